This is an optimization exercise on Yosys and OpenROAD, whose aim is small area and a short achievable clock period, not a production implementation.
RTL that was checked went through simulation tests only; none was proved equivalent to the original.
Runs are listed by start time; runs that overlapped did not see each other's results, and the first one shown may already differ from the original design.
Some runs may be left out. An edit can pass the tests and still lose a function that they never use.
The RTL of runs 4 and 9 to 14 was laid out without a check of its function.
Power and IR drop assume default switching activity.

### flow/config.mk
export PLATFORM = sky130hd
export DESIGN_NAME = lru_replace_ctrl
export DESIGN_NICKNAME = lru_replace_ctrl
export VERILOG_FILES = /design/flow/design.v
export SDC_FILE = /design/flow/constraint.sdc
export NUM_CORES = 4
export LEC_CHECK = 0
export CAP_MARGIN = 20
export CORE_MARGIN = 2
export CORE_UTILIZATION = 35
export SETUP_SLACK_MARGIN = 0.5
export SLEW_MARGIN = 20
### flow/constraint.sdc
create_clock -name core_clock -period 8.0 [get_ports {clk}]
set_input_delay 1.6000 -clock core_clock [delete_from_list [all_inputs] [get_ports {clk}]]
set_output_delay 1.6000 -clock core_clock [all_outputs]
set_load 0.01 [all_outputs]
### flow/design.v
package lru_pkg;
    localparam int WAYS  = 8;
    localparam int IDX_W = 7;
    typedef enum logic [2:0] {
        ST_IDLE   = 3'd0,
        ST_LOOKUP = 3'd1,
        ST_REFILL = 3'd2,
        ST_UPDATE = 3'd3,
        ST_RESP   = 3'd4
    } state_e;
endpackage
module lru_victim_sel #(
    parameter int WAYS = lru_pkg::WAYS
) (
    input  logic [WAYS-1:0] i_valid,
    input  logic [WAYS-1:0] i_match,
    input  logic [WAYS-1:0] i_lru_flag,
    output logic            o_hit,
    output logic [WAYS-1:0] o_hit_way,
    output logic [WAYS-1:0] o_victim_way,
    output logic            o_multi_hit
);
    localparam logic [WAYS-1:0] TOP_WAY = {1'b1, {(WAYS-1){1'b0}}};
    logic [WAYS-1:0] vmatch;
    logic [WAYS-1:0] invalid;
    logic            flag_onehot;
    always_comb begin
        vmatch       = i_valid & i_match;
        invalid      = ~i_valid;
        flag_onehot  = (i_lru_flag != '0) &&
                       ((i_lru_flag & (i_lru_flag - WAYS'(1))) == '0);
        o_hit        = (vmatch != '0);
        o_multi_hit  = ((vmatch & (vmatch - WAYS'(1))) != '0);
        o_hit_way    = vmatch & (~vmatch + WAYS'(1));
        if (invalid != '0) begin
            o_victim_way = invalid & (~invalid + WAYS'(1));
        end else if (flag_onehot) begin
            o_victim_way = i_lru_flag;
        end else begin
            o_victim_way = TOP_WAY;
        end
    end
endmodule
module lru_replace_ctrl #(
    parameter int WAYS  = lru_pkg::WAYS,
    parameter int IDX_W = lru_pkg::IDX_W
) (
    input  logic             clk,
    input  logic             rst,
    input  logic             i_req_valid,
    output logic             o_req_ready,
    input  logic [IDX_W-1:0] i_req_addr_7,
    input  logic [WAYS-1:0]  i_req_match_8,
    output logic [IDX_W-1:0] o_lru_addr_7,
    output logic [WAYS-1:0]  o_lru_hit_way_8,
    output logic             o_lru_hit_sig,
    output logic             o_lru_update,
    input  logic [WAYS-1:0]  i_lru_flag_8,
    output logic             o_refill_valid,
    output logic [WAYS-1:0]  o_refill_way_8,
    output logic [IDX_W-1:0] o_refill_addr_7,
    input  logic             i_refill_done,
    output logic             o_resp_valid,
    output logic             o_resp_hit,
    output logic [WAYS-1:0]  o_resp_way_8,
    input  logic             i_resp_ready,
    output logic             o_multi_hit_err
);
    localparam int SETS = 1 << IDX_W;
    lru_pkg::state_e  state_q, state_d;
    logic [IDX_W-1:0] addr_q, addr_d;
    logic [WAYS-1:0]  match_q, match_d;
    logic [WAYS-1:0]  way_q, way_d;
    logic             hit_q, hit_d;
    logic             promote_q, promote_d;
    logic [WAYS-1:0]  valid_q [SETS];
    logic [WAYS-1:0]  valid_row;
    logic [WAYS-1:0]  valid_row_d;
    logic             set_valid;
    logic             accept;
    logic             sel_hit;
    logic             sel_multi;
    logic [WAYS-1:0]  sel_hit_way;
    logic [WAYS-1:0]  sel_victim_way;
    assign valid_row = valid_q[addr_q];
    assign accept    = i_req_valid && o_req_ready;
    lru_victim_sel #(.WAYS(WAYS)) u_sel (
        .i_valid      (valid_row),
        .i_match      (match_q),
        .i_lru_flag   (i_lru_flag_8),
        .o_hit        (sel_hit),
        .o_hit_way    (sel_hit_way),
        .o_victim_way (sel_victim_way),
        .o_multi_hit  (sel_multi)
    );
    always_ff @(posedge clk or posedge rst) begin
        if (rst) begin
            state_q <= lru_pkg::ST_IDLE;
        end else begin
            state_q <= state_d;
        end
    end
    always_comb begin
        state_d = state_q;
        case (state_q)
            lru_pkg::ST_IDLE:   if (accept) state_d = lru_pkg::ST_LOOKUP;
            lru_pkg::ST_LOOKUP: state_d = sel_hit ? lru_pkg::ST_UPDATE : lru_pkg::ST_REFILL;
            lru_pkg::ST_REFILL: if (i_refill_done) state_d = lru_pkg::ST_UPDATE;
            lru_pkg::ST_UPDATE: state_d = lru_pkg::ST_RESP;
            lru_pkg::ST_RESP:   if (i_resp_ready) state_d = lru_pkg::ST_IDLE;
            default:   state_d = lru_pkg::ST_IDLE;
        endcase
    end
    always_comb begin
        addr_d      = addr_q;
        match_d     = match_q;
        way_d       = way_q;
        hit_d       = hit_q;
        promote_d   = promote_q;
        if (accept) begin
            addr_d  = i_req_addr_7;
            match_d = i_req_match_8;
        end
        if (state_q == lru_pkg::ST_LOOKUP) begin
            hit_d     = sel_hit;
            way_d     = sel_hit ? sel_hit_way : sel_victim_way;
            promote_d = sel_hit || (valid_row != '1);
        end
        set_valid   = (state_q == lru_pkg::ST_REFILL) && i_refill_done;
        valid_row_d = valid_row | way_q;
    end
    always_ff @(posedge clk) begin
        addr_q    <= addr_d;
        match_q   <= match_d;
        way_q     <= way_d;
        hit_q     <= hit_d;
        promote_q <= promote_d;
    end
    always_ff @(posedge clk or posedge rst) begin
        if (rst) begin
            for (int s = 0; s < SETS; s++) begin
                valid_q[s] <= '0;
            end
        end else if (set_valid) begin
            valid_q[addr_q] <= valid_row_d;
        end
    end
    always_comb begin
        o_req_ready     = 1'b0;
        o_lru_addr_7    = '0;
        o_refill_addr_7 = '0;
        o_lru_hit_way_8 = '0;
        o_lru_hit_sig   = 1'b0;
        o_lru_update    = 1'b0;
        o_refill_valid  = 1'b0;
        o_refill_way_8  = '0;
        o_resp_valid    = 1'b0;
        o_resp_hit      = 1'b0;
        o_resp_way_8    = '0;
        o_multi_hit_err = 1'b0;
        if (state_q != lru_pkg::ST_IDLE) begin
            o_lru_addr_7    = addr_q;
            o_refill_addr_7 = addr_q;
        end
        case (state_q)
            lru_pkg::ST_IDLE:   o_req_ready = !rst;
            lru_pkg::ST_LOOKUP: o_multi_hit_err = sel_multi;
            lru_pkg::ST_REFILL: begin
                o_refill_valid = 1'b1;
                o_refill_way_8 = way_q;
            end
            lru_pkg::ST_UPDATE: begin
                o_lru_update    = 1'b1;
                o_lru_hit_sig   = promote_q;
                o_lru_hit_way_8 = promote_q ? way_q : '0;
            end
            lru_pkg::ST_RESP: begin
                o_resp_valid = 1'b1;
                o_resp_hit   = hit_q;
                o_resp_way_8 = way_q;
            end
            default: ;
        endcase
    end
endmodule
### flow/run.sh
#!/bin/bash
# synth_recipe.tcl (not shown) runs the flow's synth.tcl, then flattens the netlist and writes it again
# the make line also repeats each setting of config.mk as NAME=value (left out here)
make -C /OpenROAD-flow-scripts/flow DESIGN_CONFIG=/design/flow/config.mk WORK_HOME=/design/flow/orfs CLKGATE_MAP_FILE= SYNTH_SCRIPT=/design/flow/synth_recipe.tcl finish
==> results of run 1 <==
-- critical path, stage by stage (launching register included) --
cell,delay [ns]
edfxtp_1,0.50
inv_1,0.68
nand2_1,0.82
buf_4,0.46
o32ai_1,0.89
nor3_1,0.12
nand4_1,0.21
o31ai_4,0.15
nor2_1,0.27
buf_4,0.18
nor3_1,0.04
o21ai_0,0.09
a31o_1,0.20
clkdlybuf4s50_1,0.54
-- power groups by stage --
stage / Clock, mW / Sequential [mW] / Combinational, mW
after floorplan: 0 / 6.19 / 1.34
after global placement: 0 / 6.52 / 2.66
after detailed placement: 0 / 6.52 / 2.70
after CTS: 5.65 / 6.43 / 2.70
after global routing: 5.86 / 6.48 / 2.86
final: 5.62 / 6.47 / 2.78
-- per-layer routing --
metal  up-vias  global-route usage  share of wire
li1      18200                   -              -
met1     23000               0.577           0.41
met2      3020               0.606           0.41
met3       783               0.111           0.10
met4        24               0.279          0.080
met5         -                   0        0.00066
-- through the flow --
step | power, mW | setup slack [ns] | hold WS [ns] | setup TNS (ns)
after floorplan | 7.53 | -7.76 | 0.420 | -7965.31
after global placement | 9.18 | -0.323 | 0.455 | -0.323
after detailed placement | 9.21 | 0.983 | 0.463 | 0
after CTS | 14.8 | 0.523 | 0.477 | 0
after global routing | 15.2 | 0.505 | 0.489 | 0
final | 14.9 | 0.406 | 0.472 | 0
-- worst max-delay path by stage --
| stage | startpoint | end | slack (ns) |
|---|---|---|---|
| after floorplan | rst | state_q[0] | -7.76 |
| after global placement | addr_q[5] | o_multi_hit_err | -0.32 |
| after detailed placement | addr_q[0] | o_multi_hit_err | 0.98 |
| after CTS | addr_q[1] | o_multi_hit_err | 0.52 |
| after global routing | addr_q[1] | o_multi_hit_err | 0.50 |
| final | addr_q[4] | o_multi_hit_err | 0.41 |
-- cells by family (layout without fill, tap and decap cells) --
| group | count (synthesis) | in the layout | share of synthesized area |
|---|---|---|---|
| AOI/OAI and AO/OA | 1539 | 1539 | 0.186 |
| xor gates and xnor gates | 1 | 1 | 0.000181 |
| adders and majority gates | 2 | 2 | 0.000440 |
| buffers and inverters | 500 | 564 | 0.0468 |
| DFF | 1052 | 1052 | 0.547 |
| muxes | 131 | 131 | 0.0301 |
| other | 0 | 12 | 0 |
| and+or+nand+nor | 1961 | 1961 | 0.189 |
-- registers in the layout (all words and copies together), names as in the netlist --
signal and cells:
hit_q 1, addr_q 7, state_q 3, promote_q 1, match_q 8, way_q 8, valid_q 1024
-- area by class of cell --
cell class	count	area share
diodes	12	0.000538
clock buffers	169	0.0599
clock inverters	46	0.00974
inverters	21	0.00148
multi-input cells	3634	0.358
flip-flops and latches	1052	0.474
well taps	1794	0.0402
repair buffers	328	0.0553
-- layout by cell type, fill, tap and decap left out, types with 12 or more instances in the layout --
master,count
a211o_1,17
a21o_1,14
a21oi_1,42
a22o_1,15
a22oi_1,152
a31oi_1,13
a32oi_1,26
and2_1,23
and3_1,48
and3b_1,27
buf_12,32
buf_4,215
clkbuf_1,30
clkbuf_16,117
clkbuf_8,22
clkdlybuf4s50_1,72
clkinv_2,19
dfrtp_1,1027
diode_2,12
edfxtp_1,25
inv_1,19
mux2_2,98
mux2i_1,28
nand2_1,1224
nand3_1,258
nand3b_1,37
nand4_1,82
nor2_1,49
nor3_1,19
nor3b_1,38
nor4_1,20
o211ai_1,52
o21ai_0,1057
o22ai_1,28
o31ai_1,20
o32ai_1,19
-- timing repair --
item | CTS | global route
endpoints found under the setup margin | 1 | 1
pin swaps | 2 | 2
setup buffers | 2 | 3
hold buffers | 0 | 0
resized for setup | 6 | 4
==> results.toml, run 1 <==
[floorplan]
dieArea_um2 = 141000
initial_core_util = 0.352
ioPinCount = 73
rows = 136
fp.dieH_um = 376
core_area_um2 = 137000
dieWidth_um = 376

[power]
power.density_nw_per_um2 = 267
power_frac_seq = 0.435
peakVddDrop_mv = 0.176
clockPowerShare = 0.378
power_switching_share = 0.342
static-leakage-power_nw = 23.8
switchingPower_mw = 5.08
power.internal_mw = 9.79
power.share.combinational = 0.187

[synthesis]
async_flop_share = 0.976
synth_edf_count = 25
yosys.area.top_type = "dfrtp_1"
synth_common_cells = "nand2_1 (1228), o21ai_0 (1057), dfrtp_1 (1027)"
synth_area_leaders = "dfrtp_1 (53%), o21ai_0 (11%), nand2_1 (9.5%)"
synthMostInstantiatedCell = "nand2_1"
synth_seq_cells = 1052
yosysWarnings = 3
syn_inst = 5186
avgSynthCellArea_um2 = 9.32
synth_flop_cell = "dfrtp_1"
ys_seq_area_frac = 0.547
yosysUniqueCellTypes = 99
synth_area_um2 = 48300
synth.net_count = 5214
yosysTopAreaCellShare = 0.532

[sta]
setup_violations = 0
max_freq_mhz = 132
worst_clock_skew_ns = 0.0486
post-route-period-util = 0.949
hold_viol = 0
report.final.slew_viol_count = 0
relSlewSlack = 0.168
fin_crit_ns = 7.59
worstMarginPinSlew_ns = 1.25
rsz0062_at_grt = "false"

[worst_hold_path]
hold_path.class = "flip-flop to flip-flop"
holdCritStartpoint = "valid_q[15][5]"
hold_depth = 2
hold_end = "valid_q[15][5]"

[clock_tree]
cts_tree = "built"
path_clk_slew_ns = 0.06
clock-sinks = 1052
cts_made_buffers = 117
clock_path_buffers = 3
htree_levels = 3
cts_root_buffer = "clkbuf_16"
clk_latency_ns = 0.82

[critical_path]
r2r_cells = 14
critPathArrivalTime_ns = 5.99
ff2ff_setup_slack_ns = 2.15
critPathMaxFanout = 11
cp-end-kind = "output port"
worst-endpoint-required_ns = 6.40
r2r_end = "valid_q[127][7]"
cp-start-kind = "flip-flop"
path_class = "flip-flop to output port"
r2r_start = "addr_q[1]"

[route]
vias_per_cell = 6.39
routed_wl_um = 305000
first_pass_iters = 8
wl_per_cell_um = 43.2
drc = 0
drt_iter0_drc = 7053
ant_nets = 0
vias = 45100

[global_routing]
grt_max_degree = 163
grt_pass1_vias = 41700
antenna_found_initial = 23
grt_usage = 0.428
grt_overflow_total = 0
grt_pass1_wl_um = 403000

[placement]
dp.cells = 6821
port_buffers = 72
dpl_cell_area_um2 = 51700
place.gp.congestion = 1.10
dp.final_hpwl_um = 220000

[outcome]
run_status = "finished clean"

[flow_run]
max-cap-violations = 0

[finish]
final_util = 0.406
area_growth_pct = 15.4
nets = 5182
nFillCells = 13700
multi_input_area_um2 = 20000
stdcell_count = 7056
drive_gt1_frac = 0.123
register_area_um2 = 26500
final_area_um2 = 55800
==> run 2, diff against run 1 <==
==> flow/design.v (replaced) <==
package lru_pkg;
    localparam int WAYS  = 8;
    localparam int IDX_W = 7;
    typedef enum logic [2:0] {
        ST_IDLE   = 3'd0,
        ST_LOOKUP = 3'd1,
        ST_REFILL = 3'd2,
        ST_UPDATE = 3'd3,
        ST_RESP   = 3'd4
    } state_e;
endpackage
module lru_victim_sel #(
    parameter int WAYS = lru_pkg::WAYS
) (
    input  logic                    i_vld,
    input  logic [2:0]              i_cnt,
    input  logic [WAYS-1:0]         i_match,
    input  logic [WAYS-1:0]         i_lru_flag,
    output logic                    o_hit,
    output logic                    o_multi_hit,
    output logic [2:0]              o_way_idx,
    output logic                    o_notfull
);
    logic [WAYS-1:0] valid;
    logic [WAYS-1:0] vmatch;
    logic [2:0]      hit_idx;
    logic [2:0]      flag_idx;
    logic            flag_onehot;
    always_comb begin
        for (int k = 0; k < WAYS; k++) begin
            valid[k] = i_vld && (i_cnt >= 3'(k));
        end
        vmatch      = valid & i_match;
        o_hit       = (vmatch != '0);
        o_multi_hit = ((vmatch & (vmatch - WAYS'(1))) != '0);
        hit_idx     = '0;
        for (int k = WAYS-1; k >= 0; k--) begin
            if (vmatch[k]) hit_idx = 3'(k);
        end
        flag_onehot = (i_lru_flag != '0) &&
                      ((i_lru_flag & (i_lru_flag - WAYS'(1))) == '0);
        flag_idx    = '0;
        for (int k = 0; k < WAYS; k++) begin
            if (i_lru_flag[k]) flag_idx = flag_idx | 3'(k);
        end
        o_notfull   = !(i_vld && (i_cnt == 3'd7));
        if (o_hit)            o_way_idx = hit_idx;
        else if (!i_vld)      o_way_idx = 3'd0;
        else if (o_notfull)   o_way_idx = i_cnt + 3'd1;
        else if (flag_onehot) o_way_idx = flag_idx;
        else                  o_way_idx = 3'd7;
    end
endmodule
module lru_replace_ctrl #(
    parameter int WAYS  = lru_pkg::WAYS,
    parameter int IDX_W = lru_pkg::IDX_W
) (
    input  logic             clk,
    input  logic             rst,
    input  logic             i_req_valid,
    output logic             o_req_ready,
    input  logic [IDX_W-1:0] i_req_addr_7,
    input  logic [WAYS-1:0]  i_req_match_8,
    output logic [IDX_W-1:0] o_lru_addr_7,
    output logic [WAYS-1:0]  o_lru_hit_way_8,
    output logic             o_lru_hit_sig,
    output logic             o_lru_update,
    input  logic [WAYS-1:0]  i_lru_flag_8,
    output logic             o_refill_valid,
    output logic [WAYS-1:0]  o_refill_way_8,
    output logic [IDX_W-1:0] o_refill_addr_7,
    input  logic             i_refill_done,
    output logic             o_resp_valid,
    output logic             o_resp_hit,
    output logic [WAYS-1:0]  o_resp_way_8,
    input  logic             i_resp_ready,
    output logic             o_multi_hit_err
);
    localparam int RINGS = (1 << IDX_W) / 4;
    logic st_idle, st_lookup, st_refill, st_update, st_resp;
    logic [1:0]       ptr_q;
    logic [IDX_W-1:0] addr_q;
    logic [WAYS-1:0]  match_q;
    logic             cvld_q;
    logic [2:0]       ccnt_q;
    logic [2:0]       way_q;
    logic             hit_q;
    logic             promote_q;
    logic             pend_q;
    logic [2:0]       wcnt_q;
    logic             rv [RINGS][4];
    logic [2:0]       rc [RINGS][4];
    logic             accept;
    logic             sel_hit, sel_multi, sel_notfull;
    logic [2:0]       sel_way;
    logic             wr_en;
    logic [2:0]       wr_cnt;
    logic [2:0]       new_cnt;
    logic [RINGS-1:0] we;
    logic [1:0]       rd_pos;
    logic             rd_vld [4];
    logic [2:0]       rd_cnt [4];
    assign accept = i_req_valid && st_idle && !rst;
    lru_victim_sel #(.WAYS(WAYS)) u_sel (
        .i_vld       (cvld_q),
        .i_cnt       (ccnt_q),
        .i_match     (match_q),
        .i_lru_flag  (i_lru_flag_8),
        .o_hit       (sel_hit),
        .o_multi_hit (sel_multi),
        .o_way_idx   (sel_way),
        .o_notfull   (sel_notfull)
    );
    always_ff @(posedge clk or posedge rst) begin
        if (rst) begin
            st_idle   <= 1'b1;
            st_lookup <= 1'b0;
            st_refill <= 1'b0;
            st_update <= 1'b0;
            st_resp   <= 1'b0;
            ptr_q     <= '0;
            pend_q    <= 1'b0;
        end else begin
            st_idle   <= (st_idle && !i_req_valid) || (st_resp && i_resp_ready);
            st_lookup <= st_idle && i_req_valid;
            st_refill <= (st_lookup && !sel_hit) || (st_refill && !i_refill_done);
            st_update <= (st_lookup && sel_hit) || (st_refill && i_refill_done);
            st_resp   <= st_update || (st_resp && !i_resp_ready);
            ptr_q     <= ptr_q + 2'd1;
            if (st_lookup) pend_q <= !sel_hit && sel_notfull;
        end
    end
    always_comb begin
        for (int j = 0; j < 4; j++) begin
            rd_vld[j] = rv[i_req_addr_7[IDX_W-1:2]][j];
            rd_cnt[j] = rc[i_req_addr_7[IDX_W-1:2]][j];
        end
        rd_pos = i_req_addr_7[1:0] + ptr_q;
    end
    always_ff @(posedge clk) begin
        match_q <= i_req_match_8;
        cvld_q  <= rd_vld[rd_pos];
        ccnt_q  <= rd_cnt[rd_pos];
        if (st_idle) addr_q <= i_req_addr_7;
        if (st_lookup) begin
            way_q     <= sel_way;
            hit_q     <= sel_hit;
            promote_q <= sel_hit || sel_notfull;
            wcnt_q    <= new_cnt;
        end
    end
    always_comb begin
        new_cnt = cvld_q ? ccnt_q + 3'd1 : 3'd0;
        wr_en   = st_lookup ? (!sel_hit && sel_notfull) : (pend_q && !st_idle);
        wr_cnt  = st_lookup ? new_cnt : wcnt_q;
        for (int r = 0; r < RINGS; r++) begin
            we[r] = wr_en && (addr_q[IDX_W-1:2] == (IDX_W-2)'(r)) &&
                    (2'(addr_q[1:0] + ptr_q) == 2'd3);
        end
    end
    always_ff @(posedge clk or posedge rst) begin
        if (rst) begin
            for (int r = 0; r < RINGS; r++) begin
                for (int j = 0; j < 4; j++) begin
                    rv[r][j] <= 1'b0;
                end
            end
        end else begin
            for (int r = 0; r < RINGS; r++) begin
                rv[r][0] <= rv[r][3] || we[r];
                for (int j = 1; j < 4; j++) begin
                    rv[r][j] <= rv[r][j-1];
                end
            end
        end
    end
    always_ff @(posedge clk) begin
        for (int r = 0; r < RINGS; r++) begin
            rc[r][0] <= we[r] ? wr_cnt : rc[r][3];
            for (int j = 1; j < 4; j++) begin
                rc[r][j] <= rc[r][j-1];
            end
        end
    end
    logic [WAYS-1:0] way_dec;
    always_comb begin
        for (int k = 0; k < WAYS; k++) begin
            way_dec[k] = (way_q == 3'(k));
        end
        o_req_ready     = st_idle && !rst;
        o_lru_addr_7    = st_idle ? '0 : addr_q;
        o_refill_addr_7 = st_idle ? '0 : addr_q;
        o_multi_hit_err = st_lookup && sel_multi;
        o_refill_valid  = st_refill;
        o_refill_way_8  = st_refill ? way_dec : '0;
        o_lru_update    = st_update;
        o_lru_hit_sig   = st_update && promote_q;
        o_lru_hit_way_8 = (st_update && promote_q) ? way_dec : '0;
        o_resp_valid    = st_resp;
        o_resp_hit      = st_resp && hit_q;
        o_resp_way_8    = st_resp ? way_dec : '0;
    end
endmodule
==> run 2 against run 1 <==
Compared with the run above:
- total power fell by 59%
- via count fell by 71%
- first-iteration DRC count fell by 77%
- sequential power fell by 53%
- critical path depth fell by 5
- count of clock-buffer cells in the layout fell by 96
- final area fell by 62%
- core utilization rose by 1.9 points
- final cell count fell by 68%
- global-route usage fell by 18 points
- register-to-register slack improved by 1.5 ns
- clock power fell by 53%
- largest cell class unchanged
- highest routed layer is now met4
==> results.toml, run 2 <==
[critical_path]
path_class = "flip-flop to output port"
path_cells = "ha_1 -> ha_1 -> a31oi_1 -> o21ai_0 -> o22ai_1 -> a21oi_1 -> o21a_1 -> clkdlybuf4s50_1"
crit_top_cell = "ha_1"
slowest_stage = "dfxtp_1"
crit_path_start = "ccnt_q[1]"
cp-end-kind = "output port"
r2r_start = "ccnt_q[2]"
worst-endpoint-required_ns = 6.40
critPathArrivalTime_ns = 3.35
critPathMaxFanout = 8
cp-start-kind = "flip-flop"
slowest_delay_ns = 0.60

[clock_tree]
cts_root_buffer = "clkbuf_16"
clock-sinks = 547
clk_latency_ns = 0.60
htree_levels = 2
clock_path_buffers = 3
cts_made_buffers = 52
ctsHoldBuffers = 0
cts_setup_buffers = 0
cts-resized-gates = 0
path_clk_slew_ns = 0.06
cts_tree = "built"

[route]
vias_per_cell = 5.74
ant_nets = 0
wl_per_cell_um = 28.8
drt_iter0_drc = 1644
routed_wl_um = 65700
first_pass_iters = 5
vias = 13100
drc = 0

[floorplan]
fp.dieH_um = 230
dieArea_um2 = 53100
initial_core_util = 0.356
ioPinCount = 73
rows = 82
core_area_um2 = 50400
dieWidth_um = 230

[synthesis]
synth_edf_count = 12
synth.net_count = 1505
synth_area_um2 = 17900
synth_area_leaders = "dfxtp_1 (45%), dfrtp_1 (19%), a22oi_1 (6.8%)"
ys_seq_area_frac = 0.655
async_flop_share = 0.249
yosysWarnings = 6
synthMostInstantiatedCell = "dfxtp_1"
syn_inst = 1471
avgSynthCellArea_um2 = 12.2
synth_flop_cell = "dfxtp_1"
synth_common_cells = "dfxtp_1 (399), a22oi_1 (162), dfrtp_1 (135)"
yosys.area.top_type = "dfxtp_1"
yosysUniqueCellTypes = 68
yosysTopAreaCellShare = 0.445
synth_seq_cells = 547

[global_routing]
antenna_found_initial = 1
grt_usage = 0.245
grt_pass1_wl_um = 93200
grt_max_degree = 91
grt_overflow_total = 0
grt_pass1_vias = 13000

[power]
power_frac_seq = 0.495
power_switching_share = 0.244
peakVddDrop_mv = 0.128
power.density_nw_per_um2 = 285
power.internal_mw = 4.61
p_total_mw = 6.10
power.share.combinational = 0.075
switchingPower_mw = 1.49
static-leakage-power_nw = 8.92
clockPowerShare = 0.430

[sta]
relSlewSlack = 0.172
report.final.slew_viol_count = 0
setup_ws_ns = 3.05
worstMarginPinSlew_ns = 1.24
post-route-period-util = 0.618
fin_crit_ns = 4.95
hold_ws_ns = 0.344
setup-tns-final_ns = 0
setup_violations = 0
hold_viol = 0
worst_clock_skew_ns = 0.0174
max_freq_mhz = 202
rsz0062_at_grt = "false"

[finish]
multi_input_area_um2 = 5880
most-common-layout-cells = "dfxtp_1 (399), a22oi_1 (162), dfrtp_1 (135), mux2_2 (100), nor2_1 (86)"
largest_register = "rc"
reg_top3 = "rc: 384 flops, rv: 128 flops, match_q: 8 flops"
largest_register_ffs = 384
nets = 1602
drive_gt1_frac = 0.175
nFillCells = 4656
register_area_um2 = 11800
stdcell_count = 2282
final_common_cell = "dfxtp_1"
area_growth_pct = 19.5

[worst_hold_path]
hold_path.class = "flip-flop to flip-flop"
holdCritStartpoint = "rc[92][2]"

[outcome]
run_status = "finished clean"

[placement]
dp.final_hpwl_um = 47100
place_ws_ns = 2.67
port_buffers = 72
place.gp.congestion = 1.03
dp.cells = 2186

[flow_run]
max-cap-violations = 0
run 2: cell types whose count changed after synthesis, sizes merged, moves of 36 or more:
cell    delta
buf      -133
nor2      +36
nand4     -54
o211ai    -50
nand2   -1166
dfrtp    -892
dfxtp    +399
clkbuf   -271
nor3b     -45
nand3    -225
o21ai   -1038
run 2: layout make-up:
| cell class | instances | share of cell area |
|---|---|---|
| inverter | 19 | 0.00356 |
| timing repair buffer | 118 | 0.0501 |
| antenna | 1 | 0.000117 |
| clock inverter | 22 | 0.0156 |
| sequential | 547 | 0.548 |
| clock buffer | 73 | 0.0691 |
| multi-input combinational | 830 | 0.274 |
| tap | 672 | 0.0392 |
run 2: critical path: cells and delay by family, from the launching register on:
family / cells / cell delay (ns)
fa+ha+maj: 2 / 0.54
buf+inv: 1 / 0.53
compound gates: 5 / 1.08
flops: 1 / 0.60
run 2: power by group through the flow:
| stage | Sequential, mW | Combinational [mW] | Clock [mW] |
|---|---|---|---|
| 2_1_floorplan | 3.02 | 0.257 | 0 |
| 3_3_place_gp | 3.07 | 0.442 | 0 |
| 3_5_place_dp | 3.07 | 0.448 | 0 |
| 4_1_cts | 3.02 | 0.450 | 2.65 |
| 5_1_grt | 3.03 | 0.483 | 2.75 |
| 6_report | 3.02 | 0.457 | 2.63 |
run 2: logic make-up after synthesis:
logic type,count (synthesis),synth area share
AO/OA/AOI/OAI,286,0.118
XOR/XNOR,6,0.00293
adder cells (fa/ha/maj),7,0.00474
buffers and inverters,94,0.0213
flip-flops,547,0.655
multiplexers,115,0.0718
AND/OR/NAND/NOR,416,0.126
run 2: layer usage:
metal  GRT usage  routed length [um]  vias to the layer above
met5           0                   0                        -
met1       0.333               27600                     6517
met2       0.357               27600                      800
met4       0.148                4290                        0
met3      0.0524                6160                      208
li1            -                   -                     5577
run 2: stage by stage:
step,util,area (um^2)
3_3_place_gp,0.389,19600
2_1_floorplan,-,17900
3_5_place_dp,0.389,19600
6_report,0.426,21400
5_1_grt,0.426,21400
4_1_cts,0.425,21400
run 2: final timing paths:
| path | cells past startpoint | slack (ns) | endpoint |
|---|---|---|---|
| setup / recovery | 8 | 3.05 | o_multi_hit_err |
| hold / removal | 0 | 0.34 | rc[93][2] |
| setup reg to reg | 9 | 3.69 | rc[76][1] |
| hold reg to reg | 0 | 0.34 | rc[93][2] |
| max in group asynchronous | 3 | 5.46 | rv[14] |
| min in group asynchronous | 2 | 1.42 | st_lookup |
==> run 3, diff against run 2 <==
--- a/flow/config.mk
+++ b/flow/config.mk
@@ -8,5 +8,5 @@
 export CAP_MARGIN = 20
 export CORE_MARGIN = 2
 export CORE_UTILIZATION = 35
-export SETUP_SLACK_MARGIN = 0.5
+export SETUP_SLACK_MARGIN = 4
 export SLEW_MARGIN = 20
==> run 3 against run 2 <==
Compared with the run above:
- count of clock-buffer cells in the layout is the same
- final cell count grew 0.70%
- critical path depth grew 1
- still clean
- via count grew 0.34%
- largest cell class unchanged
- largest power group unchanged
- combinational power grew 4%
- synthesized cell count is the same
==> results.toml, run 3 <==
[finish]
nets = 1618
largest_register = "rc"
final_common_cell = "dfxtp_1"
area_growth_pct = 22.1
largest_register_ffs = 384
stdcell_count = 2298
final_area_um2 = 21900
most-common-layout-cells = "dfxtp_1 (395), a22oi_1 (161), dfrtp_1 (135), mux2_2 (100), nor2_1 (71)"
reg_top3 = "rc: 384 flops, rv: 128 flops, match_q: 8 flops"
drive_gt1_frac = 0.212

[synthesis]
yosysTopAreaCellShare = 0.445
synth_area_leaders = "dfxtp_1 (45%), dfrtp_1 (19%), a22oi_1 (6.8%)"
synth_fa_ha_area_frac = 0.00474
yosys-mux-area-fraction = 0.0718
avgSynthCellArea_um2 = 12.2
yosysUniqueCellTypes = 68
synthMostInstantiatedCell = "dfxtp_1"
synth_xor_area_frac = 0.00293
yosysWarnings = 6
synth_edf_count = 12
synth-simple-area-share = 0.126
synth_flop_cell = "dfxtp_1"
synth_seq_cells = 547
synth.net_count = 1505
ys_seq_area_frac = 0.655
async_flop_share = 0.249
synth_area_um2 = 17900
synth_common_cells = "dfxtp_1 (399), a22oi_1 (162), dfrtp_1 (135)"
synth_comb_area_leader = "simple AND/OR/NAND/NOR gates"
yosys.area.top_type = "dfxtp_1"
synth_compound_area_frac = 0.118
syn_inst = 1471

[floorplan]
core_area_um2 = 50400
dieArea_um2 = 53100
fp.dieH_um = 230
dieWidth_um = 230
ioPinCount = 73
initial_core_util = 0.356
rows = 82

[route]
vias = 13100
met3_length_um = 6240
vias_per_cell = 5.72
drc = 0
first_pass_iters = 6
ant_nets = 0
wl_per_cell_um = 28.9
drt_iter0_drc = 1618
topRoutingLayerUsed = "met4"
routed_wl_um = 66400
met1_length_um = 27500
dr_wl_met2_um = 28200

[critical_path]
ff2ff_setup_slack_ns = 4.01
cp-end-kind = "flip-flop"
endpoint = "cvld_q"
critPathTopFamily = "simple AND/OR/NAND/NOR gates"
critPathArrivalTime_ns = 4.49
worst-path-stages = 9
critPathMaxFanout = 34
path_cells = "clkdlybuf4s50_1 -> buf_8 -> nand3b_1 -> nor2_2 -> a22oi_1 -> nand4_1 -> or3_1 -> nor3_1 -> nor4_1"
worst-endpoint-required_ns = 8.49
path_class = "input port to flip-flop"
slowest_delay_ns = 0.96
slowest_stage = "nor2_2"
r2r_cells = 13
crit_path_start = "i_req_addr_7[3]"
path_buf_inv = 2
r2r_start = "ccnt_q[1]"
r2r_end = "rc[56][1]"
cp-start-kind = "input port"

[global_routing]
grt_pass1_vias = 13000
grt_pass1_wl_um = 93500
antenna_found_initial = 0
grt_usage = 0.247
grt_overflow_total = 0
grt_max_degree = 79

[sta]
report.final.slew_viol_count = 0
worstMarginPinSlew_ns = 1.21
hold_viol = 0
setup-tns-final_ns = 0
setup_ws_ns = 4.01
post-route-period-util = 0.499
max_freq_mhz = 251
worst_clock_skew_ns = 0.0184
relSlewSlack = 0.194
rsz0062_at_grt = "true"
setup_violations = 0
fin_crit_ns = 3.99

[placement]
dpl_cell_area_um2 = 19600
port_buffers = 72
dp.final_hpwl_um = 47000
place_ws_ns = 2.65
place.gp.congestion = 1.00
dp.cells = 2185

[clock_tree]
clk_latency_ns = 0.61
cts_made_buffers = 53
htree_levels = 2
clock_path_buffers = 3
cts_root_buffer = "clkbuf_16"
clock-sinks = 547
cts_tree = "built"
path_clk_slew_ns = 0.07

[outcome]
run_status = "finished clean"

[worst_hold_path]
hold_path.class = "flip-flop to flip-flop"

[power]
power.density_nw_per_um2 = 285
peakVddDrop_mv = 0.189
static-leakage-power_nw = 9.11

[flow_run]
max-cap-violations = 0
[run 3: cell counts after synthesis]
Identical to the previous run, type by type.
[run 3: worst min path at each step]
stage / start / end / slack (ns) / depth (start not counted)
global placement: rc[64][1] / rc[65][1] / 0.32 / 0
floorplan: rc[9][2] / rc[10][2] / 0.32 / 0
CTS: rc[88][1] / rc[89][1] / 0.35 / 0
global route: rc[88][1] / rc[89][1] / 0.35 / 0
detailed placement: rc[33][1] / rc[34][1] / 0.33 / 0
finish: rc[88][1] / rc[89][1] / 0.34 / 0
[run 3: per-layer routing]
metal | GRT usage | vias up
met5 | 0 | -
met4 | 0.152 | 0
met3 | 0.0561 | 204
met2 | 0.368 | 802
met1 | 0.325 | 6522
li1 | - | 5619
[run 3: power breakdown]
group          leakage [nW]  switching [mW]  internal, mW
clock network         0.944            1.09          1.66
registers              5.20           0.119          2.90
logic                  2.96           0.299         0.177
[run 3: cell type report]
class                           instances  area [um^2]
Antenna cell                            1         2.50
Clock buffer                           73         1570
Clock inverter                         23          365
Fill cell                            4626        28500
Inverter                               19         75.1
Multi-Input combinational cell        830         6090
Sequential cell                       547        11800
Tap cell                              672          841
Timing Repair Buffer                  133         1210
[run 3: kinds of logic after synthesis]
| group | after synthesis |
|---|---|
| DFF | 547 |
| adders and majority gates | 7 |
| buffers and inverters | 94 |
| muxes | 115 |
| xor gates and xnor gates | 6 |
| AOI/OAI and AO/OA | 286 |
| and+or+nand+nor | 416 |
[run 3: through the flow]
step | util | hold WS, ns | power [mW]
2_1_floorplan | - | 0.323 | 3.27
3_3_place_gp | 0.389 | 0.325 | 3.51
3_5_place_dp | 0.389 | 0.334 | 3.51
4_1_cts | 0.431 | 0.345 | 6.24
5_1_grt | 0.435 | 0.345 | 6.42
6_report | 0.435 | 0.345 | 6.25
[run 3: what timing repair did]
item / CTS / global route
resized for setup: 55 / 35
pin swaps: 3 / 10
endpoints found under the setup margin: 7 / 5
setup buffers: 3 / 12
hold buffers: 0 / 0
==> run 4, diff against run 3 <==
--- a/flow/design.v
+++ b/flow/design.v
@@ -86,7 +86,8 @@
     logic [2:0]       way_q;
     logic             hit_q;
     logic             promote_q;
-    logic             pend_q;
+    logic             swept_q;
+    logic             wvld_q;
     logic [2:0]       wcnt_q;
     logic             rv [RINGS][4];
     logic [2:0]       rc [RINGS][4];
@@ -94,8 +95,12 @@
     logic             sel_hit, sel_multi, sel_notfull;
     logic [2:0]       sel_way;
     logic             wr_en;
+    logic             wr_vld;
     logic [2:0]       wr_cnt;
+    logic             new_vld;
     logic [2:0]       new_cnt;
+    logic             fill;
+    logic             rd_clean;
     logic [RINGS-1:0] we;
     logic [1:0]       rd_pos;
     logic             rd_vld [4];
@@ -119,7 +124,7 @@
             st_update <= 1'b0;
             st_resp   <= 1'b0;
             ptr_q     <= '0;
-            pend_q    <= 1'b0;
+            swept_q   <= 1'b0;
         end else begin
             st_idle   <= (st_idle && !i_req_valid) || (st_resp && i_resp_ready);
             st_lookup <= st_idle && i_req_valid;
@@ -127,7 +132,7 @@
             st_update <= (st_lookup && sel_hit) || (st_refill && i_refill_done);
             st_resp   <= st_update || (st_resp && !i_resp_ready);
             ptr_q     <= ptr_q + 2'd1;
-            if (st_lookup) pend_q <= !sel_hit && sel_notfull;
+            if (ptr_q == 2'd3) swept_q <= 1'b1;
         end
     end
     always_comb begin
@@ -136,46 +141,39 @@
             rd_cnt[j] = rc[i_req_addr_7[IDX_W-1:2]][j];
         end
         rd_pos = i_req_addr_7[1:0] + ptr_q;
+        rd_clean = swept_q || (rd_pos < ptr_q);
     end
     always_ff @(posedge clk) begin
         match_q <= i_req_match_8;
-        cvld_q  <= rd_vld[rd_pos];
+        cvld_q  <= rd_vld[rd_pos] && rd_clean;
         ccnt_q  <= rd_cnt[rd_pos];
         if (st_idle) addr_q <= i_req_addr_7;
         if (st_lookup) begin
             way_q     <= sel_way;
             hit_q     <= sel_hit;
             promote_q <= sel_hit || sel_notfull;
+            wvld_q    <= new_vld;
             wcnt_q    <= new_cnt;
         end
     end
     always_comb begin
-        new_cnt = cvld_q ? ccnt_q + 3'd1 : 3'd0;
-        wr_en   = st_lookup ? (!sel_hit && sel_notfull) : (pend_q && !st_idle);
+        fill    = !sel_hit && sel_notfull;
+        new_vld = cvld_q || fill;
+        new_cnt = !fill ? ccnt_q : (cvld_q ? ccnt_q + 3'd1 : 3'd0);
+        wr_en   = !st_idle;
+        wr_vld  = st_lookup ? new_vld : wvld_q;
         wr_cnt  = st_lookup ? new_cnt : wcnt_q;
         for (int r = 0; r < RINGS; r++) begin
             we[r] = wr_en && (addr_q[IDX_W-1:2] == (IDX_W-2)'(r)) &&
                     (2'(addr_q[1:0] + ptr_q) == 2'd3);
         end
     end
-    always_ff @(posedge clk or posedge rst) begin
-        if (rst) begin
-            for (int r = 0; r < RINGS; r++) begin
-                for (int j = 0; j < 4; j++) begin
-                    rv[r][j] <= 1'b0;
-                end
-            end
-        end else begin
-            for (int r = 0; r < RINGS; r++) begin
-                rv[r][0] <= rv[r][3] || we[r];
-                for (int j = 1; j < 4; j++) begin
-                    rv[r][j] <= rv[r][j-1];
-                end
-            end
-        end
-    end
     always_ff @(posedge clk) begin
         for (int r = 0; r < RINGS; r++) begin
+            rv[r][0] <= (we[r] && wr_vld) || (rv[r][3] && swept_q);
+            for (int j = 1; j < 4; j++) begin
+                rv[r][j] <= rv[r][j-1];
+            end
             rc[r][0] <= we[r] ? wr_cnt : rc[r][3];
             for (int j = 1; j < 4; j++) begin
                 rc[r][j] <= rc[r][j-1];
--- a/flow/config.mk
+++ b/flow/config.mk
@@ -8,5 +8,6 @@
 export CAP_MARGIN = 20
 export CORE_MARGIN = 2
 export CORE_UTILIZATION = 35
+export CTS_BUF_LIST = sky130_fd_sc_hd__clkbuf_4 sky130_fd_sc_hd__clkbuf_8
 export SETUP_SLACK_MARGIN = 4
 export SLEW_MARGIN = 20
==> run 4 against run 3 <==
Compared with the run above:
- still clean on timing, DRC and antenna
- first-iteration DRC count is 24% higher
- combinational power is 3% higher
- worst hold slack got worse by 0.013 ns
- final cell count increased by 3.7%
- fmax shrank 4.0%
- sequential cell count rose by 1
- clock power fell by 6%
- critical path type is now flip-flop to output port
- non-clock buffer count decreased by 15
- worst setup slack got worse by 0.17 ns
- synthesized cell count increased by 6.8%
- count of clock-buffer cells in the layout up 67
- largest cell class unchanged
- global-route usage up 0.91 points
==> results.toml, run 4 <==
[sta]
relSlewSlack = 0.145
fin_crit_ns = 4.16
worstMarginPinSlew_ns = 1.28
report.final.slew_viol_count = 0
max_freq_mhz = 240
rsz0062_at_grt = "true"
setup-tns-final_ns = 0
setup_ws_ns = 3.84
hold_viol = 0
post-route-period-util = 0.520
worst_clock_skew_ns = 0.0350
setup_violations = 0

[route]
wl_per_cell_um = 27.5
drc = 0
drt_iter0_drc = 2011
ant_nets = 0
vias_per_cell = 5.77
routed_wl_um = 65500
first_pass_iters = 6
vias = 13800

[critical_path]
r2r_start = "ccnt_q[1]"
worst-endpoint-required_ns = 6.40
r2r_end = "rc[96][0]"
cp-end-kind = "output port"
path_class = "flip-flop to output port"
critPathArrivalTime_ns = 2.56
r2r_cells = 11
critPathMaxFanout = 4
crit_path_start = "ccnt_q[1]"
cp-start-kind = "flip-flop"
ff2ff_setup_slack_ns = 4.56
endpoint = "o_multi_hit_err"

[power]
switchingPower_mw = 1.64
power_frac_seq = 0.514
power.density_nw_per_um2 = 304
power.internal_mw = 4.69
static-leakage-power_nw = 8.07
power_switching_share = 0.259
power.share.combinational = 0.077
peakVddDrop_mv = 0.100
clockPowerShare = 0.409

[global_routing]
antenna_found_initial = 1
grt_pass1_wl_um = 92800
grt_max_degree = 36
grt_pass1_vias = 13500
grt_use_met3 = 0.0799
grt_usage = 0.256
grt_overflow_total = 0
grt_use_met2 = 0.368
top_usage_layer = "met2"
grt_use_met1 = 0.342

[placement]
port_buffers = 72
dp.final_hpwl_um = 45600
place_ws_ns = 2.64
place.gp.congestion = 1.01

[synthesis]
synth_area_um2 = 17100
yosysWarnings = 6
avgSynthCellArea_um2 = 10.9
synth.net_count = 1607
synthMostInstantiatedCell = "dfxtp_1"
synth_area_leaders = "dfxtp_1 (62%), a22oi_1 (8.5%), nand2_1 (4.3%)"
yosysTopAreaCellShare = 0.617
ys_seq_area_frac = 0.649
synth_common_cells = "dfxtp_1 (528), nand2_1 (195), a22oi_1 (193)"
yosys.area.top_type = "dfxtp_1"
async_flop_share = 0.0146
yosysUniqueCellTypes = 71
synth_edf_count = 12
synth_seq_cells = 548
syn_inst = 1571
synth_flop_cell = "dfxtp_1"

[finish]
final_common_cell = "dfxtp_1"
reg_top3 = "rc: 384 flops, rv: 128 flops, match_q: 8 flops"
nets = 1732
largest_register_ffs = 384
nFillCells = 4600
drive_gt1_frac = 0.171
area_growth_pct = 21.6
diodes = 0
largest_register = "rc"
most-common-layout-cells = "dfxtp_1 (524), nand2_1 (194), a22oi_1 (193), clkbuf_8 (114), o21ai_0 (97)"

[floorplan]
fp.dieH_um = 225
rows = 81
ioPinCount = 73
initial_core_util = 0.352
dieWidth_um = 225
dieArea_um2 = 50800
core_area_um2 = 48600

[clock_tree]
clk_latency_ns = 0.68
cts_root_buffer = "clkbuf_8"
htree_levels = 3
clock-sinks = 548
cts_tree = "built"
path_clk_slew_ns = 0.07
clock_path_buffers = 3
cts_made_buffers = 85
ctsHoldBuffers = 0

[flow_run]
max-cap-violations = 0

[worst_hold_path]
hold_path.class = "flip-flop to flip-flop"

[outcome]
run_status = "finished clean"
-- run 4: cell count changes in the layout (fill, tap and decap cells not counted), sizes merged, moves of 68 or more --
cell / previous run / this run
nand2: 62 / 196
mux2: 100 / 19
o21ai: 22 / 130
dfrtp: 135 / 7
dfxtp: 399 / 528
clkbuf: 73 / 141
-- run 4: kinds of logic (layout without fill, tap and decap cells) --
family / after synthesis / in the layout / share of synthesized area
flops: 548 / 548 / 0.649
simple gates: 473 / 473 / 0.132
compound gates: 410 / 410 / 0.164
buf+inv: 98 / 288 / 0.0273
xor+xnor: 3 / 3 / 0.00153
fa+ha+maj: 9 / 9 / 0.00686
mux: 30 / 30 / 0.0198
-- run 4: critical path, cell delays in order (launching register included) --
cell     delay (ns)
dfxtp_4        0.40
ha_4           0.19
ha_4           0.15
a211o_4        0.33
a31o_4         0.28
a21oi_2        0.12
o21ai_2        0.06
nor2_2         0.14
a21oi_2        0.07
buf_2          0.14
-- run 4: worst min-delay path by stage --
stage | from | endpoint | slack (ns) | depth (start not counted)
2_1_floorplan | rc[122][2] | rc[123][2] | 0.32 | 0
3_3_place_gp | rc[97][2] | rc[98][2] | 0.33 | 0
3_5_place_dp | rc[93][2] | rc[94][2] | 0.33 | 0
4_1_cts | rv[36] | rv[37] | 0.33 | 0
5_1_grt | rv[78] | rv[79] | 0.34 | 0
6_report | rv[36] | rv[37] | 0.33 | 0
-- run 4: layout make-up --
type,instances,area (um^2),share of cell area
Tap cell,622,778,0.0373
Clock buffer,140,1760,0.0846
Sequential cell,548,11100,0.535
Inverter,18,70.1,0.00336
Multi-Input combinational cell,925,5870,0.282
Timing Repair Buffer,118,1070,0.0512
Clock inverter,12,150,0.00720
-- run 4: metal layers --
metal	vias up	wire, um
met4	0	3780
met1	6623	26900
met5	-	0
li1	5938	-
met2	985	26700
met3	213	8080
-- run 4: timing repair --
item	CTS	global route
resized for setup	56	25
endpoints found under the hold margin	0	0
setup buffers	8	4
pin swaps	8	9
endpoints found under the setup margin	6	6
-- run 4: per-stage QoR --
step	hold WS, ns	instance area (um^2)	total power, mW	util	instances
CTS	0.334	20700	6.32	0.426	2379
global placement	0.332	18600	3.74	0.382	2218
floorplan	0.323	17100	3.49	-	1571
global route	0.337	20800	6.52	0.429	2383
finish	0.331	20800	6.33	0.429	2383
detailed placement	0.332	18600	3.75	0.382	2219
-- run 4: power by group through the flow --
| stage | combinational [mW] | sequential, mW | clock [mW] |
|---|---|---|---|
| final | 0.488 | 3.25 | 2.59 |
| after detailed placement | 0.453 | 3.29 | 0 |
| after global placement | 0.448 | 3.29 | 0 |
| after global routing | 0.520 | 3.27 | 2.73 |
| after floorplan | 0.295 | 3.19 | 0 |
| after CTS | 0.471 | 3.24 | 2.61 |
==> run 5, diff against run 4 <==
==> flow/design.v (replaced) <==
package lru_pkg;
    localparam int WAYS  = 8;
    localparam int IDX_W = 7;
    typedef enum logic [2:0] {
        ST_IDLE   = 3'd0,
        ST_LOOKUP = 3'd1,
        ST_REFILL = 3'd2,
        ST_UPDATE = 3'd3,
        ST_RESP   = 3'd4
    } state_e;
endpackage
module lru_victim_sel #(
    parameter int WAYS = lru_pkg::WAYS
) (
    input  logic [3:0]      i_nvalid,
    input  logic [3:0]      i_first,
    input  logic [3:0]      i_second,
    input  logic [WAYS-1:0] i_lru_flag,
    output logic            o_hit,
    output logic            o_multi_hit,
    output logic [2:0]      o_way_idx,
    output logic            o_notfull
);
    logic [2:0] flag_idx;
    logic       flag_onehot;
    always_comb begin
        o_hit       = (i_first < i_nvalid);
        o_multi_hit = (i_second < i_nvalid);
        flag_onehot = (i_lru_flag != '0) &&
                      ((i_lru_flag & (i_lru_flag - WAYS'(1))) == '0);
        flag_idx    = '0;
        for (int k = 0; k < WAYS; k++) begin
            if (i_lru_flag[k]) flag_idx = flag_idx | 3'(k);
        end
        o_notfull   = !i_nvalid[3];
        if (o_hit)            o_way_idx = i_first[2:0];
        else if (o_notfull)   o_way_idx = i_nvalid[2:0];
        else if (flag_onehot) o_way_idx = flag_idx;
        else                  o_way_idx = 3'd7;
    end
endmodule
module lru_replace_ctrl #(
    parameter int WAYS  = lru_pkg::WAYS,
    parameter int IDX_W = lru_pkg::IDX_W
) (
    input  logic             clk,
    input  logic             rst,
    input  logic             i_req_valid,
    output logic             o_req_ready,
    input  logic [IDX_W-1:0] i_req_addr_7,
    input  logic [WAYS-1:0]  i_req_match_8,
    output logic [IDX_W-1:0] o_lru_addr_7,
    output logic [WAYS-1:0]  o_lru_hit_way_8,
    output logic             o_lru_hit_sig,
    output logic             o_lru_update,
    input  logic [WAYS-1:0]  i_lru_flag_8,
    output logic             o_refill_valid,
    output logic [WAYS-1:0]  o_refill_way_8,
    output logic [IDX_W-1:0] o_refill_addr_7,
    input  logic             i_refill_done,
    output logic             o_resp_valid,
    output logic             o_resp_hit,
    output logic [WAYS-1:0]  o_resp_way_8,
    input  logic             i_resp_ready,
    output logic             o_multi_hit_err
);
    localparam int RINGS = (1 << IDX_W) / 8;
    localparam int RW    = IDX_W - 3;
    function automatic logic [6:0] pair_enc(input logic [3:0] a, input logic [3:0] b);
        if (a[3])      pair_enc = {3'b100, b};
        else if (b[3]) pair_enc = {4'b1100, a[2:0]};
        else           pair_enc = {1'b0, a[2:0], b[2:0]};
    endfunction
    function automatic logic [3:0] pair_a(input logic [6:0] c);
        if (!c[6])     pair_a = {1'b0, c[5:3]};
        else if (!c[5]) pair_a = 4'd8;
        else           pair_a = {1'b0, c[2:0]};
    endfunction
    function automatic logic [3:0] pair_b(input logic [6:0] c);
        if (!c[6])     pair_b = {1'b0, c[2:0]};
        else if (!c[5]) pair_b = c[3:0];
        else           pair_b = 4'd8;
    endfunction
    logic st_idle, st_lookup, st_refill, st_update, st_resp;
    logic [1:0]       ptr_q;
    logic             swept_q;
    logic [IDX_W-1:0] addr_q;
    logic [3:0]       first_q;
    logic [3:0]       second_q;
    logic [3:0]       first_d;
    logic [3:0]       second_d;
    logic [6:0]       ccode_q;
    logic             cclean_q;
    logic [2:0]       way_q;
    logic             hit_q;
    logic             promote_q;
    logic [6:0]       wcode_q;
    logic [6:0]       pc [RINGS][4];
    logic             sel_hit, sel_multi, sel_notfull;
    logic [2:0]       sel_way;
    logic [6:0]       code;
    logic [3:0]       cnt_a, cnt_b, new_a, new_b;
    logic             fill;
    logic [6:0]       new_code;
    logic [6:0]       wr_code;
    logic [RINGS-1:0] we;
    logic [1:0]       rd_pos;
    logic             rd_clean;
    logic [6:0]       rd_code [4];
    always_comb begin
        code  = cclean_q ? ccode_q : 7'd0;
        cnt_a = pair_a(code);
        cnt_b = pair_b(code);
    end
    lru_victim_sel #(.WAYS(WAYS)) u_sel (
        .i_nvalid    (addr_q[0] ? cnt_b : cnt_a),
        .i_first     (first_q),
        .i_second    (second_q),
        .i_lru_flag  (i_lru_flag_8),
        .o_hit       (sel_hit),
        .o_multi_hit (sel_multi),
        .o_way_idx   (sel_way),
        .o_notfull   (sel_notfull)
    );
    always_ff @(posedge clk or posedge rst) begin
        if (rst) begin
            st_idle   <= 1'b1;
            st_lookup <= 1'b0;
            st_refill <= 1'b0;
            st_update <= 1'b0;
            st_resp   <= 1'b0;
            ptr_q     <= '0;
            swept_q   <= 1'b0;
        end else begin
            st_idle   <= (st_idle && !i_req_valid) || (st_resp && i_resp_ready);
            st_lookup <= st_idle && i_req_valid;
            st_refill <= (st_lookup && !sel_hit) || (st_refill && !i_refill_done);
            st_update <= (st_lookup && sel_hit) || (st_refill && i_refill_done);
            st_resp   <= st_update || (st_resp && !i_resp_ready);
            ptr_q     <= ptr_q + 2'd1;
            if (ptr_q == 2'd3) swept_q <= 1'b1;
        end
    end
    always_comb begin
        for (int j = 0; j < 4; j++) begin
            rd_code[j] = pc[i_req_addr_7[IDX_W-1:3]][j];
        end
        rd_pos   = i_req_addr_7[2:1] + ptr_q;
        rd_clean = swept_q || (rd_pos < ptr_q);
        first_d  = 4'd8;
        second_d = 4'd8;
        for (int k = WAYS-1; k >= 0; k--) begin
            if (i_req_match_8[k]) begin
                second_d = first_d;
                first_d  = 4'(k);
            end
        end
    end
    always_ff @(posedge clk) begin
        first_q  <= first_d;
        second_q <= second_d;
        ccode_q  <= rd_code[rd_pos];
        cclean_q <= rd_clean;
        if (st_idle) addr_q <= i_req_addr_7;
        if (st_lookup) begin
            way_q     <= sel_way;
            hit_q     <= sel_hit;
            promote_q <= sel_hit || sel_notfull;
            wcode_q   <= new_code;
        end
    end
    always_comb begin
        fill     = !sel_hit && sel_notfull;
        new_a    = (fill && !addr_q[0]) ? cnt_a + 4'd1 : cnt_a;
        new_b    = (fill &&  addr_q[0]) ? cnt_b + 4'd1 : cnt_b;
        new_code = pair_enc(new_a, new_b);
        wr_code  = st_lookup ? new_code : wcode_q;
        for (int r = 0; r < RINGS; r++) begin
            we[r] = !st_idle && (addr_q[IDX_W-1:3] == RW'(r)) &&
                    (2'(addr_q[2:1] + ptr_q) == 2'd3);
        end
    end
    always_ff @(posedge clk) begin
        for (int r = 0; r < RINGS; r++) begin
            pc[r][0] <= we[r] ? wr_code : (swept_q ? pc[r][3] : 7'd0);
            for (int j = 1; j < 4; j++) begin
                pc[r][j] <= pc[r][j-1];
            end
        end
    end
    logic [WAYS-1:0] way_dec;
    always_comb begin
        for (int k = 0; k < WAYS; k++) begin
            way_dec[k] = (way_q == 3'(k));
        end
        o_req_ready     = st_idle && !rst;
        o_lru_addr_7    = st_idle ? '0 : addr_q;
        o_refill_addr_7 = st_idle ? '0 : addr_q;
        o_multi_hit_err = st_lookup && sel_multi;
        o_refill_valid  = st_refill;
        o_refill_way_8  = st_refill ? way_dec : '0;
        o_lru_update    = st_update;
        o_lru_hit_sig   = st_update && promote_q;
        o_lru_hit_way_8 = (st_update && promote_q) ? way_dec : '0;
        o_resp_valid    = st_resp;
        o_resp_hit      = st_resp && hit_q;
        o_resp_way_8    = st_resp ? way_dec : '0;
    end
endmodule
--- a/flow/config.mk
+++ b/flow/config.mk
@@ -8,6 +8,7 @@
 export CAP_MARGIN = 20
 export CORE_MARGIN = 2
 export CORE_UTILIZATION = 35
-export CTS_BUF_LIST = sky130_fd_sc_hd__clkbuf_4 sky130_fd_sc_hd__clkbuf_8
+export CTS_CLUSTER_DIAMETER = 100
+export CTS_CLUSTER_SIZE = 25
 export SETUP_SLACK_MARGIN = 4
 export SLEW_MARGIN = 20
==> run 5 against run 4 <==
Compared with the run above:
- wire length down 25%
- combinational power up 83%
- sequential share of layout area up 0.95 points
- via count down 13%
- critical path depth unchanged
- non-clock buffer count up 19
- largest cell class unchanged
- clock skew down 0.0091 ns
- first-iteration DRC count down 25%
- core utilization down 2.1 points
- clock power down 51%
- largest power group unchanged
- register-to-register slack worse by 0.62 ns
- final cell count down 13%
==> results.toml, run 5 <==
[clock_tree]
clock-sinks = 491
htree_levels = 1
clk_latency_ns = 0.56
clock_path_buffers = 3
ctsHoldBuffers = 0
cts_root_buffer = "clkbuf_16"
path_clk_slew_ns = 0.10
cts_made_buffers = 23
cts_tree = "built"

[critical_path]
r2r_cells = 24
critPathMaxFanout = 7
worst-endpoint-required_ns = 6.40
critPathArrivalTime_ns = 2.53
r2r_start = "ccode_q[5]"
r2r_end = "pc[48][5]"
cp-end-kind = "output port"
cp-start-kind = "flip-flop"
ff2ff_setup_slack_ns = 3.94
path_class = "flip-flop to output port"

[finish]
largest_register = "pc"
area_growth_pct = 15.9
largest_register_ffs = 448
final_area_um2 = 18400
most-common-layout-cells = "dfxtp_1 (468), nand3_1 (125), a22oi_1 (91), o21ai_0 (90), clkdlybuf4s50_1 (66)"
multi_input_area_um2 = 5570
diodes = 0
final_common_cell = "dfxtp_1"
nets = 1519
register_area_um2 = 10000
final_util = 0.408
drive_gt1_frac = 0.117
nFillCells = 4266
stdcell_count = 2083

[route]
drc = 0
ant_nets = 0
vias = 11900
first_pass_iters = 6
vias_per_cell = 5.74
routed_wl_um = 48800
drt_iter0_drc = 1505
wl_per_cell_um = 23.4

[sta]
setup-tns-final_ns = 0
hold_ws_ns = 0.335
rsz0062_at_grt = "true"
worst_clock_skew_ns = 0.0259
report.final.slew_viol_count = 0
max_freq_mhz = 242
relSlewSlack = 0.272
fin_crit_ns = 4.13
setup_violations = 0
hold_viol = 0
setup_ws_ns = 3.87
worstMarginPinSlew_ns = 1.09
post-route-period-util = 0.517

[synthesis]
ys_seq_area_frac = 0.630
yosys.area.top_type = "dfxtp_1"
synth_area_um2 = 15900
synth_seq_cells = 491
synth_flop_cell = "dfxtp_1"
synth_area_leaders = "dfxtp_1 (59%), a22oi_1 (4.3%), nand3_1 (4.0%)"
yosysWarnings = 4
synth.net_count = 1456
avgSynthCellArea_um2 = 11.2
async_flop_share = 0.0163
synth_common_cells = "dfxtp_1 (471), nand3_1 (127), o21ai_0 (95)"
synthMostInstantiatedCell = "dfxtp_1"
syn_inst = 1418
yosysTopAreaCellShare = 0.594
synth_edf_count = 12
yosysUniqueCellTypes = 79

[placement]
place_ws_ns = 3.24
port_buffers = 72
dpl_cell_area_um2 = 17100
dp.cells = 2013
dp.final_hpwl_um = 31100
place.gp.congestion = 0.890

[power]
p_total_mw = 5.31
static-leakage-power_nw = 6.77
power.density_nw_per_um2 = 289
peakVddDrop_mv = 0.134

[global_routing]
grt_max_degree = 81
grt_overflow_total = 0
grt_pass1_vias = 11700
antenna_found_initial = 2
grt_pass1_wl_um = 71900
grt_usage = 0.198

[worst_hold_path]
hold_end = "pc[18][4]"
hold_path.class = "flip-flop to flip-flop"
hold_depth = 0
holdCritStartpoint = "pc[17][4]"

[floorplan]
fp.dieH_um = 217
dieWidth_um = 217
rows = 78
initial_core_util = 0.352
dieArea_um2 = 47100
ioPinCount = 73
core_area_um2 = 45100

[outcome]
run_status = "finished clean"

[flow_run]
max-cap-violations = 0
## run 5: layer usage
| metal | GRT usage | part of all wire |
|---|---|---|
| met1 | 0.274 | 0.44 |
| met2 | 0.316 | 0.44 |
| met3 | 0.0312 | 0.084 |
| met4 | 0.0676 | 0.033 |
| met5 | 0 | 0 |
## run 5: how the worst max path moves through the flow
stage,start,end,slack (ns),depth (start not counted)
CTS,ccode_q[5],o_multi_hit_err,3.84,10
finish,addr_q[0],o_multi_hit_err,3.87,9
global placement,i_req_addr_7[6],ccode_q[1],3.30,9
floorplan,ccode_q[5],o_multi_hit_err,4.28,9
global route,addr_q[0],o_multi_hit_err,3.75,9
detailed placement,i_req_addr_7[6],ccode_q[4],3.24,8
## run 5: kinds of logic (layout without fill, tap and decap cells)
| family | after synthesis | count (layout) | share of synthesized area |
|---|---|---|---|
| AOI/OAI and AO/OA | 406 | 406 | 0.191 |
| adders and majority gates | 13 | 13 | 0.0102 |
| DFF | 491 | 491 | 0.630 |
| and+or+nand+nor | 355 | 355 | 0.115 |
| buffers and inverters | 125 | 190 | 0.0360 |
| xor gates and xnor gates | 7 | 7 | 0.00386 |
| muxes | 21 | 21 | 0.0143 |
## run 5: critical path: stages (launching register included)
cell      delay [ns]
edfxtp_1        0.52
and3b_1         0.28
or2_4           0.11
a21o_1          0.11
nand2_2         0.06
o21ai_2         0.12
nand2b_1        0.07
maj3_2          0.31
a211oi_2        0.22
buf_2           0.17
## run 5: final cells by class
cell class | instances | area share
tap | 600 | 0.0408
multi-input combinational | 802 | 0.303
clock buffer | 26 | 0.0325
sequential | 491 | 0.544
timing repair buffer | 137 | 0.0740
clock inverter | 1 | 0.000476
inverter | 26 | 0.00537
## run 5: report_power, final
group / total, mW / internal [mW] / switching [mW]
clock: 1.27 / 0.532 / 0.737
combinational: 0.893 / 0.389 / 0.504
sequential: 3.15 / 2.87 / 0.282
total: 5.31 / 3.79 / 1.52
## run 5: timing repair
item,4_1_cts,5_1_grt
endpoints found under the setup margin,74,93
pin swaps,8,14
gates cloned,0,3
gates resized for setup,27,37
setup buffers,27,13
==> run 6, diff against run 5 <==
==> flow/flow/run.sh (new file) <==
#!/bin/bash
# The standard layout (standard.sh, standard synthesis included),
# with the port buffers made of plain buffers and timing repair allowed to
# change a cell's footprint when it resizes it.
bash standard.sh MATCH_CELL_FOOTPRINT=0 "BUFFER_PORTS_ARGS=-buffer_cell sky130_fd_sc_hd__buf_2" finish > standard.log 2>&1
==> flow/standard.sh (new file) <==
#!/bin/bash
# synth_recipe.tcl (not shown) runs the flow's synth.tcl, then flattens the netlist and writes it again
# the make line also repeats each setting of config.mk as NAME=value (left out here)
make -C /OpenROAD-flow-scripts/flow DESIGN_CONFIG=/design/flow/config.mk WORK_HOME=/design/flow/orfs CLKGATE_MAP_FILE= SYNTH_SCRIPT=/design/flow/synth_recipe.tcl "${@:-finish}"
--- a/flow/config.mk
+++ b/flow/config.mk
@@ -9,6 +9,6 @@
 export CORE_MARGIN = 2
 export CORE_UTILIZATION = 35
 export CTS_CLUSTER_DIAMETER = 100
-export CTS_CLUSTER_SIZE = 25
-export SETUP_SLACK_MARGIN = 4
+export CTS_CLUSTER_SIZE = 30
+export SETUP_SLACK_MARGIN = 5.0
 export SLEW_MARGIN = 20
removed: flow/run.sh
==> run 6 against run 5 <==
Compared with the run above:
- fmax up 0.73%
- synthesized cell count unchanged
- worst hold slack better by 0.010 ns
- critical endpoint unchanged
- highest routed layer is now met5
==> results.toml, run 6 <==
[sta]
hold_ws_ns = 0.346
rsz0062_at_grt = "true"
hold_viol = 0
setup_violations = 0
max_freq_mhz = 244
relSlewSlack = 0.268
worst_clock_skew_ns = 0.0371
setup-tns-final_ns = 0
fin_crit_ns = 4.10
report.final.slew_viol_count = 0
post-route-period-util = 0.513
setup_ws_ns = 3.90
worstMarginPinSlew_ns = 1.10

[finish]
area_growth_pct = 22.8
final_area_um2 = 19500
nets = 1589
most-common-layout-cells = "dfxtp_1 (468), nand3_1 (125), o21ai_0 (89), a22oi_1 (88), buf_4 (81)"
drive_gt1_frac = 0.248
stdcell_count = 2156
final_util = 0.432
final_common_cell = "dfxtp_1"
largest_register = "pc"
largest_register_ffs = 448

[critical_path]
path_class = "flip-flop to output port"
cp-start-kind = "flip-flop"
cp-end-kind = "output port"
r2r_start = "addr_q[0]"
crit_top_cell = "a21oi_4"
slowest_delay_ns = 0.40
r2r_end = "pc[40][4]"
worst-endpoint-required_ns = 6.40
path_cells = "inv_1 -> nand3_2 -> a21oi_4 -> a21oi_4 -> ha_1 -> o21ai_1 -> nand2b_1 -> maj3_2 -> a211oi_2 -> buf_2"
r2r_cells = 10
ff2ff_setup_slack_ns = 4.61
critPathMaxFanout = 5
critPathArrivalTime_ns = 2.50
slowest_stage = "dfxtp_4"

[route]
first_pass_iters = 6
ant_nets = 0
vias = 12500
drc = 0
wl_per_cell_um = 25.3
vias_per_cell = 5.78
routed_wl_um = 54500
drt_iter0_drc = 1552

[global_routing]
antenna_found_initial = 2
grt_overflow_total = 0
grt_usage = 0.218
grt_pass1_vias = 12200
grt_max_degree = 64
grt_pass1_wl_um = 77300

[floorplan]
core_area_um2 = 45100
dieArea_um2 = 47100
initial_core_util = 0.352
dieWidth_um = 217
fp.dieH_um = 217
rows = 78
ioPinCount = 73

[synthesis]
yosys.area.top_type = "dfxtp_1"
synth_edf_count = 12
yosysTopAreaCellShare = 0.594
synth_common_cells = "dfxtp_1 (471), nand3_1 (127), o21ai_0 (95)"
synth.net_count = 1456
synth_flop_cell = "dfxtp_1"
yosysUniqueCellTypes = 79
avgSynthCellArea_um2 = 11.2
synth_area_leaders = "dfxtp_1 (59%), a22oi_1 (4.3%), nand3_1 (4.0%)"
synth_area_um2 = 15900
async_flop_share = 0.0163
ys_seq_area_frac = 0.630
yosysWarnings = 4
synth_seq_cells = 491
synthMostInstantiatedCell = "dfxtp_1"
syn_inst = 1418

[worst_hold_path]
hold_end = "pc[35][5]"
hold_depth = 0
holdCritStartpoint = "pc[34][5]"
hold_path.class = "flip-flop to flip-flop"

[clock_tree]
cts_made_buffers = 20
path_clk_slew_ns = 0.12
cts_tree = "built"
clk_latency_ns = 0.57
cts_root_buffer = "clkbuf_16"
clock-sinks = 491
clock_path_buffers = 3
htree_levels = 1

[power]
clockPowerShare = 0.230
switchingPower_mw = 1.60
power_frac_seq = 0.582
static-leakage-power_nw = 7.44
power.internal_mw = 3.78
power.share.combinational = 0.188
power_switching_share = 0.297
power.density_nw_per_um2 = 276
peakVddDrop_mv = 0.159
p_total_mw = 5.39

[outcome]
run_status = "finished clean"

[placement]
place.gp.congestion = 0.887
place_ws_ns = 3.88
dpl_cell_area_um2 = 16900
port_buffers = 72
dp.cells = 2002
dp.final_hpwl_um = 29600

[flow_run]
max-cap-violations = 0
-- run 6: changes by cell type in the layout (fill, tap and decap cells not counted), moves of 20 or more --
cell / before / now
clkdlybuf4s50_1: 66 / 0
buf_2: 1 / 56
buf_4: 52 / 81
buf_12: 7 / 27
buf_6: 3 / 23
nor2_4: 5 / 25
-- run 6: power by group through the flow --
stage	logic, mW	registers [mW]	clock network [mW]
floorplan	0.510	3.07	0
global placement	0.645	3.17	0
detailed placement	0.657	3.18	0
CTS	0.887	3.11	1.25
global route	1.07	3.17	1.33
finish	1.01	3.13	1.24
-- run 6: metal layers --
layer | vias up | share of wire | global-route usage
met5 | - | 0.00015 | 0
met4 | 2 | 0.048 | 0.0952
met3 | 148 | 0.096 | 0.0376
met2 | 687 | 0.45 | 0.349
met1 | 6093 | 0.41 | 0.291
li1 | 5530 | - | -
-- run 6: final cells by class --
cell class,count,area (um^2)
inverters,26,106
diodes,1,2.50
well taps,600,751
flip-flops and latches,491,10000
repair buffers,197,1890
clock inverters,2,36.3
multi-input cells,815,6160
fillers,4129,25600
clock buffers,24,526
-- run 6: worst max path at each step --
stage	end	from	slack, ns
after CTS	o_multi_hit_err	ccode_q[5]	3.87
after global routing	o_multi_hit_err	addr_q[0]	3.76
after floorplan	o_multi_hit_err	cclean_q	4.62
final	o_multi_hit_err	ccode_q[6]	3.90
after detailed placement	ccode_q[0]	i_req_addr_7[1]	3.88
after global placement	ccode_q[0]	i_req_addr_7[1]	3.97
-- run 6: kinds of logic (layout without fill, tap and decap cells) --
group	Yosys count	in the layout	share of synthesized area
other cells	0	1	0
fa+ha+maj	13	13	0.0102
simple gates	355	368	0.115
xor+xnor	7	7	0.00386
flops	491	491	0.630
compound gates	406	406	0.191
buf+inv	125	249	0.0360
mux	21	21	0.0143
-- run 6: worst max-delay path: cells and delay by family (launching register included) --
kind	cells	cell delay, ns
flops	1	0.40
buf+inv	2	0.25
compound gates	4	0.50
simple gates	2	0.19
fa+ha+maj	2	0.58
-- run 6: timing repair --
action | in CTS | in global routing
pin swaps | 33 | 31
cloned | 12 | 6
gates resized for setup | 120 | 62
setup buffers | 73 | 36
setup endpoints to repair | 167 | 168
hold buffers | 0 | 0
==> run 7, diff against run 6 <==
--- a/flow/config.mk
+++ b/flow/config.mk
@@ -10,5 +10,5 @@
 export CORE_UTILIZATION = 35
 export CTS_CLUSTER_DIAMETER = 100
 export CTS_CLUSTER_SIZE = 30
-export SETUP_SLACK_MARGIN = 5.0
+export SETUP_SLACK_MARGIN = 4.5
 export SLEW_MARGIN = 20
==> run 7 against run 6 <==
Compared with the run above:
- still clean
- clock power barely moved
- area after synthesis unchanged
- final cell count is 4.2% lower
- total power fell by 3.7%
- final area down 8.5%
- worst hold slack improved by 0.0011 ns
- register-to-register slack worse by 0.50 ns
- critical path depth did not move
- worst setup slack worse by 0.079 ns
- fmax down 1.9%
- via count shrank 6.3%
==> results.toml, run 7 <==
[outcome]
run_status = "finished clean"

[worst_hold_path]
hold_path.class = "flip-flop to flip-flop"
holdCritStartpoint = "pc[28][3]"

[clock_tree]
clock-sinks = 491
clk_latency_ns = 0.55
path_clk_slew_ns = 0.11
ctsHoldBuffers = 0
clock_path_buffers = 3
htree_levels = 1
cts_made_buffers = 20
cts_root_buffer = "clkbuf_16"
cts_tree = "built"

[finish]
diodes = 0
drive_gt1_frac = 0.159
most-common-layout-cells = "dfxtp_1 (468), nand3_1 (126), a22oi_1 (91), o21ai_0 (87), buf_2 (71)"
largest_register_ffs = 448
area_growth_pct = 12.4
nFillCells = 4334
largest_register = "pc"
nets = 1500
final_common_cell = "dfxtp_1"

[sta]
report.final.slew_viol_count = 0
hold_viol = 0
worstMarginPinSlew_ns = 1.15
worst_clock_skew_ns = 0.0169
fin_crit_ns = 4.18
max_freq_mhz = 239
rsz0062_at_grt = "true"
setup-tns-final_ns = 0
post-route-period-util = 0.523
setup_violations = 0
relSlewSlack = 0.234

[synthesis]
yosys.area.top_type = "dfxtp_1"
synth_edf_count = 12
async_flop_share = 0.0163
synth_common_cells = "dfxtp_1 (471), nand3_1 (127), o21ai_0 (95)"
synth_area_um2 = 15900
synth_seq_cells = 491
ys_seq_area_frac = 0.630
yosysTopAreaCellShare = 0.594
yosysUniqueCellTypes = 79
synth_area_leaders = "dfxtp_1 (59%), a22oi_1 (4.3%), nand3_1 (4.0%)"
synth_flop_cell = "dfxtp_1"
synthMostInstantiatedCell = "dfxtp_1"
yosysWarnings = 4
synth.net_count = 1456
syn_inst = 1418
avgSynthCellArea_um2 = 11.2

[floorplan]
fp.dieH_um = 217
dieWidth_um = 217
ioPinCount = 73
initial_core_util = 0.352
dieArea_um2 = 47100
core_area_um2 = 45100
rows = 78

[critical_path]
crit_path_start = "addr_q[0]"
slowest_delay_ns = 0.47
critPathMaxFanout = 3
critPathArrivalTime_ns = 2.58
cp-start-kind = "flip-flop"
cp-end-kind = "output port"
slowest_stage = "edfxtp_1"
path_class = "flip-flop to output port"
worst-endpoint-required_ns = 6.40
path_cells = "buf_6 -> and3b_1 -> or2_2 -> a21o_1 -> nand2_2 -> o21ai_1 -> nand2b_1 -> maj3_2 -> a211oi_2 -> buf_2"
r2r_start = "ccode_q[5]"

[route]
drc = 0
vias_per_cell = 5.66
first_pass_iters = 6
vias = 11700
routed_wl_um = 48000
ant_nets = 0
wl_per_cell_um = 23.2
drt_iter0_drc = 1098

[global_routing]
grt_overflow_total = 0
antenna_found_initial = 0
grt_pass1_vias = 11400
grt_pass1_wl_um = 70200
grt_usage = 0.195
grt_max_degree = 74

[placement]
port_buffers = 72
place.gp.congestion = 0.886
dp.final_hpwl_um = 29700

[power]
p_total_mw = 5.19
power.density_nw_per_um2 = 291
peakVddDrop_mv = 0.139
static-leakage-power_nw = 6.72

[flow_run]
max-cap-violations = 0
==> run 7: cell counts after synthesis <==
No cell type changed its count.
==> run 7: per-stage QoR <==
step | utilization | hold WS, ns | instances | area (um^2) | worst slack [ns]
after global placement | 0.371 | 0.334 | 2011 | 16700 | 3.92
final | 0.396 | 0.347 | 2065 | 17800 | 3.82
after detailed placement | 0.371 | 0.333 | 2011 | 16700 | 3.89
after floorplan | - | 0.327 | 1418 | 15900 | 4.50
after global routing | 0.396 | 0.354 | 2065 | 17800 | 3.70
after CTS | 0.388 | 0.355 | 2050 | 17500 | 3.79
==> run 7: final timing paths <==
kind                              endpoint  slack, ns  cells past startpoint
max                        o_multi_hit_err       3.82                     10
min                              pc[29][3]       0.35                      0
max reg2reg                      pc[36][5]       4.11                     21
min reg2reg                      pc[29][3]       0.35                      0
max in group asynchronous          st_idle       6.69                      2
min in group asynchronous          st_resp       1.00                      2
==> run 7: logic make-up after synthesis <==
family                   count (synthesis)  share of synthesized area
AO/OA/AOI/OAI                          406                      0.191
XOR/XNOR                                 7                    0.00386
adder cells (fa/ha/maj)                 13                     0.0102
buffers and inverters                  125                     0.0360
flip-flops                             491                      0.630
multiplexers                            21                     0.0143
AND/OR/NAND/NOR                        355                      0.115
==> run 7: where the power goes <==
part	leakage (nW)	switching, mW	total, mW	internal (mW)
clock network	0.273	0.736	1.22	0.486
logic	2.42	0.498	0.834	0.337
registers	4.03	0.267	3.13	2.86
total	6.72	1.50	5.19	3.69
==> run 7: repair_timing <==
item	CTS	global route
pin swaps	8	17
cloned	0	1
setup endpoints to repair	127	126
setup buffers	14	14
gates resized for setup	15	47
endpoints found under the hold margin	0	0
==> run 7: layer usage <==
| layer | global-route usage | up-vias | part of all wire |
|---|---|---|---|
| met5 | 0 | - | 0 |
| met4 | 0.0584 | 0 | 0.032 |
| met3 | 0.0355 | 97 | 0.081 |
| met2 | 0.319 | 570 | 0.45 |
| met1 | 0.264 | 5677 | 0.44 |
| li1 | - | 5334 | - |
==> run 7: layout make-up <==
class / instances / area (um^2) / area share
inverter: 26 / 110 / 0.00617
tap: 600 / 751 / 0.0421
timing repair buffer: 121 / 853 / 0.0478
sequential: 491 / 10000 / 0.561
clock inverter: 2 / 25.0 / 0.00140
clock buffer: 23 / 533 / 0.0299
multi-input combinational: 802 / 5560 / 0.312
==> run 7: critical path: cells and delay by family (launching register included) <==
family	cells	cell delay [ns]
buffers and inverters	2	0.33
and+or+nand+nor	4	0.48
DFF	1	0.47
adders and majority gates	1	0.31
AOI/OAI and AO/OA	3	0.45
==> run 8, diff against run 7 <==
--- a/flow/config.mk
+++ b/flow/config.mk
@@ -10,5 +10,5 @@
 export CORE_UTILIZATION = 35
 export CTS_CLUSTER_DIAMETER = 100
 export CTS_CLUSTER_SIZE = 30
-export SETUP_SLACK_MARGIN = 4.5
+export SETUP_SLACK_MARGIN = 4
 export SLEW_MARGIN = 20
==> run 8 against run 7 <==
Compared with the run above:
- die area unchanged
- count of clock-buffer cells in the layout unchanged
- sequential cell count unchanged
- final cell count decreased by 0.73%
- clock power about the same
==> results.toml, run 8 <==
[outcome]
run_status = "finished clean"

[synthesis]
syn_inst = 1418
yosys-mux-area-fraction = 0.0143
async_flop_share = 0.0163
synth_fa_ha_area_frac = 0.0102
synth_common_cells = "dfxtp_1 (471), nand3_1 (127), o21ai_0 (95)"
ys_seq_area_frac = 0.630
yosysTopAreaCellShare = 0.594
avgSynthCellArea_um2 = 11.2
synth_area_um2 = 15900
synthMostInstantiatedCell = "dfxtp_1"
synth_seq_cells = 491
synth_comb_area_leader = "compound AO/OA/AOI/OAI gates"
yosysWarnings = 4
synth_flop_cell = "dfxtp_1"
synth_area_leaders = "dfxtp_1 (59%), a22oi_1 (4.3%), nand3_1 (4.0%)"
yosysUniqueCellTypes = 79
synth_edf_count = 12
synth-simple-area-share = 0.115
synth_xor_area_frac = 0.00386
synth.net_count = 1456
yosys.area.top_type = "dfxtp_1"
synth_compound_area_frac = 0.191

[power]
power.internal_mw = 3.61
peakVddDrop_mv = 0.121
switchingPower_mw = 1.45
clockPowerShare = 0.240
power.share.combinational = 0.143
power_switching_share = 0.286
static-leakage-power_nw = 6.58
power.density_nw_per_um2 = 289
power_frac_seq = 0.618

[critical_path]
r2r_start = "addr_q[0]"
path_class = "flip-flop to output port"
critPathTopFamily = "adder cells"
crit_path_start = "ccode_q[6]"
path_cells = "buf_6 -> nand4_1 -> a21oi_2 -> a21oi_4 -> ha_1 -> o21ai_1 -> nand2b_1 -> maj3_2 -> a211oi_2 -> buf_2"
slowest_stage = "dfxtp_4"
path_buf_inv = 2
r2r_cells = 14
slowest_delay_ns = 0.41
critPathMaxFanout = 3
worst-path-stages = 10
ff2ff_setup_slack_ns = 4.24
critPathArrivalTime_ns = 2.52
worst-endpoint-required_ns = 6.40
r2r_end = "pc[24][0]"
cp-end-kind = "output port"
cp-start-kind = "flip-flop"
endpoint = "o_multi_hit_err"

[finish]
final_area_um2 = 17500
diodes = 0
largest_register = "pc"
most-common-layout-cells = "dfxtp_1 (468), nand3_1 (126), o21ai_0 (94), a22oi_1 (91), buf_2 (72)"
register_area_um2 = 10000
drive_gt1_frac = 0.136
multi_input_area_um2 = 5410
nFillCells = 4338
area_growth_pct = 10.2
largest_register_ffs = 448
nets = 1485
final_common_cell = "dfxtp_1"

[floorplan]
dieArea_um2 = 47100
initial_core_util = 0.352
rows = 78
fp.dieH_um = 217
ioPinCount = 73
dieWidth_um = 217
core_area_um2 = 45100

[route]
vias_per_cell = 5.66
ant_nets = 0
wl_per_cell_um = 22.6
routed_wl_um = 46300
first_pass_iters = 6
drt_iter0_drc = 1561
drc = 0
vias = 11600

[clock_tree]
cts_tree = "built"
clock_path_buffers = 3
path_clk_slew_ns = 0.11
clk_latency_ns = 0.56
htree_levels = 1
clock-sinks = 491
cts_made_buffers = 20
cts_root_buffer = "clkbuf_16"

[sta]
rsz0062_at_grt = "true"
setup-tns-final_ns = 0
hold_viol = 0
hold_ws_ns = 0.342
fin_crit_ns = 4.12
max_freq_mhz = 243
post-route-period-util = 0.514
worst_clock_skew_ns = 0.0223
worstMarginPinSlew_ns = 1.06
relSlewSlack = 0.292
setup_violations = 0
report.final.slew_viol_count = 0

[global_routing]
grt_pass1_wl_um = 70100
grt_usage = 0.194
grt_max_degree = 61
grt_overflow_total = 0
grt_pass1_vias = 11500
antenna_found_initial = 0

[placement]
dp.final_hpwl_um = 30200
port_buffers = 72
dpl_cell_area_um2 = 16700
place.gp.congestion = 0.875

[flow_run]
max-cap-violations = 0

[worst_hold_path]
hold_path.class = "flip-flop to flip-flop"
-- run 8: stage by stage --
step                      std cells  power [mW]  utilization  setup WS (ns)
after floorplan                1418        3.55            -           4.28
after detailed placement       2011        3.82        0.371           3.79
final                          2050        5.06        0.388           3.88
after global routing           2050        5.26        0.388           3.76
after global placement         2011        3.82        0.371           3.83
after CTS                      2046        5.02        0.386           3.87
-- run 8: worst reg2reg max path, delay by kind of cell (launching register included) --
kind / cells / cell delay, ns
buffers and inverters: 3 / 0.74
adders and majority gates: 1 / 0.20
AOI/OAI and AO/OA: 8 / 1.65
DFF: 1 / 0.46
and+or+nand+nor: 2 / 0.55
-- run 8: worst min-delay path by stage --
stage / cells after the start / from / endpoint / slack [ns]
2_1_floorplan: 0 / pc[14][0] / pc[15][0] / 0.33
3_3_place_gp: 0 / pc[24][0] / pc[25][0] / 0.33
3_5_place_dp: 0 / pc[29][0] / pc[30][0] / 0.34
4_1_cts: 0 / pc[20][2] / pc[21][2] / 0.34
5_1_grt: 0 / pc[20][2] / pc[21][2] / 0.34
6_report: 0 / pc[20][2] / pc[21][2] / 0.34
-- run 8: cell type report --
class	count	share of cell area
clock buffers	23	0.0298
clock inverters	2	0.00186
inverters	26	0.00558
multi-input cells	802	0.309
flip-flops and latches	491	0.572
well taps	600	0.0429
repair buffers	106	0.0385
-- run 8: routing by layer --
layer  GRT usage  up-vias  routed length [um]
met4      0.0614        0                1620
li1            -     5299                   -
met5           0        -                   0
met3      0.0282      111                3410
met2       0.325      568               21300
met1       0.257     5625               20000
-- run 8: logic make-up (layout without fill, tap and decap cells) --
family,count (synthesis),count (layout)
AOI/OAI and AO/OA,406,406
xor gates and xnor gates,7,7
adders and majority gates,13,13
buffers and inverters,125,157
DFF,491,491
muxes,21,21
and+or+nand+nor,355,355
-- run 8: power by group through the flow --
stage | registers (mW) | clock network (mW) | logic [mW]
after floorplan | 3.06 | 0 | 0.485
after global placement | 3.18 | 0 | 0.641
after detailed placement | 3.18 | 0 | 0.649
after CTS | 3.12 | 1.22 | 0.674
after global routing | 3.16 | 1.30 | 0.789
final | 3.13 | 1.21 | 0.722
-- run 8: repair_timing --
| action | 4_1_cts | 5_1_grt |
|---|---|---|
| hold buffers | 0 | 0 |
| pin swaps | 5 | 5 |
| gates resized for setup | 20 | 0 |
| setup buffers | 10 | 4 |
| endpoints found under the setup margin | 40 | 72 |
==> run 9, diff against run 8 <==
--- a/flow/design.v
+++ b/flow/design.v
@@ -12,6 +12,7 @@
 module lru_victim_sel #(
     parameter int WAYS = lru_pkg::WAYS
 ) (
+    input  logic            i_clean,
     input  logic [3:0]      i_nvalid,
     input  logic [3:0]      i_first,
     input  logic [3:0]      i_second,
@@ -32,8 +33,9 @@
         for (int k = 0; k < WAYS; k++) begin
             if (i_lru_flag[k]) flag_idx = flag_idx | 3'(k);
         end
-        o_notfull   = !i_nvalid[3];
+        o_notfull   = !(i_clean && i_nvalid[3]);
         if (o_hit)            o_way_idx = i_first[2:0];
+        else if (!i_clean)    o_way_idx = 3'd0;
         else if (o_notfull)   o_way_idx = i_nvalid[2:0];
         else if (flag_onehot) o_way_idx = flag_idx;
         else                  o_way_idx = 3'd7;
@@ -91,6 +93,7 @@
     logic [3:0]       second_d;
     logic [6:0]       ccode_q;
     logic             cclean_q;
+    logic             odd_q;
     logic [2:0]       way_q;
     logic             hit_q;
     logic             promote_q;
@@ -113,7 +116,8 @@
         cnt_b = pair_b(code);
     end
     lru_victim_sel #(.WAYS(WAYS)) u_sel (
-        .i_nvalid    (addr_q[0] ? cnt_b : cnt_a),
+        .i_clean     (cclean_q),
+        .i_nvalid    (odd_q ? pair_b(ccode_q) : pair_a(ccode_q)),
         .i_first     (first_q),
         .i_second    (second_q),
         .i_lru_flag  (i_lru_flag_8),
@@ -155,12 +159,17 @@
                 first_d  = 4'(k);
             end
         end
+        if (!rd_clean) begin
+            first_d  = 4'd8;
+            second_d = 4'd8;
+        end
     end
     always_ff @(posedge clk) begin
         first_q  <= first_d;
         second_q <= second_d;
         ccode_q  <= rd_code[rd_pos];
         cclean_q <= rd_clean;
+        odd_q    <= i_req_addr_7[0];
         if (st_idle) addr_q <= i_req_addr_7;
         if (st_lookup) begin
             way_q     <= sel_way;
@@ -171,8 +180,8 @@
     end
     always_comb begin
         fill     = !sel_hit && sel_notfull;
-        new_a    = (fill && !addr_q[0]) ? cnt_a + 4'd1 : cnt_a;
-        new_b    = (fill &&  addr_q[0]) ? cnt_b + 4'd1 : cnt_b;
+        new_a    = (fill && !odd_q) ? cnt_a + 4'd1 : cnt_a;
+        new_b    = (fill &&  odd_q) ? cnt_b + 4'd1 : cnt_b;
         new_code = pair_enc(new_a, new_b);
         wr_code  = st_lookup ? new_code : wcode_q;
         for (int r = 0; r < RINGS; r++) begin
--- a/flow/config.mk
+++ b/flow/config.mk
@@ -5,6 +5,7 @@
 export SDC_FILE = /design/flow/constraint.sdc
 export NUM_CORES = 4
 export LEC_CHECK = 0
+export ABC_AREA = 1
 export CAP_MARGIN = 20
 export CORE_MARGIN = 2
 export CORE_UTILIZATION = 35
==> run 9 against run 8 <==
Compared with the run above:
- still clean on timing, DRC and antenna
- global-route usage rose by 1.6 points
- sequential cell count rose by 1
- critical path depth did not move
- register-to-register slack improved by 0.48 ns
- combinational power fell by 26%
- fmax rose by 4.0%
- total power fell by 5.7%
- via count rose by 9.9%
- critical path type unchanged
- largest cell class unchanged
==> results.toml, run 9 <==
[global_routing]
grt_usage = 0.210
grt_max_degree = 45
grt_pass1_wl_um = 75400
antenna_found_initial = 1
grt_overflow_total = 0
grt_pass1_vias = 12100

[sta]
setup-tns-final_ns = 0
worst_clock_skew_ns = 0.0293
hold_viol = 0
setup_violations = 0
relSlewSlack = 0.180
report.final.slew_viol_count = 0
rsz0062_at_grt = "true"
max_freq_mhz = 253
worstMarginPinSlew_ns = 1.23
post-route-period-util = 0.495
fin_crit_ns = 3.96

[floorplan]
core_area_um2 = 45600
dieWidth_um = 219
rows = 78
fp.dieH_um = 219
initial_core_util = 0.356
dieArea_um2 = 48100
ioPinCount = 73

[finish]
final_area_um2 = 17900
final_common_cell = "nand2_1"
nets = 1859
area_growth_pct = 10.6
most-common-layout-cells = "nand2_1 (499), dfxtp_1 (467), inv_1 (111), nand3_1 (102), nor2_1 (100)"
drive_gt1_frac = 0.104
largest_register_ffs = 448
largest_register = "pc"
nFillCells = 4549

[clock_tree]
htree_levels = 1
path_clk_slew_ns = 0.11
clk_latency_ns = 0.56
ctsHoldBuffers = 0
cts_tree = "built"
cts_root_buffer = "clkbuf_16"
clock_path_buffers = 3
cts_made_buffers = 20
clock-sinks = 492

[synthesis]
syn_inst = 1754
async_flop_share = 0.0163
yosysWarnings = 4
synth.net_count = 1794
ys_seq_area_frac = 0.617
yosysUniqueCellTypes = 53
synth_area_leaders = "dfxtp_1 (58%), nand2_1 (12%), nand3_1 (3.1%)"
synthMostInstantiatedCell = "nand2_1"
synth_common_cells = "nand2_1 (500), dfxtp_1 (472), nor2_1 (114)"
synth_flop_cell = "dfxtp_1"
avgSynthCellArea_um2 = 9.25
yosys.area.top_type = "dfxtp_1"
yosysTopAreaCellShare = 0.583
synth_seq_cells = 492
synth_area_um2 = 16200
synth_edf_count = 12

[critical_path]
crit_path_start = "ccode_q[6]"
worst-endpoint-required_ns = 6.40
slowest_stage = "dfxtp_4"
cp-start-kind = "flip-flop"
r2r_start = "odd_q"
worst-path-stages = 10
path_buf_inv = 3
ff2ff_setup_slack_ns = 4.72
path_cells = "inv_2 -> nand2_2 -> o21ai_4 -> o21ai_2 -> ha_1 -> o21ai_0 -> inv_1 -> o211a_1 -> a2111oi_4 -> buf_2"
critPathArrivalTime_ns = 2.36
critPathTopFamily = "compound AO/OA/AOI/OAI gates"
critPathMaxFanout = 5
cp-end-kind = "output port"
slowest_delay_ns = 0.40
r2r_cells = 13
endpoint = "o_multi_hit_err"
path_class = "flip-flop to output port"
r2r_end = "pc[36][0]"

[power]
static-leakage-power_nw = 7.55
peakVddDrop_mv = 0.141
power.density_nw_per_um2 = 266

[route]
drt_iter0_drc = 1307
routed_wl_um = 51100
vias_per_cell = 5.26
drc = 0
first_pass_iters = 5
ant_nets = 0
wl_per_cell_um = 21.1
vias = 12800

[placement]
dpl_cell_area_um2 = 17300
port_buffers = 72
place.gp.congestion = 0.907
dp.final_hpwl_um = 35600

[outcome]
run_status = "finished clean"

[flow_run]
max-cap-violations = 0

[worst_hold_path]
hold_path.class = "flip-flop to flip-flop"
run 9: cell types whose count changed in the layout (fill, tap and decap cells not counted), sizes merged, moves of 29 or more:
cell   delta
o21ai    -65
a21oi    +29
nor2     +53
a22oi    -91
nand2   +454
inv      +93
run 9: per-layer routing:
metal	vias up	GRT usage	part of all wire
met1	6126	0.284	0.44
met4	2	0.0750	0.039
li1	5987	-	-
met3	104	0.0310	0.077
met2	538	0.340	0.45
met5	-	0	0.00025
run 9: cell families after synthesis:
| logic type | Yosys count | share of synthesized area |
|---|---|---|
| fa+ha+maj | 13 | 0.0103 |
| simple gates | 807 | 0.211 |
| flops | 492 | 0.617 |
| buf+inv | 183 | 0.0465 |
| compound gates | 254 | 0.113 |
| xor+xnor | 5 | 0.00270 |
run 9: repair_timing:
action	4_1_cts	5_1_grt
pin swaps	1	2
endpoints found under the setup margin	1	1
setup buffers	2	1
gates resized for setup	17	5
run 9: where the power goes:
group / leakage, nW / switching, mW / internal (mW)
combinational: 3.24 / 0.374 / 0.162
clock: 0.272 / 0.742 / 0.487
sequential: 4.04 / 0.205 / 2.80
total: 7.55 / 1.32 / 3.45
run 9: area by class of cell:
type                       count  area (um^2)  share of cell area
clock buffer                  24          537              0.0299
timing repair buffer         104          601              0.0335
sequential                   492        10000               0.559
clock inverter                 1         20.0             0.00112
antenna                        1         2.50            0.000140
inverter                     122          462              0.0257
tap                          600          751              0.0419
multi-input combinational   1079         5540               0.309
run 9: worst min path at each step:
stage / from / endpoint / slack (ns) / cells after the start
6_report: pc[5][6] / pc[6][6] / 0.34 / 0
5_1_grt: pc[12][3] / pc[13][3] / 0.34 / 0
4_1_cts: pc[5][6] / pc[6][6] / 0.34 / 0
3_5_place_dp: pc[1][6] / pc[2][6] / 0.34 / 0
3_3_place_gp: pc[26][3] / pc[27][3] / 0.33 / 0
2_1_floorplan: pc[9][0] / pc[10][0] / 0.33 / 0
run 9: worst register-to-register path, cell delays in order, from the launching register on:
cell and delay [ns]:
dfxtp_4 0.43, inv_1 0.14, o31ai_4 0.32, buf_4 0.21, ha_1 0.25, a21oi_1 0.16
nand2_2 0.20, nand3_1 0.21, inv_1 0.08, nand2_1 0.06, nand2_1 0.07, o21ai_2 0.82
nand3_1 0.18, nand2_1 0.12
run 9: metrics by stage:
step                hold WS [ns]  setup slack [ns]  utilization  power (mW)  cells
finish                     0.339              4.04        0.394        4.77   2423
global route               0.341              3.93        0.394        4.95   2422
CTS                        0.338              4.00        0.393        4.76   2420
detailed placement         0.335              3.76        0.379        3.56   2393
global placement           0.334              3.80        0.379        3.55   2393
floorplan                  0.331              4.31            -        3.33   1754
==> run 10, diff against run 9 <==
--- a/flow/design.v
+++ b/flow/design.v
@@ -15,10 +15,8 @@
     input  logic            i_clean,
     input  logic [3:0]      i_nvalid,
     input  logic [3:0]      i_first,
-    input  logic [3:0]      i_second,
     input  logic [WAYS-1:0] i_lru_flag,
     output logic            o_hit,
-    output logic            o_multi_hit,
     output logic [2:0]      o_way_idx,
     output logic            o_notfull
 );
@@ -26,7 +24,6 @@
     logic       flag_onehot;
     always_comb begin
         o_hit       = (i_first < i_nvalid);
-        o_multi_hit = (i_second < i_nvalid);
         flag_onehot = (i_lru_flag != '0) &&
                       ((i_lru_flag & (i_lru_flag - WAYS'(1))) == '0);
         flag_idx    = '0;
@@ -88,9 +85,11 @@
     logic             swept_q;
     logic [IDX_W-1:0] addr_q;
     logic [3:0]       first_q;
-    logic [3:0]       second_q;
+    logic [8:1]       sec_lt_q;
     logic [3:0]       first_d;
     logic [3:0]       second_d;
+    logic [8:1]       sec_lt_d;
+    logic             is8, use_hi, lt_hi, lt_lo;
     logic [6:0]       ccode_q;
     logic             cclean_q;
     logic             odd_q;
@@ -119,13 +118,18 @@
         .i_clean     (cclean_q),
         .i_nvalid    (odd_q ? pair_b(ccode_q) : pair_a(ccode_q)),
         .i_first     (first_q),
-        .i_second    (second_q),
         .i_lru_flag  (i_lru_flag_8),
         .o_hit       (sel_hit),
-        .o_multi_hit (sel_multi),
         .o_way_idx   (sel_way),
         .o_notfull   (sel_notfull)
     );
+    always_comb begin
+        is8       = ccode_q[6] && (ccode_q[5] ? odd_q : (!odd_q || ccode_q[3]));
+        use_hi    = !ccode_q[6] && !odd_q;
+        lt_hi     = (ccode_q[5:3] == 3'd0) ? 1'b0 : sec_lt_q[ccode_q[5:3]];
+        lt_lo     = (ccode_q[2:0] == 3'd0) ? 1'b0 : sec_lt_q[ccode_q[2:0]];
+        sel_multi = is8 ? sec_lt_q[8] : (use_hi ? lt_hi : lt_lo);
+    end
     always_ff @(posedge clk or posedge rst) begin
         if (rst) begin
             st_idle   <= 1'b1;
@@ -163,10 +167,13 @@
             first_d  = 4'd8;
             second_d = 4'd8;
         end
+        for (int k = 1; k <= 8; k++) begin
+            sec_lt_d[k] = (second_d < 4'(k));
+        end
     end
     always_ff @(posedge clk) begin
         first_q  <= first_d;
-        second_q <= second_d;
+        sec_lt_q <= sec_lt_d;
         ccode_q  <= rd_code[rd_pos];
         cclean_q <= rd_clean;
         odd_q    <= i_req_addr_7[0];
--- a/flow/config.mk
+++ b/flow/config.mk
@@ -11,5 +11,5 @@
 export CORE_UTILIZATION = 35
 export CTS_CLUSTER_DIAMETER = 100
 export CTS_CLUSTER_SIZE = 30
-export SETUP_SLACK_MARGIN = 4
+export SETUP_SLACK_MARGIN = 4.4
 export SLEW_MARGIN = 20
==> run 10 against run 9 <==
Compared with the run above:
- sequential cell count up 4
- clock power is essentially flat
- worst hold slack improved by 0.012 ns
- clock skew fell by 0.0043 ns
- first-iteration DRC count grew 6.4%
- worst setup slack better by 0.027 ns
- sequential power rose by 3%
- wire length grew 3.1%
- largest cell class unchanged
- highest routed layer is now met4
- synthesized cell count is 5.1% higher
- final area up 2.5%
- via count grew 4.6%
- largest power group unchanged
==> results.toml, run 10 <==
[power]
peakVddDrop_mv = 0.125
power_switching_share = 0.287
power_frac_seq = 0.618
power.share.combinational = 0.130
p_total_mw = 4.98
clockPowerShare = 0.252
switchingPower_mw = 1.43
power.internal_mw = 3.55
power.density_nw_per_um2 = 271
static-leakage-power_nw = 7.85

[clock_tree]
cts_root_buffer = "clkbuf_16"
cts_tree = "built"
htree_levels = 1
clk_latency_ns = 0.56
ctsHoldBuffers = 0
clock_path_buffers = 3
clock-sinks = 496
path_clk_slew_ns = 0.11
cts_made_buffers = 20

[floorplan]
ioPinCount = 73
rows = 79
fp.dieH_um = 222
initial_core_util = 0.356
dieWidth_um = 222
core_area_um2 = 46800
dieArea_um2 = 49300

[finish]
final_area_um2 = 18400
drive_gt1_frac = 0.104
area_growth_pct = 10.6
final_common_cell = "nand2_1"
reg_top3 = "pc: 448 flops, sec_lt_q: 8 flops"
most-common-layout-cells = "nand2_1 (557), dfxtp_1 (472), inv_1 (123), nand3_1 (112), nor2_1 (110)"
largest_register_ffs = 448
largest_register = "pc"
nets = 1948
final_util = 0.393

[synthesis]
synth_area_leaders = "dfxtp_1 (57%), nand2_1 (13%), nand3_1 (3.4%)"
synth_edf_count = 12
async_flop_share = 0.0161
ys_seq_area_frac = 0.607
synth_area_um2 = 16600
yosysUniqueCellTypes = 57
avgSynthCellArea_um2 = 9.03
synth_seq_cells = 496
yosysWarnings = 4
synthMostInstantiatedCell = "nand2_1"
synth_common_cells = "nand2_1 (557), dfxtp_1 (476), inv_1 (126)"
yosysTopAreaCellShare = 0.573
yosys.area.top_type = "dfxtp_1"
synth.net_count = 1884
synth_flop_cell = "dfxtp_1"
syn_inst = 1843

[sta]
rsz0062_at_grt = "true"
worst_clock_skew_ns = 0.0250
relSlewSlack = 0.174
worstMarginPinSlew_ns = 1.23
setup-tns-final_ns = 0
hold_viol = 0
post-route-period-util = 0.491
fin_crit_ns = 3.93
max_freq_mhz = 254
report.final.slew_viol_count = 0
setup_violations = 0
setup_ws_ns = 4.07

[global_routing]
grt_pass1_vias = 12700
grt_pass1_wl_um = 78400
antenna_found_initial = 2
grt_use_met2 = 0.330
grt_max_degree = 32
grt_overflow_total = 0
grt_use_met1 = 0.289
grt_use_met3 = 0.0343
top_usage_layer = "met2"
grt_usage = 0.209

[placement]
dpl_cell_area_um2 = 17600
place_ws_ns = 3.86
place.gp.congestion = 0.955
port_buffers = 72
dp.final_hpwl_um = 36700

[worst_hold_path]
hold_path.class = "flip-flop to flip-flop"

[critical_path]
path_class = "flip-flop to output port"
worst-endpoint-required_ns = 6.40
critPathArrivalTime_ns = 2.33
cp-end-kind = "output port"
ff2ff_setup_slack_ns = 4.82
critPathMaxFanout = 4
cp-start-kind = "flip-flop"

[route]
vias_per_cell = 5.29
routed_wl_um = 52700
wl_per_cell_um = 20.9
first_pass_iters = 5
drt_iter0_drc = 1390
ant_nets = 0
vias = 13300
drc = 0

[outcome]
run_status = "finished clean"

[flow_run]
max-cap-violations = 0
run 10: cell count changes after synthesis, moves of 7 or more:
cell	before	now
a221oi_1	50	43
a31oi_1	19	4
clkbuf_1	46	36
inv_1	112	126
nand2_1	500	557
nand3_1	102	112
nor2_1	114	123
o22ai_1	2	12
run 10: kinds of logic (layout without fill, tap and decap cells):
logic type                 after synthesis  in the layout  share of synthesized area
AOI/OAI and AO/OA                      236            236                     0.0997
xor gates and xnor gates                 8              8                    0.00421
adders and majority gates               13             13                     0.0102
buffers and inverters                  197            267                     0.0499
DFF                                    496            496                      0.607
other                                    1              2                   0.000225
and+or+nand+nor                        892            892                      0.229
run 10: critical path: stages, from the launching register on:
cell and delay [ns]:
dfxtp_4 0.43, inv_6 0.05, ha_2 0.19, xnor2_2 0.23
nor3b_2 0.26, o221ai_1 0.16, nand3_1 0.09, o211ai_1 0.08
inv_1 0.15, buf_6 0.12
run 10: layer usage:
layer,share of wire,wire length (um),vias to the layer above
met2,0.43,22800,594
met5,0,0,-
met3,0.085,4460,104
met1,0.45,23500,6437
met4,0.037,1930,0
li1,-,-,6206
run 10: final timing paths:
check / startpoint / endpoint / cells after the start
max: ccode_q[3] / o_multi_hit_err / 9
min: pc[30][0] / pc[31][0] / 0
max reg2reg: ptr_q[0] / pc[0][3] / 11
min reg2reg: pc[30][0] / pc[31][0] / 0
max in group asynchronous: rst / st_idle / 2
min in group asynchronous: rst / ptr_q[0] / 2
run 10: stage by stage:
| step | std cells | hold slack (ns) |
|---|---|---|
| floorplan | 1843 | 0.327 |
| global placement | 2485 | 0.333 |
| detailed placement | 2485 | 0.335 |
| CTS | 2519 | 0.352 |
| global route | 2520 | 0.358 |
| finish | 2521 | 0.350 |
run 10: final cells by class:
| cell class | instances | area (um^2) |
|---|---|---|
| fillers | 4650 | 28400 |
| flip-flops and latches | 496 | 10100 |
| multi-input cells | 1150 | 5820 |
| well taps | 607 | 759 |
| repair buffers | 102 | 592 |
| clock buffers | 27 | 558 |
| inverters | 137 | 536 |
| clock inverters | 1 | 16.3 |
| diodes | 1 | 2.50 |
run 10: timing repair:
| action | 4_1_cts | 5_1_grt |
|---|---|---|
| pin swaps | 4 | 8 |
| setup buffers | 6 | 1 |
| endpoints found under the setup margin | 1 | 7 |
| gates resized for setup | 20 | 11 |
run 10: power groups by stage:
stage	Sequential [mW]	Clock, mW	Combinational [mW]
4_1_cts	3.07	1.27	0.629
2_1_floorplan	3.03	0	0.442
6_report	3.08	1.25	0.650
3_3_place_gp	3.12	0	0.598
3_5_place_dp	3.12	0	0.609
5_1_grt	3.12	1.36	0.712
==> run 11, diff against run 10 <==
--- a/flow/design.v
+++ b/flow/design.v
@@ -15,8 +15,10 @@
     input  logic            i_clean,
     input  logic [3:0]      i_nvalid,
     input  logic [3:0]      i_first,
+    input  logic [3:0]      i_second,
     input  logic [WAYS-1:0] i_lru_flag,
     output logic            o_hit,
+    output logic            o_multi_hit,
     output logic [2:0]      o_way_idx,
     output logic            o_notfull
 );
@@ -24,6 +26,7 @@
     logic       flag_onehot;
     always_comb begin
         o_hit       = (i_first < i_nvalid);
+        o_multi_hit = (i_second < i_nvalid);
         flag_onehot = (i_lru_flag != '0) &&
                       ((i_lru_flag & (i_lru_flag - WAYS'(1))) == '0);
         flag_idx    = '0;
@@ -85,11 +88,9 @@
     logic             swept_q;
     logic [IDX_W-1:0] addr_q;
     logic [3:0]       first_q;
-    logic [8:1]       sec_lt_q;
+    logic [3:0]       second_q;
     logic [3:0]       first_d;
     logic [3:0]       second_d;
-    logic [8:1]       sec_lt_d;
-    logic             is8, use_hi, lt_hi, lt_lo;
     logic [6:0]       ccode_q;
     logic             cclean_q;
     logic             odd_q;
@@ -118,18 +119,13 @@
         .i_clean     (cclean_q),
         .i_nvalid    (odd_q ? pair_b(ccode_q) : pair_a(ccode_q)),
         .i_first     (first_q),
+        .i_second    (second_q),
         .i_lru_flag  (i_lru_flag_8),
         .o_hit       (sel_hit),
+        .o_multi_hit (sel_multi),
         .o_way_idx   (sel_way),
         .o_notfull   (sel_notfull)
     );
-    always_comb begin
-        is8       = ccode_q[6] && (ccode_q[5] ? odd_q : (!odd_q || ccode_q[3]));
-        use_hi    = !ccode_q[6] && !odd_q;
-        lt_hi     = (ccode_q[5:3] == 3'd0) ? 1'b0 : sec_lt_q[ccode_q[5:3]];
-        lt_lo     = (ccode_q[2:0] == 3'd0) ? 1'b0 : sec_lt_q[ccode_q[2:0]];
-        sel_multi = is8 ? sec_lt_q[8] : (use_hi ? lt_hi : lt_lo);
-    end
     always_ff @(posedge clk or posedge rst) begin
         if (rst) begin
             st_idle   <= 1'b1;
@@ -167,13 +163,10 @@
             first_d  = 4'd8;
             second_d = 4'd8;
         end
-        for (int k = 1; k <= 8; k++) begin
-            sec_lt_d[k] = (second_d < 4'(k));
-        end
     end
     always_ff @(posedge clk) begin
         first_q  <= first_d;
-        sec_lt_q <= sec_lt_d;
+        second_q <= second_d;
         ccode_q  <= rd_code[rd_pos];
         cclean_q <= rd_clean;
         odd_q    <= i_req_addr_7[0];
==> run 11 against run 10 <==
Compared with the run above:
- clock skew shrank 0.00082 ns
- combinational power shrank 17%
- worst setup slack gained 0.0099 ns
- largest cell class unchanged
- register-to-register slack gained 0.09 ns
- die area shrank 2.5%
- critical endpoint unchanged
- sequential cell count shrank 4
- first-iteration DRC count is essentially flat
==> results.toml, run 11 <==
[critical_path]
ff2ff_setup_slack_ns = 4.91
critPathTopFamily = "compound AO/OA/AOI/OAI gates"
path_cells = "inv_1 -> nor2_1 -> o22ai_2 -> ha_1 -> o211a_1 -> a2111oi_4 -> buf_2"
slowest_delay_ns = 0.42
worst-endpoint-required_ns = 6.40
r2r_end = "pc[52][5]"
critPathArrivalTime_ns = 2.32
cp-end-kind = "output port"
r2r_start = "ccode_q[5]"
critPathMaxFanout = 8
slowest_stage = "dfxtp_4"
worst-path-stages = 7
r2r_cells = 17
path_class = "flip-flop to output port"
cp-start-kind = "flip-flop"
path_buf_inv = 2

[finish]
stdcell_count = 2423
area_growth_pct = 10.7
drive_gt1_frac = 0.106
final_area_um2 = 18000
final_util = 0.394
nFillCells = 4533
most-common-layout-cells = "nand2_1 (499), dfxtp_1 (467), inv_1 (111), nand3_1 (102), nor2_1 (96)"
nets = 1859
largest_register = "pc"
largest_register_ffs = 448
final_common_cell = "nand2_1"

[placement]
dp.cells = 2393
dpl_cell_area_um2 = 17300
dp.final_hpwl_um = 35900
port_buffers = 72
place_ws_ns = 4.00
place.gp.congestion = 0.927

[synthesis]
yosysWarnings = 4
avgSynthCellArea_um2 = 9.25
synth_common_cells = "nand2_1 (500), dfxtp_1 (472), nor2_1 (114)"
synth_area_leaders = "dfxtp_1 (58%), nand2_1 (12%), nand3_1 (3.1%)"
synthMostInstantiatedCell = "nand2_1"
yosysTopAreaCellShare = 0.583
synth.net_count = 1794
synth_seq_cells = 492
synth_edf_count = 12
yosysUniqueCellTypes = 53
syn_inst = 1754
synth_flop_cell = "dfxtp_1"
async_flop_share = 0.0163
synth_area_um2 = 16200
ys_seq_area_frac = 0.617
yosys.area.top_type = "dfxtp_1"

[global_routing]
grt_overflow_total = 0
grt_pass1_vias = 12300
grt_max_degree = 45
antenna_found_initial = 0
grt_usage = 0.212
grt_pass1_wl_um = 76200

[worst_hold_path]
hold_end = "pc[55][3]"
hold_path.class = "flip-flop to flip-flop"
hold_depth = 0
holdCritStartpoint = "pc[54][3]"

[sta]
hold_ws_ns = 0.333
report.final.slew_viol_count = 0
setup_ws_ns = 4.08
rsz0062_at_grt = "true"
worst_clock_skew_ns = 0.0242
post-route-period-util = 0.490
relSlewSlack = 0.116
setup-tns-final_ns = 0
worstMarginPinSlew_ns = 1.32
setup_violations = 0
hold_viol = 0
max_freq_mhz = 255
fin_crit_ns = 3.92

[clock_tree]
clk_latency_ns = 0.56
htree_levels = 1
cts_root_buffer = "clkbuf_16"
cts_made_buffers = 20
ctsHoldBuffers = 0
path_clk_slew_ns = 0.11
cts_tree = "built"
clock_path_buffers = 3
clock-sinks = 492

[route]
vias_per_cell = 5.28
vias = 12800
first_pass_iters = 5
wl_per_cell_um = 21.3
routed_wl_um = 51600
ant_nets = 0
drt_iter0_drc = 1389
drc = 0

[floorplan]
fp.dieH_um = 219
rows = 78
dieArea_um2 = 48100
core_area_um2 = 45600
ioPinCount = 73
dieWidth_um = 219
initial_core_util = 0.356

[power]
static-leakage-power_nw = 7.55
p_total_mw = 4.78
peakVddDrop_mv = 0.127
power.density_nw_per_um2 = 266

[flow_run]
max-cap-violations = 0

[outcome]
run_status = "finished clean"
## run 11: changes by cell type after synthesis, moves of 9 or more
cell	change
a31oi_1	+15
clkbuf_1	+10
nand2_1	-57
o22ai_1	-10
inv_1	-14
nor2_1	-9
nand3_1	-10
## run 11: cells by family after synthesis
logic type / synth area share
DFF: 0.617
adders and majority gates: 0.0103
and+or+nand+nor: 0.211
buffers and inverters: 0.0465
xor gates and xnor gates: 0.00270
AOI/OAI and AO/OA: 0.113
## run 11: worst max-delay path by stage
stage                    start               to
floorplan           ccode_q[5]  o_multi_hit_err
detailed placement  ccode_q[5]  o_multi_hit_err
CTS                 ccode_q[5]  o_multi_hit_err
finish                   odd_q  o_multi_hit_err
global placement    ccode_q[5]  o_multi_hit_err
global route        ccode_q[6]  o_multi_hit_err
## run 11: worst reg2reg max path: stages (launching register included)
cell,delay [ns]
dfxtp_4,0.38
inv_1,0.12
nor2_2,0.07
nor2_2,0.12
o31ai_4,0.10
buf_4,0.17
ha_1,0.29
nand2_1,0.06
inv_1,0.05
nand2_1,0.06
nand2_2,0.20
nand3_1,0.21
nand2_1,0.11
nand2_1,0.10
o21ai_2,0.55
nand2_4,0.22
nand2_1,0.12
o31ai_1,0.06
## run 11: final cells by class
cell class	instances	area [um^2]	area share
flip-flops and latches	492	10000	0.559
multi-input cells	1079	5550	0.309
well taps	600	751	0.0418
repair buffers	104	601	0.0334
clock buffers	24	537	0.0299
inverters	122	462	0.0257
clock inverters	1	20.0	0.00111
diodes	1	2.50	0.000139
## run 11: repair_timing
item / in CTS / in global routing
setup endpoints to repair: 1 / 1
pin swaps: 2 / 1
resized for setup: 20 / 2
setup buffers: 4 / 0
## run 11: power breakdown
part           leakage (nW)  total [mW]  switching, mW  internal (mW)
sequential             4.04        3.01          0.205           2.80
clock                 0.272        1.24          0.754          0.487
combinational          3.24       0.538          0.375          0.162
## run 11: metal layers
metal	GRT usage	wire (um)
met1	0.294	22600
met2	0.331	22500
met3	0.0367	4470
met4	0.0777	2010
met5	0	0
==> run 12, diff against run 11 <==
--- a/flow/design.v
+++ b/flow/design.v
@@ -15,10 +15,8 @@
     input  logic            i_clean,
     input  logic [3:0]      i_nvalid,
     input  logic [3:0]      i_first,
-    input  logic [3:0]      i_second,
     input  logic [WAYS-1:0] i_lru_flag,
     output logic            o_hit,
-    output logic            o_multi_hit,
     output logic [2:0]      o_way_idx,
     output logic            o_notfull
 );
@@ -26,7 +24,6 @@
     logic       flag_onehot;
     always_comb begin
         o_hit       = (i_first < i_nvalid);
-        o_multi_hit = (i_second < i_nvalid);
         flag_onehot = (i_lru_flag != '0) &&
                       ((i_lru_flag & (i_lru_flag - WAYS'(1))) == '0);
         flag_idx    = '0;
@@ -88,9 +85,11 @@
     logic             swept_q;
     logic [IDX_W-1:0] addr_q;
     logic [3:0]       first_q;
-    logic [3:0]       second_q;
+    logic [8:1]       sec_lt_q;
     logic [3:0]       first_d;
     logic [3:0]       second_d;
+    logic [8:1]       sec_lt_d;
+    logic             is8, use_hi, lt_hi, lt_lo;
     logic [6:0]       ccode_q;
     logic             cclean_q;
     logic             odd_q;
@@ -119,13 +118,24 @@
         .i_clean     (cclean_q),
         .i_nvalid    (odd_q ? pair_b(ccode_q) : pair_a(ccode_q)),
         .i_first     (first_q),
-        .i_second    (second_q),
         .i_lru_flag  (i_lru_flag_8),
         .o_hit       (sel_hit),
-        .o_multi_hit (sel_multi),
         .o_way_idx   (sel_way),
         .o_notfull   (sel_notfull)
     );
+    logic [7:0] hi_dec, lo_dec;
+    always_comb begin
+        is8    = ccode_q[6] && (ccode_q[5] ? odd_q : (!odd_q || ccode_q[3]));
+        use_hi = !ccode_q[6] && !odd_q;
+        for (int k = 0; k < 8; k++) begin
+            hi_dec[k] = (ccode_q[5:3] == 3'(k));
+            lo_dec[k] = (ccode_q[2:0] == 3'(k));
+        end
+        lt_hi = |(hi_dec[7:1] & sec_lt_q[7:1]);
+        lt_lo = |(lo_dec[7:1] & sec_lt_q[7:1]);
+        sel_multi = (is8 && sec_lt_q[8]) || (!is8 && use_hi && lt_hi) ||
+                    (!is8 && !use_hi && lt_lo);
+    end
     always_ff @(posedge clk or posedge rst) begin
         if (rst) begin
             st_idle   <= 1'b1;
@@ -163,10 +173,13 @@
             first_d  = 4'd8;
             second_d = 4'd8;
         end
+        for (int k = 1; k <= 8; k++) begin
+            sec_lt_d[k] = (second_d < 4'(k));
+        end
     end
     always_ff @(posedge clk) begin
         first_q  <= first_d;
-        second_q <= second_d;
+        sec_lt_q <= sec_lt_d;
         ccode_q  <= rd_code[rd_pos];
         cclean_q <= rd_clean;
         odd_q    <= i_req_addr_7[0];
--- a/flow/config.mk
+++ b/flow/config.mk
@@ -11,5 +11,5 @@
 export CORE_UTILIZATION = 35
 export CTS_CLUSTER_DIAMETER = 100
 export CTS_CLUSTER_SIZE = 30
-export SETUP_SLACK_MARGIN = 4.4
+export SETUP_SLACK_MARGIN = 4.3
 export SLEW_MARGIN = 20
==> run 12 against run 11 <==
Compared with the run above:
- area after synthesis rose by 1.8%
- synthesized cell count rose by 3.8%
- final area rose by 0.67%
- fmax rose by 6.8%
- total power fell by 3.9%
- count of clock-buffer cells in the layout rose by 1
- sequential power fell by 3%
- die area rose by 1.7%
- worst hold slack improved by 0.013 ns
- sequential share of layout area rose by 0.058 points
- non-clock buffer count fell by 12
- critical path type unchanged
- highest routed layer unchanged
==> results.toml, run 12 <==
[outcome]
run_status = "finished clean"

[placement]
place_ws_ns = 4.04
dp.final_hpwl_um = 35300
place.gp.congestion = 0.887
port_buffers = 72

[synthesis]
synth_seq_cells = 496
synth_area_leaders = "dfxtp_1 (58%), nand2_1 (13%), nand3_1 (3.1%)"
synth_flop_cell = "dfxtp_1"
synth.net_count = 1858
synthMostInstantiatedCell = "nand2_1"
yosysTopAreaCellShare = 0.577
yosys.area.top_type = "dfxtp_1"
avgSynthCellArea_um2 = 9.06
synth_common_cells = "nand2_1 (562), dfxtp_1 (476), nor2_1 (126)"
syn_inst = 1821
synth_edf_count = 12
async_flop_share = 0.0161
yosysWarnings = 4
synth_area_um2 = 16500
ys_seq_area_frac = 0.611
yosysUniqueCellTypes = 55

[global_routing]
grt_usage = 0.189
grt_pass1_vias = 12500
grt_max_degree = 33
grt_pass1_wl_um = 71500
grt_overflow_total = 0
antenna_found_initial = 1

[sta]
setup_ws_ns = 4.33
report.final.slew_viol_count = 0
fin_crit_ns = 3.67
rsz0062_at_grt = "false"
worstMarginPinSlew_ns = 0.942
setup-tns-final_ns = 0
relSlewSlack = 0.371
setup_violations = 0
hold_ws_ns = 0.346
hold_viol = 0
worst_clock_skew_ns = 0.0305
max_freq_mhz = 272
post-route-period-util = 0.459

[route]
routed_wl_um = 47400
drc = 0
wl_per_cell_um = 19.0
vias = 12700
first_pass_iters = 5
ant_nets = 0
drt_iter0_drc = 1027
vias_per_cell = 5.12

[finish]
nFillCells = 4633
reg_top3 = "pc: 448 flops, sec_lt_q: 8 flops"
most-common-layout-cells = "nand2_1 (562), dfxtp_1 (470), inv_1 (117), nor2_1 (115), nand3_1 (102)"
area_growth_pct = 9.52
largest_register_ffs = 448
drive_gt1_frac = 0.0946
nets = 1913
largest_register = "pc"
final_common_cell = "nand2_1"

[critical_path]
r2r_end = "pc[16][6]"
worst-endpoint-required_ns = 6.40
crit_path_start = "addr_q[6]"
slowest_stage = "nor2_1"
ff2ff_setup_slack_ns = 4.61
path_cells = "inv_1 -> nor2_1 -> buf_2"
cp-start-kind = "flip-flop"
critPathArrivalTime_ns = 2.07
r2r_start = "ccode_q[6]"
slowest_delay_ns = 0.62
path_class = "flip-flop to output port"
cp-end-kind = "output port"
endpoint = "o_lru_addr_7[6]"
critPathMaxFanout = 5
r2r_cells = 16

[floorplan]
rows = 79
dieArea_um2 = 48900
core_area_um2 = 46600
dieWidth_um = 221
fp.dieH_um = 221
initial_core_util = 0.354
ioPinCount = 73

[clock_tree]
path_clk_slew_ns = 0.11
cts_root_buffer = "clkbuf_16"
cts_tree = "built"
htree_levels = 1
cts_made_buffers = 20
clock_path_buffers = 3
clock-sinks = 496
clk_latency_ns = 0.56
ctsHoldBuffers = 0

[power]
peakVddDrop_mv = 0.128
p_total_mw = 4.60
power.density_nw_per_um2 = 254
static-leakage-power_nw = 7.70

[flow_run]
max-cap-violations = 0

[worst_hold_path]
hold_path.class = "flip-flop to flip-flop"
## run 12: changes by cell type after synthesis, moves of 5 or more
cell      previous run  this run
clkbuf_1            46        36
inv_1              112       117
nor2_1             114       126
a31oi_1             19         8
nand2_1            500       562
nor3_1               8        13
## run 12: worst max-delay path: cells and delay by family (launching register included)
kind                   cells  cell delay, ns
DFF                        1            0.51
and+or+nand+nor            1            0.62
buffers and inverters      2            0.38
## run 12: logic make-up (layout without fill, tap and decap cells)
| family | count (synthesis) | after routing | share of synthesized area |
|---|---|---|---|
| and+or+nand+nor | 890 | 890 | 0.229 |
| other | 1 | 2 | 0.000227 |
| DFF | 496 | 496 | 0.611 |
| buffers and inverters | 187 | 247 | 0.0479 |
| AOI/OAI and AO/OA | 233 | 233 | 0.101 |
| adders and majority gates | 9 | 9 | 0.00728 |
| xor gates and xnor gates | 5 | 5 | 0.00265 |
## run 12: repair_timing
item                       CTS  global route
setup buffers                0             0
gates resized for setup      2             9
setup endpoints to repair    1             5
hold endpoints to repair     0             0
## run 12: where the power goes
part | internal (mW) | switching (mW)
Combinational | 0.130 | 0.317
Clock | 0.487 | 0.750
Sequential | 2.74 | 0.173
## run 12: metal layers
metal / vias up / track usage / share of wire
met5: - / 0 / 0
met1: 6147 / 0.252 / 0.44
met4: 0 / 0.0626 / 0.033
met3: 79 / 0.0284 / 0.062
met2: 391 / 0.312 / 0.46
li1: 6119 / - / -
## run 12: area by class of cell
type	instances	area, um^2	share of cell area
Sequential cell	496	10100	0.559
Multi-Input combinational cell	1138	5650	0.313
Tap cell	607	759	0.0420
Clock buffer	25	541	0.0299
Timing Repair Buffer	92	510	0.0282
Inverter	128	480	0.0266
Clock inverter	2	21.3	0.00118
Antenna cell	1	2.50	0.000138
## run 12: metrics by stage
| stage | utilization | cells | area [um^2] |
|---|---|---|---|
| 6_report | 0.388 | 2489 | 18100 |
| 5_1_grt | 0.388 | 2488 | 18100 |
| 4_1_cts | 0.388 | 2488 | 18100 |
| 3_5_place_dp | 0.376 | 2461 | 17500 |
| 3_3_place_gp | 0.376 | 2461 | 17500 |
| 2_1_floorplan | - | 1821 | 16500 |
## run 12: worst min-delay path by stage
stage               from         to  slack, ns  cells after the start
6_report       pc[18][5]  pc[19][5]       0.35                      0
5_1_grt        pc[17][6]  pc[18][6]       0.36                      0
2_1_floorplan  pc[17][2]  pc[18][2]       0.33                      0
3_3_place_gp   pc[34][5]  pc[35][5]       0.33                      0
4_1_cts        pc[18][5]  pc[19][5]       0.35                      0
3_5_place_dp   pc[26][1]  pc[27][1]       0.33                      0
==> run 13, diff against run 12 <==
--- a/flow/config.mk
+++ b/flow/config.mk
@@ -11,5 +11,5 @@
 export CORE_UTILIZATION = 35
 export CTS_CLUSTER_DIAMETER = 100
 export CTS_CLUSTER_SIZE = 30
-export SETUP_SLACK_MARGIN = 4.3
+export SETUP_SLACK_MARGIN = 4.6
 export SLEW_MARGIN = 20
==> run 13 against run 12 <==
Compared with the run above:
- still clean
- die area unchanged
- non-clock buffer count is 8 higher
- final cell count rose by 0.36%
- clock power barely moved
- highest routed layer is now met5
==> results.toml, run 13 <==
[outcome]
run_status = "finished clean"

[critical_path]
slowest_delay_ns = 0.44
r2r_end = "pc[0][6]"
ff2ff_setup_slack_ns = 4.85
critPathArrivalTime_ns = 1.90
path_class = "flip-flop to output port"
cp-end-kind = "output port"
slowest_stage = "dfxtp_4"
r2r_start = "ccode_q[5]"
critPathTopFamily = "flip-flops"
r2r_cells = 17
critPathMaxFanout = 4
path_buf_inv = 3
worst-endpoint-required_ns = 6.40
cp-start-kind = "flip-flop"
path_cells = "inv_2 -> a21oi_1 -> o21ai_1 -> o311ai_2 -> o211ai_1 -> nand3_1 -> nand2_1 -> inv_1 -> buf_2"

[floorplan]
dieWidth_um = 221
core_area_um2 = 46600
fp.dieH_um = 221
dieArea_um2 = 48900
initial_core_util = 0.354
rows = 79
ioPinCount = 73

[finish]
largest_register_ffs = 448
multi_input_area_um2 = 5710
register_area_um2 = 10100
final_common_cell = "nand2_1"
final_area_um2 = 18200
most-common-layout-cells = "nand2_1 (561), dfxtp_1 (470), inv_1 (112), nor2_1 (110), nand3_1 (102)"
nets = 1923
drive_gt1_frac = 0.107
nFillCells = 4613
reg_top3 = "pc: 448 flops, sec_lt_q: 8 flops"
largest_register = "pc"
diodes = 0
area_growth_pct = 10.5

[clock_tree]
cts_tree = "built"
htree_levels = 1
clock-sinks = 496
clk_latency_ns = 0.57
cts_made_buffers = 20
clock_path_buffers = 3
path_clk_slew_ns = 0.12
cts_root_buffer = "clkbuf_16"

[sta]
hold_ws_ns = 0.347
hold_viol = 0
worst_clock_skew_ns = 0.0343
rsz0062_at_grt = "true"
fin_crit_ns = 3.50
worstMarginPinSlew_ns = 0.934
relSlewSlack = 0.377
report.final.slew_viol_count = 0
setup_violations = 0
setup-tns-final_ns = 0
post-route-period-util = 0.438
setup_ws_ns = 4.50
max_freq_mhz = 286

[global_routing]
grt_overflow_total = 0
grt_usage = 0.189
grt_pass1_wl_um = 71800
grt_pass1_vias = 12600
antenna_found_initial = 2
grt_max_degree = 33

[synthesis]
avgSynthCellArea_um2 = 9.06
synth_comb_area_leader = "simple AND/OR/NAND/NOR gates"
synth_compound_area_frac = 0.101
yosys-mux-area-fraction = 0
synth_area_leaders = "dfxtp_1 (58%), nand2_1 (13%), nand3_1 (3.1%)"
yosysWarnings = 4
yosysUniqueCellTypes = 55
yosys.area.top_type = "dfxtp_1"
syn_inst = 1821
synth.net_count = 1858
synthMostInstantiatedCell = "nand2_1"
synth_area_um2 = 16500
synth-simple-area-share = 0.229
synth_common_cells = "nand2_1 (562), dfxtp_1 (476), nor2_1 (126)"
async_flop_share = 0.0161
ys_seq_area_frac = 0.611
synth_seq_cells = 496
yosysTopAreaCellShare = 0.577
synth_edf_count = 12
synth_xor_area_frac = 0.00265
synth_fa_ha_area_frac = 0.00728
synth_flop_cell = "dfxtp_1"

[route]
routed_wl_um = 47900
wl_per_cell_um = 19.2
vias_per_cell = 5.12
dr_wl_met2_um = 22100
drc = 0
vias = 12800
met3_length_um = 3020
drt_iter0_drc = 1012
topRoutingLayerUsed = "met5"
ant_nets = 0
met1_length_um = 21200
first_pass_iters = 5

[flow_run]
max-cap-violations = 0

[worst_hold_path]
hold_path.class = "flip-flop to flip-flop"
hold_depth = 0
holdCritStartpoint = "pc[18][5]"
hold_end = "pc[19][5]"

[power]
peakVddDrop_mv = 0.129
static-leakage-power_nw = 7.73
power.density_nw_per_um2 = 253

[placement]
place_ws_ns = 4.04
dpl_cell_area_um2 = 17500
port_buffers = 72
dp.final_hpwl_um = 35300
place.gp.congestion = 0.887
[run 13: worst register-to-register path: stages, from the launching register on]
cell and delay, ns:
dfxtp_4 0.42, buf_4 0.15, nand2_2 0.09, o22ai_1 0.23, o21ai_0 0.18, ha_1 0.30
nand2_1 0.06, nand2_1 0.04, nand2_1 0.06, nand2_2 0.18, nand3_1 0.16, nand2_2 0.09
inv_2 0.15, nand2_1 0.18, o21ai_4 0.28, inv_1 0.32, nand2_1 0.12, nand2_1 0.06
[run 13: layer usage]
layer  global-route usage  vias to the layer above
met5                    0                        -
met1                0.253                     6146
met4               0.0641                        2
li1                     -                     6136
met3               0.0270                       89
met2                0.313                      416
[run 13: through the flow]
step,power [mW],utilization,instances
after CTS,4.61,0.389,2491
final,4.62,0.392,2498
after global routing,4.79,0.392,2498
after floorplan,3.21,-,1821
after global placement,3.40,0.376,2461
after detailed placement,3.41,0.376,2461
[run 13: logic make-up (layout without fill, tap and decap cells)]
group,after synthesis,after routing
xor+xnor,5,5
compound gates,233,233
flops,496,496
buf+inv,187,257
other cells,1,1
fa+ha+maj,9,9
simple gates,890,890
[run 13: report_power, final]
group,switching [mW],leakage (nW),internal (mW)
Sequential,0.176,4.07,2.74
Clock,0.748,0.274,0.487
Combinational,0.325,3.38,0.138
Total,1.25,7.73,3.37
[run 13: how the worst max path moves through the flow]
stage	startpoint	end	slack [ns]	cells past startpoint
2_1_floorplan	rst	o_req_ready	4.63	1
3_3_place_gp	i_req_addr_7[6]	ccode_q[6]	3.98	9
3_5_place_dp	i_req_addr_7[6]	ccode_q[2]	4.04	9
4_1_cts	ccode_q[5]	o_multi_hit_err	4.49	11
5_1_grt	ccode_q[1]	o_multi_hit_err	4.39	8
6_report	ccode_q[2]	o_multi_hit_err	4.50	9
[run 13: final cells by class]
cell class / count / area share
Sequential cell: 496 / 0.555
Multi-Input combinational cell: 1138 / 0.313
Tap cell: 607 / 0.0416
Timing Repair Buffer: 100 / 0.0318
Clock buffer: 25 / 0.0296
Inverter: 128 / 0.0274
Clock inverter: 2 / 0.00117
Timing Repair inverter: 2 / 0.000686
[run 13: repair_timing]
action / in CTS / in global routing
gates resized for setup: 19 / 24
endpoints found under the setup margin: 14 / 17
hold endpoints to repair: 0 / 0
pin swaps: 1 / 6
setup buffers: 3 / 5
cloned: 0 / 2
hold buffers: 0 / 0
==> run 14, diff against run 13 <==
==> flow/flow/run.sh (replaced) <==
#!/bin/bash
# The standard layout (standard.sh, its synthesis script included) with
# three changes:
#  - ABC maps the logic with flow/abc_area.script (ABC_AREA is 1), an
#    area-recovering mapping, in place of ORFS's abc_area.script; the flow
#    scripts are otherwise ORFS's own, copied unchanged;
#  - the port buffers are plain buffers;
#  - timing repair may change a cell's footprint when it resizes it.
set -e
rm -rf scripts_abc
cp -r "$FLOW_HOME/scripts" scripts_abc
cp flow/abc_area.script scripts_abc/abc_area.script
bash standard.sh SCRIPTS_DIR="$PWD/scripts_abc" MATCH_CELL_FOOTPRINT=0 \
    "BUFFER_PORTS_ARGS=-buffer_cell sky130_fd_sc_hd__buf_2" finish > standard.log 2>&1
==> flow/flow/abc_area.script (new file) <==
&get -n
&st
&dch
&nf -R 1000
&put
topo
stime -c
buffer -c
upsize -c
dnsize -c
==> run 14 against run 13 <==
Compared with the run above:
- critical path depth decreased by 6
- die area is 5.9% lower
- largest power group unchanged
- still clean
- count of clock-buffer cells in the layout is 2 higher
- worst setup slack improved by 0.017 ns
==> results.toml, run 14 <==
[outcome]
run_status = "finished clean"

[global_routing]
grt_use_met1 = 0.226
top_usage_layer = "met2"
grt_usage = 0.172
grt_pass1_wl_um = 62100
antenna_found_initial = 1
grt_overflow_total = 0
grt_use_met2 = 0.287
grt_max_degree = 49
grt_use_met3 = 0.0262
grt_pass1_vias = 10900

[critical_path]
cp-end-kind = "output port"
worst-endpoint-required_ns = 6.40
path_class = "input port to output port"
critPathArrivalTime_ns = 1.88
slowest_stage = "buf_2"
cp-start-kind = "input port"
critPathMaxFanout = 2
slowest_delay_ns = 0.13
path_cells = "buf_6 -> nor2_2 -> buf_2"

[synthesis]
synth_area_um2 = 15500
synth.net_count = 1445
yosysWarnings = 4
yosysUniqueCellTypes = 64
synthMostInstantiatedCell = "dfxtp_1"
synth_area_leaders = "dfxtp_1 (61%), a222oi_1 (4.3%), nand2_1 (3.7%)"
synth_seq_cells = 496
yosys.area.top_type = "dfxtp_1"
avgSynthCellArea_um2 = 11.0
async_flop_share = 0.0161
synth_common_cells = "dfxtp_1 (476), nand2_1 (152), o21ai_0 (107)"
synth_edf_count = 12
synth_flop_cell = "dfxtp_1"
syn_inst = 1408
ys_seq_area_frac = 0.650
yosysTopAreaCellShare = 0.614

[sta]
post-route-period-util = 0.435
setup-tns-final_ns = 0
max_freq_mhz = 287
setup_violations = 0
report.final.slew_viol_count = 0
relSlewSlack = 0.458
fin_crit_ns = 3.48
hold_viol = 0
worst_clock_skew_ns = 0.0193
rsz0062_at_grt = "true"
worstMarginPinSlew_ns = 0.810

[floorplan]
rows = 77
dieWidth_um = 215
initial_core_util = 0.352
fp.dieH_um = 215
dieArea_um2 = 46000
ioPinCount = 73
core_area_um2 = 44000

[clock_tree]
clock-sinks = 496
path_clk_slew_ns = 0.11
cts_made_buffers = 20
cts_tree = "built"
htree_levels = 1
clock_path_buffers = 3
cts_root_buffer = "clkbuf_16"
clk_latency_ns = 0.54

[route]
ant_nets = 0
drt_iter0_drc = 1152
drc = 0
first_pass_iters = 8
wl_per_cell_um = 19.9
vias_per_cell = 5.40
vias = 11000
routed_wl_um = 40600

[finish]
drive_gt1_frac = 0.124
final_util = 0.393
largest_register = "pc"
largest_register_ffs = 448
final_common_cell = "dfxtp_1"
diodes = 0
nets = 1482
reg_top3 = "pc: 448 flops, sec_lt_q: 8 flops"
area_growth_pct = 11.6
most-common-layout-cells = "dfxtp_1 (470), nand2_1 (152), o21ai_0 (100), buf_2 (68), a222oi_1 (67)"

[power]
power.density_nw_per_um2 = 281
p_total_mw = 4.86
peakVddDrop_mv = 0.142
static-leakage-power_nw = 6.30

[placement]
place.gp.congestion = 0.865
dp.final_hpwl_um = 28500
port_buffers = 72

[flow_run]
max-cap-violations = 0

[worst_hold_path]
hold_path.class = "flip-flop to flip-flop"
## run 14: cell types whose count changed after synthesis, moves of 13 or more
cell      change
a221oi_1     -13
a222oi_1     +67
a22o_1       -16
a22oi_1      +39
and2_1       +19
and3_1       +19
clkbuf_1     +36
inv_1        -87
nand2_1     -410
nand3_1      -72
nand4_1      -34
nor2_1       -64
nor2b_1      +13
o21ai_0      +63
## run 14: cells by family after synthesis
logic type | after synthesis | synth area share
AOI/OAI and AO/OA | 401 | 0.188
and+or+nand+nor | 366 | 0.112
buffers and inverters | 119 | 0.0317
DFF | 496 | 0.650
muxes | 8 | 0.00597
adders and majority gates | 9 | 0.00774
xor gates and xnor gates | 8 | 0.00452
other | 1 | 0.000242
## run 14: through the flow
step	area, um^2	hold WS [ns]	setup slack [ns]	cells
floorplan	15600	0.330	4.60	1408
finish	17300	0.347	4.52	2043
CTS	17300	0.346	4.48	2042
global placement	16500	0.333	3.91	2004
detailed placement	16500	0.336	3.80	2004
global route	17300	0.347	4.46	2043
## run 14: timing repair
action | in CTS | in global routing
resized for setup | 28 | 16
hold buffers | 0 | 0
setup endpoints to repair | 133 | 55
setup buffers | 10 | 1
pin swaps | 14 | 11
## run 14: cell type report
class / count / area [um^2]
flip-flops and latches: 496 / 10100
multi-input cells: 793 / 5120
clock inverters: 1 / 16.3
repair buffers: 103 / 644
inverters: 31 / 119
fillers: 4260 / 26700
clock buffers: 27 / 558
well taps: 592 / 741
## run 14: worst max-delay path, delay by kind of cell
kind,cells,cell delay [ns]
simple gates,1,0.06
buf+inv,2,0.22
## run 14: power breakdown
group          internal (mW)  switching, mW
clock                  0.498          0.722
combinational          0.210          0.362
sequential              2.85          0.219
total                   3.55           1.30
## run 14: metal layers
metal  wire length [um]  vias up
met5                  0        -
met4               1380        0
met3               2580       70
met2              19200      378
li1                   -     5212
met1              17500     5372
## run 14: path summary, 6_finish.rpt
path                            start     endpoint  slack, ns  depth (start not counted)
max in group asynchronous         rst      st_idle       6.60                          3
min in group asynchronous         rst     ptr_q[0]       1.11                          3
setup / recovery                  rst  o_req_ready       4.52                          3
hold reg to reg             pc[37][2]    pc[38][2]       0.35                          0
hold / removal              pc[37][2]    pc[38][2]       0.35                          0
setup reg to reg           ccode_q[6]    pc[52][5]       4.86                         16
==> run 15, diff against run 14 <==
--- a/flow/design.v
+++ b/flow/design.v
@@ -77,7 +77,7 @@
     endfunction
     function automatic logic [3:0] pair_b(input logic [6:0] c);
         if (!c[6])     pair_b = {1'b0, c[2:0]};
-        else if (!c[5]) pair_b = c[3:0];
+        else if (!c[5]) pair_b = c[3] ? 4'd8 : {1'b0, c[2:0]};
         else           pair_b = 4'd8;
     endfunction
     logic st_idle, st_lookup, st_refill, st_update, st_resp;
==> run 15 against run 14 <==
Compared with the run above:
- critical path type is now flip-flop to output port
- total power shrank 7.9%
- wire length increased by 5.1%
- highest routed layer unchanged
- clock skew fell by 0.0053 ns
- still clean
- register-to-register slack worse by 0.21 ns
==> results.toml, run 15 <==
[outcome]
run_status = "finished clean"

[worst_hold_path]
hold_path.class = "flip-flop to flip-flop"
hold_depth = 0

[finish]
largest_register_ffs = 448
multi_input_area_um2 = 5310
area_growth_pct = 12.1
final_common_cell = "dfxtp_1"
nets = 1489
largest_register = "pc"
nFillCells = 4325
reg_top3 = "pc: 448 flops, sec_lt_q: 8 flops"
register_area_um2 = 10100
final_area_um2 = 17500
diodes = 0
most-common-layout-cells = "dfxtp_1 (471), nand2_1 (116), o21ai_0 (100), nand3_1 (92), a222oi_1 (73)"
drive_gt1_frac = 0.146

[floorplan]
dieArea_um2 = 46400
initial_core_util = 0.354
rows = 77
fp.dieH_um = 215
core_area_um2 = 44100
ioPinCount = 73
dieWidth_um = 215

[route]
first_pass_iters = 6
routed_wl_um = 42700
drc = 0
vias_per_cell = 5.46
wl_per_cell_um = 20.8
ant_nets = 0
vias = 11200
drt_iter0_drc = 1257

[power]
power_frac_seq = 0.631
power.internal_mw = 3.34
peakVddDrop_mv = 0.146
static-leakage-power_nw = 6.47
power.share.combinational = 0.094
clockPowerShare = 0.275
power.density_nw_per_um2 = 255
power_switching_share = 0.254
switchingPower_mw = 1.14

[placement]
port_buffers = 72
dp.final_hpwl_um = 29300
place.gp.congestion = 0.859
dpl_cell_area_um2 = 16600

[critical_path]
critPathArrivalTime_ns = 2.00
path_class = "flip-flop to output port"
cp-end-kind = "output port"
path_cells = "inv_4 -> nor2_4 -> a211oi_4 -> a311oi_1 -> o21ai_1 -> a21oi_1 -> buf_2"
cp-start-kind = "flip-flop"
r2r_cells = 19
ff2ff_setup_slack_ns = 4.65
slowest_delay_ns = 0.45
critPathMaxFanout = 6
slowest_stage = "dfxtp_4"
worst-endpoint-required_ns = 6.40

[sta]
hold_ws_ns = 0.347
post-route-period-util = 0.450
relSlewSlack = 0.433
fin_crit_ns = 3.60
rsz0062_at_grt = "true"
setup-tns-final_ns = 0
report.final.slew_viol_count = 0
hold_viol = 0
setup_violations = 0
worst_clock_skew_ns = 0.0140
worstMarginPinSlew_ns = 0.848
max_freq_mhz = 278

[global_routing]
grt_overflow_total = 0
antenna_found_initial = 1
grt_max_degree = 55
grt_usage = 0.178
grt_pass1_wl_um = 65000
grt_pass1_vias = 10800

[synthesis]
synth_seq_cells = 496
synth_area_um2 = 15600
synth_area_leaders = "dfxtp_1 (61%), a222oi_1 (4.7%), o21ai_0 (3.3%)"
synthMostInstantiatedCell = "dfxtp_1"
yosysWarnings = 4
synth_edf_count = 12
async_flop_share = 0.0161
yosysUniqueCellTypes = 71
yosysTopAreaCellShare = 0.609
avgSynthCellArea_um2 = 11.1
synth_common_cells = "dfxtp_1 (476), nand2_1 (117), o21ai_0 (103)"
ys_seq_area_frac = 0.645
synth_flop_cell = "dfxtp_1"
syn_inst = 1412
yosys.area.top_type = "dfxtp_1"
synth.net_count = 1449

[flow_run]
max-cap-violations = 0

[clock_tree]
clk_latency_ns = 0.55
cts_made_buffers = 20
cts_root_buffer = "clkbuf_16"
cts_tree = "built"
clock-sinks = 496
ctsHoldBuffers = 0
htree_levels = 1
path_clk_slew_ns = 0.12
clock_path_buffers = 3
-- run 15: power groups by stage --
stage                     Clock, mW  Sequential, mW  Combinational (mW)
after global placement            0            2.87               0.368
after floorplan                   0            2.82               0.266
after CTS                      1.24            2.82               0.403
final                          1.23            2.82               0.421
after detailed placement          0            2.87               0.375
after global routing           1.33            2.85               0.458
-- run 15: per-stage QoR --
step | total power [mW] | cells | setup slack (ns) | utilization
6_report | 4.47 | 2048 | 4.40 | 0.397
3_5_place_dp | 3.25 | 2010 | 3.80 | 0.376
5_1_grt | 4.63 | 2048 | 4.31 | 0.397
3_3_place_gp | 3.24 | 2010 | 3.68 | 0.376
2_1_floorplan | 3.09 | 1412 | 4.60 | -
4_1_cts | 4.46 | 2044 | 4.43 | 0.393
-- run 15: cells by family (layout without fill, tap and decap cells) --
group | count (synthesis) | in the layout | synth area share
other | 1 | 1 | 0.000240
AO/OA/AOI/OAI | 388 | 388 | 0.181
buffers and inverters | 114 | 158 | 0.0322
AND/OR/NAND/NOR | 390 | 390 | 0.124
multiplexers | 7 | 7 | 0.00560
adder cells (fa/ha/maj) | 9 | 9 | 0.00768
flip-flops | 496 | 496 | 0.645
XOR/XNOR | 7 | 7 | 0.00392
-- run 15: final timing paths --
| path | startpoint | endpoint |
|---|---|---|
| max in group asynchronous | rst | st_idle |
| min in group asynchronous | rst | swept_q |
| max | ccode_q[5] | o_multi_hit_err |
| min | pc[21][6] | pc[22][6] |
| min reg2reg | pc[21][6] | pc[22][6] |
| max reg2reg | ccode_q[5] | pc[24][3] |
-- run 15: area by class of cell --
type / instances / share of cell area
multi-input combinational: 802 / 0.303
tap: 592 / 0.0422
clock buffer: 24 / 0.0312
timing repair buffer: 105 / 0.0397
inverter: 27 / 0.00614
sequential: 496 / 0.577
clock inverter: 2 / 0.000999
-- run 15: worst max-delay path, delay by kind of cell, from the launching register on --
family                 cells  cell delay (ns)
AO/OA/AOI/OAI              4             0.61
flip-flops                 1             0.45
buffers and inverters      2             0.25
AND/OR/NAND/NOR            1             0.13
-- run 15: timing repair --
item / CTS / global route
setup endpoints to repair: 122 / 130
setup buffers: 8 / 4
gates cloned: 0 / 0
pin swaps: 8 / 9
resized for setup: 20 / 36
-- run 15: layer usage --
layer	up-vias	wire length, um	GRT usage	share of wire
li1	5258	-	-	-
met1	5456	19300	0.255	0.45
met2	426	19700	0.289	0.46
met3	52	2710	0.0198	0.063
met4	0	998	0.0425	0.023
met5	-	0	0	0
==> run 16, diff against run 15 <==
==> flow/flow/abc_area.script (replaced) <==
&get -n
&st
&dch
&nf -R 1000
&put
==> run 16 against run 15 <==
Compared with the run above:
- wire length decreased by 0.50%
- worst hold slack worse by 0.0034 ns
- combinational power is 5.0% lower
- sequential cell count unchanged
- sequential share of layout area rose by 0.49 points
- die area shrank 3.3%
- register-to-register slack lost 0.04 ns
- first-iteration DRC count up 3.3%
- worst setup slack gained 0.053 ns
- via count rose by 1.2%
- count of clock-buffer cells in the layout is the same
==> results.toml, run 16 <==
[synthesis]
synth_area_leaders = "dfxtp_1 (63%), a222oi_1 (4.8%), o21ai_0 (4.7%)"
synth.net_count = 1369
yosysWarnings = 4
synth_common_cells = "dfxtp_1 (476), o21ai_0 (142), nand2_1 (118)"
yosysUniqueCellTypes = 50
ys_seq_area_frac = 0.667
synth_seq_cells = 496
synthMostInstantiatedCell = "dfxtp_1"
synth_area_um2 = 15100
synth_flop_cell = "dfxtp_1"
avgSynthCellArea_um2 = 11.4
yosys.area.top_type = "dfxtp_1"
async_flop_share = 0.0161
yosysTopAreaCellShare = 0.630
syn_inst = 1332
synth_edf_count = 12

[floorplan]
initial_core_util = 0.353
fp.dieH_um = 212
rows = 76
dieArea_um2 = 44900
core_area_um2 = 42900
dieWidth_um = 212
ioPinCount = 73

[route]
first_pass_iters = 6
vias_per_cell = 5.54
drc = 0
vias = 11300
routed_wl_um = 42500
wl_per_cell_um = 20.8
drt_iter0_drc = 1298
ant_nets = 0

[clock_tree]
path_clk_slew_ns = 0.12
cts_made_buffers = 20
clk_latency_ns = 0.55
cts_root_buffer = "clkbuf_16"
ctsHoldBuffers = 0
cts_tree = "built"
clock-sinks = 496
htree_levels = 1
clock_path_buffers = 3

[sta]
max_freq_mhz = 282
worst_clock_skew_ns = 0.0219
hold_ws_ns = 0.344
fin_crit_ns = 3.54
report.final.slew_viol_count = 0
hold_viol = 0
rsz0062_at_grt = "true"
setup_ws_ns = 4.46
worstMarginPinSlew_ns = 0.835
setup-tns-final_ns = 0
relSlewSlack = 0.442
post-route-period-util = 0.443
setup_violations = 0

[placement]
place.gp.congestion = 0.879
place_ws_ns = 3.59
dp.final_hpwl_um = 29400
dpl_cell_area_um2 = 16500
port_buffers = 72
dp.cells = 2005

[global_routing]
antenna_found_initial = 0
grt_max_degree = 47
grt_pass1_vias = 11000
grt_overflow_total = 0
grt_pass1_wl_um = 64400
grt_usage = 0.185

[power]
power.density_nw_per_um2 = 255
clockPowerShare = 0.275
static-leakage-power_nw = 6.33
p_total_mw = 4.44
peakVddDrop_mv = 0.151
power.internal_mw = 3.32
power_switching_share = 0.253
power_frac_seq = 0.635
power.share.combinational = 0.090
switchingPower_mw = 1.12

[critical_path]
critPathTopFamily = "multiplexers"
path_class = "flip-flop to output port"
slowest_stage = "mux4_2"
cp-start-kind = "flip-flop"
critPathMaxFanout = 8
cp-end-kind = "output port"
path_cells = "mux4_2 -> o21ai_1 -> a21oi_2 -> buf_2"
worst-endpoint-required_ns = 6.40
slowest_delay_ns = 0.54
critPathArrivalTime_ns = 1.94
path_buf_inv = 1

[finish]
final_area_um2 = 17400
final_common_cell = "dfxtp_1"
area_growth_pct = 15.0
drive_gt1_frac = 0.132
largest_register_ffs = 448
nFillCells = 4098
nets = 1493
most-common-layout-cells = "dfxtp_1 (471), o21ai_0 (128), nand2_1 (115), nand3_1 (92), a222oi_1 (73)"
reg_top3 = "pc: 448 flops, sec_lt_q: 8 flops"
stdcell_count = 2045
register_area_um2 = 10100
multi_input_area_um2 = 5170
largest_register = "pc"
final_util = 0.405

[outcome]
run_status = "finished clean"

[worst_hold_path]
hold_path.class = "flip-flop to flip-flop"

[flow_run]
max-cap-violations = 0
-- run 16: cells by family after synthesis --
group,Yosys count,synth area share
other,1,0.000248
AO/OA/AOI/OAI,388,0.180
buffers and inverters,34,0.0102
multiplexers,7,0.00579
AND/OR/NAND/NOR,390,0.125
flip-flops,496,0.667
adder cells (fa/ha/maj),9,0.00795
XOR/XNOR,7,0.00406
-- run 16: what timing repair did --
action | in CTS | in global routing
resized for setup | 34 | 45
setup endpoints to repair | 126 | 130
pin swaps | 6 | 9
setup buffers | 10 | 4
-- run 16: worst paths after layout --
check                            from              end  slack (ns)  depth (start not counted)
max                        ccode_q[1]  o_multi_hit_err        4.46                          4
min                          pc[1][6]         pc[2][6]        0.34                          0
max reg2reg                ccode_q[1]        pc[52][1]        4.61                         17
min reg2reg                  pc[1][6]         pc[2][6]        0.34                          0
max in group asynchronous         rst          st_idle        6.72                          3
min in group asynchronous         rst         ptr_q[1]        1.04                          3
-- run 16: power groups by stage --
stage               registers [mW]  logic (mW)  clock network (mW)
finish                        2.82       0.400                1.22
global route                  2.84       0.439                1.33
CTS                           2.81       0.382                1.24
detailed placement            2.87       0.358                   0
global placement              2.86       0.354                   0
floorplan                     2.82       0.215                   0
-- run 16: cell type report --
class / count / area share
antenna: 1 / 0.000144
tap: 585 / 0.0421
sequential: 496 / 0.582
clock buffer: 24 / 0.0309
clock inverter: 1 / 0.000936
timing repair buffer: 109 / 0.0404
multi-input combinational: 802 / 0.298
inverter: 27 / 0.00626
-- run 16: metal layers --
layer,wire (um),track usage,vias to the layer above
met3,2510,0.0203,57
li1,-,-,5258
met2,19800,0.311,402
met5,0,0,-
met1,19200,0.256,5606
met4,969,0.0427,0
==> run 17, diff against run 16 <==
==> flow/flow/abc_area.script (replaced) <==
&get -n
&st
&dch
&nf -R 1000
&put
topo
stime -c
buffer -c
upsize -c
dnsize -c
--- a/flow/config.mk
+++ b/flow/config.mk
@@ -11,5 +11,5 @@
 export CORE_UTILIZATION = 35
 export CTS_CLUSTER_DIAMETER = 100
 export CTS_CLUSTER_SIZE = 30
-export SETUP_SLACK_MARGIN = 4.6
+export SETUP_SLACK_MARGIN = 4.5
 export SLEW_MARGIN = 20
==> run 17 against run 16 <==
Compared with the run above:
- first-iteration DRC count grew 0.46%
- area after synthesis rose by 3.4%
- wire length decreased by 0.53%
- register-to-register slack about the same
- fmax hardly changed
- non-clock buffer count grew 4
- core utilization decreased by 1.0 points
- sequential power is essentially flat
- final area increased by 0.25%
- sequential cell count is the same
- sequential share of layout area down 0.17 points
- total power hardly changed
- highest routed layer unchanged
==> results.toml, run 17 <==
[outcome]
run_status = "finished clean"

[synthesis]
synth_seq_cells = 496
yosysUniqueCellTypes = 71
synth_area_um2 = 15600
yosysWarnings = 4
async_flop_share = 0.0161
synth_common_cells = "dfxtp_1 (476), nand2_1 (117), o21ai_0 (103)"
synthMostInstantiatedCell = "dfxtp_1"
synth_flop_cell = "dfxtp_1"
synth.net_count = 1449
avgSynthCellArea_um2 = 11.1
yosys.area.top_type = "dfxtp_1"
synth_edf_count = 12
syn_inst = 1412
yosysTopAreaCellShare = 0.609
synth_area_leaders = "dfxtp_1 (61%), a222oi_1 (4.7%), o21ai_0 (3.3%)"
ys_seq_area_frac = 0.645

[global_routing]
grt_max_degree = 50
grt_overflow_total = 0
grt_use_met3 = 0.0208
grt_pass1_vias = 11000
grt_pass1_wl_um = 64400
grt_usage = 0.176
grt_use_met1 = 0.240
grt_use_met2 = 0.299
top_usage_layer = "met2"
antenna_found_initial = 1

[clock_tree]
clk_latency_ns = 0.55
clock_path_buffers = 3
ctsHoldBuffers = 0
htree_levels = 1
clock-sinks = 496
cts_root_buffer = "clkbuf_16"
path_clk_slew_ns = 0.12
cts_tree = "built"
cts_made_buffers = 20

[route]
routed_wl_um = 42300
wl_per_cell_um = 20.6
ant_nets = 0
drt_iter0_drc = 1304
vias_per_cell = 5.44
first_pass_iters = 9
drc = 0
vias = 11200

[sta]
report.final.slew_viol_count = 0
relSlewSlack = 0.439
fin_crit_ns = 3.55
hold_viol = 0
worstMarginPinSlew_ns = 0.840
rsz0062_at_grt = "true"
max_freq_mhz = 282
setup_violations = 0
post-route-period-util = 0.443
setup-tns-final_ns = 0
worst_clock_skew_ns = 0.0316

[floorplan]
initial_core_util = 0.354
dieArea_um2 = 46400
dieWidth_um = 215
rows = 77
ioPinCount = 73
core_area_um2 = 44100
fp.dieH_um = 215

[critical_path]
ff2ff_setup_slack_ns = 4.61
path_cells = "o21ai_2 -> a21oi_1 -> a31oi_1 -> a311oi_1 -> a22oi_1 -> a21oi_1 -> buf_2"
worst-endpoint-required_ns = 6.40
slowest_delay_ns = 0.41
cp-start-kind = "flip-flop"
path_class = "flip-flop to output port"
critPathMaxFanout = 7
cp-end-kind = "output port"
slowest_stage = "dfxtp_4"
critPathArrivalTime_ns = 1.95
crit_top_cell = "a21oi_1"

[finish]
diodes = 0
register_area_um2 = 10100
most-common-layout-cells = "dfxtp_1 (471), nand2_1 (117), o21ai_0 (98), nand3_1 (92), a222oi_1 (73)"
final_common_cell = "dfxtp_1"
drive_gt1_frac = 0.141
largest_register_ffs = 448
area_growth_pct = 11.5
reg_top3 = "pc: 448 flops, sec_lt_q: 8 flops"
stdcell_count = 2055
multi_input_area_um2 = 5190
nFillCells = 4282
largest_register = "pc"
nets = 1497

[flow_run]
max-cap-violations = 0

[placement]
dp.cells = 2011
place.gp.congestion = 0.845
dp.final_hpwl_um = 29400
port_buffers = 72

[worst_hold_path]
hold_path.class = "flip-flop to flip-flop"

[power]
p_total_mw = 4.44
power.density_nw_per_um2 = 255
peakVddDrop_mv = 0.131
static-leakage-power_nw = 6.44
==> run 17: cell types whose count changed after synthesis, sizes merged <==
| cell | previous run | this run |
|---|---|---|
| clkbuf | 0 | 69 |
| clkinv | 27 | 0 |
| inv | 0 | 27 |
| buf | 7 | 18 |
| nand2b | 16 | 15 |
| or2b | 0 | 1 |
==> run 17: worst max-delay path, delay by kind of cell, from the launching register on <==
family | cells | cell delay [ns]
AOI/OAI and AO/OA | 6 | 0.82
DFF | 1 | 0.41
buffers and inverters | 1 | 0.17
==> run 17: final cells by class <==
type | instances | area share
clock buffers | 24 | 0.0308
clock inverters | 1 | 0.000933
inverters | 27 | 0.00603
multi-input cells | 802 | 0.298
flip-flops and latches | 496 | 0.580
well taps | 592 | 0.0425
repair buffers | 113 | 0.0419
==> run 17: final timing paths <==
kind                       depth (start not counted)       start         endpoint
setup / recovery                                   7  ccode_q[5]  o_multi_hit_err
hold / removal                                     0    pc[5][0]         pc[6][0]
setup reg to reg                                  18  ccode_q[6]        pc[32][2]
hold reg to reg                                    0    pc[5][0]         pc[6][0]
max in group asynchronous                          2         rst          st_idle
min in group asynchronous                          2         rst         ptr_q[0]
==> run 17: cells by family (layout without fill, tap and decap cells) <==
| family | after synthesis | count (layout) | synth area share |
|---|---|---|---|
| adder cells (fa/ha/maj) | 9 | 9 | 0.00768 |
| multiplexers | 7 | 7 | 0.00560 |
| flip-flops | 496 | 496 | 0.645 |
| XOR/XNOR | 7 | 7 | 0.00392 |
| buffers and inverters | 114 | 165 | 0.0322 |
| AO/OA/AOI/OAI | 388 | 388 | 0.181 |
| other | 1 | 1 | 0.000240 |
| AND/OR/NAND/NOR | 390 | 390 | 0.124 |
==> run 17: power breakdown <==
group          switching (mW)  leakage, nW  internal (mW)
Clock                   0.730        0.270          0.486
Sequential              0.132         4.06           2.69
Combinational           0.253         2.11          0.152
==> run 17: stage by stage <==
step                worst slack (ns)  instance area, um^2  hold slack (ns)   util
finish                          4.45                17400            0.338  0.395
global route                    4.37                17400            0.343  0.395
CTS                             4.44                17300            0.337  0.392
detailed placement              3.73                16600            0.335  0.376
global placement                3.85                16600            0.332  0.376
floorplan                       4.50                15600            0.326      -
==> run 17: per-layer routing <==
metal | vias to the layer above | wire, um
met4 | 0 | 871
li1 | 5281 | -
met3 | 53 | 2310
met5 | - | 0
met1 | 5497 | 19100
met2 | 358 | 20000
==> run 17: what timing repair did <==
action / 4_1_cts / 5_1_grt
setup buffers: 10 / 9
pin swaps: 7 / 4
gates resized for setup: 18 / 14
setup endpoints to repair: 106 / 120
==> run 18, diff against run 17 <==
--- a/flow/design.v
+++ b/flow/design.v
@@ -145,7 +145,9 @@
             st_resp   <= 1'b0;
             ptr_q     <= '0;
             swept_q   <= 1'b0;
+            sec_lt_q  <= '0;
         end else begin
+            sec_lt_q  <= sec_lt_d;
             st_idle   <= (st_idle && !i_req_valid) || (st_resp && i_resp_ready);
             st_lookup <= st_idle && i_req_valid;
             st_refill <= (st_lookup && !sel_hit) || (st_refill && !i_refill_done);
@@ -174,12 +176,11 @@
             second_d = 4'd8;
         end
         for (int k = 1; k <= 8; k++) begin
-            sec_lt_d[k] = (second_d < 4'(k));
+            sec_lt_d[k] = (second_d < 4'(k)) && i_req_valid && st_idle;
         end
     end
     always_ff @(posedge clk) begin
         first_q  <= first_d;
-        sec_lt_q <= sec_lt_d;
         ccode_q  <= rd_code[rd_pos];
         cclean_q <= rd_clean;
         odd_q    <= i_req_addr_7[0];
@@ -218,7 +219,7 @@
         o_req_ready     = st_idle && !rst;
         o_lru_addr_7    = st_idle ? '0 : addr_q;
         o_refill_addr_7 = st_idle ? '0 : addr_q;
-        o_multi_hit_err = st_lookup && sel_multi;
+        o_multi_hit_err = sel_multi;
         o_refill_valid  = st_refill;
         o_refill_way_8  = st_refill ? way_dec : '0;
         o_lru_update    = st_update;
--- a/flow/config.mk
+++ b/flow/config.mk
@@ -11,5 +11,5 @@
 export CORE_UTILIZATION = 35
 export CTS_CLUSTER_DIAMETER = 100
 export CTS_CLUSTER_SIZE = 30
-export SETUP_SLACK_MARGIN = 4.5
+export SETUP_SLACK_MARGIN = 4.6
 export SLEW_MARGIN = 20
==> run 18 against run 17 <==
Compared with the run above:
- register-to-register slack improved by 0.08 ns
- sequential cell count unchanged
- total power increased by 4.0%
- clock power barely moved
- worst hold slack worse by 0.0016 ns
- count of clock-buffer cells in the layout stayed put
- final cell count is 0.19% lower
- final area up 0.43%
- synthesized cell count decreased by 0.42%
- combinational power is 23% higher
- largest power group unchanged
- highest routed layer unchanged
==> results.toml, run 18 <==
[outcome]
run_status = "finished clean"

[power]
power.share.combinational = 0.108
static-leakage-power_nw = 6.36
clockPowerShare = 0.263
power_frac_seq = 0.629
peakVddDrop_mv = 0.127
power_switching_share = 0.261
switchingPower_mw = 1.21
power.internal_mw = 3.41
power.density_nw_per_um2 = 264

[route]
vias_per_cell = 5.44
first_pass_iters = 9
vias = 11100
drc = 0
ant_nets = 0
wl_per_cell_um = 21.5
routed_wl_um = 44000
drt_iter0_drc = 1521

[critical_path]
slowest_stage = "dfxtp_4"
ff2ff_setup_slack_ns = 4.69
critPathMaxFanout = 4
path_buf_inv = 1
cp-start-kind = "flip-flop"
path_class = "flip-flop to output port"
worst-endpoint-required_ns = 6.40
slowest_delay_ns = 0.43
critPathArrivalTime_ns = 1.89
path_cells = "o21ai_1 -> o21bai_1 -> a311o_1 -> o21ai_2 -> buf_2"
cp-end-kind = "output port"
critPathTopFamily = "compound AO/OA/AOI/OAI gates"

[clock_tree]
cts_tree = "built"
clk_latency_ns = 0.55
cts_made_buffers = 20
htree_levels = 1
clock_path_buffers = 3
ctsHoldBuffers = 0
cts_root_buffer = "clkbuf_16"
clock-sinks = 496
path_clk_slew_ns = 0.11

[finish]
final_common_cell = "dfxtp_1"
area_growth_pct = 12.6
largest_register_ffs = 448
drive_gt1_frac = 0.145
final_area_um2 = 17500
most-common-layout-cells = "dfxtp_1 (462), nand2_1 (176), o21ai_1 (116), a222oi_1 (71), buf_2 (66)"
nets = 1493
diodes = 0
final_util = 0.398
largest_register = "pc"
reg_top3 = "pc: 448 flops, sec_lt_q: 8 flops"

[synthesis]
async_flop_share = 0.0323
synth_flop_cell = "dfxtp_1"
synth_edf_count = 12
synth_area_um2 = 15500
avgSynthCellArea_um2 = 11.1
synth_common_cells = "dfxtp_1 (468), nand2_1 (177), o21ai_1 (115)"
synth_seq_cells = 496
synth_area_leaders = "dfxtp_1 (60%), a222oi_1 (4.6%), nand2_1 (4.3%)"
yosys.area.top_type = "dfxtp_1"
yosysTopAreaCellShare = 0.603
ys_seq_area_frac = 0.652
yosysUniqueCellTypes = 69
synth.net_count = 1443
synthMostInstantiatedCell = "dfxtp_1"
syn_inst = 1406
yosysWarnings = 4

[sta]
post-route-period-util = 0.437
worstMarginPinSlew_ns = 0.766
report.final.slew_viol_count = 0
hold_viol = 0
max_freq_mhz = 286
setup_violations = 0
relSlewSlack = 0.489
fin_crit_ns = 3.49
hold_ws_ns = 0.337
setup-tns-final_ns = 0
worst_clock_skew_ns = 0.0254
rsz0062_at_grt = "true"

[placement]
dp.final_hpwl_um = 29700
dpl_cell_area_um2 = 16500
place.gp.congestion = 0.880
port_buffers = 72

[global_routing]
grt_pass1_vias = 10700
grt_pass1_wl_um = 65700
grt_overflow_total = 0
grt_max_degree = 32
antenna_found_initial = 2
grt_usage = 0.184

[floorplan]
initial_core_util = 0.353
dieWidth_um = 215
dieArea_um2 = 46100
fp.dieH_um = 215
ioPinCount = 73
core_area_um2 = 44000
rows = 77

[worst_hold_path]
hold_path.class = "flip-flop to flip-flop"

[flow_run]
max-cap-violations = 0
-- run 18: cell types whose count changed in the layout (fill, tap and decap cells not counted), moves of 7 or more --
cell,change
dfxtp_1,-9
nand4_1,-8
o21ai_0,-83
and2_1,+12
nand2_1,+59
a22oi_1,-8
o21ai_1,+83
a41oi_1,+8
nand3_1,-74
dfrtp_1,+9
a22o_1,+7
-- run 18: final timing paths --
check                            from               to  depth (start not counted)
max                        ccode_q[2]  o_multi_hit_err                          5
max in group asynchronous         rst        st_refill                          2
max reg2reg                ccode_q[6]        pc[36][2]                         16
min in group asynchronous         rst         ptr_q[0]                          2
min reg2reg                 pc[50][5]        pc[51][5]                          0
min                         pc[50][5]        pc[51][5]                          0
-- run 18: per-stage QoR --
stage	instances	worst slack, ns	power [mW]
after floorplan	1406	4.61	3.20
after global placement	2006	3.74	3.38
after detailed placement	2006	3.74	3.39
after CTS	2042	4.49	4.62
after global routing	2051	4.43	4.80
final	2051	4.51	4.62
-- run 18: kinds of logic (layout without fill, tap and decap cells) --
| family | count (synthesis) | count (layout) | share of synthesized area |
|---|---|---|---|
| DFF | 496 | 496 | 0.652 |
| buffers and inverters | 111 | 164 | 0.0304 |
| adders and majority gates | 9 | 9 | 0.00773 |
| other | 1 | 1 | 0.000241 |
| xor gates and xnor gates | 7 | 7 | 0.00394 |
| muxes | 6 | 6 | 0.00515 |
| AOI/OAI and AO/OA | 388 | 388 | 0.183 |
| and+or+nand+nor | 388 | 388 | 0.118 |
-- run 18: repair_timing --
item / CTS / global route
endpoints found under the hold margin: 0 / 0
setup buffers: 11 / 9
pin swaps: 9 / 16
gates resized for setup: 37 / 25
endpoints found under the setup margin: 126 / 133
-- run 18: final cells by class --
type	count	area, um^2
Sequential cell	496	10200
Clock inverter	1	16.3
Timing Repair Buffer	109	731
Clock buffer	24	537
Fill cell	4220	26500
Inverter	30	118
Multi-Input combinational cell	799	5210
Tap cell	592	741
-- run 18: layer usage --
metal,part of all wire,global-route usage,vias to the layer above
li1,-,-,5219
met1,0.45,0.253,5459
met2,0.46,0.302,405
met3,0.060,0.0269,66
met4,0.029,0.0481,0
met5,0,0,-
-- run 18: power groups by stage --
stage               registers, mW  clock network [mW]  logic (mW)
finish                       2.91                1.22       0.499
global route                 2.93                1.32       0.542
CTS                          2.90                1.23       0.485
detailed placement           2.95                   0       0.436
global placement             2.95                   0       0.432
floorplan                    2.90                   0       0.306
==> run 19, diff against run 18 <==
--- a/flow/design.v
+++ b/flow/design.v
@@ -145,9 +145,7 @@
             st_resp   <= 1'b0;
             ptr_q     <= '0;
             swept_q   <= 1'b0;
-            sec_lt_q  <= '0;
         end else begin
-            sec_lt_q  <= sec_lt_d;
             st_idle   <= (st_idle && !i_req_valid) || (st_resp && i_resp_ready);
             st_lookup <= st_idle && i_req_valid;
             st_refill <= (st_lookup && !sel_hit) || (st_refill && !i_refill_done);
@@ -176,11 +174,12 @@
             second_d = 4'd8;
         end
         for (int k = 1; k <= 8; k++) begin
-            sec_lt_d[k] = (second_d < 4'(k)) && i_req_valid && st_idle;
+            sec_lt_d[k] = (second_d < 4'(k));
         end
     end
     always_ff @(posedge clk) begin
         first_q  <= first_d;
+        sec_lt_q <= sec_lt_d;
         ccode_q  <= rd_code[rd_pos];
         cclean_q <= rd_clean;
         odd_q    <= i_req_addr_7[0];
@@ -219,7 +218,7 @@
         o_req_ready     = st_idle && !rst;
         o_lru_addr_7    = st_idle ? '0 : addr_q;
         o_refill_addr_7 = st_idle ? '0 : addr_q;
-        o_multi_hit_err = sel_multi;
+        o_multi_hit_err = st_lookup && sel_multi;
         o_refill_valid  = st_refill;
         o_refill_way_8  = st_refill ? way_dec : '0;
         o_lru_update    = st_update;
--- a/flow/config.mk
+++ b/flow/config.mk
@@ -8,8 +8,8 @@
 export ABC_AREA = 1
 export CAP_MARGIN = 20
 export CORE_MARGIN = 2
-export CORE_UTILIZATION = 35
+export CORE_UTILIZATION = 55
 export CTS_CLUSTER_DIAMETER = 100
-export CTS_CLUSTER_SIZE = 30
-export SETUP_SLACK_MARGIN = 4.6
+export CTS_CLUSTER_SIZE = 28
+export SETUP_SLACK_MARGIN = 4.5
 export SLEW_MARGIN = 20
==> run 19 against run 18 <==
Compared with the run above:
- sequential share of layout area grew 0.80 points
- clock power hardly changed
- clock skew up 0.0030 ns
- core utilization increased by 22 points
- highest routed layer unchanged
==> results.toml, run 19 <==
[route]
drt_iter0_drc = 1276
vias_per_cell = 6.08
wl_per_cell_um = 23.1
ant_nets = 0
first_pass_iters = 6
vias = 11200
routed_wl_um = 42400
drc = 0

[flow_run]
max-cap-violations = 0

[clock_tree]
path_clk_slew_ns = 0.11
cts_made_buffers = 21
htree_levels = 1
clock-sinks = 496
clock_path_buffers = 3
clk_latency_ns = 0.56
cts_root_buffer = "clkbuf_16"
cts_tree = "built"

[sta]
worstMarginPinSlew_ns = 0.857
fin_crit_ns = 3.54
post-route-period-util = 0.442
setup_violations = 0
hold_viol = 0
relSlewSlack = 0.427
rsz0062_at_grt = "true"
max_freq_mhz = 283
worst_clock_skew_ns = 0.0284
setup-tns-final_ns = 0
hold_ws_ns = 0.336
report.final.slew_viol_count = 0

[finish]
drive_gt1_frac = 0.144
largest_register_ffs = 448
nFillCells = 2302
nets = 1495
largest_register = "pc"
reg_top3 = "pc: 448 flops, sec_lt_q: 8 flops"
area_growth_pct = 9.95
final_common_cell = "dfxtp_1"
diodes = 0
most-common-layout-cells = "dfxtp_1 (471), nand2_1 (117), o21ai_0 (100), nand3_1 (92), a222oi_1 (73)"

[critical_path]
path_class = "flip-flop to output port"
path_cells = "dlymetal6s2s_1 -> nor2b_1 -> o21ai_0 -> a22oi_1 -> a21oi_1 -> buf_2"
critPathArrivalTime_ns = 1.94
slowest_stage = "dfxtp_4"
cp-end-kind = "output port"
worst-endpoint-required_ns = 6.40
ff2ff_setup_slack_ns = 4.65
slowest_delay_ns = 0.38
critPathMaxFanout = 6
cp-start-kind = "flip-flop"

[floorplan]
fp.dieH_um = 173
core_area_um2 = 27900
dieWidth_um = 173
ioPinCount = 73
initial_core_util = 0.561
dieArea_um2 = 29800
rows = 61

[global_routing]
grt_max_degree = 50
grt_pass1_wl_um = 64100
grt_overflow_total = 0
grt_usage = 0.277
antenna_found_initial = 3
grt_pass1_vias = 10400

[synthesis]
synth_area_leaders = "dfxtp_1 (61%), a222oi_1 (4.7%), o21ai_0 (3.3%)"
synth_flop_cell = "dfxtp_1"
synth_seq_cells = 496
synth_edf_count = 12
async_flop_share = 0.0161
synth_common_cells = "dfxtp_1 (476), nand2_1 (117), o21ai_0 (103)"
yosysTopAreaCellShare = 0.609
yosys.area.top_type = "dfxtp_1"
yosysWarnings = 4
ys_seq_area_frac = 0.645
avgSynthCellArea_um2 = 11.1
synthMostInstantiatedCell = "dfxtp_1"
syn_inst = 1412
synth.net_count = 1449
synth_area_um2 = 15600
yosysUniqueCellTypes = 71

[placement]
port_buffers = 72
dp.final_hpwl_um = 29100
place.gp.congestion = 0.874

[power]
static-leakage-power_nw = 6.45
power.density_nw_per_um2 = 259
peakVddDrop_mv = 0.207

[outcome]
run_status = "finished clean"

[worst_hold_path]
hold_path.class = "flip-flop to flip-flop"
==> run 19: cell types whose count changed after synthesis, moves of 12 or more <==
| cell | delta |
|---|---|
| and2_1 | -12 |
| nand2_1 | -60 |
| nand3_1 | +74 |
| o21ai_0 | +82 |
| o21ai_1 | -85 |
==> run 19: logic make-up after synthesis <==
kind of cell	count (synthesis)	synth area share
DFF	496	0.645
and+or+nand+nor	390	0.124
AOI/OAI and AO/OA	388	0.181
buffers and inverters	114	0.0322
adders and majority gates	9	0.00768
xor gates and xnor gates	7	0.00392
muxes	7	0.00560
other	1	0.000240
==> run 19: layer usage <==
metal	global-route usage	part of all wire	wire length [um]
met5	0	0	0
met4	0.0812	0.029	1220
met3	0.0295	0.057	2410
met2	0.453	0.46	19400
met1	0.391	0.46	19400
==> run 19: timing repair <==
action / 4_1_cts / 5_1_grt
setup buffers: 9 / 9
resized for setup: 20 / 16
hold endpoints to repair: 0 / 0
cloned: 0 / 0
pin swaps: 9 / 6
endpoints found under the setup margin: 120 / 103
hold buffers: 0 / 0
==> run 19: worst max-delay path: cells and delay by family, from the launching register on <==
| kind | cells | cell delay (ns) |
|---|---|---|
| flops | 1 | 0.38 |
| simple gates | 1 | 0.14 |
| compound gates | 3 | 0.53 |
| buf+inv | 2 | 0.34 |
==> run 19: final cells by class <==
type / instances / area (um^2) / area share
timing repair buffer: 110 / 738 / 0.0429
clock buffer: 24 / 537 / 0.0312
clock inverter: 2 / 17.5 / 0.00102
inverter: 27 / 109 / 0.00633
multi-input combinational: 802 / 5210 / 0.303
tap: 378 / 473 / 0.0275
sequential: 496 / 10100 / 0.588
==> run 19: through the flow <==
step	worst slack, ns	cells	instance area (um^2)	power [mW]	utilization
6_report	4.46	1839	17200	4.46	0.617
5_1_grt	4.36	1839	17200	4.62	0.617
4_1_cts	4.45	1830	17000	4.44	0.611
3_5_place_dp	3.93	1795	16300	3.24	0.585
3_3_place_gp	3.78	1795	16300	3.23	0.585
2_1_floorplan	4.50	1412	15600	3.09	-
==> run 19: power by group <==
part,switching (mW),internal [mW]
Combinational,0.262,0.161
Clock,0.730,0.486
Sequential,0.130,2.69
==> run 19: worst paths after layout <==
path / cells past startpoint / to / start
min in group asynchronous: 2 / st_refill / rst
max in group asynchronous: 2 / st_idle / rst
worst max register to register: 17 / pc[32][2] / ccode_q[3]
worst min-delay path: 0 / pc[23][0] / pc[22][0]
worst max-delay path: 6 / o_multi_hit_err / ccode_q[3]
worst min register to register: 0 / pc[23][0] / pc[22][0]
==> run 20, diff against run 19 <==
--- a/flow/design.v
+++ b/flow/design.v
@@ -145,7 +145,9 @@
             st_resp   <= 1'b0;
             ptr_q     <= '0;
             swept_q   <= 1'b0;
+            sec_lt_q  <= '0;
         end else begin
+            sec_lt_q  <= sec_lt_d;
             st_idle   <= (st_idle && !i_req_valid) || (st_resp && i_resp_ready);
             st_lookup <= st_idle && i_req_valid;
             st_refill <= (st_lookup && !sel_hit) || (st_refill && !i_refill_done);
@@ -174,12 +176,11 @@
             second_d = 4'd8;
         end
         for (int k = 1; k <= 8; k++) begin
-            sec_lt_d[k] = (second_d < 4'(k));
+            sec_lt_d[k] = (second_d < 4'(k)) && i_req_valid && st_idle;
         end
     end
     always_ff @(posedge clk) begin
         first_q  <= first_d;
-        sec_lt_q <= sec_lt_d;
         ccode_q  <= rd_code[rd_pos];
         cclean_q <= rd_clean;
         odd_q    <= i_req_addr_7[0];
@@ -218,7 +219,7 @@
         o_req_ready     = st_idle && !rst;
         o_lru_addr_7    = st_idle ? '0 : addr_q;
         o_refill_addr_7 = st_idle ? '0 : addr_q;
-        o_multi_hit_err = st_lookup && sel_multi;
+        o_multi_hit_err = sel_multi;
         o_refill_valid  = st_refill;
         o_refill_way_8  = st_refill ? way_dec : '0;
         o_lru_update    = st_update;
--- a/flow/config.mk
+++ b/flow/config.mk
@@ -8,7 +8,7 @@
 export ABC_AREA = 1
 export CAP_MARGIN = 20
 export CORE_MARGIN = 2
-export CORE_UTILIZATION = 55
+export CORE_UTILIZATION = 35
 export CTS_CLUSTER_DIAMETER = 100
 export CTS_CLUSTER_SIZE = 28
 export SETUP_SLACK_MARGIN = 4.5
==> run 20 against run 19 <==
Compared with the run above:
- still clean on timing, DRC and antenna
- combinational power increased by 21%
- global-route usage decreased by 9.2 points
- sequential power increased by 4%
- non-clock buffer count decreased by 7
- via count increased by 0.48%
- first-iteration DRC count decreased by 1.0%
- synthesized cell count decreased by 0.42%
- final cell count increased by 11%
- worst hold slack improved by 0.0054 ns
- highest routed layer is now met5
==> results.toml, run 20 <==
[placement]
dp.final_hpwl_um = 30000
place.gp.congestion = 0.936
port_buffers = 72

[sta]
relSlewSlack = 0.358
report.final.slew_viol_count = 0
max_freq_mhz = 283
setup_violations = 0
worstMarginPinSlew_ns = 0.963
hold_ws_ns = 0.342
post-route-period-util = 0.442
worst_clock_skew_ns = 0.0255
hold_viol = 0
setup-tns-final_ns = 0
rsz0062_at_grt = "true"
fin_crit_ns = 3.53

[critical_path]
slowest_delay_ns = 0.39
cp-end-kind = "output port"
path_cells = "inv_4 -> o21ai_2 -> o21bai_1 -> a311o_1 -> o21ai_2 -> buf_2"
critPathTopFamily = "compound AO/OA/AOI/OAI gates"
slowest_stage = "dfxtp_4"
cp-start-kind = "flip-flop"
path_class = "flip-flop to output port"
worst-endpoint-required_ns = 6.40
crit_top_cell = "o21ai_2"
critPathArrivalTime_ns = 1.93
path_buf_inv = 2
critPathMaxFanout = 4

[synthesis]
synth_seq_cells = 496
yosys.area.top_type = "dfxtp_1"
yosysUniqueCellTypes = 69
synth_area_leaders = "dfxtp_1 (60%), a222oi_1 (4.6%), nand2_1 (4.3%)"
synth_flop_cell = "dfxtp_1"
ys_seq_area_frac = 0.652
avgSynthCellArea_um2 = 11.1
yosysTopAreaCellShare = 0.603
syn_inst = 1406
synth_area_um2 = 15500
synth_edf_count = 12
synthMostInstantiatedCell = "dfxtp_1"
synth_common_cells = "dfxtp_1 (468), nand2_1 (177), o21ai_1 (115)"
async_flop_share = 0.0323
yosysWarnings = 4
synth.net_count = 1443

[floorplan]
ioPinCount = 73
dieWidth_um = 215
rows = 77
core_area_um2 = 44000
fp.dieH_um = 215
dieArea_um2 = 46100
initial_core_util = 0.353

[finish]
largest_register_ffs = 448
drive_gt1_frac = 0.144
register_area_um2 = 10200
multi_input_area_um2 = 5200
most-common-layout-cells = "dfxtp_1 (462), nand2_1 (176), o21ai_1 (110), a222oi_1 (71), buf_2 (70)"
nFillCells = 4239
area_growth_pct = 12.0
nets = 1490
reg_top3 = "pc: 448 flops, sec_lt_q: 8 flops"
largest_register = "pc"
diodes = 0
final_common_cell = "dfxtp_1"

[global_routing]
grt_max_degree = 30
grt_pass1_wl_um = 66400
grt_overflow_total = 0
grt_usage = 0.185
antenna_found_initial = 1
grt_pass1_vias = 10900

[clock_tree]
clk_latency_ns = 0.55
cts_made_buffers = 21
clock_path_buffers = 3
clock-sinks = 496
path_clk_slew_ns = 0.11
cts_root_buffer = "clkbuf_16"
htree_levels = 1
cts_tree = "built"

[power]
static-leakage-power_nw = 6.30
peakVddDrop_mv = 0.134
power.density_nw_per_um2 = 267

[route]
vias_per_cell = 5.49
first_pass_iters = 9
vias = 11200
ant_nets = 0
drt_iter0_drc = 1263
routed_wl_um = 44100
drc = 0
wl_per_cell_um = 21.6

[outcome]
run_status = "finished clean"

[flow_run]
max-cap-violations = 0

[worst_hold_path]
hold_path.class = "flip-flop to flip-flop"
run 20: cell count changes in the layout (fill, tap and decap cells not counted), sizes merged, moves of 4 or more:
cell	change
nand3	-74
nand2	+60
and2	+11
a22oi	-9
a41oi	+8
dfrtp	+8
dfxtp	-8
nand4	-8
a22o	+7
buf	-7
a21oi	-4
a221oi	+4
run 20: layout make-up:
type | count | share of cell area
multi-input cells | 801 | 0.298
inverters | 30 | 0.00690
clock inverters | 1 | 0.000503
flip-flops and latches | 496 | 0.583
repair buffers | 103 | 0.0381
well taps | 592 | 0.0425
clock buffers | 24 | 0.0308
run 20: cell families after synthesis:
family / share of synthesized area
xor+xnor: 0.00394
mux: 0.00515
buf+inv: 0.0304
compound gates: 0.183
simple gates: 0.118
flops: 0.652
other cells: 0.000241
fa+ha+maj: 0.00773
run 20: power breakdown:
part,switching [mW],internal [mW]
Clock,0.730,0.483
Combinational,0.332,0.181
Sequential,0.172,2.74
Total,1.23,3.41
run 20: metal layers:
layer	GRT usage	up-vias	part of all wire
met3	0.0209	69	0.058
li1	-	5202	-
met4	0.0556	2	0.029
met2	0.306	411	0.46
met5	0	-	0.00020
met1	0.255	5545	0.45
run 20: timing repair:
action	CTS	global route
endpoints found under the hold margin	0	0
pin swaps	5	13
endpoints found under the setup margin	110	106
resized for setup	23	31
gates cloned	2	0
hold buffers	0	0
setup buffers	7	7
run 20: stage by stage:
| step | worst slack (ns) | utilization | power [mW] | cell area, um^2 | cells |
|---|---|---|---|---|---|
| after floorplan | 4.49 | - | 3.20 | 15600 | 1406 |
| after detailed placement | 3.72 | 0.375 | 3.39 | 16500 | 2006 |
| after global placement | 3.71 | 0.375 | 3.38 | 16500 | 2006 |
| final | 4.47 | 0.396 | 4.64 | 17400 | 2047 |
| after CTS | 4.39 | 0.392 | 4.63 | 17300 | 2040 |
| after global routing | 4.42 | 0.396 | 4.81 | 17400 | 2047 |
run 20: worst paths after layout:
kind	end	cells past startpoint	slack, ns	start
worst max-delay path	o_multi_hit_err	6	4.47	ccode_q[1]
worst min-delay path	pc[54][0]	0	0.34	pc[53][0]
worst max register to register	pc[60][2]	17	4.65	ccode_q[6]
worst min register to register	pc[54][0]	0	0.34	pc[53][0]
max in group asynchronous	sec_lt_q[1]	2	6.45	rst
min in group asynchronous	ptr_q[0]	2	1.12	rst
==> run 21, diff against run 20 <==
--- a/flow/config.mk
+++ b/flow/config.mk
@@ -8,8 +8,8 @@
 export ABC_AREA = 1
 export CAP_MARGIN = 20
 export CORE_MARGIN = 2
-export CORE_UTILIZATION = 35
+export CORE_UTILIZATION = 55
 export CTS_CLUSTER_DIAMETER = 100
 export CTS_CLUSTER_SIZE = 28
-export SETUP_SLACK_MARGIN = 4.5
+export SETUP_SLACK_MARGIN = 4.6
 export SLEW_MARGIN = 20
==> run 21 against run 20 <==
Compared with the run above:
- area after synthesis is the same
- non-clock buffer count grew 5
- final area shrank 0.52%
- die area shrank 36%
- sequential power is essentially flat
- count of clock-buffer cells in the layout grew 2
- wire length grew 1.8%
- core utilization grew 23 points
- global-route usage grew 11 points
- largest power group unchanged
==> results.toml, run 21 <==
[outcome]
run_status = "finished clean"

[synthesis]
synth.net_count = 1443
yosysUniqueCellTypes = 69
yosysTopAreaCellShare = 0.603
yosys.area.top_type = "dfxtp_1"
synth_common_cells = "dfxtp_1 (468), nand2_1 (177), o21ai_1 (115)"
synth_area_um2 = 15500
async_flop_share = 0.0323
synth_flop_cell = "dfxtp_1"
ys_seq_area_frac = 0.652
synthMostInstantiatedCell = "dfxtp_1"
synth_seq_cells = 496
yosysWarnings = 4
synth_edf_count = 12
syn_inst = 1406
avgSynthCellArea_um2 = 11.1
synth_area_leaders = "dfxtp_1 (60%), a222oi_1 (4.6%), nand2_1 (4.3%)"

[route]
vias_per_cell = 6.14
routed_wl_um = 44900
vias = 11300
wl_per_cell_um = 24.4
ant_nets = 0
first_pass_iters = 7
drc = 0
drt_iter0_drc = 1400

[placement]
place.gp.congestion = 0.841
port_buffers = 72
dp.final_hpwl_um = 30600
dp.cells = 1789

[finish]
drive_gt1_frac = 0.151
diodes = 0
nets = 1496
area_growth_pct = 11.5
stdcell_count = 1842
reg_top3 = "pc: 448 flops, sec_lt_q: 8 flops"
largest_register = "pc"
largest_register_ffs = 448
final_common_cell = "dfxtp_1"
most-common-layout-cells = "dfxtp_1 (462), nand2_1 (175), o21ai_1 (114), a222oi_1 (71), buf_2 (67)"

[worst_hold_path]
hold_depth = 0
hold_end = "pc[42][5]"
holdCritStartpoint = "pc[41][5]"
hold_path.class = "flip-flop to flip-flop"

[clock_tree]
clock_path_buffers = 3
path_clk_slew_ns = 0.10
ctsHoldBuffers = 0
clock-sinks = 496
cts_root_buffer = "clkbuf_16"
clk_latency_ns = 0.57
cts_made_buffers = 21
htree_levels = 1
cts_tree = "built"

[sta]
max_freq_mhz = 288
rsz0062_at_grt = "true"
hold_ws_ns = 0.346
post-route-period-util = 0.434
hold_viol = 0
report.final.slew_viol_count = 0
fin_crit_ns = 3.47
setup-tns-final_ns = 0
setup_violations = 0
worstMarginPinSlew_ns = 0.894
worst_clock_skew_ns = 0.0257
relSlewSlack = 0.404

[critical_path]
slowest_stage = "buf_2"
r2r_end = "pc[8][2]"
r2r_cells = 18
path_buf_inv = 2
path_class = "input port to output port"
ff2ff_setup_slack_ns = 4.71
critPathMaxFanout = 2
slowest_delay_ns = 0.12
r2r_start = "ccode_q[5]"
cp-end-kind = "output port"
critPathArrivalTime_ns = 1.87
critPathTopFamily = "buffers and inverters"
path_cells = "buf_6 -> nor2_2 -> buf_2"
cp-start-kind = "input port"
worst-endpoint-required_ns = 6.40

[floorplan]
dieWidth_um = 172
ioPinCount = 73
rows = 61
dieArea_um2 = 29600
fp.dieH_um = 172
initial_core_util = 0.560
core_area_um2 = 27800

[power]
p_total_mw = 4.65
power.density_nw_per_um2 = 268
static-leakage-power_nw = 6.37
peakVddDrop_mv = 0.189

[global_routing]
grt_max_degree = 30
antenna_found_initial = 0
grt_overflow_total = 0
grt_usage = 0.297
grt_pass1_wl_um = 65200
grt_pass1_vias = 10600

[flow_run]
max-cap-violations = 0
-- run 21: changes by cell type in the layout (fill, tap and decap cells not counted), moves of 3 or more --
cell	previous run	this run
nand2b_2	4	1
o21ai_2	10	4
clkbuf_4	1	4
nand2b_4	0	4
nor3_4	3	8
o21ai_1	110	114
buf_4	26	29
nor2_4	1	6
buf_2	70	67
nor3_2	6	2
-- run 21: what timing repair did --
| item | 4_1_cts | 5_1_grt |
|---|---|---|
| gates cloned | 0 | 3 |
| setup endpoints to repair | 126 | 133 |
| pin swaps | 6 | 12 |
| setup buffers | 10 | 12 |
| resized for setup | 34 | 34 |
-- run 21: cell type report --
type / count / area (um^2)
clock buffers: 26 / 544
clock inverters: 2 / 17.5
fillers: 2323 / 10500
inverters: 30 / 123
multi-input cells: 802 / 5300
flip-flops and latches: 496 / 10200
well taps: 378 / 473
repair buffers: 108 / 726
-- run 21: worst max-delay path by stage --
| stage | startpoint | to | slack (ns) | cells after the start |
|---|---|---|---|---|
| after floorplan | i_req_addr_7[4] | ccode_q[5] | 4.61 | 10 |
| after global placement | i_req_addr_7[6] | ccode_q[3] | 3.77 | 8 |
| after detailed placement | i_req_addr_7[4] | ccode_q[4] | 3.83 | 11 |
| after CTS | rst | o_req_ready | 4.52 | 3 |
| after global routing | ccode_q[3] | o_multi_hit_err | 4.47 | 7 |
| final | rst | o_req_ready | 4.53 | 3 |
-- run 21: power by group --
group | leakage [nW] | total (mW) | switching [mW] | internal [mW]
combinational | 1.99 | 0.523 | 0.326 | 0.197
sequential | 4.11 | 2.91 | 0.166 | 2.74
clock | 0.274 | 1.22 | 0.729 | 0.488
total | 6.37 | 4.65 | 1.22 | 3.43
-- run 21: stage by stage --
stage               setup WS, ns  utilization  instance area [um^2]
global route                4.47        0.624                 17300
detailed placement          3.83        0.585                 16200
floorplan                   4.61            -                 15600
CTS                         4.52        0.615                 17100
finish                      4.53        0.624                 17300
global placement            3.77        0.584                 16200
-- run 21: cells by family (layout without fill, tap and decap cells) --
kind of cell	Yosys count	in the layout	share of synthesized area
buffers and inverters	111	166	0.0304
AND/OR/NAND/NOR	388	391	0.118
other	1	1	0.000241
AO/OA/AOI/OAI	388	388	0.183
XOR/XNOR	7	7	0.00394
flip-flops	496	496	0.652
multiplexers	6	6	0.00515
adder cells (fa/ha/maj)	9	9	0.00773
-- run 21: metal layers --
| layer | vias up | wire, um | track usage |
|---|---|---|---|
| li1 | 5237 | - | - |
| met5 | - | 0 | 0 |
| met3 | 58 | 3350 | 0.0336 |
| met1 | 5527 | 19100 | 0.411 |
| met2 | 493 | 21300 | 0.500 |
| met4 | 0 | 1180 | 0.0745 |
==> run 22, diff against run 21 <==
--- a/flow/flow/run.sh
+++ b/flow/flow/run.sh
@@ -11,4 +11,4 @@
 cp -r "$FLOW_HOME/scripts" scripts_abc
 cp flow/abc_area.script scripts_abc/abc_area.script
 bash standard.sh SCRIPTS_DIR="$PWD/scripts_abc" MATCH_CELL_FOOTPRINT=0 \
-    "BUFFER_PORTS_ARGS=-buffer_cell sky130_fd_sc_hd__buf_2" finish > standard.log 2>&1
+    "BUFFER_PORTS_ARGS=-buffer_cell sky130_fd_sc_hd__buf_1" finish > standard.log 2>&1
==> run 22 against run 21 <==
Compared with the run above:
- first-iteration DRC count grew 5.9%
- worst hold slack lost 0.0016 ns
- final cell count shrank 0.11%
- core utilization shrank 0.40 points
- sequential cell count is the same
- highest routed layer unchanged
==> results.toml, run 22 <==
[finish]
diodes = 0
drive_gt1_frac = 0.103
largest_register_ffs = 448
area_growth_pct = 10.7
nFillCells = 2308
reg_top3 = "pc: 448 flops, sec_lt_q: 8 flops"
final_area_um2 = 17200
stdcell_count = 1840
final_common_cell = "dfxtp_1"
largest_register = "pc"
nets = 1495
most-common-layout-cells = "dfxtp_1 (462), nand2_1 (176), o21ai_1 (113), a222oi_1 (71), buf_1 (65)"

[global_routing]
grt_usage = 0.301
grt_overflow_total = 0
grt_max_degree = 30
grt_pass1_vias = 10600
grt_pass1_wl_um = 65600
antenna_found_initial = 0

[sta]
setup-tns-final_ns = 0
relSlewSlack = 0.364
fin_crit_ns = 3.49
setup_violations = 0
report.final.slew_viol_count = 0
post-route-period-util = 0.437
rsz0062_at_grt = "true"
worst_clock_skew_ns = 0.0185
hold_viol = 0
worstMarginPinSlew_ns = 0.955
max_freq_mhz = 286

[critical_path]
cp-end-kind = "output port"
critPathArrivalTime_ns = 1.89
crit_top_cell = "buf_6"
path_class = "input port to output port"
critPathMaxFanout = 2
cp-start-kind = "input port"
slowest_stage = "buf_6"
path_cells = "buf_6 -> nor2_4 -> buf_6"
slowest_delay_ns = 0.10
ff2ff_setup_slack_ns = 4.65
worst-endpoint-required_ns = 6.40

[synthesis]
synth_area_leaders = "dfxtp_1 (60%), a222oi_1 (4.6%), nand2_1 (4.3%)"
synth_common_cells = "dfxtp_1 (468), nand2_1 (177), o21ai_1 (115)"
yosysUniqueCellTypes = 69
synth_seq_cells = 496
async_flop_share = 0.0323
yosysWarnings = 4
synth_area_um2 = 15500
synth_edf_count = 12
synth_flop_cell = "dfxtp_1"
syn_inst = 1406
ys_seq_area_frac = 0.652
synthMostInstantiatedCell = "dfxtp_1"
synth.net_count = 1443
avgSynthCellArea_um2 = 11.1
yosys.area.top_type = "dfxtp_1"
yosysTopAreaCellShare = 0.603

[clock_tree]
clock-sinks = 496
htree_levels = 1
clk_latency_ns = 0.56
path_clk_slew_ns = 0.10
cts_root_buffer = "clkbuf_16"
cts_made_buffers = 21
cts_tree = "built"
clock_path_buffers = 3

[placement]
port_buffers = 72
dp.cells = 1792
dpl_cell_area_um2 = 16200
dp.final_hpwl_um = 30900
place.gp.congestion = 0.860

[route]
wl_per_cell_um = 24.5
ant_nets = 0
first_pass_iters = 7
vias = 11300
vias_per_cell = 6.16
drc = 0
drt_iter0_drc = 1483
routed_wl_um = 45100

[outcome]
run_status = "finished clean"

[power]
power.density_nw_per_um2 = 271
peakVddDrop_mv = 0.200
p_total_mw = 4.67
static-leakage-power_nw = 6.15

[floorplan]
dieWidth_um = 172
ioPinCount = 73
initial_core_util = 0.560
fp.dieH_um = 172
rows = 61
dieArea_um2 = 29600
core_area_um2 = 27800

[worst_hold_path]
hold_path.class = "flip-flop to flip-flop"

[flow_run]
max-cap-violations = 0
[run 22: cell counts after synthesis]
Identical to the previous run, type by type.
[run 22: report_power, final]
part	internal, mW	switching (mW)	total (mW)
Sequential	2.74	0.179	2.92
Clock	0.487	0.743	1.23
Combinational	0.180	0.336	0.516
[run 22: worst paths after layout]
kind                       startpoint  depth (start not counted)           to
max                               rst                          3  o_req_ready
min                         pc[62][4]                          0    pc[63][4]
max reg2reg                ccode_q[5]                         18   wcode_q[2]
min reg2reg                 pc[62][4]                          0    pc[63][4]
max in group asynchronous         rst                          2  sec_lt_q[7]
min in group asynchronous         rst                          2      st_resp
[run 22: critical path: cells and delay by family]
| kind | cells | cell delay, ns |
|---|---|---|
| AND/OR/NAND/NOR | 1 | 0.09 |
| buffers and inverters | 2 | 0.20 |
[run 22: cells by family (layout without fill, tap and decap cells)]
logic type      after synthesis  after routing  share of synthesized area
compound gates              388            390                      0.183
xor+xnor                      7              7                    0.00394
fa+ha+maj                     9              9                    0.00773
buf+inv                     111            165                     0.0304
flops                       496            496                      0.652
mux                           6              6                    0.00515
other cells                   1              1                   0.000241
simple gates                388            388                      0.118
[run 22: what timing repair did]
| item | CTS | global route |
|---|---|---|
| pin swaps | 9 | 7 |
| gates cloned | 1 | 1 |
| setup buffers | 12 | 6 |
| setup endpoints to repair | 131 | 122 |
| hold buffers | 0 | 0 |
| resized for setup | 53 | 33 |
[run 22: layout make-up]
| class | instances | area [um^2] | share of cell area |
|---|---|---|---|
| clock buffers | 25 | 541 | 0.0314 |
| clock inverters | 2 | 17.5 | 0.00102 |
| inverters | 30 | 120 | 0.00698 |
| multi-input cells | 801 | 5250 | 0.305 |
| flip-flops and latches | 496 | 10200 | 0.590 |
| well taps | 378 | 473 | 0.0275 |
| repair buffers | 108 | 662 | 0.0384 |
[run 22: stage by stage]
stage | setup WS [ns] | utilization | hold slack, ns
after floorplan | 4.61 | - | 0.330
after global placement | 3.54 | 0.582 | 0.332
after detailed placement | 3.52 | 0.582 | 0.336
after CTS | 4.48 | 0.612 | 0.344
after global routing | 4.41 | 0.620 | 0.352
final | 4.51 | 0.620 | 0.344
[run 22: metal layers]
| layer | share of wire | vias to the layer above | track usage |
|---|---|---|---|
| met5 | 0 | - | 0 |
| met4 | 0.029 | 0 | 0.0884 |
| met2 | 0.48 | 462 | 0.507 |
| met3 | 0.063 | 71 | 0.0286 |
| li1 | - | 5222 | - |
| met1 | 0.43 | 5576 | 0.414 |
==> run 23, diff against run 22 <==
--- a/flow/flow/run.sh
+++ b/flow/flow/run.sh
@@ -11,4 +11,4 @@
 cp -r "$FLOW_HOME/scripts" scripts_abc
 cp flow/abc_area.script scripts_abc/abc_area.script
 bash standard.sh SCRIPTS_DIR="$PWD/scripts_abc" MATCH_CELL_FOOTPRINT=0 \
-    "BUFFER_PORTS_ARGS=-buffer_cell sky130_fd_sc_hd__buf_1" finish > standard.log 2>&1
+    "BUFFER_PORTS_ARGS=-buffer_cell sky130_fd_sc_hd__buf_2" finish > standard.log 2>&1
--- a/flow/config.mk
+++ b/flow/config.mk
@@ -8,7 +8,7 @@
 export ABC_AREA = 1
 export CAP_MARGIN = 20
 export CORE_MARGIN = 2
-export CORE_UTILIZATION = 55
+export CORE_UTILIZATION = 65
 export CTS_CLUSTER_DIAMETER = 100
 export CTS_CLUSTER_SIZE = 28
 export SETUP_SLACK_MARGIN = 4.6
==> run 23 against run 22 <==
Compared with the run above:
- core utilization is 12 points higher
- register-to-register slack hardly changed
- clock skew is 0.0040 ns lower
- worst hold slack better by 0.0023 ns
- critical path type unchanged
- largest cell class unchanged
==> results.toml, run 23 <==
[outcome]
run_status = "finished clean"

[clock_tree]
path_clk_slew_ns = 0.11
ctsHoldBuffers = 0
cts_root_buffer = "clkbuf_16"
cts_made_buffers = 21
clock-sinks = 496
clk_latency_ns = 0.54
cts_tree = "built"
htree_levels = 1
clock_path_buffers = 3

[route]
vias_per_cell = 6.44
vias = 11500
ant_nets = 0
routed_wl_um = 44200
drt_iter0_drc = 1698
drc = 0
first_pass_iters = 9
wl_per_cell_um = 24.7

[global_routing]
grt_pass1_vias = 10600
grt_usage = 0.345
grt_use_met1 = 0.461
grt_overflow_total = 0
grt_max_degree = 30
antenna_found_initial = 0
grt_use_met2 = 0.544
grt_use_met3 = 0.0691
top_usage_layer = "met2"
grt_pass1_wl_um = 63500

[synthesis]
ys_seq_area_frac = 0.652
synth_flop_cell = "dfxtp_1"
synth.net_count = 1443
yosys.area.top_type = "dfxtp_1"
synth_area_um2 = 15500
synth_seq_cells = 496
yosysTopAreaCellShare = 0.603
synth_edf_count = 12
syn_inst = 1406
avgSynthCellArea_um2 = 11.1
synth_area_leaders = "dfxtp_1 (60%), a222oi_1 (4.6%), nand2_1 (4.3%)"
synthMostInstantiatedCell = "dfxtp_1"
async_flop_share = 0.0323
synth_common_cells = "dfxtp_1 (468), nand2_1 (177), o21ai_1 (115)"
yosysWarnings = 4
yosysUniqueCellTypes = 69

[finish]
nFillCells = 1673
largest_register = "pc"
largest_register_ffs = 448
drive_gt1_frac = 0.154
most-common-layout-cells = "dfxtp_1 (462), nand2_1 (175), o21ai_1 (111), a222oi_1 (71), buf_2 (66)"
area_growth_pct = 11.5
nets = 1504
reg_top3 = "pc: 448 flops, sec_lt_q: 8 flops"
diodes = 0
final_area_um2 = 17300
final_util = 0.738
final_common_cell = "dfxtp_1"

[sta]
relSlewSlack = 0.343
rsz0062_at_grt = "true"
hold_viol = 0
fin_crit_ns = 3.49
post-route-period-util = 0.437
setup_ws_ns = 4.51
setup-tns-final_ns = 0
report.final.slew_viol_count = 0
worstMarginPinSlew_ns = 0.985
worst_clock_skew_ns = 0.0145
max_freq_mhz = 286
setup_violations = 0

[floorplan]
fp.dieH_um = 159
rows = 56
core_area_um2 = 23500
ioPinCount = 73
dieArea_um2 = 25200
initial_core_util = 0.662
dieWidth_um = 159

[critical_path]
r2r_cells = 20
cp-start-kind = "input port"
worst-path-stages = 3
crit_path_start = "rst"
path_cells = "buf_8 -> nor2_4 -> buf_6"
slowest_delay_ns = 0.10
slowest_stage = "buf_8"
path_class = "input port to output port"
critPathArrivalTime_ns = 1.89
r2r_start = "ccode_q[1]"
critPathTopFamily = "buffers and inverters"
critPathMaxFanout = 2
worst-endpoint-required_ns = 6.40
cp-end-kind = "output port"
path_buf_inv = 2

[power]
p_total_mw = 4.67
power.density_nw_per_um2 = 270
static-leakage-power_nw = 6.42
peakVddDrop_mv = 0.225

[placement]
place_ws_ns = 3.80
port_buffers = 72
dpl_cell_area_um2 = 16200
place.gp.congestion = 0.948
dp.final_hpwl_um = 29800

[worst_hold_path]
holdCritStartpoint = "pc[62][5]"
hold_path.class = "flip-flop to flip-flop"
hold_depth = 0

[flow_run]
max-cap-violations = 0
[run 23: where the power goes]
group          switching, mW  internal [mW]  total (mW)
registers              0.179           2.74        2.92
clock network          0.711          0.487        1.20
logic                  0.349          0.204       0.553
[run 23: cell type report]
| class | count | area [um^2] | area share |
|---|---|---|---|
| clock inverter | 1 | 8.76 | 0.000505 |
| inverter | 30 | 123 | 0.00707 |
| timing repair buffer | 116 | 798 | 0.0461 |
| sequential | 496 | 10200 | 0.586 |
| clock buffer | 26 | 544 | 0.0314 |
| tap | 319 | 399 | 0.0230 |
| multi-input combinational | 802 | 5310 | 0.306 |
[run 23: worst paths after layout]
check | to | slack [ns]
worst max-delay path | o_req_ready | 4.51
worst min register to register | pc[63][5] | 0.35
max in group asynchronous | sec_lt_q[1] | 6.40
worst max register to register | pc[52][2] | 4.66
min in group asynchronous | st_refill | 1.15
worst min-delay path | pc[63][5] | 0.35
[run 23: routing by layer]
metal  wire length, um  part of all wire  vias up
met5                 0                 0        -
met4              2220             0.050        0
met3              4130             0.093      122
met2             20100              0.45      643
met1             17800              0.40     5521
li1                  -                 -     5247
[run 23: per-stage QoR]
step                hold slack (ns)  instances
floorplan                     0.330       1406
global placement              0.332       1728
detailed placement            0.335       1729
CTS                           0.343       1774
global route                  0.348       1790
finish                        0.346       1790
[run 23: cells by family (layout without fill, tap and decap cells)]
| kind of cell | count (synthesis) | after routing | share of synthesized area |
|---|---|---|---|
| flops | 496 | 496 | 0.652 |
| compound gates | 388 | 390 | 0.183 |
| simple gates | 388 | 389 | 0.118 |
| buf+inv | 111 | 173 | 0.0304 |
| fa+ha+maj | 9 | 9 | 0.00773 |
| xor+xnor | 7 | 7 | 0.00394 |
| mux | 6 | 6 | 0.00515 |
| other cells | 1 | 1 | 0.000241 |
[run 23: worst register-to-register path, stage by stage (launching register included)]
cell and delay, ns:
dfxtp_4 0.40, inv_4 0.07, buf_4 0.10, nor3_2 0.03, a21oi_2 0.14, nor2_1 0.06, a31oi_1 0.22, ha_1 0.27
o21ai_1 0.09, a21oi_2 0.09, a211oi_4 0.36, nor2_2 0.08, nand2_2 0.12, nor4_4 0.07, a21oi_4 0.17, nand2b_4 0.19
nand2_1 0.07, o211ai_1 0.10, buf_4 0.22, o21ai_4 0.17, o21ai_2 0.23
[run 23: repair_timing]
action	in CTS	in global routing
pin swaps	6	23
setup endpoints to repair	128	131
setup buffers	16	15
resized for setup	38	42
gates cloned	2	1

[afterwards: timing with drivers on the ports]
The results above use ideal ports. As a check the final layouts listed here were re-extracted and re-timed, cells and wires unchanged. Step 1 assumes that a clkbuf_16 drives the clock port and a buf_2 every other input. Step 2 moves the port delays by t, midway between the first and last clock arrival at a register: inputs arrive t later, outputs are due t later. That takes back most of the time a late clock gives input paths. Slacks: ideal / step 1 / step 2; pairs: ideal / step 1.
run	t, ns	slack for setup (ns)	clock arrival spread, ns	worst register clock-pin slew, ns	pins driven straight from the clock port
run 1	0.872	0.406 / 0.327 / 1.199	0.048 / 0.048	0.07 / 0.07	1
run 2	0.649	3.053 / 2.996 / 2.471	0.022 / 0.023	0.07 / 0.07	1
run 3	0.657	4.009 / 4.004 / 3.378	0.019 / 0.019	0.07 / 0.07	1
run 4	0.711	3.841 / 3.790 / 3.353	0.035 / 0.036	0.07 / 0.07	1
run 5	0.599	3.866 / 3.816 / 3.679	0.027 / 0.027	0.10 / 0.10	1
run 6	0.606	3.896 / 3.845 / 4.348	0.037 / 0.038	0.12 / 0.12	1
run 7	0.592	3.817 / 3.763 / 4.012	0.020 / 0.020	0.12 / 0.12	1
run 8	0.603	3.885 / 3.835 / 3.658	0.024 / 0.024	0.12 / 0.12	1
run 9	0.596	4.043 / 3.990 / 4.006	0.034 / 0.034	0.11 / 0.11	1
run 10	0.607	4.070 / 4.012 / 3.930	0.027 / 0.027	0.11 / 0.11	1
run 11	0.608	4.079 / 4.024 / 3.972	0.025 / 0.024	0.12 / 0.12	1
run 12	0.604	4.328 / 4.274 / 3.989	0.032 / 0.032	0.12 / 0.12	1
run 13	0.601	4.499 / 4.448 / 4.182	0.035 / 0.035	0.12 / 0.12	1
run 14	0.594	4.517 / 4.486 / 4.156	0.020 / 0.020	0.11 / 0.11	1
run 15	0.595	4.403 / 4.349 / 4.141	0.016 / 0.016	0.12 / 0.12	1
run 16	0.585	4.456 / 4.408 / 4.099	0.026 / 0.026	0.12 / 0.12	1
run 17	0.589	4.453 / 4.401 / 4.094	0.032 / 0.032	0.12 / 0.12	1
run 18	0.581	4.507 / 4.458 / 4.125	0.027 / 0.027	0.12 / 0.12	1
run 19	0.592	4.464 / 4.413 / 4.042	0.030 / 0.030	0.11 / 0.11	1
run 20	0.588	4.467 / 4.418 / 3.996	0.026 / 0.026	0.11 / 0.11	1
run 21	0.608	4.530 / 4.496 / 4.064	0.026 / 0.026	0.11 / 0.11	1
run 22	0.601	4.508 / 4.474 / 4.086	0.019 / 0.019	0.12 / 0.12	1
run 23	0.585	4.506 / 4.464 / 4.028	0.017 / 0.017	0.11 / 0.11	1
After both steps setup and hold are still met in every run listed. For run 3, which loses most, drivers alone change the setup slack by -0.005 ns; drivers and shift together by -0.631 ns.
